Context: an optimization exercise on an open-source flow, tuned for small area and a short achievable clock period. The choices shown serve that exercise and are no tape-out recipe. At most, simulation tests tie the RTL to the original design; equivalence was not proved. The runs stand in the order in which they began. Some may have run side by side, so a run need not build on the results above it, and the first need not be the original design. Some runs may be left out. An edit can pass the tests and still lose a function that they never use. No functional check of the RTL was part of runs 3 to 8, 10, 12, 14 to 19 and 21. Power figures rest on the tool's default switching activity, not on a simulated workload.

$ cat design.v
module fixed_order_selector #(
  parameter int  SAMPLE_W   = 16,
  parameter int  BLOCK_SIZE = 4096,
  parameter int  MAX_ORDER  = 4,
  localparam int RES_W      = SAMPLE_W + MAX_ORDER,
  localparam int IDX_W      = $clog2(BLOCK_SIZE),
  localparam int SUM_W      = RES_W + IDX_W
) (
  input  logic                       iClock,
  input  logic                       iReset_n,
  input  logic                       iEnable,
  input  logic signed [SAMPLE_W-1:0] iSample,
  output logic [2:0]                 oBest,
  output logic [SUM_W-1:0]           oBestSum,
  output logic                       oValid,
  output logic                       oBlockStart
);
  localparam logic [IDX_W-1:0] LAST_IDX = BLOCK_SIZE - 1;
  logic [IDX_W-1:0]        idx_r;
  logic signed [RES_W-1:0] hist_r [0:MAX_ORDER-1];
  logic signed [RES_W-1:0] res_s  [0:MAX_ORDER];
  logic [RES_W-1:0] abs1_r [0:MAX_ORDER];
  logic             v1_r;
  logic             first1_r;
  logic             last1_r;
  logic [SUM_W-1:0] acc_r [0:MAX_ORDER];
  logic             done2_r;
  logic [SUM_W-1:0] snap_r [0:MAX_ORDER];
  logic             v3_r;
  logic [2:0]       best_s;
  logic [SUM_W-1:0] best_sum_s;
  function automatic logic [RES_W-1:0] abs_res(input logic signed [RES_W-1:0] v);
    if (v[RES_W-1]) begin
      abs_res = -v;
    end else begin
      abs_res = v;
    end
  endfunction
  always_comb begin
    res_s[0] = {{MAX_ORDER{iSample[SAMPLE_W-1]}}, iSample};
    for (int k = 1; k <= MAX_ORDER; k++) begin
      res_s[k] = res_s[k-1] - hist_r[k-1];
    end
  end
  always_ff @(posedge iClock or negedge iReset_n) begin
    if (!iReset_n) begin
      idx_r <= {IDX_W{1'b0}};
      for (int k = 0; k < MAX_ORDER; k++) begin
        hist_r[k] <= {RES_W{1'b0}};
      end
    end else if (iEnable) begin
      idx_r <= (idx_r == LAST_IDX) ? {IDX_W{1'b0}} : idx_r + 1'b1;
      for (int k = 0; k < MAX_ORDER; k++) begin
        hist_r[k] <= res_s[k];
      end
    end
  end
  always_ff @(posedge iClock or negedge iReset_n) begin
    if (!iReset_n) begin
      v1_r     <= 1'b0;
      first1_r <= 1'b0;
      last1_r  <= 1'b0;
      for (int k = 0; k <= MAX_ORDER; k++) begin
        abs1_r[k] <= {RES_W{1'b0}};
      end
    end else begin
      v1_r <= iEnable;
      if (iEnable) begin
        first1_r <= (idx_r == {IDX_W{1'b0}});
        last1_r  <= (idx_r == LAST_IDX);
        for (int k = 0; k <= MAX_ORDER; k++) begin
          abs1_r[k] <= (idx_r < k) ? {RES_W{1'b0}} : abs_res(res_s[k]);
        end
      end
    end
  end
  always_ff @(posedge iClock or negedge iReset_n) begin
    if (!iReset_n) begin
      done2_r <= 1'b0;
      for (int k = 0; k <= MAX_ORDER; k++) begin
        acc_r[k] <= {SUM_W{1'b0}};
      end
    end else begin
      done2_r <= v1_r & last1_r;
      if (v1_r) begin
        for (int k = 0; k <= MAX_ORDER; k++) begin
          acc_r[k] <= (first1_r ? {SUM_W{1'b0}} : acc_r[k]) + {{IDX_W{1'b0}}, abs1_r[k]};
        end
      end
    end
  end
  always_ff @(posedge iClock or negedge iReset_n) begin
    if (!iReset_n) begin
      v3_r <= 1'b0;
      for (int k = 0; k <= MAX_ORDER; k++) begin
        snap_r[k] <= {SUM_W{1'b0}};
      end
    end else begin
      v3_r <= done2_r;
      if (done2_r) begin
        for (int k = 0; k <= MAX_ORDER; k++) begin
          snap_r[k] <= acc_r[k];
        end
      end
    end
  end
  always_comb begin
    best_s     = 3'd0;
    best_sum_s = snap_r[0];
    for (int k = 1; k <= MAX_ORDER; k++) begin
      if (snap_r[k] < best_sum_s) begin
        best_s     = k;
        best_sum_s = snap_r[k];
      end else begin
        best_s     = best_s;
        best_sum_s = best_sum_s;
      end
    end
  end
  always_ff @(posedge iClock or negedge iReset_n) begin
    if (!iReset_n) begin
      oValid   <= 1'b0;
      oBest    <= 3'd0;
      oBestSum <= {SUM_W{1'b0}};
    end else begin
      oValid <= v3_r;
      if (v3_r) begin
        oBest    <= best_s;
        oBestSum <= best_sum_s;
      end
    end
  end
  assign oBlockStart = (idx_r == {IDX_W{1'b0}});
endmodule
$ cat run.sh
#!/bin/bash
# synth_recipe.tcl (not shown) runs the flow's synth.tcl, then flattens the netlist and writes it again
# the make line also repeats each setting of config.mk as NAME=value (left out here)
make -C /OpenROAD-flow-scripts/flow DESIGN_CONFIG=/design/flow/config.mk WORK_HOME=/design/flow/orfs CLKGATE_MAP_FILE= SYNTH_SCRIPT=/design/flow/synth_recipe.tcl finish
$ cat config.mk
export PLATFORM = sky130hd
export DESIGN_NAME = fixed_order_selector
export DESIGN_NICKNAME = fixed_order_selector
export VERILOG_FILES = /design/flow/design.v
export SDC_FILE = /design/flow/constraint.sdc
export NUM_CORES = 4
export LEC_CHECK = 0
export CAP_MARGIN = 20
export CORE_MARGIN = 2
export CORE_UTILIZATION = 40
export SLEW_MARGIN = 20
$ cat constraint.sdc
create_clock -name core_clock -period 11.0 [get_ports {iClock}]
set_input_delay 2.2000 -clock core_clock [delete_from_list [all_inputs] [get_ports {iClock}]]
set_output_delay 2.2000 -clock core_clock [all_outputs]
set_load 0.01 [all_outputs]
==> results of run 1 <==
-- critical path, delay by kind of cell --
kind	cells	cell delay, ns
compound gates	14	2.97
xor+xnor	2	0.54
fa+ha+maj	5	1.72
buf+inv	7	1.41
simple gates	8	1.70
-- registers in the layout (all words and copies together), names as in the netlist, 3 cells and up --
name      flops
acc_r       160
snap_r      160
idx_r        12
hist_r       70
oBestSum     32
abs1_r      100
oBest         3
-- layout by cell type (no fill, tap or decap), drive strengths merged, types with 32 or more instances in the layout --
master and count:
inv 303, mux2 174, nand3 114, buf 88, ha 298, o21a 32, o31ai 40, o311ai 39
nor2 237, xor2 84, a21o 71, clkbuf 93, dfrtp 543, nor3 73, nand2 370, mux2i 45
nor2b 145, nand4 55, xnor2 126, a21oi 198, clkdlybuf4s50 53, o21ai 281, or3 36
-- layout make-up --
cell class,count,area (µm²)
Clock buffer,93,1947
Clock inverter,26,384.1
Fill cell,8407,47380
Inverter,302,1134
Multi-Input combinational cell,2832,19880
Sequential cell,543,13600
Tap cell,1155,1445
Timing Repair Buffer,141,1252
-- worst paths after layout --
check | from | end | slack (ns) | cells past startpoint
max in group asynchronous | iReset_n | first1_r | 7.24 | 3
max reg2reg | snap_r[1][28] | oBestSum[2] | 1.05 | 49
min | hist_r[3][0] | hist_r[3][0] | 0.49 | 2
max | iSample[0] | abs1_r[4][7] | 0.98 | 36
min in group asynchronous | iReset_n | acc_r[0][26] | 1.59 | 1
min reg2reg | hist_r[3][0] | hist_r[3][0] | 0.49 | 2
-- per-layer routing --
metal | up-vias | track usage | routed length (µm)
li1 | 13740 | - | -
met1 | 13300 | 0.2864 | 43670
met2 | 439 | 0.3274 | 41500
met3 | 131 | 0.02359 | 2890
met4 | 0 | 0.05188 | 1968
met5 | - | 0 | 0
-- per-stage QoR --
stage | setup slack [ns] | std cells | utilization | area, µm² | hold slack (ns)
after floorplan | 1.592 | 3829 | - | 35180 | 0.3519
after global placement | 0.4729 | 4970 | 0.4284 | 37280 | 0.4749
after detailed placement | 0.5010 | 4970 | 0.4284 | 37280 | 0.4830
after CTS | 0.6859 | 5089 | 0.4552 | 39610 | 0.4989
after global routing | 0.1141 | 5092 | 0.4555 | 39640 | 0.5206
final | 0.9788 | 5092 | 0.4555 | 39640 | 0.4923
-- logic make-up (layout without fill, tap and decap cells) --
kind of cell               Yosys count  in the layout  share of synthesized area
AOI/OAI and AO/OA                  918            918                     0.1704
buffers and inverters              454            562                    0.04923
xor gates and xnor gates           210            210                    0.05229
muxes                              219            219                    0.06861
DFF                                543            543                     0.3863
adders and majority gates          309            309                     0.1117
and+or+nand+nor                   1176           1176                     0.1614
==> metrics.cfg, run 1 <==
[route]
drt_iter0_markers=1672
vias_per_cell=5.422
wire_per_inst_um=17.68
drc=0
antenna_left=0
firstDrtPassIters=6
finalWirelength_mm=90.04
num_vias=27610

[timing]
worst_slew_pin_slew_ns=1.014
timing.fmax_mhz=99.79
max_slew_margin=0.3062
drv_slew=0
setup_tns_ns=0
skew_ns=0.03018
finalSetupViolCount=0
rsz0062_at_grt=no
period_share=0.9110
min_period_ns=10.02
hold_viol=0

[min_path]
worst_hold_path_type=register to register

[outcome]
outcome=finished clean

[floorplanning]
start_util=0.4042
boundaryPins=56
die_w_um=300.5
core_area_um2=87020
rows=108
die_h_um=300.5
die-area_um2=90330

[synthesis]
seq_area_frac_synth=0.3863
postSynthAreaPerCell_um2=9.187
synth_edf_count=0
synth_seq_cells=543
synth.distinct_cells=87
synthArstFlopShare=1.000
yosysMostFrequentCell=dfrtp_1
synth_cells=3829
syn_area_um2=35180
synth_top_area_share=0.3863
synth_area_leaders=dfrtp_1 (39%), ha_1 (11%), mux2_2 (5.6%)
yosysWarnings=6
synth_common_cells=dfrtp_1 (543), nand2_1 (370), ha_1 (298), inv_1 (298), o21ai_0 (262)
synth_area_leader_cell=dfrtp_1
synth_ff_type=dfrtp_1

[clock_network]
cts_buffers=67
post_cts_resized=0
clock_sinks=543
cts_hold_buf=0
insertion_delay_ns=0.62
post_cts_buffers=0
cts_root_buf=clkbuf_16
cts_tree=done
htree_levels=3
clockBufferDepth=3
clkTransAtPathRegs_ns=0.05

[cells_and_area]
antenna_cells=0
final_nets=4213
area_growth_pct=12.69
final_layout_size_suffix_gt1_frac=0.1041

[global_routing]
grt.overflow.total=0
antenna_found_initial=1
grt_pass1_wl_mm=147.8
grt_max_degree=149
grt_usage=0.2019
grt_pass1_vias=26890

[setup_path]
timing.critical_path.arrival_ns=10.56
startpoint_type=input port
crit_type=input port to register
critPathRequiredTime_ns=11.54
crit_slowest_cell=a2111oi_0
crit_fanout=18
crit_top_cell=a21oi_1
slowest_delay_ns=0.46
endpoint_kind=register

[placement]
post-dp-hpwl_mm=64.93
placement.io_buffers=55
gp_congestion=0.8909

[run]
cap_violations=0

Power of run 1 is not shown: default switching activity piles up to over one toggle a cycle in this logic, so the estimate is an artifact.
==> run 2: changes to the inputs <==
==> design.v (replaced) <==
module fixed_order_selector #(
  parameter int  SAMPLE_W   = 16,
  parameter int  BLOCK_SIZE = 4096,
  parameter int  MAX_ORDER  = 4,
  localparam int RES_W      = SAMPLE_W + MAX_ORDER,
  localparam int IDX_W      = $clog2(BLOCK_SIZE),
  localparam int SUM_W      = RES_W + IDX_W
) (
  input  logic                       iClock,
  input  logic                       iReset_n,
  input  logic                       iEnable,
  input  logic signed [SAMPLE_W-1:0] iSample,
  output logic [2:0]                 oBest,
  output logic [SUM_W-1:0]           oBestSum,
  output logic                       oValid,
  output logic                       oBlockStart
);
  localparam int W0 = SAMPLE_W;
  localparam int W1 = SAMPLE_W + 1;
  localparam int W2 = SAMPLE_W + 2;
  localparam int W3 = SAMPLE_W + 3;
  localparam int W4 = SAMPLE_W + 4;
  localparam int A0 = SAMPLE_W + IDX_W;        
  localparam int A1 = SAMPLE_W + IDX_W;        
  localparam int A2 = SAMPLE_W + IDX_W + 1;    
  localparam int A3 = SAMPLE_W + IDX_W + 2;    
  localparam int A4 = SAMPLE_W + IDX_W + 3;    
  localparam int BW = A4;
  logic [IDX_W-1:0] idx_r;
  logic             en_r;
  logic [W0-1:0]    x_r;
  logic [2:0]       pos0;    
  logic             last0;   
  always_ff @(posedge iClock or negedge iReset_n) begin
    if (!iReset_n) begin
      idx_r <= '0;
      en_r  <= 1'b0;
    end else begin
      en_r <= iEnable;
      if (iEnable) idx_r <= idx_r + 1'b1;
    end
  end
  always_ff @(posedge iClock) begin
    x_r   <= iSample;
    pos0  <= (idx_r < 5) ? idx_r[2:0] : 3'd5;
    last0 <= &idx_r;
  end
  assign oBlockStart = (idx_r == '0);
  logic [W1-1:0] d1;
  logic [W2-1:0] d2;
  logic [W3-1:0] d3;
  logic [W4-1:0] d4;
  logic [W0-1:0] p0;
  logic [W1-1:0] p1;
  logic [W2-1:0] p2;
  logic [W3-1:0] p3;
  logic          v1, v2, v3, v4;
  logic [2:0]    pos1, pos2, pos3, pos4;
  always_ff @(posedge iClock) begin
    v1 <= en_r;
    v2 <= v1;
    v3 <= v2;
    v4 <= v3;
    pos1 <= pos0;
    pos2 <= pos1;
    pos3 <= pos2;
    pos4 <= pos3;
    d1 <= {x_r[W0-1], x_r} - {p0[W0-1], p0};
    d2 <= {d1[W1-1], d1} - {p1[W1-1], p1};
    d3 <= {d2[W2-1], d2} - {p2[W2-1], p2};
    d4 <= {d3[W3-1], d3} - {p3[W3-1], p3};
    if (en_r) p0 <= x_r;
    if (v1)   p1 <= d1;
    if (v2)   p2 <= d2;
    if (v3)   p3 <= d3;
  end
  logic [A0-1:0] acc0;
  logic [A1-1:0] acc1;
  logic [A2-1:0] acc2;
  logic [A3-1:0] acc3;
  logic [A4-1:0] acc4;
  logic [A0:0] sum0;
  logic [A1:0] sum1;
  logic [A2:0] sum2;
  logic [A3:0] sum3;
  logic [A4:0] sum4;
  always_comb begin
    sum0 = {acc0 & {A0{pos0 != 3'd0}}, 1'b1} + {{(A0-W0){1'b0}}, x_r ^ {W0{x_r[W0-1]}}, x_r[W0-1]};
    sum1 = {acc1 & {A1{pos1 != 3'd1}}, 1'b1} + {{(A1-W1){1'b0}}, d1 ^ {W1{d1[W1-1]}}, d1[W1-1]};
    sum2 = {acc2 & {A2{pos2 != 3'd2}}, 1'b1} + {{(A2-W2){1'b0}}, d2 ^ {W2{d2[W2-1]}}, d2[W2-1]};
    sum3 = {acc3 & {A3{pos3 != 3'd3}}, 1'b1} + {{(A3-W3){1'b0}}, d3 ^ {W3{d3[W3-1]}}, d3[W3-1]};
    sum4 = {acc4 & {A4{pos4 != 3'd4}}, 1'b1} + {{(A4-W4){1'b0}}, d4 ^ {W4{d4[W4-1]}}, d4[W4-1]};
  end
  always_ff @(posedge iClock) begin
    if (en_r)                  acc0 <= sum0[A0:1];
    if (v1 && pos1 >= 3'd1)    acc1 <= sum1[A1:1];
    if (v2 && pos2 >= 3'd2)    acc2 <= sum2[A2:1];
    if (v3 && pos3 >= 3'd3)    acc3 <= sum3[A3:1];
    if (v4 && pos4 >= 3'd4)    acc4 <= sum4[A4:1];
  end
  logic [4:0]    ph;
  logic [BW-1:0] best;
  logic [2:0]    best_i;
  logic [BW-1:0] cand;
  logic          lt;
  always_ff @(posedge iClock or negedge iReset_n) begin
    if (!iReset_n) begin
      ph     <= '0;
      oValid <= 1'b0;
    end else begin
      ph     <= {ph[3:0], en_r & last0};
      oValid <= ph[4];
    end
  end
  always_comb begin
    cand = ({BW{ph[1]}} & {{(BW-A1){1'b0}}, acc1})
         | ({BW{ph[2]}} & {{(BW-A2){1'b0}}, acc2})
         | ({BW{ph[3]}} & {{(BW-A3){1'b0}}, acc3})
         | ({BW{ph[4]}} & acc4);
    lt = cand < best;
  end
  always_ff @(posedge iClock) begin
    if (ph[0]) begin
      best   <= {{(BW-A0){1'b0}}, acc0};
      best_i <= 3'd0;
    end else if ((ph[1] | ph[2] | ph[3] | ph[4]) && lt) begin
      best   <= cand;
      best_i <= {ph[4], ph[2] | ph[3], ph[1] | ph[3]};
    end
  end
  assign oBest    = best_i;
  assign oBestSum = {{(SUM_W-BW){1'b0}}, best};
endmodule
==> run 2 against run 1 <==
Effect of this change:
- via count shrank 40%
- first-iteration DRC count decreased by 33%
- register-to-register slack better by 5.5 ns
- clock-buffer cell count fell by 29
- maximum frequency rose by 120%
- worst hold slack worse by 0.13 ns
- worst setup slack improved by 5.4 ns
- global-route usage fell by 1.1 points
==> metrics.cfg, run 2 <==
[global_routing]
gr-max-usage-layer=met2
grt.overflow.total=0  ; unchanged
grt_max_degree=47  ; -68%
use_met1=0.2634  ; -0.02301
grt_pass1_wl_mm=89.08  ; -40%
grt_util_met3=0.02493  ; +0.001332
grt_use_met2=0.3029  ; -0.02445
antenna_found_initial=0  ; -1
grt_usage=0.1906  ; -0.01131
grt_pass1_vias=16180  ; -40%

[clock_network]
clockBufferDepth=3  ; unchanged
cts_hold_buf=0  ; unchanged
insertion_delay_ns=0.60  ; -0.02 ns
cts_tree=done
post_cts_buffers=0  ; unchanged
cts_root_buf=clkbuf_16
clkTransAtPathRegs_ns=0.06  ; about the same
post_cts_resized=0  ; unchanged
clock_sinks=379  ; -30%
htree_levels=2  ; -1
cts_buffers=45  ; -33%

[timing]
timing.fmax_mhz=216.4  ; +120%
setup_tns_ns=0  ; unchanged
period_share=0.4201  ; -0.4909
worst_slew_pin_slew_ns=1.056  ; +0.04143 ns
min_period_ns=4.622  ; -5.400 ns
finalSetupViolCount=0  ; unchanged
whs_ns=0.3669  ; -0.1254 ns
max_slew_margin=0.2961  ; -0.01013
rsz0062_at_grt=no
setup_ws_ns=6.378  ; +5.400 ns
hold_viol=0  ; unchanged
skew_ns=0.02863  ; -0.001549 ns
drv_slew=0  ; unchanged

[setup_path]
startpoint_type=register
critPathRequiredTime_ns=8.80  ; -2.74 ns
slowest_delay_ns=0.56  ; +0.10 ns
crit_slowest_cell=clkdlybuf4s50_1
path_cells=nor4_1, nand3_1, or2_2, nor2_1, clkdlybuf4s50_1
endpoint_kind=output pin
crit_fanout=4  ; -14
timing.critical_path.arrival_ns=2.42  ; -8.14 ns
crit_type=register to output pin

[placement]
post-dp-hpwl_mm=42.58  ; -34%
gp_congestion=0.8896  ; -0.15%
place_area_um2=24090  ; -35%
placement.io_buffers=54  ; -1.8%
place_ws_ns=6.471  ; +5.970 ns

[floorplanning]
die_h_um=242.3  ; -19%
start_util=0.4035  ; -0.0007606
boundaryPins=56  ; unchanged
die_w_um=242.3  ; -19%
core_area_um2=56280  ; -35%
die-area_um2=58690  ; -35%
rows=87  ; -19%

[synthesis]
synth_edf_count=244  ; +244
synth_seq_cells=379  ; -30%
syn_area_um2=22710  ; -35%
synthArstFlopShare=0.05013  ; -0.9499
seq_area_frac_synth=0.4459  ; +0.05963
yosysWarnings=1  ; -5
synth_area_leaders=edfxtp_1 (32%), ha_1 (10%), dfxtp_1 (10%)
synth_cells=2230  ; -42%
synth_xor_area_frac=0.09875  ; +0.04646
synth_ff_type=edfxtp_1
muxShareOfSynthArea=0.02022  ; -0.04839
synth_common_cells=edfxtp_1 (244), ha_1 (188), inv_1 (154)
synth.distinct_cells=85  ; -2.3%
postSynthAreaPerCell_um2=10.18  ; +11%
synth_area_leader_cell=edfxtp_1
yosys.area_share.simple=0.1458  ; -0.01564
synth_compound_area_frac=0.1476  ; -0.02288
yosysMostFrequentCell=edfxtp_1
synthAdderAreaFrac=0.1071  ; -0.004563
synth_top_area_share=0.3227  ; -0.06359
synth_comb_area_leader=compound AO/OA/AOI/OAI gates

[cells_and_area]
reg_top3=acc4 x31, best x31, acc3 x30
final_nets=2505  ; -41%
area_growth_pct=12.75  ; about the same
stdcell_area_um2=25600  ; -35%
layout_commonest_cell=edfxtp_1
layout_common_cells=edfxtp_1 (244), ha_1 (188), inv_1 (154), nand2_1 (147), nor2_1 (146)
final_layout_size_suffix_gt1_frac=0.06564  ; -0.03850
antenna_cells=0  ; unchanged

[route]
finalWirelength_mm=56.46  ; -37%
vias_per_cell=5.388  ; -0.62%
num_vias=16630  ; -40%
antenna_left=0  ; unchanged
drt_iter0_markers=1116  ; -33%
wire_per_inst_um=18.29  ; +3.4%
firstDrtPassIters=5  ; -1
drc=0  ; unchanged

[min_path]
worst_hold_path_type=register to register

[run]
cap_violations=0  ; unchanged

[outcome]
outcome=finished clean

[run 2: changes by cell type in the layout (fill, tap and decap cells not counted), sizes merged, moves of 65 or more]
cell    delta
nand3     -73
mux2     -143
edfxtp   +244
a21oi     -68
o21ai    -188
nand2    -223
nor2b     -93
nor2      -90
inv      -147
buf       -72
ha       -110
dfrtp    -524
dfxtp    +116
and2      +65
[run 2: final cells by class]
cell class / instances / area, µm²
Fill cell: 5290 / 30680
Clock buffer: 64 / 1299
Tap cell: 756 / 945.9
Clock inverter: 20 / 181.4
Sequential cell: 379 / 10130
Multi-Input combinational cell: 1645 / 11810
Timing Repair Buffer: 69 / 663.1
Inverter: 154 / 578.1
[run 2: worst max-delay path: cells and delay by family, from the launching register on]
family	cells	cell delay, ns
flip-flops	1	0.41
buffers and inverters	1	0.56
AND/OR/NAND/NOR	4	0.86
[run 2: per-stage QoR]
step	utilization	std cells
2_1_floorplan	-	2230
3_3_place_gp	0.4280	3000
3_5_place_dp	0.4280	3000
4_1_cts	0.4543	3084
5_1_grt	0.4549	3087
6_report	0.4549	3087
[run 2: kinds of logic (layout without fill, tap and decap cells)]
| family | Yosys count | after routing |
|---|---|---|
| AOI/OAI and AO/OA | 503 | 503 |
| xor gates and xnor gates | 256 | 256 |
| adders and majority gates | 192 | 192 |
| buffers and inverters | 206 | 307 |
| DFF | 379 | 379 |
| muxes | 42 | 42 |
| other | 1 | 1 |
| and+or+nand+nor | 651 | 651 |
[run 2: worst paths after layout]
check / start / to / slack (ns) / cells past startpoint
max in group asynchronous: iReset_n / en_r / 9.01 / 1
worst max register to register: ph[2] / best[0] / 6.55 / 10
worst max-delay path: idx_r[9] / oBlockStart / 6.38 / 5
min in group asynchronous: iReset_n / idx_r[0] / 1.59 / 1
worst min register to register: pos1[1] / pos2[1] / 0.37 / 0
worst min-delay path: pos1[1] / pos2[1] / 0.37 / 0
[run 2: metal layers]
metal / routed length (µm) / part of all wire / vias to the layer above
li1: - / - / 8160
met3: 2993 / 0.053 / 94
met2: 25150 / 0.45 / 406
met4: 2090 / 0.037 / 0
met5: 0 / 0 / -
met1: 26230 / 0.46 / 7974
Power of run 2 is not shown: the default activity estimate is doubtful for this run.
==> run 3: changes to the inputs <==
==> design.v (replaced) <==
module fixed_order_selector #(
  parameter int  SAMPLE_W   = 16,
  parameter int  BLOCK_SIZE = 4096,
  parameter int  MAX_ORDER  = 4,
  localparam int RES_W      = SAMPLE_W + MAX_ORDER,
  localparam int IDX_W      = $clog2(BLOCK_SIZE),
  localparam int SUM_W      = RES_W + IDX_W
) (
  input  logic                       iClock,
  input  logic                       iReset_n,
  input  logic                       iEnable,
  input  logic signed [SAMPLE_W-1:0] iSample,
  output logic [2:0]                 oBest,
  output logic [SUM_W-1:0]           oBestSum,
  output logic                       oValid,
  output logic                       oBlockStart
);
  localparam int W0 = SAMPLE_W;
  localparam int W1 = SAMPLE_W + 1;
  localparam int W2 = SAMPLE_W + 2;
  localparam int W3 = SAMPLE_W + 3;
  localparam int W4 = SAMPLE_W + 4;
  localparam int A0 = SAMPLE_W + IDX_W;        
  localparam int A1 = SAMPLE_W + IDX_W;        
  localparam int A2 = SAMPLE_W + IDX_W + 1;    
  localparam int A3 = SAMPLE_W + IDX_W + 2;    
  localparam int A4 = SAMPLE_W + IDX_W + 3;    
  localparam int BW = SAMPLE_W + IDX_W;        
  logic [IDX_W-1:0] idx_r;    
  logic             bs_r;     
  logic             en_r;     
  logic             f0;       
  logic             g1;       
  logic             last0;    
  logic [W0-1:0]    x_r;
  always_ff @(posedge iClock or negedge iReset_n) begin
    if (!iReset_n) begin
      idx_r <= '0;
      bs_r  <= 1'b1;
      en_r  <= 1'b0;
      last0 <= 1'b0;
    end else begin
      en_r  <= iEnable;
      last0 <= iEnable & (&idx_r);
      if (iEnable) begin
        idx_r <= idx_r + 1'b1;
        bs_r  <= &idx_r;
      end
    end
  end
  always_ff @(posedge iClock) begin
    x_r <= iSample & {W0{iEnable}};
    f0  <= iEnable & bs_r;
    g1  <= iEnable & !bs_r;
  end
  assign oBlockStart = bs_r;
  logic t2_0, t3_0, t4_0, t5_0;
  assign t2_0 = !(idx_r == 12'd1 || idx_r == 12'd2);
  assign t3_0 = t2_0 && idx_r != 12'd3;
  assign t4_0 = t3_0 && idx_r != 12'd4;
  assign t5_0 = t4_0 && idx_r != 12'd5;
  logic [W1-1:0] d1;
  logic [W2-1:0] d2;
  logic [W3-1:0] d3;
  logic [W4-1:0] d4;
  logic [W0-1:0] p0;
  logic [W1-1:0] p1;
  logic [W2-1:0] p2;
  logic [W3-1:0] p3;
  logic          v1, v2, v3;
  logic          f1, f2, f3, f4;
  logic          g2, g3, g4;
  logic          t3_1, t4_1, t5_1, t4_2, t5_2, t5_3;
  always_ff @(posedge iClock) begin
    v1 <= en_r;
    v2 <= v1;
    v3 <= v2;
    f1 <= g1 & !t2_0;
    g2 <= g1 &  t2_0;
    t3_1 <= t3_0;
    t4_1 <= t4_0;
    t5_1 <= t5_0;
    f2 <= g2 & !t3_1;
    g3 <= g2 &  t3_1;
    t4_2 <= t4_1;
    t5_2 <= t5_1;
    f3 <= g3 & !t4_2;
    g4 <= g3 &  t4_2;
    t5_3 <= t5_2;
    f4 <= g4 & !t5_3;
    d1 <= g1 ? {x_r[W0-1], x_r} - {p0[W0-1], p0} : '0;
    d2 <= g2 ? {d1[W1-1], d1} - {p1[W1-1], p1} : '0;
    d3 <= g3 ? {d2[W2-1], d2} - {p2[W2-1], p2} : '0;
    d4 <= g4 ? {d3[W3-1], d3} - {p3[W3-1], p3} : '0;
    if (en_r) p0 <= x_r;
    if (v1)   p1 <= d1;
    if (v2)   p2 <= d2;
    if (v3)   p3 <= d3;
  end
  logic [W0-2:0] lo0;  logic [A0-W0:0] hi0;  logic c0;
  logic [W1-2:0] lo1;  logic [A1-W1:0] hi1;  logic c1;
  logic [W2-2:0] lo2;  logic [A2-W2:0] hi2;  logic c2;
  logic [W3-2:0] lo3;  logic [A3-W3:0] hi3;  logic c3;
  logic [W4-2:0] lo4;  logic [A4-W4:0] hi4;  logic c4;
  always_ff @(posedge iClock) begin
    {c0, lo0} <= {1'b0, lo0 & {(W0-1){!f0}}} + {1'b0, x_r[W0-2:0] ^ {(W0-1){x_r[W0-1]}}} + x_r[W0-1];
    {c1, lo1} <= {1'b0, lo1 & {(W1-1){!f1}}} + {1'b0, d1[W1-2:0] ^ {(W1-1){d1[W1-1]}}} + d1[W1-1];
    {c2, lo2} <= {1'b0, lo2 & {(W2-1){!f2}}} + {1'b0, d2[W2-2:0] ^ {(W2-1){d2[W2-1]}}} + d2[W2-1];
    {c3, lo3} <= {1'b0, lo3 & {(W3-1){!f3}}} + {1'b0, d3[W3-2:0] ^ {(W3-1){d3[W3-1]}}} + d3[W3-1];
    {c4, lo4} <= {1'b0, lo4 & {(W4-1){!f4}}} + {1'b0, d4[W4-2:0] ^ {(W4-1){d4[W4-1]}}} + d4[W4-1];
    hi0 <= f0 ? '0 : hi0 + c0;
    hi1 <= f1 ? '0 : hi1 + c1;
    hi2 <= f2 ? '0 : hi2 + c2;
    hi3 <= f3 ? '0 : hi3 + c3;
    hi4 <= f4 ? '0 : hi4 + c4;
  end
  logic [5:0]    ph;      
  logic [BW-1:0] best;
  logic [2:0]    best_i;
  logic [BW-1:0] cand;
  logic          big;     
  logic          lt;
  always_ff @(posedge iClock or negedge iReset_n) begin
    if (!iReset_n) begin
      ph     <= '0;
      oValid <= 1'b0;
    end else begin
      ph     <= {ph[4:0], last0};
      oValid <= ph[5];
    end
  end
  always_comb begin
    cand = ({BW{ph[2]}} & {hi1, lo1})
         | ({BW{ph[3]}} & {hi2[A2-W2-1:0], lo2})
         | ({BW{ph[4]}} & {hi3[A3-W3-2:0], lo3})
         | ({BW{ph[5]}} & {hi4[A4-W4-3:0], lo4});
    big  = (ph[3] & hi2[A2-W2])
         | (ph[4] & (|hi3[A3-W3:A3-W3-1]))
         | (ph[5] & (|hi4[A4-W4:A4-W4-2]));
    lt   = !big && cand < best;
  end
  always_ff @(posedge iClock) begin
    if (ph[0]) begin
      best   <= {hi0 + c0, lo0};
      best_i <= 3'd0;
    end else if ((ph[2] | ph[3] | ph[4] | ph[5]) && lt) begin
      best   <= cand;
      best_i <= {ph[5], ph[3] | ph[4], ph[2] | ph[4]};
    end
  end
  assign oBest    = best_i;
  assign oBestSum = {{(SUM_W-BW){1'b0}}, best};
endmodule
==> run 3 against run 2 <==
Effect of this change:
- global-route usage decreased by 0.47 points
- routed wire length is 12% lower
- non-clock buffer count fell by 10
- register-to-register slack better by 0.43 ns
- still clean
- worst setup slack better by 0.60 ns
- largest cell class unchanged
- first-iteration DRC count down 17%
- synthesized cell count down 2.8%
- highest routed layer unchanged
- worst hold slack got worse by 0.042 ns
- critical path depth up 4
- die area decreased by 8.5%
==> metrics.cfg, run 3 <==
[outcome]
outcome=finished clean

[power]
p_leak_uw=0.01062
fin_total_pwr_uw=7200
cellPowerDensity_nw_per_um2=308.2
max-vdd-ir-drop_v=0.0001335

[clock_network]
cts_tree=done
cts_hold_buf=0  ; unchanged
htree_levels=2  ; unchanged
clock_sinks=382  ; +0.79%
post_cts_buffers=0  ; unchanged
insertion_delay_ns=0.58  ; -0.02 ns
clkTransAtPathRegs_ns=0.06  ; about the same
clockBufferDepth=3  ; unchanged
post_cts_resized=0  ; unchanged
cts_buffers=41  ; -8.9%
cts_root_buf=clkbuf_16

[timing]
skew_ns=0.02837  ; -0.0002610 ns
rsz0062_at_grt=no
hold_viol=0  ; unchanged
setup_tns_ns=0  ; unchanged
max_slew_margin=0.2545  ; -0.04151
period_share=0.3658  ; -0.05438
finalSetupViolCount=0  ; unchanged
timing.fmax_mhz=248.5  ; +15%
drv_slew=0  ; unchanged
min_period_ns=4.023  ; -0.5982 ns
setup_ws_ns=6.977  ; +0.5982 ns
worst_slew_pin_slew_ns=1.118  ; +0.06226 ns

[cells_and_area]
fin_util=0.4553  ; +0.0004650
largest_reg_flops=28
final_layout_size_suffix_gt1_frac=0.04900  ; -0.01664
area_growth_pct=12.58
layout_commonest_cell=dfxtp_1
final_nets=2431  ; -3.0%
layout_common_cells=dfxtp_1 (260), ha_1 (191), nor2_1 (173), inv_1 (151), xor2_1 (146)
largest-register=best
reg_top3=best x28, d4 x20

[global_routing]
grt.overflow.total=0  ; unchanged
grt_pass1_vias=14840  ; -8.3%
grt_pass1_wl_mm=79.00  ; -11%
grt_max_degree=45  ; -4.3%
grt_usage=0.1859  ; -0.004709
antenna_found_initial=2  ; +2

[setup_path]
startpoint_type=register
endpoint_kind=register
crit_type=register to register
timing.critical_path.arrival_ns=4.23  ; +1.81 ns
critPathRequiredTime_ns=11.21  ; +2.41 ns
crit_fanout=32  ; +28

[synthesis]
synth_area_leaders=dfxtp_1 (25%), edfxtp_1 (14%), ha_1 (12%)
synth_cells=2168  ; -2.8%
synthArstFlopShare=0.05759  ; +0.007460
synth_ff_type=dfxtp_1
synth_seq_cells=382  ; +0.79%
seq_area_frac_synth=0.4212  ; -0.02472
synth_top_area_share=0.2528  ; -0.06992
synth_area_leader_cell=dfxtp_1
syn_area_um2=20750  ; -8.6%
synth_common_cells=dfxtp_1 (262), ha_1 (191), nor2_1 (173)
synth.distinct_cells=77  ; -9.4%
yosysMostFrequentCell=dfxtp_1
synth_edf_count=98  ; -60%
yosysWarnings=1  ; unchanged
postSynthAreaPerCell_um2=9.571  ; -6.0%

[floorplanning]
die_w_um=231.8  ; -4.3%
start_util=0.4045  ; +0.001013
core_area_um2=51300  ; -8.8%
die_h_um=231.8  ; -4.3%
die-area_um2=53710  ; -8.5%
boundaryPins=56  ; unchanged
rows=83  ; -4.6%

[placement]
post-dp-hpwl_mm=38.02  ; -11%
gp_congestion=0.8909  ; +0.15%
place_ws_ns=6.988  ; +0.5169 ns
placement.io_buffers=51  ; -5.6%

[route]
firstDrtPassIters=5  ; unchanged
dr_wl_met2_mm=23.04  ; -8.4%
antenna_left=0  ; unchanged
drt_iter0_markers=922  ; -17%
wirelength_met1_mm=22.25  ; -15%
num_vias=15180  ; -8.7%
drc=0  ; unchanged
maxUsedRoutingLayer=met4
vias_per_cell=5.189  ; -3.7%
wire_per_inst_um=16.90  ; -7.6%
finalWirelength_mm=49.46  ; -12%
route.met3.wl_mm=2.592  ; -13%

[run]
cap_violations=0  ; unchanged

[min_path]
worst_hold_path_type=register to register

==> run 3: metrics by stage <==
step	instances	hold slack [ns]	instance area (µm²)
after floorplan	2171	0.3096	20760
after global placement	2849	0.3135	21930
after detailed placement	2849	0.3143	21930
after CTS	2925	0.3260	23350
after global routing	2925	0.3246	23360
final	2926	0.3244	23360
==> run 3: final cells by class <==
class                      instances  area (µm²)
antenna                            1       2.502
clock buffer                      61        1245
clock inverter                    15       181.4
fill                            4936       27940
inverter                         151       566.8
multi-input combinational       1577       11200
sequential                       382        8742
tap                              680       850.8
timing repair buffer              59       570.5
==> run 3: critical path: stages, from the launching register on <==
cell and delay (ns):
dfrtp_1 1.08, a22oi_1 0.26, nand2_1 0.18, ha_1 0.26, a21o_1 0.17, a211o_1 0.30, a21oi_1 0.21, nand3_1 0.12
o31ai_2 0.43, or2_2 0.63
==> run 3: final timing paths <==
kind / from / end / slack (ns) / depth (start not counted)
max: ph[5] / best[14] / 6.98 / 9
min: t5_1 / t5_2 / 0.32 / 0
max reg2reg: ph[5] / best[14] / 6.98 / 9
min reg2reg: t5_1 / t5_2 / 0.32 / 0
max in group asynchronous: iReset_n / bs_r / 8.68 / 2
min in group asynchronous: iReset_n / en_r / 2.01 / 2
==> run 3: logic make-up (layout without fill, tap and decap cells) <==
family,count (synthesis),after routing,share of synthesized area
compound gates,449,449,0.1410
xor+xnor,237,237,0.1000
fa+ha+maj,200,200,0.1239
buf+inv,212,286,0.03956
flops,382,382,0.4212
mux,33,33,0.01700
other cells,1,5,0.0001807
simple gates,654,654,0.1572
==> run 3: power by group <==
part           switching, µW  internal (µW)  leakage (µW)
clock network            579            879      0.000708
registers                459           1940       0.00337
logic                   1830           1510       0.00654
==> run 3: per-layer routing <==
| layer | GRT usage | vias to the layer above |
|---|---|---|
| li1 | - | 7660 |
| met4 | 0.06671 | 0 |
| met1 | 0.2419 | 7120 |
| met3 | 0.03622 | 87 |
| met2 | 0.3063 | 317 |
| met5 | 0 | - |
==> run 4: changes to the inputs <==
--- a/config.mk
+++ b/config.mk
@@ -8,4 +8,5 @@
 export CAP_MARGIN = 20
 export CORE_MARGIN = 2
-export CORE_UTILIZATION = 40
+export CORE_UTILIZATION = 60
+export CTS_BUF_LIST = sky130_fd_sc_hd__clkbuf_4 sky130_fd_sc_hd__clkbuf_8
 export SLEW_MARGIN = 20
==> run 4 against run 3 <==
Effect of this change:
- still clean on timing, DRC and antenna
- non-clock buffer count stayed put
- die area fell by 33%
- critical path depth is the same
- critical path type unchanged
- largest power group unchanged
==> metrics.cfg, run 4 <==
[outcome]
outcome=finished clean

[route]
finalWirelength_mm=48.32  ; -2.3%
maxUsedRoutingLayer=met4
dr_wl_met2_mm=23.09  ; +0.23%
num_vias=15420  ; +1.6%
wirelength_met1_mm=21.19  ; -4.7%
antenna_left=0  ; unchanged
drc=0  ; unchanged
wire_per_inst_um=17.62  ; +4.2%
drt_iter0_markers=929  ; +0.76%
route.met3.wl_mm=2.452  ; -5.4%
firstDrtPassIters=6  ; +1
vias_per_cell=5.623  ; +8.4%

[placement]
place_ws_ns=6.990  ; +0.002500 ns
post-dp-hpwl_mm=36.96  ; -2.8%
placement.io_buffers=51  ; unchanged
gp_congestion=0.8683  ; -2.5%

[power]
cellPowerDensity_nw_per_um2=305.7  ; -0.81%
max-vdd-ir-drop_v=0.0002061  ; +54%
clkPwrFrac=0.184  ; -0.018
p_leak_uw=0.01063  ; about the same
swShare=0.4059  ; +0.007144
p_seq_frac=0.338  ; +0.005
p_sw_uw=2851  ; -0.70%
p_int_uw=4173  ; -3.6%
pwr-share-comb=0.478  ; +0.013

[setup_path]
path_cells=a22oi_1, nand2_1, ha_1, a21o_1, a211o_1, a21oi_1, nand3_1, o31ai_2, or2_2
slowest_delay_ns=1.04  ; -0.04 ns
critPathTopFamily=compound AO/OA/AOI/OAI gates
startpoint_type=register
worst-path-buf-inv=0  ; unchanged
crit_fanout=31  ; -3.1%
critPathRequiredTime_ns=11.22  ; about the same
crit_slowest_cell=dfrtp_1
timing.critical_path.arrival_ns=4.17  ; -0.06 ns
crit_type=register to register
endpoint_kind=register

[cells_and_area]
reg_top3=best x28, d4 x20
area_growth_pct=10.72
fin_util=0.6700  ; +0.2147
layout_common_cells=dfxtp_1 (262), ha_1 (191), nor2_1 (173), inv_1 (151), xor2_1 (146)
final_nets=2456  ; +1.0%
largest-register=best
final_layout_size_suffix_gt1_frac=0.07037  ; +0.02137
antenna_cells=0  ; -1
layout_commonest_cell=dfxtp_1
largest_reg_flops=28  ; unchanged

[synthesis]
postSynthAreaPerCell_um2=9.571  ; unchanged
synth_area_leaders=dfxtp_1 (25%), edfxtp_1 (14%), ha_1 (12%)
synth_seq_cells=382  ; unchanged
synth_cells=2168  ; unchanged
synth_edf_count=98  ; unchanged
yosysMostFrequentCell=dfxtp_1
synthArstFlopShare=0.05759  ; unchanged
synth_ff_type=dfxtp_1
syn_area_um2=20750  ; unchanged
synth_common_cells=dfxtp_1 (262), ha_1 (191), nor2_1 (173)
synth_area_leader_cell=dfxtp_1
synth.distinct_cells=77  ; unchanged
seq_area_frac_synth=0.4212  ; unchanged
synth_top_area_share=0.2528  ; unchanged
yosysWarnings=1  ; unchanged

[global_routing]
grt.overflow.total=0  ; unchanged
grt_pass1_wl_mm=77.34  ; -2.1%
grt_max_degree=45  ; unchanged
grt_pass1_vias=14970  ; +0.88%
grt_usage=0.2721  ; +0.08621
antenna_found_initial=0  ; -2

[timing]
rsz0062_at_grt=no
timing.fmax_mhz=253.3  ; +1.9%
setup_ws_ns=7.051  ; +0.07479 ns
finalSetupViolCount=0  ; unchanged
setup_tns_ns=0  ; unchanged
skew_ns=0.03736  ; +0.008995 ns
min_period_ns=3.949  ; -0.07479 ns
hold_viol=0  ; unchanged
worst_slew_pin_slew_ns=1.068  ; -0.05016 ns
whs_ns=0.3283  ; +0.003834 ns
max_slew_margin=0.2880  ; +0.03344
drv_slew=0  ; unchanged
period_share=0.3590  ; -0.006799

[clock_network]
cts_buffers=66  ; +61%
cts_root_buf=clkbuf_8
htree_levels=3  ; +1
insertion_delay_ns=0.62  ; +0.04 ns
clock_sinks=382  ; unchanged
clkTransAtPathRegs_ns=0.06  ; about the same
clockBufferDepth=3  ; unchanged
post_cts_resized=0  ; unchanged
post_cts_buffers=0  ; unchanged
cts_tree=done
cts_hold_buf=0  ; unchanged

[floorplanning]
die_h_um=190.0  ; -18%
start_util=0.6052  ; +0.2007
core_area_um2=34290  ; -33%
die_w_um=190.0  ; -18%
rows=68  ; -18%
boundaryPins=56  ; unchanged
die-area_um2=36090  ; -33%

[run]
cap_violations=0  ; unchanged

[min_path]
worst_hold_path_type=register to register

run 4: cell counts after synthesis:
No cell type changed its count.
run 4: worst paths after layout:
| check | from | endpoint | slack, ns | cells after the start |
|---|---|---|---|---|
| worst max register to register | ph[2] | best[11] | 7.05 | 9 |
| worst min-delay path | t5_2 | t5_3 | 0.33 | 0 |
| worst min register to register | t5_2 | t5_3 | 0.33 | 0 |
| worst max-delay path | ph[2] | best[11] | 7.05 | 9 |
| max in group asynchronous | iReset_n | ph[4] | 9.02 | 1 |
| min in group asynchronous | iReset_n | idx_r[3] | 1.58 | 1 |
run 4: area by class of cell:
type | instances | area (µm²)
timing repair buffer | 59 | 565.5
inverter | 151 | 566.8
fill | 2823 | 11310
clock buffer | 103 | 1249
multi-input combinational | 1577 | 11200
sequential | 382 | 8741
tap | 455 | 569.3
clock inverter | 16 | 82.58
run 4: routing by layer:
| layer | vias up | global-route usage |
|---|---|---|
| met5 | - | 0 |
| met4 | 0 | 0.09750 |
| met3 | 104 | 0.05460 |
| met2 | 326 | 0.4587 |
| met1 | 7271 | 0.3472 |
| li1 | 7722 | - |
run 4: stage by stage:
| step | total power [µW] | std cells | instance area [µm²] |
|---|---|---|---|
| final | 7024 | 2743 | 22970 |
| after global routing | 7606 | 2743 | 22970 |
| after CTS | 7050 | 2743 | 22980 |
| after detailed placement | 5712 | 2624 | 21650 |
| after global placement | 5654 | 2624 | 21650 |
| after floorplan | 4926 | 2171 | 20760 |
run 4: logic make-up (layout without fill, tap and decap cells):
family | count (synthesis) | after routing | synth area share
simple gates | 654 | 654 | 0.1572
buf+inv | 212 | 329 | 0.03956
fa+ha+maj | 200 | 200 | 0.1239
compound gates | 449 | 449 | 0.1410
flops | 382 | 382 | 0.4212
xor+xnor | 237 | 237 | 0.1000
other cells | 1 | 4 | 0.0001807
mux | 33 | 33 | 0.01700
run 4: power groups by stage:
stage / registers (µW) / logic [µW] / clock network (µW)
5_1_grt: 2420 / 3800 / 1390
6_report: 2380 / 3360 / 1290
3_3_place_gp: 2410 / 3250 / 0
4_1_cts: 2370 / 3350 / 1320
3_5_place_dp: 2400 / 3320 / 0
2_1_floorplan: 2150 / 2770 / 0
==> run 5: changes to the inputs <==
==> flow/run.sh (new file) <==
#!/bin/bash
set -euo pipefail
export BUFFER_PORTS_ARGS="-buffer_cell sky130_fd_sc_hd__buf_4"
bash standard.sh > standard.log 2>&1
==> standard.sh (new file) <==
#!/bin/bash
# synth_recipe.tcl (not shown) runs the flow's synth.tcl, then flattens the netlist and writes it again
# the make line also repeats each setting of config.mk as NAME=value (left out here)
make -C /OpenROAD-flow-scripts/flow DESIGN_CONFIG=/design/flow/config.mk WORK_HOME=/design/flow/orfs CLKGATE_MAP_FILE= SYNTH_SCRIPT=/design/flow/synth_recipe.tcl "${@:-finish}"
removed: run.sh
==> run 5 against run 4 <==
Effect of this change:
- clock skew decreased by 0.0023 ns
- first-iteration DRC count decreased by 16%
- critical endpoint is now best[0]
- cell area decreased by 0.50%
- non-clock buffer count decreased by 3
- still clean
- critical path depth unchanged
- sequential share of layout area increased by 0.19 points
- synthesized cell count unchanged
- clock power increased by 3%
- via count about the same
==> metrics.cfg, run 5 <==
[setup_path]
endpoint_kind=register
crit_slowest_cell=dfrtp_1
crit_type=register to register
worst-path-buf-inv=0  ; unchanged
timing.critical_path.arrival_ns=4.14  ; -0.03 ns
crit_fanout=32  ; +3.2%
path_cells=a22oi_1, nand2_1, ha_1, a21o_1, a211o_1, a21oi_1, nand3_1, o31ai_2, or2_2
slowest_delay_ns=1.06  ; +0.02 ns
critPathTopFamily=compound AO/OA/AOI/OAI gates
startpoint_type=register
critPathRequiredTime_ns=11.23  ; about the same

[placement]
placement.io_buffers=51  ; unchanged
gp_congestion=0.8851  ; +1.9%
post-dp-hpwl_mm=37.91  ; +2.6%

[synthesis]
synth.distinct_cells=77  ; unchanged
seq_area_frac_synth=0.4212  ; unchanged
synthArstFlopShare=0.05759  ; unchanged
synth_top_area_share=0.2528  ; unchanged
synth_area_leader_cell=dfxtp_1
yosysMostFrequentCell=dfxtp_1
synth_cells=2168  ; unchanged
synth_edf_count=98  ; unchanged
synth_area_leaders=dfxtp_1 (25%), edfxtp_1 (14%), ha_1 (12%)
syn_area_um2=20750  ; unchanged
synth_seq_cells=382  ; unchanged
yosysWarnings=1  ; unchanged
synth_common_cells=dfxtp_1 (262), ha_1 (191), nor2_1 (173)
postSynthAreaPerCell_um2=9.571  ; unchanged
synth_ff_type=dfxtp_1

[floorplanning]
die_w_um=190.0  ; unchanged
die-area_um2=36090  ; unchanged
die_h_um=190.0  ; unchanged
rows=68  ; unchanged
core_area_um2=34290  ; unchanged
start_util=0.6052  ; unchanged
boundaryPins=56  ; unchanged

[timing]
min_period_ns=3.913  ; -0.03586 ns
timing.fmax_mhz=255.6  ; +0.92%
drv_slew=0  ; unchanged
skew_ns=0.03507  ; -0.002291 ns
rsz0062_at_grt=no
worst_slew_pin_slew_ns=1.094  ; +0.02587 ns
setup_tns_ns=0  ; unchanged
finalSetupViolCount=0  ; unchanged
max_slew_margin=0.2707  ; -0.01725
hold_viol=0  ; unchanged
period_share=0.3557  ; -0.003260

[global_routing]
grt_usage=0.2780  ; +0.005908
grt_max_degree=45  ; unchanged
grt_pass1_wl_mm=78.83  ; +1.9%
grt.overflow.total=0  ; unchanged
grt_pass1_vias=15180  ; +1.4%
antenna_found_initial=0  ; unchanged

[route]
wire_per_inst_um=18.04  ; +2.4%
antenna_left=0  ; unchanged
drc=0  ; unchanged
vias_per_cell=5.628  ; about the same
finalWirelength_mm=49.41  ; +2.2%
drt_iter0_markers=785  ; -16%
firstDrtPassIters=6  ; unchanged
num_vias=15410  ; -0.058%

[cells_and_area]
area_growth_pct=10.17
antenna_cells=0  ; unchanged
reg_top3=best x28, d4 x20
fin_util=0.6667  ; -0.003321
final_nets=2453  ; -0.12%
largest-register=best
largest_reg_flops=28  ; unchanged
layout_common_cells=dfxtp_1 (260), ha_1 (191), nor2_1 (173), inv_1 (151), xor2_1 (146)
final_layout_size_suffix_gt1_frac=0.08888  ; +0.01851
layout_commonest_cell=dfxtp_1

[clock_network]
post_cts_resized=0  ; unchanged
insertion_delay_ns=0.61  ; about the same
clock_sinks=382  ; unchanged
clkTransAtPathRegs_ns=0.06  ; about the same
cts_tree=done
cts_root_buf=clkbuf_8
cts_buffers=66  ; unchanged
htree_levels=3  ; unchanged
cts_hold_buf=0  ; unchanged
post_cts_buffers=0  ; unchanged
clockBufferDepth=3  ; unchanged

[power]
cellPowerDensity_nw_per_um2=309.9  ; +1.4%
max-vdd-ir-drop_v=0.0001929  ; -6.4%
p_leak_uw=0.01064  ; about the same

[run]
cap_violations=0  ; unchanged

[min_path]
worst_hold_path_type=register to register

[outcome]
outcome=finished clean

run 5: worst register-to-register path, stage by stage (launching register included):
cell     delay [ns]
dfrtp_1        1.06
a22oi_1        0.24
nand2_1        0.18
ha_1           0.26
a21o_1         0.17
a211o_1        0.30
a21oi_1        0.16
nand3_1        0.10
o31ai_2        0.44
or2_2          0.61
run 5: power by group:
group	switching (µW)	internal [µW]	total [µW]	leakage, µW
registers	461	1940	2400	0.00337
logic	1850	1510	3360	0.00654
clock network	574	751	1330	0.000723
run 5: cells by family after synthesis:
family,after synthesis,synth area share
AND/OR/NAND/NOR,654,0.1572
AO/OA/AOI/OAI,449,0.1410
flip-flops,382,0.4212
XOR/XNOR,237,0.1000
buffers and inverters,212,0.03956
adder cells (fa/ha/maj),200,0.1239
multiplexers,33,0.01700
other,1,0.0001807
run 5: stage by stage:
step,setup WS (ns),instance area (µm²),hold slack [ns],total power [µW],std cells
after floorplan,7.719,20760,0.3096,4926,2171
after CTS,7.168,22860,0.3538,7110,2739
final,7.087,22860,0.3532,7084,2739
after global placement,7.273,21500,0.3332,5688,2621
after global routing,6.852,22860,0.3614,7645,2739
after detailed placement,7.183,21500,0.3412,5742,2621
run 5: routing by layer:
metal | vias to the layer above | wire, µm | part of all wire | global-route usage
met5 | - | 0 | 0 | 0
met4 | 0 | 1680 | 0.034 | 0.1085
met3 | 103 | 1980 | 0.040 | 0.04372
met2 | 320 | 23960 | 0.48 | 0.4781
met1 | 7285 | 21790 | 0.44 | 0.3510
li1 | 7706 | - | - | -
run 5: area by class of cell:
| cell class | count | area [µm²] |
|---|---|---|
| fill | 2808 | 11430 |
| multi-input combinational | 1577 | 11200 |
| sequential | 382 | 8742 |
| clock buffer | 102 | 1260 |
| tap | 455 | 569.3 |
| inverter | 151 | 566.8 |
| timing repair buffer | 56 | 420.4 |
| clock inverter | 16 | 101.3 |
run 5: worst paths after layout:
kind | from | end | slack, ns | cells past startpoint
min in group asynchronous | iReset_n | en_r | 1.50 | 1
min reg2reg | t4_1 | t4_2 | 0.35 | 0
max reg2reg | ph[5] | best[0] | 7.09 | 9
min | t4_1 | t4_2 | 0.35 | 0
max in group asynchronous | iReset_n | bs_r | 9.20 | 1
max | ph[5] | best[0] | 7.09 | 9
==> run 6: changes to the inputs <==
--- a/design.v
+++ b/design.v
@@ -72,4 +72,12 @@
   logic          g2, g3, g4;
   logic          t3_1, t4_1, t5_1, t4_2, t5_2, t5_3;
+  logic [W1-1:0] n1;
+  logic [W2-1:0] n2;
+  logic [W3-1:0] n3;
+  logic [W4-1:0] n4;
+  skl_add #(W1) u_n1 (.a({x_r[W0-1], x_r}), .b(~{p0[W0-1], p0}), .ci(1'b1), .s(n1), .co());
+  skl_add #(W2) u_n2 (.a({d1[W1-1], d1}),   .b(~{p1[W1-1], p1}), .ci(1'b1), .s(n2), .co());
+  skl_add #(W3) u_n3 (.a({d2[W2-1], d2}),   .b(~{p2[W2-1], p2}), .ci(1'b1), .s(n3), .co());
+  skl_add #(W4) u_n4 (.a({d3[W3-1], d3}),   .b(~{p3[W3-1], p3}), .ci(1'b1), .s(n4), .co());
   always_ff @(posedge iClock) begin
     v1 <= en_r;
@@ -89,8 +97,8 @@
     t5_3 <= t5_2;
     f4 <= g4 & !t5_3;
-    d1 <= g1 ? {x_r[W0-1], x_r} - {p0[W0-1], p0} : '0;
-    d2 <= g2 ? {d1[W1-1], d1} - {p1[W1-1], p1} : '0;
-    d3 <= g3 ? {d2[W2-1], d2} - {p2[W2-1], p2} : '0;
-    d4 <= g4 ? {d3[W3-1], d3} - {p3[W3-1], p3} : '0;
+    d1 <= n1 & {W1{g1}};
+    d2 <= n2 & {W2{g2}};
+    d3 <= n3 & {W3{g3}};
+    d4 <= n4 & {W4{g4}};
     if (en_r) p0 <= x_r;
     if (v1)   p1 <= d1;
@@ -103,10 +111,20 @@
   logic [W3-2:0] lo3;  logic [A3-W3:0] hi3;  logic c3;
   logic [W4-2:0] lo4;  logic [A4-W4:0] hi4;  logic c4;
-  always_ff @(posedge iClock) begin
-    {c0, lo0} <= {1'b0, lo0 & {(W0-1){!f0}}} + {1'b0, x_r[W0-2:0] ^ {(W0-1){x_r[W0-1]}}} + x_r[W0-1];
-    {c1, lo1} <= {1'b0, lo1 & {(W1-1){!f1}}} + {1'b0, d1[W1-2:0] ^ {(W1-1){d1[W1-1]}}} + d1[W1-1];
-    {c2, lo2} <= {1'b0, lo2 & {(W2-1){!f2}}} + {1'b0, d2[W2-2:0] ^ {(W2-1){d2[W2-1]}}} + d2[W2-1];
-    {c3, lo3} <= {1'b0, lo3 & {(W3-1){!f3}}} + {1'b0, d3[W3-2:0] ^ {(W3-1){d3[W3-1]}}} + d3[W3-1];
-    {c4, lo4} <= {1'b0, lo4 & {(W4-1){!f4}}} + {1'b0, d4[W4-2:0] ^ {(W4-1){d4[W4-1]}}} + d4[W4-1];
+  logic [W0-2:0] sl0;  logic sc0;
+  logic [W1-2:0] sl1;  logic sc1;
+  logic [W2-2:0] sl2;  logic sc2;
+  logic [W3-2:0] sl3;  logic sc3;
+  logic [W4-2:0] sl4;  logic sc4;
+  skl_add #(W0-1) u_a0 (.a(lo0 & {(W0-1){!f0}}), .b(x_r[W0-2:0] ^ {(W0-1){x_r[W0-1]}}), .ci(x_r[W0-1]), .s(sl0), .co(sc0));
+  skl_add #(W1-1) u_a1 (.a(lo1 & {(W1-1){!f1}}), .b(d1[W1-2:0] ^ {(W1-1){d1[W1-1]}}),   .ci(d1[W1-1]),  .s(sl1), .co(sc1));
+  skl_add #(W2-1) u_a2 (.a(lo2 & {(W2-1){!f2}}), .b(d2[W2-2:0] ^ {(W2-1){d2[W2-1]}}),   .ci(d2[W2-1]),  .s(sl2), .co(sc2));
+  skl_add #(W3-1) u_a3 (.a(lo3 & {(W3-1){!f3}}), .b(d3[W3-2:0] ^ {(W3-1){d3[W3-1]}}),   .ci(d3[W3-1]),  .s(sl3), .co(sc3));
+  skl_add #(W4-1) u_a4 (.a(lo4 & {(W4-1){!f4}}), .b(d4[W4-2:0] ^ {(W4-1){d4[W4-1]}}),   .ci(d4[W4-1]),  .s(sl4), .co(sc4));
+  always_ff @(posedge iClock) begin
+    {c0, lo0} <= {sc0, sl0};
+    {c1, lo1} <= {sc1, sl1};
+    {c2, lo2} <= {sc2, sl2};
+    {c3, lo3} <= {sc3, sl3};
+    {c4, lo4} <= {sc4, sl4};
     hi0 <= f0 ? '0 : hi0 + c0;
     hi1 <= f1 ? '0 : hi1 + c1;
@@ -130,4 +148,6 @@
     end
   end
+  logic ge;
+  skl_add #(BW) u_cmp (.a(cand), .b(~best), .ci(1'b1), .s(), .co(ge));
   always_comb begin
     cand = ({BW{ph[2]}} & {hi1, lo1})
@@ -138,5 +158,5 @@
          | (ph[4] & (|hi3[A3-W3:A3-W3-1]))
          | (ph[5] & (|hi4[A4-W4:A4-W4-2]));
-    lt   = !big && cand < best;
+    lt   = !big && !ge;
   end
   always_ff @(posedge iClock) begin
@@ -152,2 +172,38 @@
   assign oBestSum = {{(SUM_W-BW){1'b0}}, best};
 endmodule
+module skl_add #(
+  parameter int N = 16
+) (
+  input  logic [N-1:0] a,
+  input  logic [N-1:0] b,
+  input  logic         ci,
+  output logic [N-1:0] s,
+  output logic         co
+);
+  localparam int L = $clog2(N + 1);
+  logic [N:0] g [0:L];
+  logic [N:0] p [0:L];
+  always_comb begin
+    g[0][0] = ci;
+    p[0][0] = 1'b0;
+    for (int i = 0; i < N; i++) begin
+      g[0][i+1] = a[i] & b[i];
+      p[0][i+1] = a[i] ^ b[i];
+    end
+    for (int l = 0; l < L; l++) begin
+      for (int i = 0; i <= N; i++) begin
+        if (((i >> l) & 1) == 1) begin
+          g[l+1][i] = g[l][i] | (p[l][i] & g[l][((i >> l) << l) - 1]);
+          p[l+1][i] = p[l][i] & p[l][((i >> l) << l) - 1];
+        end else begin
+          g[l+1][i] = g[l][i];
+          p[l+1][i] = p[l][i];
+        end
+      end
+    end
+    for (int i = 0; i < N; i++) begin
+      s[i] = p[0][i+1] ^ g[L][i];
+    end
+    co = g[L][N];
+  end
+endmodule
--- a/config.mk
+++ b/config.mk
@@ -9,4 +9,6 @@
 export CORE_MARGIN = 2
 export CORE_UTILIZATION = 60
-export CTS_BUF_LIST = sky130_fd_sc_hd__clkbuf_4 sky130_fd_sc_hd__clkbuf_8
+export CTS_BUF_LIST = sky130_fd_sc_hd__clkbuf_8
+export CTS_CLUSTER_DIAMETER = 60
+export CTS_CLUSTER_SIZE = 30
 export SLEW_MARGIN = 20
==> run 6 against run 5 <==
Effect of this change:
- first-iteration DRC count up 15%
- clock skew decreased by 0.0063 ns
- via count shrank 9.3%
- critical path type unchanged
- critical endpoint is now best[26]
==> metrics.cfg, run 6 <==
[placement]
place_area_um2=21040  ; -2.1%
gp_congestion=0.8974  ; +1.4%
post-dp-hpwl_mm=35.28  ; -6.9%
placement.io_buffers=51  ; unchanged
place_ws_ns=7.016  ; -0.1674 ns

[route]
wire_per_inst_um=17.79  ; -1.4%
maxUsedRoutingLayer=met4
finalWirelength_mm=45.00  ; -8.9%
antenna_left=0  ; unchanged
route.met3.wl_mm=2.164  ; +9.3%
drc=0  ; unchanged
drt_iter0_markers=899  ; +15%
num_vias=13970  ; -9.3%
firstDrtPassIters=6  ; unchanged
dr_wl_met2_mm=21.79  ; -9.0%
vias_per_cell=5.525  ; -1.8%
wirelength_met1_mm=19.53  ; -10%

[clock_network]
post_cts_resized=0  ; unchanged
clockBufferDepth=3  ; unchanged
cts_root_buf=clkbuf_8
insertion_delay_ns=0.59  ; -0.02 ns
clkTransAtPathRegs_ns=0.12  ; +0.06 ns
cts_hold_buf=0  ; unchanged
cts_buffers=35  ; -47%
clock_sinks=382  ; unchanged
post_cts_buffers=0  ; unchanged
cts_tree=done
htree_levels=2  ; -1

[synthesis]
synth_edf_count=98  ; unchanged
postSynthAreaPerCell_um2=10.05  ; +5.0%
synth_area_leaders=dfxtp_1 (26%), edfxtp_1 (14%), ha_1 (12%)
synth_seq_cells=382  ; unchanged
synth_area_leader_cell=dfxtp_1
synth_ff_type=dfxtp_1
yosysWarnings=22  ; +21
yosysMostFrequentCell=dfxtp_1
syn_area_um2=20320  ; -2.1%
synth_top_area_share=0.2582  ; +0.005402
seq_area_frac_synth=0.4302  ; +0.009001
synthArstFlopShare=0.05759  ; unchanged
synth.distinct_cells=66  ; -14%
synth_common_cells=dfxtp_1 (262), inv_1 (196), ha_1 (189)
synth_cells=2021  ; -6.8%

[power]
p_int_uw=3683  ; -12%
cellPowerDensity_nw_per_um2=286.1  ; -7.7%
p_seq_frac=0.386  ; +0.047
p_leak_uw=0.01022  ; -3.9%
clkPwrFrac=0.153  ; -0.034
max-vdd-ir-drop_v=0.0001618  ; -16%
swShare=0.4108  ; +0.003368
p_sw_uw=2568  ; -11%
pwr-share-comb=0.461  ; -0.013

[timing]
timing.fmax_mhz=245.6  ; -3.9%
max_slew_margin=0.2813  ; +0.01060
hold_viol=0  ; unchanged
setup_tns_ns=0  ; unchanged
finalSetupViolCount=0  ; unchanged
min_period_ns=4.072  ; +0.1588 ns
skew_ns=0.02879  ; -0.006281 ns
worst_slew_pin_slew_ns=1.078  ; -0.01590 ns
drv_slew=0  ; unchanged
rsz0062_at_grt=no
setup_ws_ns=6.928  ; -0.1588 ns
period_share=0.3701  ; +0.01444

[global_routing]
grt.overflow.total=0  ; unchanged
grt_usage=0.2573  ; -0.02065
grt_pass1_vias=13820  ; -8.9%
grt_pass1_wl_mm=72.02  ; -8.6%
antenna_found_initial=0  ; unchanged
grt_max_degree=45  ; unchanged

[cells_and_area]
antenna_cells=0  ; unchanged
area_growth_pct=7.538
final_nets=2298  ; -6.3%
layout_common_cells=dfxtp_1 (261), inv_1 (197), ha_1 (189), xor2_1 (146)
final_layout_size_suffix_gt1_frac=0.07160  ; -0.01728
layout_commonest_cell=dfxtp_1
nFillCells=2731  ; -2.7%
largest_reg_flops=28  ; unchanged
multi_input_area_um2=10580  ; -5.5%
reg_top3=best x28, d4 x20
area.sequential_um2=8741  ; about the same
stdcell_area_um2=21850  ; -4.4%
largest-register=best

[floorplanning]
die_h_um=188.0  ; -1.0%
die-area_um2=35350  ; -2.0%
start_util=0.6074  ; +0.002210
rows=67  ; -1.5%
core_area_um2=33450  ; -2.4%
boundaryPins=56  ; unchanged
die_w_um=188.0  ; -1.0%

[min_path]
hp-start=last0
worst_hold_path_type=register to register

[setup_path]
crit_fanout=32  ; unchanged
crit_type=register to register
timing.critical_path.arrival_ns=4.43  ; +0.29 ns
worst_r2r_startpoint=ph[4]
cp-startpoint=ph[4]
critPathRequiredTime_ns=11.36  ; +0.13 ns
endpoint_kind=register
startpoint_type=register

[run]
cap_violations=0  ; unchanged

[outcome]
outcome=finished clean

run 6: cell count changes in the layout (fill, tap and decap cells not counted), moves of 34 or more:
| cell | change |
|---|---|
| nor2_1 | -62 |
| inv_1 | +46 |
| and2_1 | +39 |
| clkbuf_8 | -42 |
| a21oi_1 | -34 |
| nand2_1 | -49 |
run 6: worst paths after layout:
path                             to  slack, ns  cells after the start
setup / recovery           best[26]       6.93                      9
hold / removal                ph[0]       0.36                      0
setup reg to reg           best[26]       6.93                      9
hold reg to reg               ph[0]       0.36                      0
max in group asynchronous      bs_r       9.23                      1
min in group asynchronous    oValid       1.48                      1
run 6: final cells by class:
type / instances / share of cell area
clock buffer: 37 / 0.02331
clock inverter: 26 / 0.01357
sequential: 382 / 0.4001
tap: 448 / 0.02566
inverter: 196 / 0.03368
timing repair buffer: 56 / 0.01924
multi-input combinational: 1384 / 0.4845
run 6: cell families (layout without fill, tap and decap cells):
family                   after synthesis  after routing  synth area share
buffers and inverters                258            315           0.04939
AND/OR/NAND/NOR                      558            558            0.1458
AO/OA/AOI/OAI                        354            354            0.1159
adder cells (fa/ha/maj)              224            224            0.1509
flip-flops                           382            382            0.4302
XOR/XNOR                             222            222           0.09571
multiplexers                          22             22           0.01189
other                                  1              4         0.0001846
run 6: power by group through the flow:
stage	Combinational [µW]	Sequential, µW	Clock, µW
CTS	2890	2410	984
finish	2880	2410	959
detailed placement	2870	2440	0
global placement	2780	2450	0
floorplan	2410	2180	0
global route	3280	2470	1030
run 6: critical path, cell delays in order, from the launching register on:
cell,delay [ns]
dfrtp_1,1.07
a22oi_1,0.24
nand2_1,0.19
ha_1,0.15
nand4_1,0.09
or2_2,0.31
or3_1,0.39
a41oi_1,0.48
nand2b_1,0.53
buf_4,0.38
run 6: layer usage:
| layer | GRT usage | vias up |
|---|---|---|
| met1 | 0.3304 | 6643 |
| li1 | - | 6936 |
| met3 | 0.03556 | 89 |
| met2 | 0.4458 | 305 |
| met4 | 0.08813 | 0 |
| met5 | 0 | - |
run 6: metrics by stage:
stage	utilization	total power (µW)	instances	hold slack, ns
6_report	0.6532	6251	2529	0.3598
5_1_grt	0.6532	6783	2529	0.3726
4_1_cts	0.6531	6288	2529	0.3656
2_1_floorplan	-	4582	2024	0.3096
3_5_place_dp	0.6290	5308	2466	0.3407
3_3_place_gp	0.6290	5232	2466	0.3351
==> run 7: changes to the inputs <==
--- a/design.v
+++ b/design.v
@@ -133,38 +133,55 @@
     hi4 <= f4 ? '0 : hi4 + c4;
   end
-  logic [5:0]    ph;      
+  localparam int BL = 16;                  
+  localparam int BH = BW - BL;             
+  logic [8:0]    ph;      
   logic [BW-1:0] best;
   logic [2:0]    best_i;
   logic [BW-1:0] cand;
   logic          big;     
-  logic          lt;
+  logic          lt_lo;   
+  logic          s1, s2, s3, s4;    
   always_ff @(posedge iClock or negedge iReset_n) begin
     if (!iReset_n) begin
       ph     <= '0;
+      s1     <= 1'b0;
+      s2     <= 1'b0;
+      s3     <= 1'b0;
+      s4     <= 1'b0;
       oValid <= 1'b0;
     end else begin
-      ph     <= {ph[4:0], last0};
-      oValid <= ph[5];
-    end
+      ph     <= {ph[7:0], last0};
+      s1     <= ph[0] | ph[1];
+      s2     <= ph[2] | ph[3];
+      s3     <= ph[4] | ph[5];
+      s4     <= ph[6] | ph[7];
+      oValid <= ph[8];
+    end
+  end
+  always_comb begin
+    cand = ({BW{s1}} & {hi1, lo1})
+         | ({BW{s2}} & {hi2[A2-W2-1:0], lo2})
+         | ({BW{s3}} & {hi3[A3-W3-2:0], lo3})
+         | ({BW{s4}} & {hi4[A4-W4-3:0], lo4});
+    big  = (s2 & hi2[A2-W2])
+         | (s3 & (|hi3[A3-W3:A3-W3-1]))
+         | (s4 & (|hi4[A4-W4:A4-W4-2]));
+  end
+  logic ge_lo;
+  skl_add #(BL) u_cmp_lo (.a(cand[BL-1:0]), .b(~best[BL-1:0]), .ci(1'b1), .s(), .co(ge_lo));
+  always_ff @(posedge iClock) begin
+    lt_lo <= !ge_lo;
   end
   logic ge;
-  skl_add #(BW) u_cmp (.a(cand), .b(~best), .ci(1'b1), .s(), .co(ge));
-  always_comb begin
-    cand = ({BW{ph[2]}} & {hi1, lo1})
-         | ({BW{ph[3]}} & {hi2[A2-W2-1:0], lo2})
-         | ({BW{ph[4]}} & {hi3[A3-W3-2:0], lo3})
-         | ({BW{ph[5]}} & {hi4[A4-W4-3:0], lo4});
-    big  = (ph[3] & hi2[A2-W2])
-         | (ph[4] & (|hi3[A3-W3:A3-W3-1]))
-         | (ph[5] & (|hi4[A4-W4:A4-W4-2]));
-    lt   = !big && !ge;
-  end
+  skl_add #(BH) u_cmp_hi (.a(cand[BW-1:BL]), .b(~best[BW-1:BL]), .ci(!lt_lo), .s(), .co(ge));
+  logic take;
+  assign take = (ph[2] | ph[4] | ph[6] | ph[8]) & !big & !ge;
   always_ff @(posedge iClock) begin
     if (ph[0]) begin
       best   <= {hi0 + c0, lo0};
       best_i <= 3'd0;
-    end else if ((ph[2] | ph[3] | ph[4] | ph[5]) && lt) begin
+    end else if (take) begin
       best   <= cand;
-      best_i <= {ph[5], ph[3] | ph[4], ph[2] | ph[4]};
+      best_i <= {ph[8], ph[4] | ph[6], ph[2] | ph[6]};
     end
   end
--- a/config.mk
+++ b/config.mk
@@ -12,3 +12,3 @@
 export CTS_CLUSTER_DIAMETER = 60
 export CTS_CLUSTER_SIZE = 30
-export SLEW_MARGIN = 20
+export SLEW_MARGIN = 60
==> run 7 against run 6 <==
Effect of this change:
- clock power down 2%
- sequential share of layout area is 0.71 points higher
- sequential power hardly changed
- worst hold slack got worse by 0.019 ns
- first-iteration DRC count fell by 24%
- combinational power is 1% higher
- die area is 0.54% higher
- routed wire length shrank 4.0%
- cell area grew 0.73%
- global-route usage shrank 1.1 points
- worst setup slack gained 0.63 ns
- critical path type is now register to output pin
- largest power group unchanged
==> metrics.cfg, run 7 <==
[setup_path]
r2r-end=d2[16]
worst-path-buf-inv=1  ; unchanged
critPathRequiredTime_ns=8.80  ; -2.56 ns
crit_fanout=4  ; -88%
worst_r2r_startpoint=d1[1]
slowest_delay_ns=0.57  ; -0.50 ns
r2r_setup_slack_ns=7.75  ; +0.82 ns
critPathTopFamily=flip-flops
crit_slowest_cell=dfstp_2
crit_type=register to output pin
startpoint_type=register
timing.critical_path.arrival_ns=1.24  ; -3.19 ns
path_cells=buf_4
worst-r2r-cell-count=11  ; +2
endpoint_kind=output pin

[synthesis]
synth_compound_area_frac=0.1084  ; -0.007499
synth_area_leader_cell=dfxtp_1
synth_comb_area_leader=adder cells
postSynthAreaPerCell_um2=10.08  ; +0.31%
yosysWarnings=22  ; unchanged
seq_area_frac_synth=0.4374  ; +0.007183
yosysMostFrequentCell=dfxtp_1
synthAdderAreaFrac=0.1501  ; -0.0008318
yosys.area_share.simple=0.1494  ; +0.003545
synth_common_cells=dfxtp_1 (263), ha_1 (189), inv_1 (185)
synth_cells=2026  ; +0.25%
synth_ff_type=dfxtp_1
synth_area_leaders=dfxtp_1 (26%), edfxtp_1 (14%), ha_1 (12%)
synth_top_area_share=0.2577  ; -0.0004432
muxShareOfSynthArea=0.01286  ; +0.0009757
synth_xor_area_frac=0.09561  ; -0.00009883
synth_seq_cells=390  ; +2.1%
syn_area_um2=20430  ; +0.55%
synth.distinct_cells=71  ; +7.6%
synth_edf_count=98  ; unchanged
synthArstFlopShare=0.07436  ; +0.01677

[floorplanning]
rows=67  ; unchanged
die-area_um2=35540  ; +0.54%
core_area_um2=33530  ; +0.25%
die_w_um=188.5  ; +0.27%
start_util=0.6092  ; +0.001840
die_h_um=188.5  ; +0.27%
boundaryPins=56  ; unchanged

[global_routing]
grt.overflow.total=0  ; unchanged
antenna_found_initial=0  ; unchanged
grt_pass1_vias=13510  ; -2.3%
grt_usage=0.2462  ; -0.01109
grt_max_degree=46  ; +2.2%
grt_pass1_wl_mm=69.95  ; -2.9%

[min_path]
hp-start=t4_1
hold_end=t4_2
hold_depth=0  ; unchanged
worst_hold_path_type=register to register

[timing]
drv_slew=0  ; unchanged
skew_ns=0.01552  ; -0.01327 ns
setup_tns_ns=0  ; unchanged
min_period_ns=3.444  ; -0.6275 ns
timing.fmax_mhz=290.4  ; +18%
whs_ns=0.3404  ; -0.01943 ns
period_share=0.3131  ; -0.05705
worst_slew_pin_slew_ns=0.5573  ; -0.5207 ns
hold_viol=0  ; unchanged
finalSetupViolCount=0  ; unchanged
max_slew_margin=0.6285  ; +0.3471
rsz0062_at_grt=no

[route]
finalWirelength_mm=43.18  ; -4.0%
num_vias=13780  ; -1.4%
wire_per_inst_um=17.00  ; -4.5%
drc=0  ; unchanged
antenna_left=0  ; unchanged
vias_per_cell=5.425  ; -1.8%
drt_iter0_markers=680  ; -24%
firstDrtPassIters=5  ; -1

[clock_network]
clock_sinks=390  ; +2.1%
cts_tree=done
cts_buffers=37  ; +5.7%
cts_hold_buf=0  ; unchanged
clockBufferDepth=3  ; unchanged
insertion_delay_ns=0.56  ; -0.03 ns
htree_levels=2  ; unchanged
cts_root_buf=clkbuf_8
clkTransAtPathRegs_ns=0.09  ; -0.03 ns
post_cts_buffers=0  ; unchanged
post_cts_resized=0  ; unchanged

[power]
max-vdd-ir-drop_v=0.0001529  ; -5.5%
p_leak_uw=0.01035  ; +1.3%
cellPowerDensity_nw_per_um2=284.9  ; -0.42%

[cells_and_area]
reg_top3=best x28, d4 x20
largest-register=best
layout_common_cells=dfxtp_1 (251), inv_1 (189), ha_1 (189), xor2_1 (144), nor2_1 (131)
final_nets=2309  ; +0.48%
final_layout_size_suffix_gt1_frac=0.08604  ; +0.01444
largest_reg_flops=28  ; unchanged
nFillCells=2823  ; +3.4%
area_growth_pct=7.723
antenna_cells=0  ; unchanged
layout_commonest_cell=dfxtp_1

[placement]
post-dp-hpwl_mm=33.49  ; -5.1%
placement.io_buffers=51  ; unchanged
gp_congestion=0.8956  ; -0.20%

[outcome]
outcome=finished clean

[run]
cap_violations=0  ; unchanged

## run 7: cell types whose count changed after synthesis, sizes merged, moves of 7 or more
cell	before	now
o21ai	64	57
inv	196	185
nand2	81	95
dfrtp	21	28
nor2	111	131
or2	4	12
and2	69	58
nor3	17	30
## run 7: worst max-delay path by stage
| stage | startpoint | to | slack, ns | cells after the start |
|---|---|---|---|---|
| 3_3_place_gp | f1 | lo1[15] | 7.48 | 10 |
| 5_1_grt | p1[1] | d2[16] | 7.47 | 12 |
| 3_5_place_dp | iEnable | idx_r[11] | 7.48 | 7 |
| 4_1_cts | bs_r | oBlockStart | 7.52 | 1 |
| 6_report | bs_r | oBlockStart | 7.56 | 1 |
| 2_1_floorplan | s3 | best[0] | 7.70 | 11 |
## run 7: area by class of cell
type | instances | area (µm²) | share of cell area
multi-input combinational | 1396 | 10590 | 0.4810
sequential | 390 | 8961 | 0.4072
inverter | 185 | 694.4 | 0.03156
tap | 448 | 560.5 | 0.02547
clock buffer | 38 | 523.0 | 0.02377
timing repair buffer | 56 | 420.4 | 0.01910
clock inverter | 27 | 261.5 | 0.01188
## run 7: cell families (layout without fill, tap and decap cells)
family          after synthesis  in the layout
flops                       390            390
mux                          24             24
simple gates                587            587
fa+ha+maj                   224            224
buf+inv                     243            306
compound gates              334            334
other cells                   1              4
xor+xnor                    223            223
## run 7: stage by stage
step	cell area [µm²]	std cells	total power [µW]	utilization	setup slack [ns]
2_1_floorplan	20440	2029	4629	-	7.704
3_3_place_gp	21170	2475	5239	0.6314	7.484
3_5_place_dp	21200	2475	5335	0.6323	7.484
4_1_cts	21990	2540	6305	0.6557	7.525
5_1_grt	22010	2540	6810	0.6563	7.469
6_report	22010	2540	6270	0.6563	7.556
## run 7: where the power goes
part / switching, µW / internal (µW) / total, µW
clock network: 543 / 400 / 943
registers: 436 / 1970 / 2410
logic: 1550 / 1370 / 2920
## run 7: layer usage
metal,global-route usage,share of wire
met5,0,0
met3,0.02999,0.034
met2,0.4143,0.48
met4,0.06641,0.025
met1,0.3370,0.46
==> run 8: changes to the inputs <==
--- a/config.mk
+++ b/config.mk
@@ -9,6 +9,6 @@
 export CORE_MARGIN = 2
 export CORE_UTILIZATION = 60
-export CTS_BUF_LIST = sky130_fd_sc_hd__clkbuf_8
-export CTS_CLUSTER_DIAMETER = 60
-export CTS_CLUSTER_SIZE = 30
-export SLEW_MARGIN = 60
+export CTS_BUF_LIST = sky130_fd_sc_hd__clkbuf_8 sky130_fd_sc_hd__clkbuf_16
+export CTS_CLUSTER_DIAMETER = 80
+export CTS_CLUSTER_SIZE = 40
+export SLEW_MARGIN = 20
==> run 8 against run 7 <==
Effect of this change:
- still clean
- clock power decreased by 2.8%
- utilization decreased by 0.31 points
- power decreased by 0.46%
- clock skew increased by 0.012 ns
- area after synthesis unchanged
- routed wire length decreased by 0.48%
- critical path type is now register to register
- highest routed layer unchanged
==> metrics.cfg, run 8 <==
[cells_and_area]
layout_commonest_cell=dfxtp_1
area_growth_pct=7.209
reg_top3=best x28, d4 x20
final_nets=2292  ; -0.74%
multi_input_area_um2=10560  ; -0.21%
layout_common_cells=dfxtp_1 (261), ha_1 (189), inv_1 (186), xor2_1 (144), nor2_1 (131)
antenna_cells=0  ; unchanged
nFillCells=2733  ; -3.2%
largest-register=best
final_cells=2511  ; -1.1%
largest_reg_flops=28  ; unchanged
final_layout_size_suffix_gt1_frac=0.06544  ; -0.02060
area.sequential_um2=8937  ; -0.27%

[timing]
hold_viol=0  ; unchanged
worst_slew_pin_slew_ns=1.051  ; +0.4934 ns
min_period_ns=3.586  ; +0.1418 ns
rsz0062_at_grt=no
finalSetupViolCount=0  ; unchanged
setup_tns_ns=0  ; unchanged
skew_ns=0.02791  ; +0.01239 ns
timing.fmax_mhz=278.9  ; -4.0%
setup_ws_ns=7.414  ; -0.1418 ns
drv_slew=0  ; unchanged
period_share=0.3260  ; +0.01290
max_slew_margin=0.2996  ; -0.3289

[clock_network]
post_cts_resized=0  ; unchanged
cts_buffers=20  ; -46%
clock_sinks=390  ; unchanged
cts_root_buf=clkbuf_16
cts_hold_buf=0  ; unchanged
post_cts_buffers=0  ; unchanged
insertion_delay_ns=0.56  ; about the same
clockBufferDepth=3  ; unchanged
clkTransAtPathRegs_ns=0.12  ; +0.03 ns
cts_tree=done
htree_levels=1  ; -1

[setup_path]
critPathRequiredTime_ns=11.21  ; +2.41 ns
endpoint_kind=register
crit_fanout=29  ; +25
worst_r2r_startpoint=s3
timing.critical_path.arrival_ns=3.80  ; +2.56 ns
crit_type=register to register
r2r_setup_slack_ns=7.41  ; -0.34 ns
cp-startpoint=s3
crit_path_end=best[2]
worst-r2r-cell-count=10  ; -1
startpoint_type=register
r2r-end=best[2]

[synthesis]
yosysMostFrequentCell=dfxtp_1
syn_area_um2=20430  ; unchanged
synth_area_leader_cell=dfxtp_1
synth.distinct_cells=71  ; unchanged
synth_common_cells=dfxtp_1 (263), ha_1 (189), inv_1 (185)
synth_top_area_share=0.2577  ; unchanged
synth_ff_type=dfxtp_1
synth_area_leaders=dfxtp_1 (26%), edfxtp_1 (14%), ha_1 (12%)
synth_edf_count=98  ; unchanged
synthArstFlopShare=0.07436  ; unchanged
yosysWarnings=22  ; unchanged
synth_cells=2026  ; unchanged
synth_seq_cells=390  ; unchanged
postSynthAreaPerCell_um2=10.08  ; unchanged
seq_area_frac_synth=0.4374  ; unchanged

[min_path]
hp-start=t4_1
worst_hold_path_type=register to register

[route]
route.met3.wl_mm=1.054  ; -28%
wire_per_inst_um=17.11  ; +0.67%
wirelength_met1_mm=20.09  ; +0.20%
dr_wl_met2_mm=20.52  ; -0.24%
vias_per_cell=5.451  ; +0.49%
drt_iter0_markers=688  ; +1.2%
antenna_left=0  ; unchanged
drc=0  ; unchanged
maxUsedRoutingLayer=met4
firstDrtPassIters=5  ; unchanged
num_vias=13690  ; -0.66%
finalWirelength_mm=42.97  ; -0.48%

[placement]
post-dp-hpwl_mm=33.49  ; about the same
place_inst=2475  ; unchanged
placement.io_buffers=51  ; unchanged
place_ws_ns=7.309  ; -0.1748 ns
gp_congestion=0.8956  ; unchanged

[floorplanning]
die_w_um=188.5  ; unchanged
die_h_um=188.5  ; unchanged
start_util=0.6092  ; unchanged
core_area_um2=33530  ; unchanged
die-area_um2=35540  ; unchanged
boundaryPins=56  ; unchanged
rows=67  ; unchanged

[global_routing]
grt_pass1_vias=13330  ; -1.3%
grt_max_degree=46  ; unchanged
grt.overflow.total=0  ; unchanged
grt_pass1_wl_mm=69.05  ; -1.3%
antenna_found_initial=0  ; unchanged
grt_usage=0.2421  ; -0.004169

[power]
cellPowerDensity_nw_per_um2=285.0  ; about the same
max-vdd-ir-drop_v=0.0001471  ; -3.8%
p_leak_uw=0.01028  ; -0.66%

[outcome]
outcome=finished clean

[run]
cap_violations=0  ; unchanged

run 8: cell counts after synthesis:
No cell type changed its count.
run 8: worst min-delay path by stage:
stage                       to  slack [ns]  cells past startpoint
after floorplan           t4_2        0.31                      0
after global placement    t4_2        0.31                      0
after detailed placement  t4_2        0.32                      0
after CTS                 t4_2        0.34                      0
after global routing      t4_2        0.34                      0
final                     t4_2        0.34                      0
run 8: cell families after synthesis:
logic type | synth area share
DFF | 0.4374
buffers and inverters | 0.04612
other | 0.0001836
xor gates and xnor gates | 0.09561
muxes | 0.01286
and+or+nand+nor | 0.1494
AOI/OAI and AO/OA | 0.1084
adders and majority gates | 0.1501
run 8: metal layers:
| layer | GRT usage | vias up |
|---|---|---|
| li1 | - | 6934 |
| met1 | 0.3351 | 6515 |
| met2 | 0.4084 | 176 |
| met3 | 0.01993 | 63 |
| met4 | 0.06881 | 0 |
| met5 | 0 | - |
run 8: final cells by class:
type,instances,share of cell area
clock buffers,21,0.02399
clock inverters,15,0.009141
inverters,185,0.03171
multi-input cells,1396,0.4823
flip-flops and latches,390,0.4081
well taps,448,0.02559
repair buffers,56,0.01920
run 8: report_power, final:
part	total (µW)	internal (µW)	leakage, µW	switching, µW
clock network	917	386	0.000352	531
registers	2410	1970	0.00348	436
logic	2920	1370	0.00645	1550
run 8: worst max-delay path, stage by stage (launching register included):
cell and delay (ns):
dfrtp_1 1.02, a22oi_1 0.21, nand2_1 0.15, ha_1 0.23, nor2b_1 0.12, o21ai_0 0.14, nand2b_1 0.07, a2111oi_0 0.47
o31ai_1 0.29, nand2b_1 0.17, buf_4 0.36
run 8: stage by stage:
stage / util / power (µW) / cell area, µm² / hold slack (ns)
floorplan: - / 4629 / 20440 / 0.3096
global placement: 0.6314 / 5239 / 21170 / 0.3138
detailed placement: 0.6314 / 5334 / 21170 / 0.3191
CTS: 0.6531 / 6278 / 21900 / 0.3352
global route: 0.6531 / 6761 / 21900 / 0.3368
finish: 0.6531 / 6241 / 21900 / 0.3354
==> run 9: changes to the inputs <==
--- a/design.v
+++ b/design.v
@@ -119,6 +119,17 @@
   skl_add #(W1-1) u_a1 (.a(lo1 & {(W1-1){!f1}}), .b(d1[W1-2:0] ^ {(W1-1){d1[W1-1]}}),   .ci(d1[W1-1]),  .s(sl1), .co(sc1));
   skl_add #(W2-1) u_a2 (.a(lo2 & {(W2-1){!f2}}), .b(d2[W2-2:0] ^ {(W2-1){d2[W2-1]}}),   .ci(d2[W2-1]),  .s(sl2), .co(sc2));
-  skl_add #(W3-1) u_a3 (.a(lo3 & {(W3-1){!f3}}), .b(d3[W3-2:0] ^ {(W3-1){d3[W3-1]}}),   .ci(d3[W3-1]),  .s(sl3), .co(sc3));
-  skl_add #(W4-1) u_a4 (.a(lo4 & {(W4-1){!f4}}), .b(d4[W4-2:0] ^ {(W4-1){d4[W4-1]}}),   .ci(d4[W4-1]),  .s(sl4), .co(sc4));
+  logic [W3-2:0] m3;
+  logic [W4-2:0] m4;
+  logic          k3a, k3b, k4a, k4b, k4c;
+  logic          q3a, q3b, q4a, q4b, q4c;
+  assign m3 = lo3 & {(W3-1){!f3}};
+  assign m4 = lo4 & {(W4-1){!f4}};
+  rca #(6) u_a3a (.a(m3[5:0]),   .b(d3[5:0]   ^ {6{d3[W3-1]}}), .ci(d3[W3-1]),  .s(sl3[5:0]),   .co(q3a));
+  rca #(6) u_a3b (.a(m3[11:6]),  .b(d3[11:6]  ^ {6{d3[W3-1]}}), .ci(k3a & !f3), .s(sl3[11:6]),  .co(q3b));
+  rca #(6) u_a3c (.a(m3[17:12]), .b(d3[17:12] ^ {6{d3[W3-1]}}), .ci(k3b & !f3), .s(sl3[17:12]), .co(sc3));
+  rca #(5) u_a4a (.a(m4[4:0]),   .b(d4[4:0]   ^ {5{d4[W4-1]}}), .ci(d4[W4-1]),  .s(sl4[4:0]),   .co(q4a));
+  rca #(5) u_a4b (.a(m4[9:5]),   .b(d4[9:5]   ^ {5{d4[W4-1]}}), .ci(k4a & !f4), .s(sl4[9:5]),   .co(q4b));
+  rca #(5) u_a4c (.a(m4[14:10]), .b(d4[14:10] ^ {5{d4[W4-1]}}), .ci(k4b & !f4), .s(sl4[14:10]), .co(q4c));
+  rca #(4) u_a4d (.a(m4[18:15]), .b(d4[18:15] ^ {4{d4[W4-1]}}), .ci(k4c & !f4), .s(sl4[18:15]), .co(sc4));
   always_ff @(posedge iClock) begin
     {c0, lo0} <= {sc0, sl0};
@@ -127,4 +138,9 @@
     {c3, lo3} <= {sc3, sl3};
     {c4, lo4} <= {sc4, sl4};
+    k3a <= q3a;
+    k3b <= q3b;
+    k4a <= q4a;
+    k4b <= q4b;
+    k4c <= q4c;
     hi0 <= f0 ? '0 : hi0 + c0;
     hi1 <= f1 ? '0 : hi1 + c1;
@@ -225,2 +241,21 @@
   end
 endmodule
+module rca #(
+  parameter int N = 8
+) (
+  input  logic [N-1:0] a,
+  input  logic [N-1:0] b,
+  input  logic         ci,
+  output logic [N-1:0] s,
+  output logic         co
+);
+  logic [N:0] c;
+  always_comb begin
+    c[0] = ci;
+    for (int i = 0; i < N; i++) begin
+      s[i]   = a[i] ^ b[i] ^ c[i];
+      c[i+1] = (a[i] & b[i]) | (a[i] & c[i]) | (b[i] & c[i]);
+    end
+    co = c[N];
+  end
+endmodule
==> config.mk (replaced) <==
export PLATFORM = sky130hd
export DESIGN_NAME = fixed_order_selector
export DESIGN_NICKNAME = fixed_order_selector
export VERILOG_FILES = /design/flow/design.v
export SDC_FILE = /design/flow/constraint.sdc
export NUM_CORES = 4
export LEC_CHECK = 0
export CAP_MARGIN = 20
export CORE_MARGIN = 2
export CORE_UTILIZATION = 70
export CTS_BUF_LIST = sky130_fd_sc_hd__clkbuf_8
export CTS_CLUSTER_DIAMETER = 60
export CTS_CLUSTER_SIZE = 30
export SLEW_MARGIN = 80
==> run 9 against run 8 <==
Effect of this change:
- power decreased by 8.1%
- non-clock buffer count grew 31
- clock power down 2.9%
- combinational power is 16% lower
- synthesized cell count is 6.8% lower
- worst hold slack improved by 0.014 ns
- area after synthesis fell by 3.2%
- die area fell by 17%
- worst setup slack better by 0.070 ns
- flip-flop and latch count rose by 5
- sequential power barely moved
- largest power group unchanged
==> metrics.cfg, run 9 <==
[outcome]
outcome=finished clean

[timing]
hold_viol=0  ; unchanged
setup_tns_ns=0  ; unchanged
finalSetupViolCount=0  ; unchanged
skew_ns=0.02627  ; -0.001635 ns
period_share=0.3197  ; -0.006326
setup_ws_ns=7.484  ; +0.06959 ns
min_period_ns=3.516  ; -0.06959 ns
rsz0062_at_grt=no
whs_ns=0.3490  ; +0.01353 ns
timing.fmax_mhz=284.4  ; +2.0%
drv_slew=0  ; unchanged

[synthesis]
synth_area_leaders=dfxtp_1 (27%), edfxtp_1 (15%), ha_1 (9.7%)
yosysWarnings=25  ; +14%
postSynthAreaPerCell_um2=10.47  ; +3.9%
synth_cells=1889  ; -6.8%
synthArstFlopShare=0.07342  ; -0.0009413
synth_ff_type=dfxtp_1
synth_edf_count=98  ; unchanged
synth_seq_cells=395  ; +1.3%
yosysMostFrequentCell=dfxtp_1
synth_top_area_share=0.2712  ; +0.01345
synth_area_leader_cell=dfxtp_1
synth_common_cells=dfxtp_1 (268), inv_1 (193), ha_1 (154)
syn_area_um2=19780  ; -3.2%
seq_area_frac_synth=0.4567  ; +0.01930
synth.distinct_cells=65  ; -8.5%

[setup_path]
worst-path-buf-inv=1  ; unchanged
r2r-end=lo1[15]
endpoint_kind=output pin
crit_path_end=oBlockStart
slowest_delay_ns=0.58  ; -0.44 ns
worst_r2r_startpoint=f1
startpoint_type=register
timing.critical_path.arrival_ns=1.32  ; -2.48 ns
critPathTopFamily=flip-flops
cp.depth=1  ; -9
cp-startpoint=bs_r
crit_type=register to output pin
r2r_setup_slack_ns=7.63  ; +0.22 ns
crit_fanout=4  ; -86%
critPathRequiredTime_ns=8.80  ; -2.41 ns
path_cells=buf_4
crit_slowest_cell=dfstp_2
worst-r2r-cell-count=14  ; +4

[power]
p_seq_frac=0.418  ; +0.032
p_leak_uw=0.009967  ; -3.1%
swShare=0.3928  ; -0.01075
cellPowerDensity_nw_per_um2=262.3  ; -7.9%
max-vdd-ir-drop_v=0.0001377  ; -6.4%
pwr-share-comb=0.427  ; -0.040
clkPwrFrac=0.155  ; +0.008
p_sw_uw=2254  ; -11%
p_int_uw=3484  ; -6.4%

[route]
drt_iter0_markers=760  ; +10%
drc=0  ; unchanged
vias_per_cell=5.596  ; +2.7%
finalWirelength_mm=41.01  ; -4.6%
wire_per_inst_um=17.41  ; +1.7%
antenna_left=0  ; unchanged
num_vias=13180  ; -3.7%
firstDrtPassIters=5  ; unchanged

[cells_and_area]
area_growth_pct=10.56
final_nets=2188  ; -4.5%
largest-register=best
final_cells=2355  ; -6.2%
layout_commonest_cell=dfxtp_1
final_layout_size_suffix_gt1_frac=0.1163  ; +0.05090
fin_util=0.7873  ; +0.1342
nFillCells=1859  ; -32%
reg_top3=best x28, d4 x20
antenna_cells=0  ; unchanged
largest_reg_flops=28  ; unchanged
layout_common_cells=dfxtp_1 (252), inv_1 (193), ha_1 (154), xor2_1 (107), nor2_1 (100)

[floorplanning]
die_w_um=172.1  ; -8.7%
start_util=0.7121  ; +0.1029
core_area_um2=27780  ; -17%
die-area_um2=29620  ; -17%
rows=61  ; -9.0%
boundaryPins=56  ; unchanged
die_h_um=172.1  ; -8.7%

[global_routing]
antenna_found_initial=1  ; +1
grt.overflow.total=0  ; unchanged
grt_usage=0.2828  ; +0.04076
grt_pass1_vias=13120  ; -1.6%
grt_pass1_wl_mm=65.55  ; -5.1%
grt_max_degree=46  ; unchanged

[placement]
placement.io_buffers=51  ; unchanged
place_inst=2292  ; -7.4%
gp_congestion=0.8766  ; -2.1%
post-dp-hpwl_mm=31.31  ; -6.5%
place_ws_ns=7.511  ; +0.2015 ns

[clock_network]
post_cts_buffers=0  ; unchanged
cts_root_buf=clkbuf_8
cts_tree=done
post_cts_resized=0  ; unchanged
clockBufferDepth=3  ; unchanged
cts_hold_buf=0  ; unchanged
htree_levels=1  ; unchanged
clkTransAtPathRegs_ns=0.11  ; about the same
clock_sinks=395  ; +1.3%
insertion_delay_ns=0.64  ; +0.08 ns
cts_buffers=31  ; +55%

[min_path]
worst_hold_path_type=register to register

[run]
cap_violations=0  ; unchanged

run 9: cell count changes after synthesis, moves of 8 or more:
cell and delta:
ha_1 -35, xor2_1 -33, nor2_1 -29, fa_1 +27, a21o_1 -22, nand2_1 -22, nand2b_1 +18, a21oi_1 -15
nor3_1 -11, inv_1 +8, nand4_1 -8
run 9: area by class of cell:
| type | count | area, µm² | area share |
|---|---|---|---|
| Multi-Input combinational cell | 1245 | 10080 | 0.4610 |
| Timing Repair Buffer | 87 | 758.2 | 0.03466 |
| Clock inverter | 25 | 284.0 | 0.01298 |
| Inverter | 193 | 724.4 | 0.03312 |
| Sequential cell | 395 | 9109 | 0.4164 |
| Tap cell | 378 | 473.0 | 0.02162 |
| Clock buffer | 32 | 440.4 | 0.02013 |
run 9: through the flow:
step	total power, µW	area, µm²
floorplan	4130	19800
global placement	4598	20450
detailed placement	4809	20970
CTS	5711	21690
global route	6216	21870
finish	5738	21870
run 9: per-layer routing:
layer | part of all wire | GRT usage
met2 | 0.50 | 0.4929
met4 | 0.034 | 0.09244
met5 | 0.00032 | 0
met3 | 0.039 | 0.04051
met1 | 0.43 | 0.3648
run 9: cells by family (layout without fill, tap and decap cells):
| logic type | after synthesis | after routing | share of synthesized area |
|---|---|---|---|
| flip-flops | 395 | 395 | 0.4567 |
| other | 1 | 4 | 0.0001895 |
| buffers and inverters | 252 | 337 | 0.04889 |
| multiplexers | 22 | 22 | 0.01221 |
| AND/OR/NAND/NOR | 533 | 533 | 0.1440 |
| XOR/XNOR | 195 | 195 | 0.08633 |
| adder cells (fa/ha/maj) | 216 | 216 | 0.1601 |
| AO/OA/AOI/OAI | 275 | 275 | 0.09158 |
run 9: how the worst min path moves through the flow:
stage / from / endpoint / depth (start not counted)
floorplan: t4_1 / t4_2 / 0
global placement: t5_1 / t5_2 / 0
detailed placement: t5_1 / t5_2 / 0
CTS: t5_1 / t5_2 / 0
global route: t5_1 / t5_2 / 0
finish: t5_1 / t5_2 / 0
run 9: power by group through the flow:
stage	Clock (µW)	Combinational [µW]	Sequential [µW]
after floorplan	0	1910	2220
after global placement	0	2180	2420
after detailed placement	0	2380	2430
after CTS	908	2410	2400
after global routing	960	2810	2450
final	890	2450	2400
==> run 10: changes to the inputs <==
--- a/design.v
+++ b/design.v
@@ -28,5 +28,5 @@
   localparam int BW = SAMPLE_W + IDX_W;        
   logic [IDX_W-1:0] idx_r;    
-  logic             bs_r;     
+  logic             bsn_r;    
   logic             en_r;     
   logic             f0;       
@@ -37,5 +37,5 @@
     if (!iReset_n) begin
       idx_r <= '0;
-      bs_r  <= 1'b1;
+      bsn_r <= 1'b0;
       en_r  <= 1'b0;
       last0 <= 1'b0;
@@ -45,5 +45,5 @@
       if (iEnable) begin
         idx_r <= idx_r + 1'b1;
-        bs_r  <= &idx_r;
+        bsn_r <= !(&idx_r);
       end
     end
@@ -51,8 +51,8 @@
   always_ff @(posedge iClock) begin
     x_r <= iSample & {W0{iEnable}};
-    f0  <= iEnable & bs_r;
-    g1  <= iEnable & !bs_r;
-  end
-  assign oBlockStart = bs_r;
+    f0  <= iEnable & (idx_r == '0);
+    g1  <= iEnable & (idx_r != '0);
+  end
+  assign oBlockStart = !bsn_r;
   logic t2_0, t3_0, t4_0, t5_0;
   assign t2_0 = !(idx_r == 12'd1 || idx_r == 12'd2);
@@ -193,12 +193,18 @@
   logic take;
   assign take = (ph[2] | ph[4] | ph[6] | ph[8]) & !big & !ge;
-  always_ff @(posedge iClock) begin
-    if (ph[0]) begin
-      best   <= {hi0 + c0, lo0};
-      best_i <= 3'd0;
-    end else if (take) begin
-      best   <= cand;
-      best_i <= {ph[8], ph[4] | ph[6], ph[2] | ph[6]};
-    end
+  logic          keep;
+  logic [BW-1:0] best_nx;
+  logic [2:0]    best_i_nx;
+  assign keep = !(ph[0] | take);
+  always_comb begin
+    best_nx   = ({BW{ph[0]}} & {hi0 + c0, lo0})
+              | ({BW{take}}  & cand)
+              | ({BW{keep}}  & best);
+    best_i_nx = ({3{take}} & {ph[8], ph[4] | ph[6], ph[2] | ph[6]})
+              | ({3{keep}} & best_i);
+  end
+  always_ff @(posedge iClock) begin
+    best   <= best_nx;
+    best_i <= best_i_nx;
   end
   assign oBest    = best_i;
--- a/config.mk
+++ b/config.mk
@@ -8,7 +8,7 @@
 export CAP_MARGIN = 20
 export CORE_MARGIN = 2
-export CORE_UTILIZATION = 70
-export CTS_BUF_LIST = sky130_fd_sc_hd__clkbuf_8
-export CTS_CLUSTER_DIAMETER = 60
-export CTS_CLUSTER_SIZE = 30
-export SLEW_MARGIN = 80
+export CORE_UTILIZATION = 60
+export CTS_BUF_LIST = sky130_fd_sc_hd__clkbuf_16
+export CTS_CLUSTER_DIAMETER = 45
+export CTS_CLUSTER_SIZE = 24
+export SLEW_MARGIN = 60
==> run 10 against run 9 <==
Effect of this change:
- critical path depth increased by 1
- die area is 17% higher
- worst setup slack gained 0.22 ns
- first-iteration DRC count is 1.7% higher
- via count increased by 2.8%
- critical path type unchanged
- cell count grew 5.1%
- largest cell class unchanged
- worst hold slack got worse by 0.021 ns
==> metrics.cfg, run 10 <==
[clock_network]
cts_hold_buf=0  ; unchanged
post_cts_resized=0  ; unchanged
htree_levels=2  ; +1
clkTransAtPathRegs_ns=0.06  ; -0.05 ns
insertion_delay_ns=0.55  ; -0.09 ns
cts_buffers=44  ; +42%
cts_root_buf=clkbuf_16
cts_tree=done
clockBufferDepth=3  ; unchanged
clock_sinks=395  ; unchanged
post_cts_buffers=0  ; unchanged

[timing]
worst_slew_pin_slew_ns=0.5245
hold_viol=0  ; unchanged
finalSetupViolCount=0  ; unchanged
rsz0062_at_grt=no
timing.fmax_mhz=303.3  ; +6.6%
setup_tns_ns=0  ; unchanged
setup_ws_ns=7.703  ; +0.2191 ns
skew_ns=0.01656  ; -0.009715 ns
whs_ns=0.3275  ; -0.02150 ns
period_share=0.2998  ; -0.01991
min_period_ns=3.297  ; -0.2191 ns
drv_slew=0  ; unchanged
max_slew_margin=0.6503

[cells_and_area]
antenna_cells=0  ; unchanged
layout_common_cells=dfxtp_1 (282), inv_1 (201), ha_1 (154), xor2_1 (117), nor2b_1 (104)
largest_reg_flops=28  ; unchanged
final_nets=2234  ; +2.1%
final_layout_size_suffix_gt1_frac=0.08264  ; -0.03370
reg_top3=best x28, d4 x20
largest-register=best
layout_commonest_cell=dfxtp_1
stdcell_area_um2=22220  ; +1.6%
area_growth_pct=11.59

[placement]
placement.io_buffers=51  ; unchanged
place_area_um2=20670  ; -1.4%
post-dp-hpwl_mm=33.01  ; +5.4%
gp_congestion=0.8614  ; -1.7%
place_ws_ns=7.450  ; -0.06042 ns

[global_routing]
grt_pass1_wl_mm=69.11  ; +5.4%
antenna_found_initial=0  ; -1
grt_max_degree=56  ; +22%
grt_pass1_vias=13200  ; +0.63%
grt.overflow.total=0  ; unchanged
grt_usage=0.2591  ; -0.02378

[route]
antenna_left=0  ; unchanged
vias_per_cell=5.473  ; -2.2%
drc=0  ; unchanged
drt_iter0_markers=773  ; +1.7%
firstDrtPassIters=5  ; unchanged
finalWirelength_mm=43.67  ; +6.5%
wire_per_inst_um=17.64  ; +1.3%
num_vias=13550  ; +2.8%

[power]
clkPwrFrac=0.250  ; +0.095
p_sw_uw=2247  ; -0.31%
p_seq_frac=0.390  ; -0.028
cellPowerDensity_nw_per_um2=277.0  ; +5.6%
max-vdd-ir-drop_v=0.0001913  ; +39%
swShare=0.3651  ; -0.02778
p_leak_uw=0.01013  ; +1.6%
p_int_uw=3908  ; +12%
pwr-share-comb=0.360  ; -0.067

[run]
cap_violations=0  ; unchanged

[synthesis]
syn_area_um2=19910  ; +0.65%
synth_ff_type=dfxtp_1
synth_edf_count=70  ; -29%
synth_area_leader_cell=dfxtp_1
postSynthAreaPerCell_um2=10.16  ; -3.0%
yosysMostFrequentCell=dfxtp_1
seq_area_frac_synth=0.4396  ; -0.01709
synth_cells=1960  ; +3.8%
synth.distinct_cells=68  ; +4.6%
synthArstFlopShare=0.07342  ; unchanged
synth_seq_cells=395  ; unchanged
yosysWarnings=25  ; unchanged
synth_top_area_share=0.2976  ; +0.02639
synth_common_cells=dfxtp_1 (296), inv_1 (199), ha_1 (154)
synth_area_leaders=dfxtp_1 (30%), edfxtp_1 (11%), ha_1 (9.7%)

[setup_path]
endpoint_kind=output pin
crit_type=register to output pin
worst_r2r_startpoint=s3
r2r-end=best[17]
timing.critical_path.arrival_ns=1.10  ; -0.22 ns
cp-startpoint=bsn_r
crit_path_end=oBlockStart
worst-r2r-cell-count=10  ; -4
r2r_setup_slack_ns=7.73  ; +0.10 ns
critPathRequiredTime_ns=8.80  ; about the same
crit_fanout=2  ; -2
startpoint_type=register

[floorplanning]
core_area_um2=32620  ; +17%
die_w_um=186.2  ; +8.2%
die_h_um=186.2  ; +8.2%
rows=66  ; +8.2%
start_util=0.6105  ; -0.1017
boundaryPins=56  ; unchanged
die-area_um2=34660  ; +17%

[outcome]
outcome=finished clean

[min_path]
worst_hold_path_type=register to register
hold_depth=0  ; unchanged

==> run 10: cell types whose count changed after synthesis, moves of 6 or more <==
cell / delta
o21a_1: -8
a211oi_1: +7
a32oi_1: +17
dfxtp_1: +28
edfxtp_1: -28
inv_1: +6
o31ai_1: +15
a221o_1: +8
xor2_1: +6
o311ai_0: +6
mux2_2: -15
nand2_1: +26
nor2_1: -8
==> run 10: worst min path at each step <==
stage          start  endpoint  slack [ns]
2_1_floorplan   t4_1      t4_2        0.31
3_3_place_gp    t5_1      t5_2        0.31
3_5_place_dp    t5_1      t5_2        0.31
4_1_cts         t5_1      t5_2        0.33
5_1_grt         t5_1      t5_2        0.33
6_report        t5_1      t5_2        0.33
==> run 10: power groups by stage <==
stage	clock network, µW	logic (µW)	registers (µW)
after floorplan	0	1810	2210
after global placement	0	2110	2420
after detailed placement	0	2200	2420
after CTS	1570	2230	2400
after global routing	1630	2580	2450
final	1540	2220	2400
==> run 10: cells by family (layout without fill, tap and decap cells) <==
family / count (synthesis) / count (layout) / synth area share
AO/OA/AOI/OAI: 317 / 317 / 0.1094
flip-flops: 395 / 395 / 0.4396
adder cells (fa/ha/maj): 216 / 216 / 0.1591
buffers and inverters: 266 / 336 / 0.05152
other: 1 / 4 / 0.0001883
XOR/XNOR: 201 / 201 / 0.08841
multiplexers: 9 / 9 / 0.004650
AND/OR/NAND/NOR: 555 / 555 / 0.1472
==> run 10: worst max-delay path, cell delays in order, from the launching register on <==
cell,delay (ns)
dfrtp_1,0.38
inv_1,0.05
buf_4,0.12
==> run 10: cell type report <==
cell class | instances | area, µm²
Inverter | 199 | 747.0
Tap cell | 442 | 553.0
Sequential cell | 395 | 8787
Clock buffer | 46 | 1151
Timing Repair Buffer | 57 | 427.9
Multi-Input combinational cell | 1302 | 10160
Fill cell | 2578 | 10400
Clock inverter | 34 | 390.4
==> run 10: routing by layer <==
| layer | wire, µm | share of wire | GRT usage | vias to the layer above |
|---|---|---|---|---|
| met2 | 20480 | 0.47 | 0.4294 | 262 |
| met3 | 1691 | 0.039 | 0.03641 | 94 |
| met5 | 0 | 0 | 0 | - |
| met4 | 1557 | 0.036 | 0.09543 | 0 |
| met1 | 19930 | 0.46 | 0.3474 | 6485 |
| li1 | - | - | - | 6704 |
==> run 10: stage by stage <==
stage | cells | total power, µW | util
after floorplan | 1963 | 4017 | -
after global placement | 2394 | 4525 | 0.6322
after detailed placement | 2395 | 4623 | 0.6336
after CTS | 2475 | 6198 | 0.6809
after global routing | 2475 | 6655 | 0.6812
final | 2475 | 6155 | 0.6812
==> run 11: changes to the inputs <==
--- a/design.v
+++ b/design.v
@@ -28,5 +28,5 @@
   localparam int BW = SAMPLE_W + IDX_W;        
   logic [IDX_W-1:0] idx_r;    
-  logic             bsn_r;    
+  logic             bs_r;     
   logic             en_r;     
   logic             f0;       
@@ -37,5 +37,5 @@
     if (!iReset_n) begin
       idx_r <= '0;
-      bsn_r <= 1'b0;
+      bs_r  <= 1'b1;
       en_r  <= 1'b0;
       last0 <= 1'b0;
@@ -45,5 +45,5 @@
       if (iEnable) begin
         idx_r <= idx_r + 1'b1;
-        bsn_r <= !(&idx_r);
+        bs_r  <= &idx_r;
       end
     end
@@ -51,8 +51,8 @@
   always_ff @(posedge iClock) begin
     x_r <= iSample & {W0{iEnable}};
-    f0  <= iEnable & (idx_r == '0);
-    g1  <= iEnable & (idx_r != '0);
-  end
-  assign oBlockStart = !bsn_r;
+    f0  <= iEnable & bs_r;
+    g1  <= iEnable & !bs_r;
+  end
+  assign oBlockStart = bs_r;
   logic t2_0, t3_0, t4_0, t5_0;
   assign t2_0 = !(idx_r == 12'd1 || idx_r == 12'd2);
@@ -193,18 +193,12 @@
   logic take;
   assign take = (ph[2] | ph[4] | ph[6] | ph[8]) & !big & !ge;
-  logic          keep;
-  logic [BW-1:0] best_nx;
-  logic [2:0]    best_i_nx;
-  assign keep = !(ph[0] | take);
-  always_comb begin
-    best_nx   = ({BW{ph[0]}} & {hi0 + c0, lo0})
-              | ({BW{take}}  & cand)
-              | ({BW{keep}}  & best);
-    best_i_nx = ({3{take}} & {ph[8], ph[4] | ph[6], ph[2] | ph[6]})
-              | ({3{keep}} & best_i);
-  end
-  always_ff @(posedge iClock) begin
-    best   <= best_nx;
-    best_i <= best_i_nx;
+  always_ff @(posedge iClock) begin
+    if (ph[0]) begin
+      best   <= {hi0 + c0, lo0};
+      best_i <= 3'd0;
+    end else if (take) begin
+      best   <= cand;
+      best_i <= {ph[8], ph[4] | ph[6], ph[2] | ph[6]};
+    end
   end
   assign oBest    = best_i;
--- a/config.mk
+++ b/config.mk
@@ -9,6 +9,6 @@
 export CORE_MARGIN = 2
 export CORE_UTILIZATION = 60
-export CTS_BUF_LIST = sky130_fd_sc_hd__clkbuf_16
-export CTS_CLUSTER_DIAMETER = 45
-export CTS_CLUSTER_SIZE = 24
+export CTS_BUF_LIST = sky130_fd_sc_hd__clkbuf_8
+export CTS_CLUSTER_DIAMETER = 60
+export CTS_CLUSTER_SIZE = 30
 export SLEW_MARGIN = 60
==> run 11 against run 10 <==
Effect of this change:
- still clean on timing, DRC and antenna
- via count is 5.9% lower
- global-route usage is 1.6 points lower
- sequential power hardly changed
- die area is 0.63% lower
- combinational power is 3% higher
- flip-flop and latch count stayed put
- cell count is 3.3% lower
- power is 8.9% lower
- non-clock buffer count stayed put
- maximum frequency is 4.4% lower
- first-iteration DRC count is 20% lower
- clock skew is 0.0033 ns higher
- critical endpoint unchanged
==> metrics.cfg, run 11 <==
[min_path]
worst_hold_path_type=register to register

[setup_path]
crit_fanout=4  ; +2
crit_slowest_cell=dfstp_2
worst-path-buf-inv=1  ; -1
critPathRequiredTime_ns=8.80  ; about the same
endpoint_kind=output pin
critPathTopFamily=flip-flops
slowest_delay_ns=0.58  ; +0.20 ns
r2r_setup_slack_ns=7.75  ; +0.02 ns
crit_type=register to output pin
path_cells=buf_4
startpoint_type=register
timing.critical_path.arrival_ns=1.25  ; +0.15 ns

[clock_network]
cts_tree=done
clockBufferDepth=3  ; unchanged
cts_hold_buf=0  ; unchanged
post_cts_resized=0  ; unchanged
htree_levels=2  ; unchanged
post_cts_buffers=0  ; unchanged
cts_root_buf=clkbuf_8
insertion_delay_ns=0.56  ; about the same
clkTransAtPathRegs_ns=0.10  ; +0.04 ns
cts_buffers=34  ; -23%
clock_sinks=395  ; unchanged

[placement]
placement.io_buffers=51  ; unchanged
post-dp-hpwl_mm=31.51  ; -4.5%
gp_congestion=0.8806  ; +2.2%

[synthesis]
postSynthAreaPerCell_um2=10.47  ; +3.1%
yosysMostFrequentCell=dfxtp_1
synth_ff_type=dfxtp_1
synth_common_cells=dfxtp_1 (268), inv_1 (193), ha_1 (154)
synth_seq_cells=395  ; unchanged
synth_edf_count=98  ; +40%
synth_area_leader_cell=dfxtp_1
seq_area_frac_synth=0.4567  ; +0.01709
synth_area_leaders=dfxtp_1 (27%), edfxtp_1 (15%), ha_1 (9.7%)
synth_top_area_share=0.2712  ; -0.02639
synthArstFlopShare=0.07342  ; unchanged
synth.distinct_cells=65  ; -4.4%
yosysWarnings=25  ; unchanged
synth_cells=1889  ; -3.6%
syn_area_um2=19780  ; -0.65%

[timing]
whs_ns=0.3510  ; +0.02357 ns
hold_viol=0  ; unchanged
drv_slew=0  ; unchanged
timing.fmax_mhz=289.8  ; -4.4%
worst_slew_pin_slew_ns=0.5547  ; +0.03021 ns
finalSetupViolCount=0  ; unchanged
skew_ns=0.01988  ; +0.003328 ns
max_slew_margin=0.6302  ; -0.02014
rsz0062_at_grt=no
setup_tns_ns=0  ; unchanged
period_share=0.3137  ; +0.01391
min_period_ns=3.450  ; +0.1530 ns

[power]
max-vdd-ir-drop_v=0.0001305  ; -32%
cellPowerDensity_nw_per_um2=262.9  ; -5.1%
p_leak_uw=0.009790  ; -3.4%

[global_routing]
grt_usage=0.2429  ; -0.01611
grt_pass1_vias=12530  ; -5.1%
grt_max_degree=46  ; -18%
antenna_found_initial=0  ; unchanged
grt_pass1_wl_mm=65.07  ; -5.9%
grt.overflow.total=0  ; unchanged

[route]
drc=0  ; unchanged
antenna_left=0  ; unchanged
finalWirelength_mm=40.64  ; -6.9%
firstDrtPassIters=5  ; unchanged
drt_iter0_markers=620  ; -20%
vias_per_cell=5.323  ; -2.7%
num_vias=12740  ; -5.9%
wire_per_inst_um=16.98  ; -3.8%

[cells_and_area]
final_nets=2161  ; -3.3%
antenna_cells=0  ; unchanged
area_growth_pct=7.842
largest_reg_flops=28  ; unchanged
layout_common_cells=dfxtp_1 (254), inv_1 (195), ha_1 (154), xor2_1 (111), nor2_1 (102)
reg_top3=best x28, d4 x20
largest-register=best
final_layout_size_suffix_gt1_frac=0.08811  ; +0.005478
layout_commonest_cell=dfxtp_1

[floorplanning]
core_area_um2=32540  ; -0.25%
rows=66  ; unchanged
die-area_um2=34440  ; -0.63%
die_w_um=185.6  ; -0.32%
die_h_um=185.6  ; -0.32%
start_util=0.6081  ; -0.002412
boundaryPins=56  ; unchanged

[run]
cap_violations=0  ; unchanged

[outcome]
outcome=finished clean

run 11: changes by cell type in the layout (fill, tap and decap cells not counted), moves of 17 or more:
| cell | previous run | this run |
|---|---|---|
| nand2_1 | 99 | 73 |
| clkbuf_16 | 46 | 0 |
| edfxtp_1 | 70 | 98 |
| clkbuf_8 | 0 | 38 |
| dfxtp_1 | 282 | 254 |
| a32oi_1 | 18 | 1 |
run 11: cells by family (layout without fill, tap and decap cells):
family | Yosys count | after routing | synth area share
muxes | 22 | 22 | 0.01221
adders and majority gates | 216 | 216 | 0.1601
and+or+nand+nor | 533 | 533 | 0.1440
xor gates and xnor gates | 195 | 195 | 0.08633
DFF | 395 | 395 | 0.4567
other | 1 | 4 | 0.0001895
buffers and inverters | 252 | 312 | 0.04889
AOI/OAI and AO/OA | 275 | 275 | 0.09158
run 11: routing by layer:
layer	global-route usage	vias up	part of all wire
li1	-	6381	-
met1	0.3204	6086	0.44
met2	0.4190	218	0.49
met3	0.03052	58	0.038
met4	0.07339	0	0.028
met5	0	-	0
run 11: where the power goes:
part	switching, µW	internal [µW]
Sequential	423	1990
Combinational	1200	1090
Clock	536	376
run 11: final timing paths:
path                           from           to  cells past startpoint
min in group asynchronous  iReset_n       oValid                      1
min reg2reg                    t5_1         t5_2                      0
max                            bs_r  oBlockStart                      1
max in group asynchronous  iReset_n         bs_r                      1
min                            t5_1         t5_2                      0
max reg2reg                      f2      lo2[15]                     13
run 11: final cells by class:
| cell class | instances | area, µm² |
|---|---|---|
| repair buffers | 57 | 435.4 |
| clock buffers | 38 | 523.0 |
| fillers | 2785 | 11200 |
| multi-input cells | 1245 | 9796 |
| flip-flops and latches | 395 | 9064 |
| inverters | 193 | 724.4 |
| clock inverters | 24 | 240.2 |
| well taps | 442 | 553.0 |
run 11: stage by stage:
| stage | power (µW) | std cells | setup slack (ns) | instance area [µm²] | utilization |
|---|---|---|---|---|---|
| after floorplan | 4130 | 1892 | 7.701 | 19800 | - |
| after global placement | 4649 | 2331 | 7.407 | 20530 | 0.6309 |
| after detailed placement | 4727 | 2331 | 7.494 | 20550 | 0.6316 |
| after CTS | 5661 | 2393 | 7.509 | 21310 | 0.6551 |
| after global routing | 6120 | 2394 | 7.452 | 21340 | 0.6557 |
| final | 5609 | 2394 | 7.550 | 21340 | 0.6557 |
==> run 12: changes to the inputs <==
--- a/design.v
+++ b/design.v
@@ -28,5 +28,5 @@
   localparam int BW = SAMPLE_W + IDX_W;        
   logic [IDX_W-1:0] idx_r;    
-  logic             bs_r;     
+  logic             bsn_r;    
   logic             en_r;     
   logic             f0;       
@@ -37,5 +37,5 @@
     if (!iReset_n) begin
       idx_r <= '0;
-      bs_r  <= 1'b1;
+      bsn_r <= 1'b0;
       en_r  <= 1'b0;
       last0 <= 1'b0;
@@ -45,5 +45,5 @@
       if (iEnable) begin
         idx_r <= idx_r + 1'b1;
-        bs_r  <= &idx_r;
+        bsn_r <= !(&idx_r);
       end
     end
@@ -51,8 +51,8 @@
   always_ff @(posedge iClock) begin
     x_r <= iSample & {W0{iEnable}};
-    f0  <= iEnable & bs_r;
-    g1  <= iEnable & !bs_r;
-  end
-  assign oBlockStart = bs_r;
+    f0  <= iEnable & (idx_r == '0);
+    g1  <= iEnable & (idx_r != '0);
+  end
+  assign oBlockStart = !bsn_r;
   logic t2_0, t3_0, t4_0, t5_0;
   assign t2_0 = !(idx_r == 12'd1 || idx_r == 12'd2);
@@ -193,12 +193,18 @@
   logic take;
   assign take = (ph[2] | ph[4] | ph[6] | ph[8]) & !big & !ge;
-  always_ff @(posedge iClock) begin
-    if (ph[0]) begin
-      best   <= {hi0 + c0, lo0};
-      best_i <= 3'd0;
-    end else if (take) begin
-      best   <= cand;
-      best_i <= {ph[8], ph[4] | ph[6], ph[2] | ph[6]};
-    end
+  logic          keep;
+  logic [BW-1:0] best_nx;
+  logic [2:0]    best_i_nx;
+  assign keep = !(ph[0] | take);
+  always_comb begin
+    best_nx   = ({BW{ph[0]}} & {hi0 + c0, lo0})
+              | ({BW{take}}  & cand)
+              | ({BW{keep}}  & best);
+    best_i_nx = ({3{take}} & {ph[8], ph[4] | ph[6], ph[2] | ph[6]})
+              | ({3{keep}} & best_i);
+  end
+  always_ff @(posedge iClock) begin
+    best   <= best_nx;
+    best_i <= best_i_nx;
   end
   assign oBest    = best_i;
==> flow/run.sh (replaced) <==
#!/bin/bash
set -euo pipefail
export BUFFER_PORTS_ARGS="-buffer_cell sky130_fd_sc_hd__buf_4"
export CTS_ARGS="-sink_clustering_enable -repair_clock_nets -sink_clustering_size 24 -sink_clustering_max_diameter 45 -buf_list sky130_fd_sc_hd__clkbuf_8 -root_buf sky130_fd_sc_hd__clkbuf_16 -dont_use_dummy_load"
bash standard.sh > standard.log 2>&1
--- a/config.mk
+++ b/config.mk
@@ -9,6 +9,3 @@
 export CORE_MARGIN = 2
 export CORE_UTILIZATION = 60
-export CTS_BUF_LIST = sky130_fd_sc_hd__clkbuf_8
-export CTS_CLUSTER_DIAMETER = 60
-export CTS_CLUSTER_SIZE = 30
 export SLEW_MARGIN = 60
==> run 12 against run 11 <==
Effect of this change:
- cell area about the same
- combinational power decreased by 3%
- die area increased by 0.64%
- first-iteration DRC count increased by 11%
- clock-buffer cell count increased by 6
- clock power decreased by 4.9%
- global-route usage increased by 1.2 points
- clock skew increased by 0.020 ns
- worst setup slack improved by 0.18 ns
- sequential power about the same
- register-to-register slack improved by 0.02 ns
- non-clock buffer count unchanged
==> metrics.cfg, run 12 <==
[timing]
timing.fmax_mhz=306.0  ; +5.6%
min_period_ns=3.267  ; -0.1828 ns
max_slew_margin=0.6467  ; +0.01657
period_share=0.2970  ; -0.01662
skew_ns=0.03974  ; +0.01985 ns
hold_viol=0  ; unchanged
finalSetupViolCount=0  ; unchanged
setup_tns_ns=0  ; unchanged
worst_slew_pin_slew_ns=0.5299  ; -0.02485 ns
drv_slew=0  ; unchanged
rsz0062_at_grt=no

[synthesis]
synth_common_cells=dfxtp_1 (296), inv_1 (199), ha_1 (154)
synth_top_area_share=0.2976  ; +0.02639
yosysWarnings=25  ; unchanged
synth_area_leader_cell=dfxtp_1
synth_area_leaders=dfxtp_1 (30%), edfxtp_1 (11%), ha_1 (9.7%)
synth.distinct_cells=68  ; +4.6%
synth_cells=1960  ; +3.8%
synth_edf_count=70  ; -29%
yosysMostFrequentCell=dfxtp_1
seq_area_frac_synth=0.4396  ; -0.01709
syn_area_um2=19910  ; +0.65%
synth_ff_type=dfxtp_1
synthArstFlopShare=0.07342  ; unchanged
synth_seq_cells=395  ; unchanged
postSynthAreaPerCell_um2=10.16  ; -3.0%

[placement]
placement.io_buffers=51  ; unchanged
post-dp-hpwl_mm=33.01  ; +4.8%
gp_congestion=0.8614  ; -2.2%

[clock_network]
insertion_delay_ns=0.51  ; -0.05 ns
post_cts_resized=0  ; unchanged
clock_sinks=395  ; unchanged
clkTransAtPathRegs_ns=0.08  ; -0.02 ns
cts_root_buf=clkbuf_16
post_cts_buffers=0  ; unchanged
cts_tree=done
cts_buffers=44  ; +29%
cts_hold_buf=0  ; unchanged
clockBufferDepth=3  ; unchanged
htree_levels=2  ; unchanged

[cells_and_area]
final_nets=2234  ; +3.4%
fin_util=0.6543  ; -0.001468
multi_input_area_um2=10160  ; +3.8%
area.sequential_um2=8787  ; -3.1%
reg_top3=best x28, d4 x20
largest-register=best
largest_reg_flops=28  ; unchanged
final_layout_size_suffix_gt1_frac=0.06810  ; -0.02001
layout_common_cells=dfxtp_1 (282), inv_1 (199), ha_1 (154), xor2_1 (117), nor2b_1 (104)
layout_commonest_cell=dfxtp_1
nFillCells=2672  ; -4.1%
antenna_cells=0  ; unchanged
area_growth_pct=7.176

[setup_path]
critPathRequiredTime_ns=8.80  ; about the same
endpoint_kind=output pin
timing.critical_path.arrival_ns=1.07  ; -0.18 ns
crit_fanout=3  ; -1
slowest_delay_ns=0.40  ; -0.18 ns
critPathTopFamily=flip-flops
crit_slowest_cell=dfxtp_1
startpoint_type=register
path_cells=buf_4
crit_type=register to output pin
worst-path-buf-inv=1  ; unchanged

[min_path]
worst_hold_path_type=register to register

[global_routing]
grt.overflow.total=0  ; unchanged
grt_max_degree=56  ; +22%
antenna_found_initial=0  ; unchanged
grt_usage=0.2546  ; +0.01168
grt_pass1_wl_mm=67.92  ; +4.4%
grt_pass1_vias=13000  ; +3.8%

[route]
drc=0  ; unchanged
firstDrtPassIters=5  ; unchanged
antenna_left=0  ; unchanged
drt_iter0_markers=691  ; +11%
finalWirelength_mm=43.02  ; +5.9%
num_vias=13430  ; +5.4%
vias_per_cell=5.508  ; +3.5%
wire_per_inst_um=17.64  ; +3.9%

[floorplanning]
start_util=0.6105  ; +0.002412
die_w_um=186.2  ; +0.32%
die-area_um2=34660  ; +0.64%
boundaryPins=56  ; unchanged
core_area_um2=32620  ; +0.25%
rows=66  ; unchanged
die_h_um=186.2  ; +0.32%

[run]
cap_violations=0  ; unchanged

[outcome]
outcome=finished clean

[power]
max-vdd-ir-drop_v=0.0001341  ; +2.8%
p_leak_uw=0.009708  ; -0.84%
cellPowerDensity_nw_per_um2=256.3  ; -2.5%

## run 12: cell count changes after synthesis, moves of 15 or more
cell	delta
edfxtp_1	-28
a32oi_1	+17
dfxtp_1	+28
mux2_2	-15
o31ai_1	+15
nand2_1	+26
## run 12: metal layers
layer / vias to the layer above / routed length [µm] / part of all wire / GRT usage
li1: 6658 / - / - / -
met1: 6434 / 19810 / 0.46 / 0.3439
met2: 270 / 20160 / 0.47 / 0.4233
met3: 72 / 1795 / 0.042 / 0.03719
met4: 0 / 1253 / 0.029 / 0.08283
met5: - / 0 / 0 / 0
## run 12: cell families (layout without fill, tap and decap cells)
logic type / Yosys count / count (layout) / synth area share
xor gates and xnor gates: 201 / 201 / 0.08841
and+or+nand+nor: 555 / 555 / 0.1472
adders and majority gates: 216 / 216 / 0.1591
DFF: 395 / 395 / 0.4396
buffers and inverters: 266 / 300 / 0.05152
AOI/OAI and AO/OA: 317 / 317 / 0.1094
other: 1 / 4 / 0.0001883
muxes: 9 / 9 / 0.004650
## run 12: metrics by stage
stage	std cells	area [µm²]	total power, µW	setup WS (ns)	hold WS (ns)
2_1_floorplan	1963	19920	4017	7.705	0.3096
5_1_grt	2439	21340	5964	7.591	0.3341
4_1_cts	2439	21330	5515	7.698	0.3309
3_3_place_gp	2394	20620	4525	7.223	0.3134
3_5_place_dp	2395	20670	4623	7.450	0.3121
6_report	2439	21340	5471	7.733	0.3308
## run 12: area by class of cell
type,instances,area share
clock buffer,44,0.03101
inverter,199,0.03500
timing repair buffer,57,0.02005
multi-input combinational,1302,0.4763
tap,442,0.02591
sequential,395,0.4117
## run 12: report_power, final
group | internal [µW] | total (µW) | switching [µW]
Clock | 398 | 867 | 469
Combinational | 1030 | 2210 | 1180
Sequential | 1970 | 2400 | 423
Total | 3400 | 5470 | 2070
## run 12: path summary, 6_finish.rpt
path	startpoint	to	slack (ns)	depth (start not counted)
max	best[6]	oBestSum[6]	7.73	1
min	t5_1	t5_2	0.33	0
max reg2reg	s3	best[17]	7.77	10
min reg2reg	t5_1	t5_2	0.33	0
max in group asynchronous	iReset_n	s4	9.03	1
min in group asynchronous	iReset_n	idx_r[1]	1.61	1
==> run 13: changes to the inputs <==
--- a/design.v
+++ b/design.v
@@ -22,8 +22,5 @@
   localparam int W4 = SAMPLE_W + 4;
   localparam int A0 = SAMPLE_W + IDX_W;        
-  localparam int A1 = SAMPLE_W + IDX_W;        
-  localparam int A2 = SAMPLE_W + IDX_W + 1;    
-  localparam int A3 = SAMPLE_W + IDX_W + 2;    
-  localparam int A4 = SAMPLE_W + IDX_W + 3;    
+  localparam int AK = SAMPLE_W + IDX_W - 1;    
   localparam int BW = SAMPLE_W + IDX_W;        
   logic [IDX_W-1:0] idx_r;    
@@ -107,8 +104,8 @@
   end
   logic [W0-2:0] lo0;  logic [A0-W0:0] hi0;  logic c0;
-  logic [W1-2:0] lo1;  logic [A1-W1:0] hi1;  logic c1;
-  logic [W2-2:0] lo2;  logic [A2-W2:0] hi2;  logic c2;
-  logic [W3-2:0] lo3;  logic [A3-W3:0] hi3;  logic c3;
-  logic [W4-2:0] lo4;  logic [A4-W4:0] hi4;  logic c4;
+  logic [W1-2:0] lo1;  logic [AK-W1:0] hi1;  logic c1;  logic big1;
+  logic [W2-2:0] lo2;  logic [AK-W2:0] hi2;  logic c2;  logic big2;
+  logic [W3-2:0] lo3;  logic [AK-W3:0] hi3;  logic c3;  logic big3;
+  logic [W4-2:0] lo4;  logic [AK-W4:0] hi4;  logic c4;  logic big4;
   logic [W0-2:0] sl0;  logic sc0;
   logic [W1-2:0] sl1;  logic sc1;
@@ -144,8 +141,8 @@
     k4c <= q4c;
     hi0 <= f0 ? '0 : hi0 + c0;
-    hi1 <= f1 ? '0 : hi1 + c1;
-    hi2 <= f2 ? '0 : hi2 + c2;
-    hi3 <= f3 ? '0 : hi3 + c3;
-    hi4 <= f4 ? '0 : hi4 + c4;
+    {big1, hi1} <= f1 ? '0 : {big1, hi1} + c1 | {big1, {(AK-W1+1){1'b0}}};
+    {big2, hi2} <= f2 ? '0 : {big2, hi2} + c2 | {big2, {(AK-W2+1){1'b0}}};
+    {big3, hi3} <= f3 ? '0 : {big3, hi3} + c3 | {big3, {(AK-W3+1){1'b0}}};
+    {big4, hi4} <= f4 ? '0 : {big4, hi4} + c4 | {big4, {(AK-W4+1){1'b0}}};
   end
   localparam int BL = 16;                  
@@ -176,11 +173,9 @@
   end
   always_comb begin
-    cand = ({BW{s1}} & {hi1, lo1})
-         | ({BW{s2}} & {hi2[A2-W2-1:0], lo2})
-         | ({BW{s3}} & {hi3[A3-W3-2:0], lo3})
-         | ({BW{s4}} & {hi4[A4-W4-3:0], lo4});
-    big  = (s2 & hi2[A2-W2])
-         | (s3 & (|hi3[A3-W3:A3-W3-1]))
-         | (s4 & (|hi4[A4-W4:A4-W4-2]));
+    cand = ({BW{s1}} & {1'b0, hi1, lo1})
+         | ({BW{s2}} & {1'b0, hi2, lo2})
+         | ({BW{s3}} & {1'b0, hi3, lo3})
+         | ({BW{s4}} & {1'b0, hi4, lo4});
+    big  = (s1 & big1) | (s2 & big2) | (s3 & big3) | (s4 & big4);
   end
   logic ge_lo;
==> flow/run.sh (replaced) <==
#!/bin/bash
set -euo pipefail
export BUFFER_PORTS_ARGS="-buffer_cell sky130_fd_sc_hd__buf_2"
export CTS_ARGS="-sink_clustering_enable -repair_clock_nets -sink_clustering_size 32 -sink_clustering_max_diameter 60 -buf_list sky130_fd_sc_hd__clkbuf_16 -root_buf sky130_fd_sc_hd__clkbuf_16 -dont_use_dummy_load"
bash standard.sh > standard.log 2>&1
==> run 13 against run 12 <==
Effect of this change:
- still clean on timing, DRC and antenna
- critical path depth did not move
- utilization rose by 0.58 points
- flip-flop and latch count fell by 6
- clock power rose by about 20%
- clock-buffer cell count fell by 9
- routed wire length fell by 6.8%
- sequential share of layout area rose by 0.22 points
- combinational power barely moved
- die area fell by 2.5%
==> metrics.cfg, run 13 <==
[min_path]
worst_hold_path_type=register to register
hold_depth=0  ; unchanged
hold_end=t4_2
hp-start=t4_1

[route]
wire_per_inst_um=17.34  ; -1.7%
finalWirelength_mm=40.11  ; -6.8%
antenna_left=0  ; unchanged
drc=0  ; unchanged
num_vias=12580  ; -6.4%
firstDrtPassIters=5  ; unchanged
drt_iter0_markers=629  ; -9.0%
vias_per_cell=5.439  ; -1.3%

[cells_and_area]
antenna_cells=0  ; unchanged
layout_common_cells=dfxtp_1 (276), inv_1 (200), ha_1 (153), nor2b_1 (118), xor2_1 (108)
stdcell_area_um2=20940  ; -1.9%
final_cells=2313  ; -5.2%
area_growth_pct=7.914
final_layout_size_suffix_gt1_frac=0.06384  ; -0.004261
largest-register=best
layout_commonest_cell=dfxtp_1
largest_reg_flops=28  ; unchanged
reg_top3=best x28, d4 x20
final_nets=2147  ; -3.9%

[clock_network]
clockBufferDepth=3  ; unchanged
post_cts_buffers=0  ; unchanged
htree_levels=2  ; unchanged
cts_root_buf=clkbuf_16
clock_sinks=389  ; -1.5%
cts_tree=done
insertion_delay_ns=0.51  ; about the same
post_cts_resized=0  ; unchanged
clkTransAtPathRegs_ns=0.06  ; -0.02 ns
cts_hold_buf=0  ; unchanged
cts_buffers=35  ; -20%

[placement]
post-dp-hpwl_mm=30.72  ; -6.9%
place_area_um2=20020  ; -3.1%
placement.io_buffers=51  ; unchanged
gp_congestion=0.8819  ; +2.4%
place_inst=2277  ; -4.9%
place_ws_ns=7.484  ; +0.03388 ns

[setup_path]
r2r-end=d1[15]
worst_r2r_startpoint=x_r[1]
startpoint_type=register
crit_slowest_cell=dfxtp_1
crit_type=register to output pin
worst-r2r-cell-count=11  ; +1
r2r_setup_slack_ns=7.81  ; +0.04 ns
worst-path-buf-inv=1  ; unchanged
endpoint_kind=output pin
crit_fanout=2  ; -1
slowest_delay_ns=0.42  ; +0.02 ns
timing.critical_path.arrival_ns=1.10  ; +0.03 ns
critPathRequiredTime_ns=8.80  ; about the same
critPathTopFamily=flip-flops
path_cells=buf_2

[synthesis]
synth_area_leaders=dfxtp_1 (30%), edfxtp_1 (11%), ha_1 (9.9%)
synth_cells=1881  ; -4.0%
synth_edf_count=70  ; unchanged
synth_seq_cells=389  ; -1.5%
postSynthAreaPerCell_um2=10.31  ; +1.5%
synth_ff_type=dfxtp_1
syn_area_um2=19400  ; -2.6%
synth_area_leader_cell=dfxtp_1
synth.distinct_cells=57  ; -16%
synthArstFlopShare=0.07455  ; +0.001132
seq_area_frac_synth=0.4450  ; +0.005432
yosysWarnings=25  ; unchanged
yosysMostFrequentCell=dfxtp_1
synth_common_cells=dfxtp_1 (290), inv_1 (200), ha_1 (153)
synth_top_area_share=0.2993  ; +0.001677

[timing]
finalSetupViolCount=0  ; unchanged
skew_ns=0.03733  ; -0.002405 ns
min_period_ns=3.301  ; +0.03377 ns
timing.fmax_mhz=302.9  ; -1.0%
setup_ws_ns=7.699  ; -0.03377 ns
whs_ns=0.3274  ; -0.003375 ns
worst_slew_pin_slew_ns=0.5319  ; +0.001992 ns
drv_slew=0  ; unchanged
period_share=0.3001  ; +0.003070
setup_tns_ns=0  ; unchanged
max_slew_margin=0.6417  ; -0.005075
rsz0062_at_grt=no
hold_viol=0  ; unchanged

[power]
p_seq_frac=0.418  ; -0.020
cellPowerDensity_nw_per_um2=265.8  ; +3.7%
swShare=0.3631  ; -0.01575
max-vdd-ir-drop_v=0.0001188  ; -11%
clkPwrFrac=0.187  ; +0.029
pwr-share-comb=0.395  ; -0.009
p_leak_uw=0.009681  ; -0.27%
p_int_uw=3544  ; +4.3%
p_sw_uw=2020  ; -2.5%

[floorplanning]
boundaryPins=56  ; unchanged
die-area_um2=33790  ; -2.5%
rows=65  ; -1.5%
die_h_um=183.8  ; -1.3%
die_w_um=183.8  ; -1.3%
core_area_um2=31720  ; -2.8%
start_util=0.6116  ; +0.001165

[global_routing]
grt_pass1_vias=12410  ; -4.6%
antenna_found_initial=0  ; unchanged
grt_pass1_wl_mm=64.55  ; -5.0%
grt_usage=0.2436  ; -0.01107
grt.overflow.total=0  ; unchanged
grt_max_degree=58  ; +3.6%

[outcome]
outcome=finished clean

[run]
cap_violations=0  ; unchanged

## run 13: cell types whose count changed in the layout (fill, tap and decap cells not counted), sizes merged, moves of 10 or more
cell   delta
and2     +10
a221o    +20
nand3    -16
o31ai    -15
a32oi    -14
a21oi    -10
xnor2    +11
nor2b    +14
and3     -10
nand2    -27
nor2     -15
o21ai    -10
nor3     +23
## run 13: per-stage QoR
| step | power [µW] | utilization |
|---|---|---|
| after detailed placement | 4534 | 0.6312 |
| after global placement | 4447 | 0.6285 |
| after CTS | 5605 | 0.6588 |
| after floorplan | 3957 | - |
| after global routing | 6035 | 0.6600 |
| final | 5564 | 0.6600 |
## run 13: power by group through the flow
| stage | Sequential, µW | Clock [µW] | Combinational [µW] |
|---|---|---|---|
| floorplan | 2160 | 0 | 1800 |
| global placement | 2350 | 0 | 2090 |
| detailed placement | 2350 | 0 | 2180 |
| CTS | 2330 | 1070 | 2210 |
| global route | 2370 | 1120 | 2540 |
| finish | 2320 | 1040 | 2200 |
## run 13: layout make-up
class                      count  area (µm²)
fill                        2608       10780
clock buffer                  35       875.8
tap                          402       503.0
inverter                     200       750.7
multi-input combinational   1230        9777
sequential                   389        8666
timing repair buffer          57       362.8
## run 13: how the worst max path moves through the flow
stage | startpoint | to | slack (ns) | depth (start not counted)
3_3_place_gp | f1 | lo1[15] | 7.49 | 12
3_5_place_dp | iEnable | idx_r[8] | 7.48 | 5
6_report | best[13] | oBestSum[13] | 7.70 | 1
4_1_cts | f1 | lo1[15] | 7.66 | 12
5_1_grt | d1[16] | lo1[15] | 7.50 | 11
2_1_floorplan | d3[18] | lo3[11] | 7.71 | 10
## run 13: routing by layer
| metal | GRT usage | routed length (µm) |
|---|---|---|
| met4 | 0.07200 | 1129 |
| met1 | 0.3286 | 18570 |
| met3 | 0.02674 | 1363 |
| met5 | 0 | 0 |
| met2 | 0.4149 | 19050 |
## run 13: cell families (layout without fill, tap and decap cells)
family	Yosys count	in the layout	share of synthesized area
buffers and inverters	265	292	0.05205
multiplexers	5	5	0.002644
flip-flops	389	389	0.4450
XOR/XNOR	203	203	0.09165
other	1	4	0.0001933
adder cells (fa/ha/maj)	215	215	0.1627
AO/OA/AOI/OAI	283	283	0.1011
AND/OR/NAND/NOR	520	520	0.1447
==> run 14: changes to the inputs <==
--- a/design.v
+++ b/design.v
@@ -179,13 +179,12 @@
     big  = (s1 & big1) | (s2 & big2) | (s3 & big3) | (s4 & big4);
   end
-  logic ge_lo;
-  skl_add #(BL) u_cmp_lo (.a(cand[BL-1:0]), .b(~best[BL-1:0]), .ci(1'b1), .s(), .co(ge_lo));
-  always_ff @(posedge iClock) begin
-    lt_lo <= !ge_lo;
-  end
-  logic ge;
-  skl_add #(BH) u_cmp_hi (.a(cand[BW-1:BL]), .b(~best[BW-1:BL]), .ci(!lt_lo), .s(), .co(ge));
+  logic c_lo, lt_lo_n, lt;
+  skl_add #(BL) u_cmp_lo (.a(best[BL-1:0]), .b(~cand[BL-1:0]), .ci(1'b0), .s(), .co(c_lo));
+  always_ff @(posedge iClock) begin
+    lt_lo <= c_lo;
+  end
+  skl_add #(BH) u_cmp_hi (.a(best[BW-1:BL]), .b(~cand[BW-1:BL]), .ci(lt_lo), .s(), .co(lt));
   logic take;
-  assign take = (ph[2] | ph[4] | ph[6] | ph[8]) & !big & !ge;
+  assign take = (ph[2] | ph[4] | ph[6] | ph[8]) & !big & lt;
   logic          keep;
   logic [BW-1:0] best_nx;
==> flow/run.sh (replaced) <==
#!/bin/bash
set -euo pipefail
export BUFFER_PORTS_ARGS="-buffer_cell sky130_fd_sc_hd__buf_4"
export CTS_ARGS="-sink_clustering_enable -repair_clock_nets -sink_clustering_size 50 -sink_clustering_max_diameter 80 -buf_list sky130_fd_sc_hd__clkbuf_16 -root_buf sky130_fd_sc_hd__clkbuf_16 -dont_use_dummy_load"
bash standard.sh > standard.log 2>&1
==> run 14 against run 13 <==
Effect of this change:
- still clean on timing, DRC and antenna
- flip-flop and latch count unchanged
- worst setup slack got worse by 0.36 ns
- maximum frequency decreased by 9.8%
- cell count decreased by 1.4%
- via count increased by 0.31%
- non-clock buffer count increased by 6
- critical path type is now register to register
- highest routed layer unchanged
==> metrics.cfg, run 14 <==
[setup_path]
crit_type=register to register
timing.critical_path.arrival_ns=4.09  ; +2.99 ns
startpoint_type=register
endpoint_kind=register
crit_fanout=37  ; +35
critPathRequiredTime_ns=11.43  ; +2.63 ns

[clock_network]
clock_sinks=389  ; unchanged
post_cts_resized=0  ; unchanged
clkTransAtPathRegs_ns=0.10  ; +0.04 ns
cts_hold_buf=0  ; unchanged
post_cts_buffers=0  ; unchanged
htree_levels=1  ; -1
cts_tree=done
clockBufferDepth=3  ; unchanged
insertion_delay_ns=0.53  ; +0.02 ns
cts_buffers=18  ; -49%
cts_root_buf=clkbuf_16

[floorplanning]
start_util=0.6109  ; -0.0007101
core_area_um2=31720  ; unchanged
die_w_um=183.7  ; about the same
die_h_um=183.7  ; about the same
rows=65  ; unchanged
die-area_um2=33750  ; -0.11%
boundaryPins=56  ; unchanged

[power]
p_leak_uw=0.009257  ; -4.4%
max-vdd-ir-drop_v=0.0001795  ; +51%
cellPowerDensity_nw_per_um2=282.1  ; +6.1%

[timing]
period_share=0.3329  ; +0.03275
worst_slew_pin_slew_ns=0.5667  ; +0.03485 ns
max_slew_margin=0.6222  ; -0.01949
hold_viol=0  ; unchanged
rsz0062_at_grt=no
setup_tns_ns=0  ; unchanged
skew_ns=0.03152  ; -0.005813 ns
drv_slew=0  ; unchanged
timing.fmax_mhz=273.1  ; -9.8%
min_period_ns=3.662  ; +0.3602 ns
finalSetupViolCount=0  ; unchanged

[global_routing]
grt_pass1_wl_mm=64.56  ; about the same
grt_max_degree=38  ; -34%
grt_util_met3=0.02001  ; -0.006735
use_met1=0.3426  ; +0.01403
grt_use_met2=0.4180  ; +0.003019
grt_pass1_vias=12070  ; -2.8%
grt_usage=0.2451  ; +0.001569
antenna_found_initial=0  ; unchanged
gr-max-usage-layer=met2
grt.overflow.total=0  ; unchanged

[placement]
place_area_um2=20110  ; +0.45%
placement.io_buffers=51  ; unchanged
post-dp-hpwl_mm=31.72  ; +3.3%
gp_congestion=0.8485  ; -3.8%

[route]
antenna_left=0  ; unchanged
firstDrtPassIters=5  ; unchanged
wire_per_inst_um=17.96  ; +3.5%
drc=0  ; unchanged
drt_iter0_markers=765  ; +22%
vias_per_cell=5.535  ; +1.8%
finalWirelength_mm=40.94  ; +2.1%
num_vias=12620  ; +0.31%

[synthesis]
syn_area_um2=19380  ; -0.12%
synthArstFlopShare=0.07455  ; unchanged
synth_area_leader_cell=dfxtp_1
synth_seq_cells=389  ; unchanged
yosysWarnings=25  ; unchanged
synth_edf_count=70  ; unchanged
synth.distinct_cells=77  ; +35%
yosysMostFrequentCell=dfxtp_1
synth_common_cells=dfxtp_1 (290), inv_1 (171), ha_1 (153)
seq_area_frac_synth=0.4455  ; +0.0005172
synth_ff_type=dfxtp_1
synth_area_leaders=dfxtp_1 (30%), edfxtp_1 (11%), ha_1 (9.9%)
synth_top_area_share=0.2996  ; +0.0003478
synth_cells=1856  ; -1.3%
postSynthAreaPerCell_um2=10.44  ; +1.2%

[cells_and_area]
nFillCells=2603  ; -0.19%
area_growth_pct=6.250
final_nets=2114  ; -1.5%
largest-register=best
reg_top3=best x28, d4 x20
final_layout_size_suffix_gt1_frac=0.07135  ; +0.007512
stdcell_area_um2=20590  ; -1.7%
layout_common_cells=dfxtp_1 (276), inv_1 (170), ha_1 (153), nor2_1 (116), xor2_1 (108)
largest_reg_flops=28  ; unchanged
antenna_cells=0  ; unchanged
layout_commonest_cell=dfxtp_1

[min_path]
worst_hold_path_type=register to register

[run]
cap_violations=0  ; unchanged

[outcome]
outcome=finished clean

[run 14: metal layers]
layer  wire, µm  vias up
li1           -     6299
met1      19070     6096
met2      19710      181
met3       1238       43
met4        923        0
met5          0        -
[run 14: critical path: stages (launching register included)]
cell and delay [ns]:
dfrtp_2 0.61, a22o_1 0.32, a221oi_1 0.28, ha_1 0.32
a21o_1 0.16, a21o_1 0.18, a211oi_2 0.24, o211ai_1 0.20
nand3_1 0.43, buf_4 0.42, o21ai_0 0.15, a31o_2 0.23
[run 14: power breakdown]
| part | leakage, µW | internal, µW | switching, µW | total [µW] |
|---|---|---|---|---|
| sequential | 0.00350 | 1980 | 492 | 2470 |
| combinational | 0.00554 | 1250 | 1370 | 2610 |
| clock | 0.000222 | 295 | 425 | 720 |
[run 14: worst paths after layout]
path,start,to,slack (ns),cells after the start
worst min-delay path,t4_1,t4_2,0.34,0
worst max register to register,s1,best[1],7.34,11
max in group asynchronous,iReset_n,en_r,9.06,1
worst max-delay path,s1,best[1],7.34,11
min in group asynchronous,iReset_n,idx_r[7],1.61,1
worst min register to register,t4_1,t4_2,0.34,0
[run 14: through the flow]
stage | setup slack (ns) | hold slack [ns] | util | power, µW | instances
floorplan | 7.701 | 0.3096 | - | 4412 | 1859
global placement | 7.286 | 0.3154 | 0.6314 | 5010 | 2252
detailed placement | 7.378 | 0.3128 | 0.6340 | 5112 | 2261
CTS | 7.357 | 0.3362 | 0.6482 | 5848 | 2279
global route | 7.082 | 0.3442 | 0.6491 | 6307 | 2280
finish | 7.339 | 0.3361 | 0.6491 | 5807 | 2280
[run 14: cells by family (layout without fill, tap and decap cells)]
| logic type | count (synthesis) | in the layout | synth area share |
|---|---|---|---|
| and+or+nand+nor | 493 | 493 | 0.1339 |
| DFF | 389 | 389 | 0.4455 |
| AOI/OAI and AO/OA | 322 | 322 | 0.1187 |
| buffers and inverters | 234 | 253 | 0.04694 |
| adders and majority gates | 215 | 215 | 0.1628 |
| xor gates and xnor gates | 194 | 194 | 0.08769 |
| muxes | 8 | 8 | 0.004133 |
| other | 1 | 4 | 0.0001935 |
[run 14: final cells by class]
class	count	area (µm²)	area share
repair buffers	63	444.2	0.02157
well taps	402	503.0	0.02443
flip-flops and latches	389	8673	0.4213
multi-input cells	1236	9872	0.4795
inverters	172	645.6	0.03136
clock buffers	18	450.4	0.02188
==> run 15: changes to the inputs <==
==> flow/run.sh (replaced) <==
#!/bin/bash
set -euo pipefail
export BUFFER_PORTS_ARGS="-buffer_cell sky130_fd_sc_hd__buf_4"
export CTS_ARGS="-sink_clustering_enable -repair_clock_nets -sink_clustering_size 24 -sink_clustering_max_diameter 45 -buf_list sky130_fd_sc_hd__clkbuf_8 -root_buf sky130_fd_sc_hd__clkbuf_16 -dont_use_dummy_load"
bash standard.sh > standard.log 2>&1
==> run 15 against run 14 <==
Effect of this change:
- power rose by 2.8%
- still clean on timing, DRC and antenna
- die area did not move
- worst setup slack got worse by 0.014 ns
- cell count rose by 1.2%
- via count rose by 1.7%
- first-iteration DRC count rose by 12%
- largest power group unchanged
- utilization rose by 0.71 points
- non-clock buffer count did not move
- clock-buffer cell count rose by 27
- cell area rose by 1.1%
- sequential share of layout area fell by 0.46 points
==> metrics.cfg, run 15 <==
[outcome]
outcome=finished clean

[power]
p_int_uw=3635  ; +3.2%
clkPwrFrac=0.147  ; +0.023
p_leak_uw=0.009385  ; +1.4%
max-vdd-ir-drop_v=0.0001741  ; -3.0%
p_seq_frac=0.415  ; -0.011
swShare=0.3909  ; -0.002664
p_sw_uw=2333  ; +2.1%
cellPowerDensity_nw_per_um2=286.7  ; +1.6%
pwr-share-comb=0.438  ; -0.012

[timing]
setup_tns_ns=0  ; unchanged
timing.fmax_mhz=272.1  ; -0.38%
max_slew_margin=0.6182  ; -0.004014
drv_slew=0  ; unchanged
hold_viol=0  ; unchanged
skew_ns=0.06267  ; +0.03116 ns
finalSetupViolCount=0  ; unchanged
min_period_ns=3.675  ; +0.01398 ns
rsz0062_at_grt=no
worst_slew_pin_slew_ns=0.5728  ; +0.006020 ns
period_share=0.3341  ; +0.001271

[floorplanning]
start_util=0.6109  ; unchanged
die_w_um=183.7  ; unchanged
core_area_um2=31720  ; unchanged
die_h_um=183.7  ; unchanged
rows=65  ; unchanged
boundaryPins=56  ; unchanged
die-area_um2=33750  ; unchanged

[clock_network]
clkTransAtPathRegs_ns=0.11  ; about the same
post_cts_resized=0  ; unchanged
cts_root_buf=clkbuf_16
clock_sinks=389  ; unchanged
cts_tree=done
insertion_delay_ns=0.55  ; +0.02 ns
cts_hold_buf=0  ; unchanged
post_cts_buffers=0  ; unchanged
htree_levels=2  ; +1
clockBufferDepth=3  ; unchanged
cts_buffers=45  ; +27

[global_routing]
grt.overflow.total=0  ; unchanged
antenna_found_initial=0  ; unchanged
grt_pass1_wl_mm=65.58  ; +1.6%
grt_max_degree=38  ; unchanged
grt_usage=0.2512  ; +0.006128
grt_pass1_vias=12300  ; +1.9%

[synthesis]
synth_ff_type=dfxtp_1
synthArstFlopShare=0.07455  ; unchanged
syn_area_um2=19380  ; unchanged
yosysMostFrequentCell=dfxtp_1
synth_top_area_share=0.2996  ; unchanged
seq_area_frac_synth=0.4455  ; unchanged
yosysWarnings=25  ; unchanged
synth_edf_count=70  ; unchanged
synth_seq_cells=389  ; unchanged
synth_common_cells=dfxtp_1 (290), inv_1 (171), ha_1 (153)
synth.distinct_cells=77  ; unchanged
synth_area_leader_cell=dfxtp_1
synth_area_leaders=dfxtp_1 (30%), edfxtp_1 (11%), ha_1 (9.9%)
synth_cells=1856  ; unchanged
postSynthAreaPerCell_um2=10.44  ; unchanged

[cells_and_area]
layout_common_cells=dfxtp_1 (276), inv_1 (170), ha_1 (153), nor2_1 (116), xor2_1 (108)
area_growth_pct=7.413
layout_commonest_cell=dfxtp_1
fin_util=0.6562  ; +0.007101
largest-register=best
final_nets=2141  ; +1.3%
antenna_cells=0  ; unchanged
final_layout_size_suffix_gt1_frac=0.08451  ; +0.01316
nFillCells=2578  ; -0.96%
reg_top3=best x28, d4 x20
largest_reg_flops=28  ; unchanged

[route]
firstDrtPassIters=5  ; unchanged
drt_iter0_markers=853  ; +12%
vias_per_cell=5.562  ; +0.49%
drc=0  ; unchanged
wire_per_inst_um=18.03  ; +0.43%
antenna_left=0  ; unchanged
num_vias=12830  ; +1.7%
finalWirelength_mm=41.60  ; +1.6%

[min_path]
hold_depth=0  ; unchanged
worst_hold_path_type=register to register

[setup_path]
worst-r2r-cell-count=11  ; unchanged
critPathRequiredTime_ns=11.42  ; about the same
crit_type=register to register
endpoint_kind=register
startpoint_type=register
crit_fanout=37  ; unchanged
timing.critical_path.arrival_ns=4.09  ; about the same

[run]
cap_violations=0  ; unchanged

[placement]
gp_congestion=0.8485  ; unchanged
post-dp-hpwl_mm=31.72  ; unchanged
placement.io_buffers=51  ; unchanged

run 15: cell counts after synthesis:
Identical to the previous run, type by type.
run 15: final cells by class:
| type | count | area, µm² | share of cell area |
|---|---|---|---|
| inverters | 172 | 645.6 | 0.03102 |
| well taps | 402 | 503.0 | 0.02417 |
| clock buffers | 45 | 675.6 | 0.03246 |
| repair buffers | 63 | 444.2 | 0.02134 |
| multi-input cells | 1236 | 9872 | 0.4743 |
| flip-flops and latches | 389 | 8673 | 0.4167 |
run 15: metal layers:
layer  up-vias  share of wire  routed length [µm]  GRT usage
met5         -              0                   0          0
met4         0          0.023                 977    0.07712
met3        58          0.040                1663    0.03387
met2       254           0.48               19850     0.4190
met1      6167           0.46               19120     0.3417
li1       6352              -                   -          -
run 15: worst paths after layout:
path	start	endpoint	slack, ns
max	s1	best[1]	7.32
min	t4_1	t4_2	0.34
max reg2reg	s1	best[1]	7.32
min reg2reg	t4_1	t4_2	0.34
max in group asynchronous	iReset_n	s2	9.04
min in group asynchronous	iReset_n	idx_r[8]	1.59
run 15: cell families after synthesis:
kind of cell | count (synthesis) | share of synthesized area
XOR/XNOR | 194 | 0.08769
AND/OR/NAND/NOR | 493 | 0.1339
multiplexers | 8 | 0.004133
AO/OA/AOI/OAI | 322 | 0.1187
buffers and inverters | 234 | 0.04694
other | 1 | 0.0001935
flip-flops | 389 | 0.4455
adder cells (fa/ha/maj) | 215 | 0.1628
run 15: power groups by stage:
stage	logic, µW	registers, µW	clock network [µW]
5_1_grt	2990	2530	955
6_report	2620	2480	876
2_1_floorplan	2200	2220	0
4_1_cts	2630	2480	906
3_5_place_dp	2610	2500	0
3_3_place_gp	2510	2500	0
run 15: metrics by stage:
step                worst slack, ns  instances  area, µm²  power, µW  hold WS (ns)
finish                        7.325       2307      20810       5968        0.3390
global route                  7.019       2307      20810       6479        0.3473
CTS                           7.310       2306      20780       6014        0.3395
detailed placement            7.378       2261      20110       5112        0.3128
global placement              7.286       2252      20030       5010        0.3154
floorplan                     7.701       1859      19390       4412        0.3096
run 15: critical path, stage by stage, from the launching register on:
cell and delay, ns:
dfrtp_2 0.61, a22o_1 0.32, a221oi_1 0.28, ha_1 0.32, a21o_1 0.16, a21o_1 0.18
a211oi_2 0.24, o211ai_1 0.20, nand3_1 0.42, buf_4 0.41, o21ai_0 0.15, a31o_2 0.23
==> run 16: changes to the inputs <==
--- a/design.v
+++ b/design.v
@@ -173,9 +173,13 @@
   end
   always_comb begin
-    cand = ({BW{s1}} & {1'b0, hi1, lo1})
-         | ({BW{s2}} & {1'b0, hi2, lo2})
-         | ({BW{s3}} & {1'b0, hi3, lo3})
-         | ({BW{s4}} & {1'b0, hi4, lo4});
-    big  = (s1 & big1) | (s2 & big2) | (s3 & big3) | (s4 & big4);
+    cand[BL-1:0]  = ({BL{s1}} & lo1[BL-1:0])
+                  | ({BL{s2}} & lo2[BL-1:0])
+                  | ({BL{s3}} & lo3[BL-1:0])
+                  | ({BL{s4}} & lo4[BL-1:0]);
+    cand[BW-1:BL] = ({BH{ph[2]}} & {1'b0, hi1})
+                  | ({BH{ph[4]}} & {1'b0, hi2, lo2[W2-2:BL]})
+                  | ({BH{ph[6]}} & {1'b0, hi3, lo3[W3-2:BL]})
+                  | ({BH{ph[8]}} & {1'b0, hi4, lo4[W4-2:BL]});
+    big  = (ph[2] & big1) | (ph[4] & big2) | (ph[6] & big3) | (ph[8] & big4);
   end
   logic c_lo, lt_lo_n, lt;
==> run 16 against run 15 <==
Effect of this change:
- synthesized cell count up 1.5%
- cell area up 0.13%
- clock skew up 0.0060 ns
- die area up 0.44%
- worst setup slack better by 0.23 ns
- non-clock buffer count up 2
- area after synthesis up 0.45%
- critical path type unchanged
- critical endpoint is now best[17]
- largest power group unchanged
==> metrics.cfg, run 16 <==
[placement]
placement.io_buffers=51  ; unchanged
gp_congestion=0.8433  ; -0.61%
post-dp-hpwl_mm=31.99  ; +0.86%

[timing]
timing.fmax_mhz=289.8  ; +6.5%
rsz0062_at_grt=no
max_slew_margin=0.6082  ; -0.01001
skew_ns=0.06870  ; +0.006024 ns
setup_tns_ns=0  ; unchanged
drv_slew=0  ; unchanged
finalSetupViolCount=0  ; unchanged
min_period_ns=3.450  ; -0.2252 ns
hold_viol=0  ; unchanged
period_share=0.3137  ; -0.02048
worst_slew_pin_slew_ns=0.5878  ; +0.01502 ns

[setup_path]
endpoint_kind=register
critPathTopFamily=compound AO/OA/AOI/OAI gates
r2r-end=best[17]
crit_slowest_cell=dfrtp_1
critPathRequiredTime_ns=11.44  ; +0.02 ns
startpoint_type=register
path_cells=a22oi_1, nand2_1, inv_1, ha_1, a21o_1, a211o_1, a2111oi_2, o21a_4, nor2_4, nor2_2, a221o_1
crit_type=register to register
r2r_setup_slack_ns=7.55  ; +0.23 ns
slowest_delay_ns=0.72  ; +0.11 ns
worst-path-buf-inv=1  ; unchanged
worst-r2r-cell-count=11  ; unchanged
crit_fanout=38  ; +2.7%
timing.critical_path.arrival_ns=3.89  ; -0.20 ns
worst_r2r_startpoint=ph[6]

[power]
max-vdd-ir-drop_v=0.0001590  ; -8.7%
p_seq_frac=0.418  ; +0.003
swShare=0.3910  ; about the same
cellPowerDensity_nw_per_um2=283.2  ; -1.2%
p_int_uw=3595  ; -1.1%
clkPwrFrac=0.145  ; -0.002
p_sw_uw=2308  ; -1.1%
pwr-share-comb=0.436  ; -0.002
p_leak_uw=0.009296  ; -0.94%

[cells_and_area]
largest_reg_flops=28  ; unchanged
largest-register=best
final_nets=2165  ; +1.1%
final_layout_size_suffix_gt1_frac=0.06947  ; -0.01505
multi_input_area_um2=9912  ; +0.41%
nFillCells=2594  ; +0.62%
antenna_cells=0  ; unchanged
fin_util=0.6571  ; +0.0008680
layout_common_cells=dfxtp_1 (275), inv_1 (176), ha_1 (153), nor2_1 (113), xor2_1 (110)
area.sequential_um2=8671  ; about the same
area_growth_pct=7.077
reg_top3=best x28, d4 x20
layout_commonest_cell=dfxtp_1

[min_path]
hp-start=t5_2
hold_depth=0  ; unchanged
worst_hold_path_type=register to register
hold_end=t5_3

[route]
firstDrtPassIters=7  ; +2
antenna_left=0  ; unchanged
vias_per_cell=5.538  ; -0.44%
drc=0  ; unchanged
finalWirelength_mm=41.97  ; +0.89%
drt_iter0_markers=739  ; -13%
wire_per_inst_um=18.01  ; -0.15%
num_vias=12910  ; +0.60%

[floorplanning]
core_area_um2=31720  ; unchanged
rows=65  ; unchanged
die_h_um=184.1  ; +0.22%
start_util=0.6136  ; +0.002722
die-area_um2=33900  ; +0.44%
die_w_um=184.1  ; +0.22%
boundaryPins=56  ; unchanged

[global_routing]
antenna_found_initial=0  ; unchanged
grt_usage=0.2575  ; +0.006246
grt_use_met2=0.4184  ; -0.0006038
use_met1=0.3570  ; +0.01535
grt.overflow.total=0  ; unchanged
gr-max-usage-layer=met2
grt_util_met3=0.03813  ; +0.004260
grt_pass1_wl_mm=67.48  ; +2.9%
grt_max_degree=43  ; +13%
grt_pass1_vias=12830  ; +4.3%

[synthesis]
synth_area_leaders=dfxtp_1 (30%), edfxtp_1 (11%), ha_1 (9.8%)
synthArstFlopShare=0.07455  ; unchanged
synth_area_leader_cell=dfxtp_1
synth_edf_count=70  ; unchanged
synth_top_area_share=0.2983  ; -0.001329
synth_common_cells=dfxtp_1 (290), inv_1 (176), ha_1 (153)
yosysMostFrequentCell=dfxtp_1
synth_cells=1884  ; +1.5%
synth_ff_type=dfxtp_1
yosysWarnings=25  ; unchanged
syn_area_um2=19460  ; +0.45%
seq_area_frac_synth=0.4436  ; -0.001976
synth.distinct_cells=72  ; -6.5%
synth_seq_cells=389  ; unchanged
postSynthAreaPerCell_um2=10.33  ; -1.0%

[clock_network]
cts_tree=done
post_cts_buffers=0  ; unchanged
clkTransAtPathRegs_ns=0.10  ; about the same
clockBufferDepth=3  ; unchanged
htree_levels=2  ; unchanged
cts_root_buf=clkbuf_16
insertion_delay_ns=0.54  ; about the same
clock_sinks=389  ; unchanged
post_cts_resized=0  ; unchanged
cts_hold_buf=0  ; unchanged
cts_buffers=43  ; -4.4%

[outcome]
outcome=finished clean

[run]
cap_violations=0  ; unchanged

run 16: worst max path at each step:
stage / from / end / slack, ns / cells past startpoint
after floorplan: d1[16] / lo1[15] / 7.52 / 12
after global placement: f2 / lo2[15] / 7.35 / 12
after detailed placement: ph[6] / best[26] / 7.46 / 11
after CTS: ph[6] / best[22] / 7.43 / 11
after global routing: ph[2] / best[17] / 7.35 / 11
final: ph[6] / best[17] / 7.55 / 11
run 16: through the flow:
| step | std cells | instance area (µm²) | power (µW) | setup WS [ns] | hold WS [ns] |
|---|---|---|---|---|---|
| 6_report | 2331 | 20840 | 5902 | 7.550 | 0.3074 |
| 4_1_cts | 2330 | 20810 | 5942 | 7.431 | 0.3107 |
| 2_1_floorplan | 1887 | 19470 | 4357 | 7.523 | 0.3096 |
| 5_1_grt | 2331 | 20840 | 6447 | 7.351 | 0.3290 |
| 3_3_place_gp | 2276 | 20090 | 4960 | 7.354 | 0.3144 |
| 3_5_place_dp | 2287 | 20160 | 5048 | 7.461 | 0.3192 |
run 16: cell families after synthesis:
family	synth area share
other	0.0001927
buffers and inverters	0.04866
AND/OR/NAND/NOR	0.1416
AO/OA/AOI/OAI	0.1130
flip-flops	0.4436
multiplexers	0.003600
XOR/XNOR	0.08730
adder cells (fa/ha/maj)	0.1621
run 16: power by group through the flow:
stage | combinational [µW] | clock [µW] | sequential [µW]
finish | 2580 | 858 | 2470
global route | 2980 | 939 | 2530
CTS | 2590 | 886 | 2470
detailed placement | 2560 | 0 | 2490
global placement | 2480 | 0 | 2480
floorplan | 2140 | 0 | 2210
run 16: final cells by class:
cell class	instances	area share
inverter	177	0.03188
clock buffer	43	0.03110
tap	402	0.02413
sequential	389	0.4160
timing repair buffer	65	0.02125
multi-input combinational	1255	0.4756
run 16: per-layer routing:
layer	vias to the layer above	wire, µm
li1	6457	-
met1	6124	19740
met2	255	19360
met3	72	1751
met4	0	1129
met5	-	0
==> run 17: changes to the inputs <==
--- a/design.v
+++ b/design.v
@@ -191,18 +191,12 @@
   logic take;
   assign take = (ph[2] | ph[4] | ph[6] | ph[8]) & !big & lt;
-  logic          keep;
-  logic [BW-1:0] best_nx;
-  logic [2:0]    best_i_nx;
-  assign keep = !(ph[0] | take);
-  always_comb begin
-    best_nx   = ({BW{ph[0]}} & {hi0 + c0, lo0})
-              | ({BW{take}}  & cand)
-              | ({BW{keep}}  & best);
-    best_i_nx = ({3{take}} & {ph[8], ph[4] | ph[6], ph[2] | ph[6]})
-              | ({3{keep}} & best_i);
-  end
-  always_ff @(posedge iClock) begin
-    best   <= best_nx;
-    best_i <= best_i_nx;
+  always_ff @(posedge iClock) begin
+    if (ph[0]) begin
+      best   <= {hi0 + c0, lo0};
+      best_i <= 3'd0;
+    end else if (take) begin
+      best   <= cand;
+      best_i <= {ph[8], ph[4] | ph[6], ph[2] | ph[6]};
+    end
   end
   assign oBest    = best_i;
==> run 17 against run 16 <==
Effect of this change:
- still clean
- power barely moved
- sequential share of layout area rose by 1.2 points
- first-iteration DRC count fell by 31%
- largest cell class unchanged
==> metrics.cfg, run 17 <==
[global_routing]
use_met1=0.3345  ; -0.02250
gr-max-usage-layer=met2
grt_max_degree=35  ; -19%
grt_usage=0.2472  ; -0.01031
antenna_found_initial=0  ; unchanged
grt_pass1_vias=12360  ; -3.7%
grt_util_met3=0.03170  ; -0.006439
grt_use_met2=0.4205  ; +0.002113
grt_pass1_wl_mm=65.32  ; -3.2%
grt.overflow.total=0  ; unchanged

[timing]
setup_ws_ns=7.571  ; +0.02091 ns
whs_ns=0.3214  ; +0.01398 ns
finalSetupViolCount=0  ; unchanged
timing.fmax_mhz=291.6  ; +0.61%
worst_slew_pin_slew_ns=0.5702  ; -0.01760 ns
max_slew_margin=0.6199  ; +0.01173
period_share=0.3118  ; -0.001901
skew_ns=0.06787  ; -0.0008252 ns
min_period_ns=3.429  ; -0.02091 ns
hold_viol=0  ; unchanged
setup_tns_ns=0  ; unchanged
drv_slew=0  ; unchanged
rsz0062_at_grt=no

[setup_path]
crit_type=register to register
endpoint_kind=register
timing.critical_path.arrival_ns=3.63  ; -0.26 ns
crit_fanout=28  ; -26%
path_cells=a22o_1, a221oi_1, ha_1, a21o_1, a21o_1, a211oi_1, o21ai_0, a21oi_1, nand2b_1, buf_4
critPathRequiredTime_ns=11.20  ; -0.24 ns
crit_slowest_cell=dfrtp_1
crit_top_cell=a21o_1
slowest_delay_ns=0.58  ; -0.14 ns
startpoint_type=register

[power]
pwr-share-comb=0.437  ; about the same
cellPowerDensity_nw_per_um2=282.1  ; -0.39%
p_seq_frac=0.415  ; -0.003
p_leak_uw=0.009186  ; -1.2%
max-vdd-ir-drop_v=0.0001257  ; -21%
clkPwrFrac=0.147  ; +0.002
p_int_uw=3629  ; +0.96%
p_sw_uw=2271  ; -1.6%
swShare=0.3849  ; -0.006047

[run]
cap_violations=0  ; unchanged

[synthesis]
seq_area_frac_synth=0.4589  ; +0.01537
synthArstFlopShare=0.07455  ; unchanged
synth_common_cells=dfxtp_1 (262), inv_1 (185), ha_1 (153)
synth.distinct_cells=68  ; -5.6%
synth_ff_type=dfxtp_1
syn_area_um2=19420  ; -0.21%
synth_cells=1810  ; -3.9%
synth_top_area_share=0.2701  ; -0.02823
yosysWarnings=25  ; unchanged
synth_edf_count=98  ; +40%
synth_area_leader_cell=dfxtp_1
postSynthAreaPerCell_um2=10.73  ; +3.9%
synth_area_leaders=dfxtp_1 (27%), edfxtp_1 (15%), ha_1 (9.9%)
yosysMostFrequentCell=dfxtp_1
synth_seq_cells=389  ; unchanged

[outcome]
outcome=finished clean

[floorplanning]
start_util=0.6123  ; -0.001302
core_area_um2=31720  ; unchanged
rows=65  ; unchanged
die_h_um=183.9  ; -0.10%
die_w_um=183.9  ; -0.10%
boundaryPins=56  ; unchanged
die-area_um2=33830  ; -0.21%

[route]
drc=0  ; unchanged
antenna_left=0  ; unchanged
firstDrtPassIters=6  ; -1
finalWirelength_mm=40.22  ; -4.2%
vias_per_cell=5.431  ; -1.9%
drt_iter0_markers=507  ; -31%
wire_per_inst_um=17.73  ; -1.6%
num_vias=12320  ; -4.5%

[min_path]
worst_hold_path_type=register to register

[cells_and_area]
layout_common_cells=dfxtp_1 (247), inv_1 (185), ha_1 (153), xor2_1 (110), nor2_1 (108)
area_growth_pct=7.692
largest_reg_flops=28  ; unchanged
final_cells=2269  ; -2.7%
largest-register=best
final_layout_size_suffix_gt1_frac=0.08356  ; +0.01409
final_nets=2103  ; -2.9%
antenna_cells=0  ; unchanged
reg_top3=best x28, d4 x20
layout_commonest_cell=dfxtp_1

[clock_network]
insertion_delay_ns=0.52  ; -0.02 ns
cts_tree=done
post_cts_resized=0  ; unchanged
clockBufferDepth=3  ; unchanged
clock_sinks=389  ; unchanged
clkTransAtPathRegs_ns=0.10  ; about the same
cts_root_buf=clkbuf_16
post_cts_buffers=0  ; unchanged
cts_hold_buf=0  ; unchanged
cts_buffers=45  ; +4.7%
htree_levels=2  ; unchanged

[placement]
gp_congestion=0.8464  ; +0.37%
placement.io_buffers=51  ; unchanged
place_ws_ns=7.600  ; +0.1396 ns
post-dp-hpwl_mm=31.16  ; -2.6%
place_inst=2223  ; -2.8%

==> run 17: cell count changes in the layout (fill, tap and decap cells not counted), sizes merged, moves of 8 or more <==
cell,change
a21o,-9
and2,+10
o21ai,-16
a221o,-9
a22oi,-16
edfxtp,+28
or3,-17
dfxtp,-28
inv,+9
o211ai,-15
o21a,+8
nand2,-11
mux2i,+28
==> run 17: routing by layer <==
metal / vias to the layer above / part of all wire
met5: - / 0
met4: 0 / 0.023
met3: 56 / 0.038
met2: 189 / 0.48
met1: 5912 / 0.46
li1: 6165 / -
==> run 17: path summary, 6_finish.rpt <==
kind                          start        to  slack [ns]  cells past startpoint
setup / recovery              ph[4]   best[5]        7.57                     10
hold / removal                 t5_1      t5_2        0.32                      0
setup reg to reg              ph[4]   best[5]        7.57                     10
hold reg to reg                t5_1      t5_2        0.32                      0
max in group asynchronous  iReset_n        s4        9.04                      1
min in group asynchronous  iReset_n  idx_r[8]        1.61                      1
==> run 17: area by class of cell <==
type | instances | area, µm²
fill | 2537 | 10800
multi-input combinational | 1182 | 9630
sequential | 389 | 8946
inverter | 185 | 694.4
clock buffer | 45 | 675.6
tap | 402 | 503.0
timing repair buffer | 66 | 466.7
==> run 17: power groups by stage <==
stage / registers (µW) / logic, µW / clock network (µW)
floorplan: 2230 / 2140 / 0
detailed placement: 2480 / 2560 / 0
global placement: 2470 / 2470 / 0
CTS: 2460 / 2590 / 898
finish: 2450 / 2580 / 870
global route: 2510 / 2960 / 952
==> run 17: cells by family (layout without fill, tap and decap cells) <==
logic type	Yosys count	in the layout	synth area share
mux	37	37	0.01984
compound gates	256	256	0.09354
other cells	1	4	0.0001931
fa+ha+maj	215	215	0.1625
xor+xnor	193	193	0.08703
flops	389	389	0.4589
buf+inv	242	296	0.04774
simple gates	477	477	0.1303
==> run 17: worst max-delay path, delay by kind of cell, from the launching register on <==
family	cells	cell delay, ns
simple gates	1	0.13
buf+inv	1	0.28
compound gates	7	1.78
fa+ha+maj	1	0.33
flops	1	0.58
==> run 17: per-stage QoR <==
step / power [µW] / utilization / area, µm²
2_1_floorplan: 4368 / - / 19430
6_report: 5900 / 0.6594 / 20920
4_1_cts: 5946 / 0.6587 / 20890
3_5_place_dp: 5048 / 0.6374 / 20220
3_3_place_gp: 4944 / 0.6342 / 20120
5_1_grt: 6424 / 0.6594 / 20920
==> run 18: changes to the inputs <==
--- a/design.v
+++ b/design.v
@@ -191,12 +191,18 @@
   logic take;
   assign take = (ph[2] | ph[4] | ph[6] | ph[8]) & !big & lt;
-  always_ff @(posedge iClock) begin
-    if (ph[0]) begin
-      best   <= {hi0 + c0, lo0};
-      best_i <= 3'd0;
-    end else if (take) begin
-      best   <= cand;
-      best_i <= {ph[8], ph[4] | ph[6], ph[2] | ph[6]};
-    end
+  logic          keep;
+  logic [BW-1:0] best_nx;
+  logic [2:0]    best_i_nx;
+  assign keep = !(ph[0] | take);
+  always_comb begin
+    best_nx   = ({BW{ph[0]}} & {hi0 + c0, lo0})
+              | ({BW{take}}  & cand)
+              | ({BW{keep}}  & best);
+    best_i_nx = ({3{take}} & {ph[8], ph[4] | ph[6], ph[2] | ph[6]})
+              | ({3{keep}} & best_i);
+  end
+  always_ff @(posedge iClock) begin
+    best   <= best_nx;
+    best_i <= best_i_nx;
   end
   assign oBest    = best_i;
--- a/config.mk
+++ b/config.mk
@@ -9,3 +9,3 @@
 export CORE_MARGIN = 2
 export CORE_UTILIZATION = 60
-export SLEW_MARGIN = 60
+export SLEW_MARGIN = 70
==> run 18 against run 17 <==
Effect of this change:
- largest power group unchanged
- area after synthesis grew 0.21%
- still clean on timing, DRC and antenna
- worst hold slack got worse by 0.029 ns
- via count is 4.0% higher
- utilization rose by 0.17 points
==> metrics.cfg, run 18 <==
[power]
fin_total_pwr_uw=5910  ; +0.17%
p_leak_uw=0.009325  ; +1.5%
max-vdd-ir-drop_v=0.0001728  ; +37%
cellPowerDensity_nw_per_um2=281.9  ; about the same

[cells_and_area]
reg_top3=best x28, d4 x20
nFillCells=2560  ; +0.91%
final_layout_size_suffix_gt1_frac=0.08338  ; -0.0001797
area_growth_pct=7.734  ; about the same
layout_commonest_cell=dfxtp_1
multi_input_area_um2=10040  ; +4.2%
final_nets=2155  ; +2.5%
antenna_cells=0  ; unchanged
area.sequential_um2=8706  ; -2.7%
largest-register=best
largest_reg_flops=28  ; unchanged
layout_common_cells=dfxtp_1 (275), inv_1 (175), ha_1 (153), nor2_1 (113), xor2_1 (110)
final_cells=2321  ; +2.3%

[setup_path]
timing.critical_path.arrival_ns=1.12  ; -2.51 ns
cp.depth=1  ; -9
critPathTopFamily=flip-flops
path_cells=buf_4
crit_fanout=3  ; -89%
endpoint_kind=output pin
critPathRequiredTime_ns=8.80  ; -2.40 ns
crit_slowest_cell=dfxtp_1
crit_type=register to output pin
worst-r2r-cell-count=10  ; unchanged
startpoint_type=register
worst-path-buf-inv=1  ; unchanged
slowest_delay_ns=0.45  ; -0.13 ns

[clock_network]
clock_sinks=389  ; unchanged
post_cts_resized=0  ; unchanged
cts_hold_buf=0  ; unchanged
cts_buffers=42  ; -6.7%
cts_root_buf=clkbuf_16
clkTransAtPathRegs_ns=0.11  ; about the same
htree_levels=2  ; unchanged
cts_tree=done
insertion_delay_ns=0.52  ; about the same
clockBufferDepth=3  ; unchanged
post_cts_buffers=0  ; unchanged

[synthesis]
muxShareOfSynthArea=0.003600  ; -0.01624
synth_xor_area_frac=0.08730  ; +0.0002654
synth_comb_area_leader=adder cells
synth_seq_cells=389  ; unchanged
yosysMostFrequentCell=dfxtp_1
seq_area_frac_synth=0.4436  ; -0.01537
yosysWarnings=25  ; unchanged
synthArstFlopShare=0.07455  ; unchanged
synthAdderAreaFrac=0.1621  ; -0.0003447
synth_edf_count=70  ; -29%
synth_common_cells=dfxtp_1 (290), inv_1 (176), ha_1 (153)
postSynthAreaPerCell_um2=10.33  ; -3.7%
synth_area_leaders=dfxtp_1 (30%), edfxtp_1 (11%), ha_1 (9.8%)
synth_cells=1884  ; +4.1%
synth_compound_area_frac=0.1130  ; +0.01947
synth.distinct_cells=72  ; +5.9%
synth_ff_type=dfxtp_1
synth_area_leader_cell=dfxtp_1
synth_top_area_share=0.2983  ; +0.02823
yosys.area_share.simple=0.1416  ; +0.01129
syn_area_um2=19460  ; +0.21%

[timing]
timing.fmax_mhz=301.2  ; +3.3%
hold_viol=0  ; unchanged
min_period_ns=3.320  ; -0.1095 ns
rsz0062_at_grt=no
setup_tns_ns=0  ; unchanged
period_share=0.3018  ; -0.009957
drv_slew=0  ; unchanged
skew_ns=0.05959  ; -0.008280 ns
finalSetupViolCount=0  ; unchanged

[min_path]
hold_depth=0  ; unchanged
worst_hold_path_type=register to register

[floorplanning]
die-area_um2=33900  ; +0.21%
die_w_um=184.1  ; +0.10%
start_util=0.6136  ; +0.001302
core_area_um2=31720  ; unchanged
rows=65  ; unchanged
boundaryPins=56  ; unchanged
die_h_um=184.1  ; +0.10%

[placement]
placement.io_buffers=51  ; unchanged
gp_congestion=0.8433  ; -0.37%
place_inst=2278  ; +2.5%
post-dp-hpwl_mm=32.05  ; +2.9%

[global_routing]
grt.overflow.total=0  ; unchanged
grt_pass1_wl_mm=66.88  ; +2.4%
antenna_found_initial=0  ; unchanged
grt_usage=0.2538  ; +0.006632
grt_pass1_vias=12560  ; +1.6%
grt_max_degree=43  ; +23%

[route]
antenna_left=0  ; unchanged
drc=0  ; unchanged
drt_iter0_markers=761  ; +50%
finalWirelength_mm=41.81  ; +3.9%
num_vias=12810  ; +4.0%
wire_per_inst_um=18.01  ; +1.6%
vias_per_cell=5.520  ; +1.6%
firstDrtPassIters=6  ; unchanged

[outcome]
outcome=finished clean

[run]
cap_violations=0  ; unchanged

==> run 18: area by class of cell <==
class	count	share of cell area
multi-input cells	1255	0.4786
flip-flops and latches	389	0.4152
inverters	177	0.03174
clock buffers	42	0.03025
well taps	402	0.02399
repair buffers	56	0.02023
==> run 18: worst paths after layout <==
kind                       startpoint           to  slack, ns
hold reg to reg                  t5_2         t5_3       0.29
setup / recovery              best[3]  oBestSum[3]       7.68
min in group asynchronous    iReset_n        ph[1]       1.55
setup reg to reg                ph[2]     best[17]       7.79
hold / removal                   t5_2         t5_3       0.29
max in group asynchronous    iReset_n           s3       9.16
==> run 18: logic make-up after synthesis <==
logic type,Yosys count
muxes,7
AOI/OAI and AO/OA,316
xor gates and xnor gates,194
and+or+nand+nor,519
adders and majority gates,215
buffers and inverters,243
DFF,389
other,1
==> run 18: power breakdown <==
part	total (µW)	leakage, µW	internal, µW	switching, µW
logic	2580	0.00550	1230	1350
clock network	846	0.000328	382	464
registers	2480	0.00349	1980	500
==> run 18: stage by stage <==
stage,worst slack [ns],utilization,instance area (µm²),hold slack [ns]
2_1_floorplan,7.523,-,19470,0.3096
3_3_place_gp,7.354,0.6335,20090,0.3144
3_5_place_dp,7.698,0.6402,20300,0.3150
4_1_cts,7.654,0.6602,20940,0.3020
5_1_grt,7.586,0.6611,20970,0.3014
6_report,7.680,0.6611,20970,0.2923
==> run 18: routing by layer <==
| metal | track usage | share of wire | up-vias |
|---|---|---|---|
| met5 | 0 | 0 | - |
| met3 | 0.03576 | 0.047 | 62 |
| met2 | 0.4139 | 0.46 | 268 |
| met4 | 0.06560 | 0.024 | 0 |
| met1 | 0.3572 | 0.47 | 6047 |
| li1 | - | - | 6434 |
==> run 19: changes to the inputs <==
--- a/config.mk
+++ b/config.mk
@@ -8,4 +8,4 @@
 export CAP_MARGIN = 20
 export CORE_MARGIN = 2
-export CORE_UTILIZATION = 60
+export CORE_UTILIZATION = 70
 export SLEW_MARGIN = 70
==> run 19 against run 18 <==
Effect of this change:
- register-to-register slack lost 0.06 ns
- die area is 14% lower
- via count grew 2.2%
- clock-buffer cell count did not move
- global-route usage grew 3.4 points
- sequential share of layout area is essentially flat
- cell area decreased by 0.11%
- power increased by 0.10%
- maximum frequency fell by 0.75%
- cell count shrank 0.95%
- largest power group unchanged
==> metrics.cfg, run 19 <==
[timing]
min_period_ns=3.345  ; +0.02513 ns
period_share=0.3041  ; +0.002285
skew_ns=0.05540  ; -0.004192 ns
drv_slew=0  ; unchanged
rsz0062_at_grt=no
hold_viol=0  ; unchanged
setup_tns_ns=0  ; unchanged
whs_ns=0.3406  ; +0.04834 ns
timing.fmax_mhz=299.0  ; -0.75%
finalSetupViolCount=0  ; unchanged
setup_ws_ns=7.655  ; -0.02513 ns

[synthesis]
seq_area_frac_synth=0.4436  ; unchanged
synth_seq_cells=389  ; unchanged
yosysMostFrequentCell=dfxtp_1
synth_area_leader_cell=dfxtp_1
synth_ff_type=dfxtp_1
syn_area_um2=19460  ; unchanged
synth_common_cells=dfxtp_1 (290), inv_1 (176), ha_1 (153)
yosysWarnings=25  ; unchanged
synth_edf_count=70  ; unchanged
synth.distinct_cells=72  ; unchanged
synthArstFlopShare=0.07455  ; unchanged
synth_area_leaders=dfxtp_1 (30%), edfxtp_1 (11%), ha_1 (9.8%)
synth_top_area_share=0.2983  ; unchanged
synth_cells=1884  ; unchanged
postSynthAreaPerCell_um2=10.33  ; unchanged

[placement]
place_inst=2256  ; -0.97%
place_ws_ns=7.736  ; +0.03830 ns
post-dp-hpwl_mm=31.55  ; -1.6%
placement.io_buffers=51  ; unchanged
gp_congestion=0.8937  ; +6.0%

[floorplanning]
boundaryPins=56  ; unchanged
core_area_um2=27550  ; -13%
die_h_um=170.8  ; -7.3%
die-area_um2=29160  ; -14%
start_util=0.7064  ; +0.09277
die_w_um=170.8  ; -7.3%
rows=61  ; -6.2%

[route]
firstDrtPassIters=6  ; unchanged
antenna_left=0  ; unchanged
vias_per_cell=5.694  ; +3.2%
drc=0  ; unchanged
drt_iter0_markers=792  ; +4.1%
num_vias=13090  ; +2.2%
wire_per_inst_um=18.01  ; about the same
finalWirelength_mm=41.41  ; -0.96%

[setup_path]
path_cells=buf_4
r2r-end=best[19]
cp-startpoint=best[3]
critPathRequiredTime_ns=8.80  ; about the same
worst-path-buf-inv=1  ; unchanged
crit_fanout=3  ; unchanged
critPathTopFamily=flip-flops
crit_type=register to output pin
slowest_delay_ns=0.46  ; about the same
endpoint_kind=output pin
timing.critical_path.arrival_ns=1.14  ; +0.02 ns
crit_path_end=oBestSum[3]
worst-r2r-cell-count=11  ; +1
startpoint_type=register
cp.depth=1  ; unchanged
r2r_setup_slack_ns=7.73  ; -0.06 ns
worst_r2r_startpoint=ph[6]
crit_slowest_cell=dfxtp_1

[clock_network]
htree_levels=2  ; unchanged
cts_root_buf=clkbuf_16
post_cts_buffers=0  ; unchanged
clockBufferDepth=3  ; unchanged
cts_tree=done
cts_buffers=42  ; unchanged
insertion_delay_ns=0.52  ; about the same
cts_hold_buf=0  ; unchanged
post_cts_resized=0  ; unchanged
clock_sinks=389  ; unchanged
clkTransAtPathRegs_ns=0.11  ; about the same

[global_routing]
antenna_found_initial=0  ; unchanged
grt_usage=0.2880  ; +0.03419
grt_pass1_wl_mm=65.52  ; -2.0%
grt_max_degree=43  ; unchanged
grt_pass1_vias=12780  ; +1.7%
grt.overflow.total=0  ; unchanged

[cells_and_area]
layout_common_cells=dfxtp_1 (275), inv_1 (175), ha_1 (153), nor2_1 (113), xor2_1 (110)
final_layout_size_suffix_gt1_frac=0.08277  ; -0.0006074
fin_util=0.7602  ; +0.09908
reg_top3=best x28, d4 x20
final_nets=2157  ; +0.093%
antenna_cells=0  ; unchanged
layout_commonest_cell=dfxtp_1
largest_reg_flops=28  ; unchanged
largest-register=best
area_growth_pct=7.611
nFillCells=1938  ; -24%
final_cells=2299  ; -0.95%

[min_path]
worst_hold_path_type=register to register

[power]
max-vdd-ir-drop_v=0.0001912  ; +11%
p_sw_uw=2323  ; +0.25%
p_int_uw=3594  ; about the same
swShare=0.3926  ; +0.0005770
p_leak_uw=0.009325  ; about the same
clkPwrFrac=0.142  ; about the same
p_seq_frac=0.419  ; about the same
pwr-share-comb=0.439  ; +0.002
cellPowerDensity_nw_per_um2=282.5  ; +0.21%

[run]
cap_violations=0  ; unchanged

[outcome]
outcome=finished clean

-- run 19: changes by cell type in the layout (fill, tap and decap cells not counted) --
cell	change
dlymetal6s2s_1	+1
a221oi_1	+2
clkdlybuf4s25_1	-1
nor3_1	-1
buf_2	-1
a2111oi_2	+1
nor3_2	+1
a221oi_2	-2
a2111oi_1	-1
buf_1	+3
-- run 19: kinds of logic (layout without fill, tap and decap cells) --
| group | count (synthesis) | after routing | synth area share |
|---|---|---|---|
| buf+inv | 243 | 277 | 0.04866 |
| xor+xnor | 194 | 194 | 0.08730 |
| compound gates | 316 | 316 | 0.1130 |
| flops | 389 | 389 | 0.4436 |
| simple gates | 519 | 519 | 0.1416 |
| other cells | 1 | 4 | 0.0001927 |
| fa+ha+maj | 215 | 215 | 0.1621 |
| mux | 7 | 7 | 0.003600 |
-- run 19: stage by stage --
step                area (µm²)  power [µW]
finish                   20950        5916
global route             20950        6408
CTS                      20890        5923
detailed placement       20260        5068
global placement         20060        4913
floorplan                19470        4357
-- run 19: worst min-delay path by stage --
stage               start  endpoint  depth (start not counted)
floorplan            t4_1      t4_2                          0
global placement     t4_1      t4_2                          0
detailed placement   t5_2      t5_3                          0
CTS                  t4_1      t4_2                          0
global route         t4_1      t4_2                          0
finish               t4_1      t4_2                          0
-- run 19: power by group through the flow --
stage	logic [µW]	clock network (µW)	registers, µW
3_3_place_gp	2440	0	2470
6_report	2600	841	2480
2_1_floorplan	2140	0	2210
4_1_cts	2590	859	2470
3_5_place_dp	2570	0	2490
5_1_grt	2960	914	2530
-- run 19: layer usage --
layer	GRT usage	vias up	share of wire
met3	0.03747	86	0.048
met4	0.1085	0	0.034
li1	-	6432	-
met5	0	-	0
met2	0.4709	318	0.47
met1	0.3936	6255	0.45
-- run 19: area by class of cell --
class,count,area [µm²],share of cell area
well taps,378,473.0,0.02258
inverters,177,665.6,0.03178
repair buffers,58,432.9,0.02067
flip-flops and latches,389,8706,0.4157
clock buffers,42,634.4,0.03029
multi-input cells,1255,10030,0.4790
==> run 20: changes to the inputs <==
--- a/design.v
+++ b/design.v
@@ -173,22 +173,19 @@
   end
   always_comb begin
-    cand[BL-1:0]  = ({BL{s1}} & lo1[BL-1:0])
-                  | ({BL{s2}} & lo2[BL-1:0])
-                  | ({BL{s3}} & lo3[BL-1:0])
-                  | ({BL{s4}} & lo4[BL-1:0]);
-    cand[BW-1:BL] = ({BH{ph[2]}} & {1'b0, hi1})
-                  | ({BH{ph[4]}} & {1'b0, hi2, lo2[W2-2:BL]})
-                  | ({BH{ph[6]}} & {1'b0, hi3, lo3[W3-2:BL]})
-                  | ({BH{ph[8]}} & {1'b0, hi4, lo4[W4-2:BL]});
-    big  = (ph[2] & big1) | (ph[4] & big2) | (ph[6] & big3) | (ph[8] & big4);
-  end
-  logic c_lo, lt_lo_n, lt;
-  skl_add #(BL) u_cmp_lo (.a(best[BL-1:0]), .b(~cand[BL-1:0]), .ci(1'b0), .s(), .co(c_lo));
-  always_ff @(posedge iClock) begin
-    lt_lo <= c_lo;
-  end
-  skl_add #(BH) u_cmp_hi (.a(best[BW-1:BL]), .b(~cand[BW-1:BL]), .ci(lt_lo), .s(), .co(lt));
+    cand = ({BW{s1}} & {1'b0, hi1, lo1})
+         | ({BW{s2}} & {1'b0, hi2, lo2})
+         | ({BW{s3}} & {1'b0, hi3, lo3})
+         | ({BW{s4}} & {1'b0, hi4, lo4});
+    big  = (s1 & big1) | (s2 & big2) | (s3 & big3) | (s4 & big4);
+  end
+  logic ge_lo;
+  skl_add #(BL) u_cmp_lo (.a(cand[BL-1:0]), .b(~best[BL-1:0]), .ci(1'b1), .s(), .co(ge_lo));
+  always_ff @(posedge iClock) begin
+    lt_lo <= !ge_lo;
+  end
+  logic ge;
+  skl_add #(BH) u_cmp_hi (.a(cand[BW-1:BL]), .b(~best[BW-1:BL]), .ci(!lt_lo), .s(), .co(ge));
   logic take;
-  assign take = (ph[2] | ph[4] | ph[6] | ph[8]) & !big & lt;
+  assign take = (ph[2] | ph[4] | ph[6] | ph[8]) & !big & !ge;
   logic          keep;
   logic [BW-1:0] best_nx;
--- a/config.mk
+++ b/config.mk
@@ -8,4 +8,4 @@
 export CAP_MARGIN = 20
 export CORE_MARGIN = 2
-export CORE_UTILIZATION = 70
-export SLEW_MARGIN = 70
+export CORE_UTILIZATION = 60
+export SLEW_MARGIN = 60
==> run 20 against run 19 <==
Effect of this change:
- die area up 16%
- cell count up 0.87%
- combinational power down 17%
- clock power up 2.6%
- power down 9.4%
- via count down 3.2%
- first-iteration DRC count down 20%
- sequential share of layout area up 0.12 points
- register-to-register slack better by 0.10 ns
- area after synthesis down 0.33%
- critical path type unchanged
- highest routed layer unchanged
==> metrics.cfg, run 20 <==
[route]
antenna_left=0  ; unchanged
wire_per_inst_um=17.32  ; -3.8%
drc=0  ; unchanged
finalWirelength_mm=40.17  ; -3.0%
vias_per_cell=5.466  ; -4.0%
num_vias=12680  ; -3.2%
drt_iter0_markers=630  ; -20%
firstDrtPassIters=5  ; -1

[global_routing]
use_met1=0.3209  ; -0.07272
grt_usage=0.2480  ; -0.04005
grt_use_met2=0.4238  ; -0.04702
grt_util_met3=0.04041  ; +0.002938
grt_pass1_wl_mm=65.30  ; -0.34%
antenna_found_initial=0  ; unchanged
grt_max_degree=58  ; +35%
grt_pass1_vias=12560  ; -1.7%
grt.overflow.total=0  ; unchanged
gr-max-usage-layer=met2

[synthesis]
synth_seq_cells=389  ; unchanged
synthArstFlopShare=0.07455  ; unchanged
yosysWarnings=25  ; unchanged
synth_area_leaders=dfxtp_1 (30%), edfxtp_1 (11%), ha_1 (9.9%)
synth_ff_type=dfxtp_1
synth_top_area_share=0.2993  ; +0.0009811
synth_cells=1881  ; -0.16%
synth_common_cells=dfxtp_1 (290), inv_1 (200), ha_1 (153)
synth_area_leader_cell=dfxtp_1
syn_area_um2=19400  ; -0.33%
synth.distinct_cells=57  ; -21%
postSynthAreaPerCell_um2=10.31  ; -0.17%
synth_edf_count=70  ; unchanged
yosysMostFrequentCell=dfxtp_1
seq_area_frac_synth=0.4450  ; +0.001459

[cells_and_area]
layout_commonest_cell=dfxtp_1
final_layout_size_suffix_gt1_frac=0.06729  ; -0.01548
antenna_cells=0  ; unchanged
largest_reg_flops=28  ; unchanged
nFillCells=2587  ; +33%
largest-register=best
area_growth_pct=7.249
layout_common_cells=dfxtp_1 (274), inv_1 (200), ha_1 (153), nor2b_1 (118), xor2_1 (108)
reg_top3=best x28, d4 x20
final_nets=2153  ; -0.19%
final_cells=2319  ; +0.87%

[setup_path]
timing.critical_path.arrival_ns=1.10  ; -0.04 ns
crit_slowest_cell=dfxtp_1
worst-path-buf-inv=1  ; unchanged
critPathTopFamily=flip-flops
crit_type=register to output pin
slowest_delay_ns=0.42  ; -0.04 ns
critPathRequiredTime_ns=8.80  ; about the same
path_cells=buf_4
crit_fanout=2  ; -1
endpoint_kind=output pin
startpoint_type=register

[clock_network]
clkTransAtPathRegs_ns=0.08  ; -0.03 ns
post_cts_buffers=0  ; unchanged
clock_sinks=389  ; unchanged
clockBufferDepth=3  ; unchanged
cts_tree=done
cts_root_buf=clkbuf_16
insertion_delay_ns=0.53  ; about the same
cts_buffers=44  ; +4.8%
cts_hold_buf=0  ; unchanged
htree_levels=2  ; unchanged
post_cts_resized=0  ; unchanged

[floorplanning]
die_w_um=183.8  ; +7.7%
boundaryPins=56  ; unchanged
die-area_um2=33790  ; +16%
start_util=0.6116  ; -0.09478
die_h_um=183.8  ; +7.7%
rows=65  ; +6.6%
core_area_um2=31720  ; +15%

[timing]
period_share=0.2998  ; -0.004250
setup_tns_ns=0  ; unchanged
rsz0062_at_grt=no
skew_ns=0.04044  ; -0.01496 ns
worst_slew_pin_slew_ns=0.5503
hold_viol=0  ; unchanged
max_slew_margin=0.6331
min_period_ns=3.298  ; -0.04675 ns
timing.fmax_mhz=303.2  ; +1.4%
drv_slew=0  ; unchanged
finalSetupViolCount=0  ; unchanged

[placement]
place_inst=2274  ; +0.80%
post-dp-hpwl_mm=30.88  ; -2.1%
placement.io_buffers=51  ; unchanged
gp_congestion=0.9013  ; +0.85%

[min_path]
worst_hold_path_type=register to register

[outcome]
outcome=finished clean

[run]
cap_violations=0  ; unchanged

[power]
max-vdd-ir-drop_v=0.0001122  ; -41%
cellPowerDensity_nw_per_um2=257.6  ; -8.8%
p_leak_uw=0.009633  ; +3.3%

## run 20: report_power, final
group          total, µW  leakage [µW]  switching (µW)  internal, µW
Sequential          2330       0.00350             398          1930
Combinational       2170       0.00579            1120          1040
Clock                863      0.000342             465           398
## run 20: final cells by class
| class | count | area [µm²] | share of cell area |
|---|---|---|---|
| Clock buffer | 44 | 661.9 | 0.03181 |
| Sequential cell | 389 | 8673 | 0.4169 |
| Inverter | 200 | 750.7 | 0.03608 |
| Multi-Input combinational cell | 1230 | 9772 | 0.4697 |
| Timing Repair Buffer | 54 | 445.4 | 0.02141 |
| Tap cell | 402 | 503.0 | 0.02417 |
## run 20: metrics by stage
| step | power (µW) | cell area [µm²] | hold WS, ns | setup WS [ns] | utilization |
|---|---|---|---|---|---|
| floorplan | 3957 | 19410 | 0.3096 | 7.705 | - |
| global placement | 4444 | 20050 | 0.3154 | 7.489 | 0.6321 |
| detailed placement | 4541 | 20110 | 0.3348 | 7.594 | 0.6339 |
| CTS | 5420 | 20770 | 0.3381 | 7.669 | 0.6548 |
| global route | 5845 | 20810 | 0.3438 | 7.541 | 0.6560 |
| finish | 5360 | 20810 | 0.3435 | 7.702 | 0.6560 |
## run 20: metal layers
metal  part of all wire  up-vias  routed length (µm)
li1                   -     6352                   -
met1               0.44     5981               17820
met2               0.48      257               19340
met3              0.045       86                1801
met4              0.030        0                1215
met5                  0        -                   0
## run 20: cells by family after synthesis
family / synth area share
buffers and inverters: 0.05205
XOR/XNOR: 0.09165
flip-flops: 0.4450
AO/OA/AOI/OAI: 0.1011
AND/OR/NAND/NOR: 0.1447
multiplexers: 0.002644
other: 0.0001933
adder cells (fa/ha/maj): 0.1627
## run 20: worst paths after layout
kind	slack, ns	depth (start not counted)	endpoint	startpoint
min in group asynchronous	1.61	1	idx_r[0]	iReset_n
min reg2reg	0.34	0	t5_3	t5_2
min	0.34	0	t5_3	t5_2
max reg2reg	7.83	11	d1[15]	x_r[1]
max	7.70	1	oBestSum[14]	best[14]
max in group asynchronous	9.04	1	ph[0]	iReset_n
==> run 21: changes to the inputs <==
--- a/design.v
+++ b/design.v
@@ -173,19 +173,22 @@
   end
   always_comb begin
-    cand = ({BW{s1}} & {1'b0, hi1, lo1})
-         | ({BW{s2}} & {1'b0, hi2, lo2})
-         | ({BW{s3}} & {1'b0, hi3, lo3})
-         | ({BW{s4}} & {1'b0, hi4, lo4});
-    big  = (s1 & big1) | (s2 & big2) | (s3 & big3) | (s4 & big4);
-  end
-  logic ge_lo;
-  skl_add #(BL) u_cmp_lo (.a(cand[BL-1:0]), .b(~best[BL-1:0]), .ci(1'b1), .s(), .co(ge_lo));
-  always_ff @(posedge iClock) begin
-    lt_lo <= !ge_lo;
-  end
-  logic ge;
-  skl_add #(BH) u_cmp_hi (.a(cand[BW-1:BL]), .b(~best[BW-1:BL]), .ci(!lt_lo), .s(), .co(ge));
+    cand[BL-1:0]  = ({BL{s1}} & lo1[BL-1:0])
+                  | ({BL{s2}} & lo2[BL-1:0])
+                  | ({BL{s3}} & lo3[BL-1:0])
+                  | ({BL{s4}} & lo4[BL-1:0]);
+    cand[BW-1:BL] = ({BH{ph[2]}} & {1'b0, hi1})
+                  | ({BH{ph[4]}} & {1'b0, hi2, lo2[W2-2:BL]})
+                  | ({BH{ph[6]}} & {1'b0, hi3, lo3[W3-2:BL]})
+                  | ({BH{ph[8]}} & {1'b0, hi4, lo4[W4-2:BL]});
+    big  = (ph[2] & big1) | (ph[4] & big2) | (ph[6] & big3) | (ph[8] & big4);
+  end
+  logic c_lo, lt_lo_n, lt;
+  skl_add #(BL) u_cmp_lo (.a(best[BL-1:0]), .b(~cand[BL-1:0]), .ci(1'b0), .s(), .co(c_lo));
+  always_ff @(posedge iClock) begin
+    lt_lo <= c_lo;
+  end
+  skl_add #(BH) u_cmp_hi (.a(best[BW-1:BL]), .b(~cand[BW-1:BL]), .ci(lt_lo), .s(), .co(lt));
   logic take;
-  assign take = (ph[2] | ph[4] | ph[6] | ph[8]) & !big & !ge;
+  assign take = (ph[2] | ph[4] | ph[6] | ph[8]) & !big & lt;
   logic          keep;
   logic [BW-1:0] best_nx;
==> flow/run.sh (replaced) <==
#!/bin/bash
set -euo pipefail
export BUFFER_PORTS_ARGS="-buffer_cell sky130_fd_sc_hd__buf_4"
export CTS_ARGS="-sink_clustering_enable -repair_clock_nets -sink_clustering_size 24 -sink_clustering_max_diameter 45 -sink_clustering_levels 1 -buf_list sky130_fd_sc_hd__clkbuf_8 -root_buf sky130_fd_sc_hd__clkbuf_16 -dont_use_dummy_load"
bash standard.sh > standard.log 2>&1
--- a/config.mk
+++ b/config.mk
@@ -9,3 +9,3 @@
 export CORE_MARGIN = 2
 export CORE_UTILIZATION = 60
-export SLEW_MARGIN = 60
+export SLEW_MARGIN = 70
==> run 21 against run 20 <==
Effect of this change:
- synthesized cell count grew 0.16%
- clock skew grew 0.019 ns
- sequential power grew 6%
- critical endpoint is now oBestSum[3]
- flip-flop and latch count is the same
- worst hold slack lost 0.051 ns
- cell count is essentially flat
- combinational power grew 19%
- worst setup slack lost 0.022 ns
==> metrics.cfg, run 21 <==
[outcome]
outcome=finished clean

[clock_network]
cts_hold_buf=0  ; unchanged
clockBufferDepth=3  ; unchanged
post_cts_resized=0  ; unchanged
clkTransAtPathRegs_ns=0.11  ; +0.03 ns
htree_levels=2  ; unchanged
cts_root_buf=clkbuf_16
cts_buffers=42  ; -4.5%
post_cts_buffers=0  ; unchanged
cts_tree=done
clock_sinks=389  ; unchanged
insertion_delay_ns=0.52  ; about the same

[route]
antenna_left=0  ; unchanged
drt_iter0_markers=761  ; +21%
firstDrtPassIters=6  ; +1
drc=0  ; unchanged
num_vias=12810  ; +1.1%
vias_per_cell=5.520  ; +0.98%
finalWirelength_mm=41.81  ; +4.1%
wire_per_inst_um=18.01  ; +4.0%

[synthesis]
yosysWarnings=25  ; unchanged
synth_seq_cells=389  ; unchanged
synth.distinct_cells=72  ; +26%
synth_common_cells=dfxtp_1 (290), inv_1 (176), ha_1 (153)
synth_area_leaders=dfxtp_1 (30%), edfxtp_1 (11%), ha_1 (9.8%)
synth_top_area_share=0.2983  ; -0.0009811
yosysMostFrequentCell=dfxtp_1
synthArstFlopShare=0.07455  ; unchanged
syn_area_um2=19460  ; +0.33%
synth_ff_type=dfxtp_1
synth_area_leader_cell=dfxtp_1
seq_area_frac_synth=0.4436  ; -0.001459
synth_edf_count=70  ; unchanged
postSynthAreaPerCell_um2=10.33  ; +0.17%
synth_cells=1884  ; +0.16%

[cells_and_area]
area_growth_pct=7.734
reg_top3=best x28, d4 x20
layout_common_cells=dfxtp_1 (275), inv_1 (175), ha_1 (153), nor2_1 (113), xor2_1 (110)
largest-register=best
stdcell_area_um2=20970  ; +0.78%
largest_reg_flops=28  ; unchanged
layout_commonest_cell=dfxtp_1
final_nets=2155  ; +0.093%
final_layout_size_suffix_gt1_frac=0.08338  ; +0.01608
antenna_cells=0  ; unchanged

[timing]
min_period_ns=3.320  ; +0.02162 ns
skew_ns=0.05959  ; +0.01915 ns
drv_slew=0  ; unchanged
rsz0062_at_grt=no
hold_viol=0  ; unchanged
finalSetupViolCount=0  ; unchanged
period_share=0.3018  ; +0.001965
setup_tns_ns=0  ; unchanged
timing.fmax_mhz=301.2  ; -0.65%

[setup_path]
startpoint_type=register
crit_type=register to output pin
worst_r2r_startpoint=ph[2]
crit_fanout=3  ; +1
critPathTopFamily=flip-flops
crit_slowest_cell=dfxtp_1
worst-r2r-cell-count=10  ; -1
cp-startpoint=best[3]
critPathRequiredTime_ns=8.80  ; about the same
r2r-end=best[17]
r2r_setup_slack_ns=7.79  ; -0.04 ns
path_cells=buf_4
endpoint_kind=output pin
worst-path-buf-inv=1  ; unchanged
timing.critical_path.arrival_ns=1.12  ; +0.02 ns
slowest_delay_ns=0.45  ; +0.03 ns

[global_routing]
grt_pass1_wl_mm=66.88  ; +2.4%
antenna_found_initial=0  ; unchanged
grt.overflow.total=0  ; unchanged
grt_usage=0.2538  ; +0.005863
grt_util_met3=0.03576  ; -0.004648
gr-max-usage-layer=met2
use_met1=0.3572  ; +0.03630
grt_max_degree=43  ; -26%
grt_pass1_vias=12560  ; +0.0080%
grt_use_met2=0.4139  ; -0.009962

[min_path]
hp-start=t5_2
worst_hold_path_type=register to register
hold_depth=0  ; unchanged
hold_end=t5_3

[placement]
post-dp-hpwl_mm=32.05  ; +3.8%
place_area_um2=20300  ; +0.98%
placement.io_buffers=51  ; unchanged
gp_congestion=0.8433  ; -6.4%

[floorplanning]
die_h_um=184.1  ; +0.16%
rows=65  ; unchanged
start_util=0.6136  ; +0.002012
die_w_um=184.1  ; +0.16%
die-area_um2=33900  ; +0.32%
core_area_um2=31720  ; unchanged
boundaryPins=56  ; unchanged

[run]
cap_violations=0  ; unchanged

[power]
cellPowerDensity_nw_per_um2=281.9  ; +9.4%
max-vdd-ir-drop_v=0.0001728  ; +54%
p_leak_uw=0.009325  ; -3.2%

-- run 21: cell count changes after synthesis, moves of 17 or more --
cell,change
or3_1,+19
a22oi_1,-38
nor2b_1,-23
o21ai_0,+17
nor3_1,-21
a221oi_1,+22
and2_1,-20
nor2_1,+34
inv_1,-24
o211ai_1,+19
a221o_1,-18
a22o_1,+19
-- run 21: final cells by class --
type / instances / area, µm²
fill: 2560 / 10750
multi-input combinational: 1255 / 10040
clock buffer: 42 / 634.4
sequential: 389 / 8706
inverter: 177 / 665.6
timing repair buffer: 56 / 424.2
tap: 402 / 503.0
-- run 21: layer usage --
layer | share of wire | vias up
li1 | - | 6434
met1 | 0.47 | 6047
met2 | 0.46 | 268
met3 | 0.047 | 62
met4 | 0.024 | 0
met5 | 0 | -
-- run 21: worst max-delay path by stage --
stage | slack (ns) | endpoint | depth (start not counted)
2_1_floorplan | 7.52 | lo1[15] | 12
3_3_place_gp | 7.35 | lo2[15] | 12
3_5_place_dp | 7.70 | idx_r[5] | 5
4_1_cts | 7.65 | oBestSum[3] | 1
5_1_grt | 7.59 | best[26] | 11
6_report | 7.68 | oBestSum[3] | 1
-- run 21: metrics by stage --
step / setup WS (ns) / hold WS [ns] / total power, µW / util / cells
floorplan: 7.523 / 0.3096 / 4357 / - / 1887
global placement: 7.354 / 0.3144 / 4960 / 0.6335 / 2276
detailed placement: 7.698 / 0.3150 / 5082 / 0.6402 / 2278
CTS: 7.654 / 0.3020 / 5955 / 0.6602 / 2320
global route: 7.586 / 0.3014 / 6444 / 0.6611 / 2321
finish: 7.680 / 0.2923 / 5910 / 0.6611 / 2321
-- run 21: where the power goes --
part,leakage [µW],internal [µW],switching (µW)
sequential,0.00349,1980,500
combinational,0.00550,1230,1350
clock,0.000328,382,464
-- run 21: kinds of logic after synthesis --
| kind of cell | after synthesis | synth area share |
|---|---|---|
| other | 1 | 0.0001927 |
| xor gates and xnor gates | 194 | 0.08730 |
| buffers and inverters | 243 | 0.04866 |
| and+or+nand+nor | 519 | 0.1416 |
| DFF | 389 | 0.4436 |
| AOI/OAI and AO/OA | 316 | 0.1130 |
| muxes | 7 | 0.003600 |
| adders and majority gates | 215 | 0.1621 |
==> run 22: changes to the inputs <==
--- a/design.v
+++ b/design.v
@@ -173,22 +173,19 @@
   end
   always_comb begin
-    cand[BL-1:0]  = ({BL{s1}} & lo1[BL-1:0])
-                  | ({BL{s2}} & lo2[BL-1:0])
-                  | ({BL{s3}} & lo3[BL-1:0])
-                  | ({BL{s4}} & lo4[BL-1:0]);
-    cand[BW-1:BL] = ({BH{ph[2]}} & {1'b0, hi1})
-                  | ({BH{ph[4]}} & {1'b0, hi2, lo2[W2-2:BL]})
-                  | ({BH{ph[6]}} & {1'b0, hi3, lo3[W3-2:BL]})
-                  | ({BH{ph[8]}} & {1'b0, hi4, lo4[W4-2:BL]});
-    big  = (ph[2] & big1) | (ph[4] & big2) | (ph[6] & big3) | (ph[8] & big4);
-  end
-  logic c_lo, lt_lo_n, lt;
-  skl_add #(BL) u_cmp_lo (.a(best[BL-1:0]), .b(~cand[BL-1:0]), .ci(1'b0), .s(), .co(c_lo));
-  always_ff @(posedge iClock) begin
-    lt_lo <= c_lo;
-  end
-  skl_add #(BH) u_cmp_hi (.a(best[BW-1:BL]), .b(~cand[BW-1:BL]), .ci(lt_lo), .s(), .co(lt));
+    cand = ({BW{s1}} & {1'b0, hi1, lo1})
+         | ({BW{s2}} & {1'b0, hi2, lo2})
+         | ({BW{s3}} & {1'b0, hi3, lo3})
+         | ({BW{s4}} & {1'b0, hi4, lo4});
+    big  = (s1 & big1) | (s2 & big2) | (s3 & big3) | (s4 & big4);
+  end
+  logic ge_lo;
+  skl_add #(BL) u_cmp_lo (.a(cand[BL-1:0]), .b(~best[BL-1:0]), .ci(1'b1), .s(), .co(ge_lo));
+  always_ff @(posedge iClock) begin
+    lt_lo <= !ge_lo;
+  end
+  logic ge;
+  skl_add #(BH) u_cmp_hi (.a(cand[BW-1:BL]), .b(~best[BW-1:BL]), .ci(!lt_lo), .s(), .co(ge));
   logic take;
-  assign take = (ph[2] | ph[4] | ph[6] | ph[8]) & !big & lt;
+  assign take = (ph[2] | ph[4] | ph[6] | ph[8]) & !big & !ge;
   logic          keep;
   logic [BW-1:0] best_nx;
==> flow/run.sh (replaced) <==
#!/bin/bash
set -euo pipefail
export BUFFER_PORTS_ARGS="-buffer_cell sky130_fd_sc_hd__buf_4"
export CTS_ARGS="-sink_clustering_enable -repair_clock_nets -sink_clustering_size 24 -sink_clustering_max_diameter 45 -buf_list sky130_fd_sc_hd__clkbuf_8 -root_buf sky130_fd_sc_hd__clkbuf_16 -dont_use_dummy_load"
bash standard.sh > standard.log 2>&1
--- a/config.mk
+++ b/config.mk
@@ -9,3 +9,4 @@
 export CORE_MARGIN = 2
 export CORE_UTILIZATION = 60
-export SLEW_MARGIN = 70
+export PLACE_DENSITY = 0.85
+export SLEW_MARGIN = 60
==> run 22 against run 21 <==
Effect of this change:
- still clean on timing, DRC and antenna
- synthesized cell count fell by 0.16%
- register-to-register slack got worse by 0.03 ns
- cell area fell by 1.0%
- utilization fell by 0.68 points
- non-clock buffer count fell by 1
- via count rose by 1.5%
- highest routed layer unchanged
==> metrics.cfg, run 22 <==
[setup_path]
critPathRequiredTime_ns=8.80  ; about the same
r2r-end=lo1[15]
worst-path-buf-inv=1  ; unchanged
critPathTopFamily=flip-flops
timing.critical_path.arrival_ns=1.06  ; -0.06 ns
crit_type=register to output pin
crit_slowest_cell=dfxtp_1
endpoint_kind=output pin
startpoint_type=register
path_cells=buf_4
worst_r2r_startpoint=d1[16]
slowest_delay_ns=0.41  ; -0.04 ns
cp.depth=1  ; unchanged
r2r_setup_slack_ns=7.76  ; -0.03 ns
crit_fanout=4  ; +1
worst-r2r-cell-count=11  ; +1

[power]
swShare=0.3765  ; -0.01549
clkPwrFrac=0.152  ; +0.009
p_leak_uw=0.009611  ; +3.1%
cellPowerDensity_nw_per_um2=258.8  ; -8.2%
p_sw_uw=2022  ; -13%
max-vdd-ir-drop_v=0.0001515  ; -12%
pwr-share-comb=0.413  ; -0.024
p_seq_frac=0.436  ; +0.016
p_int_uw=3348  ; -6.8%

[cells_and_area]
layout_commonest_cell=dfxtp_1
final_cells=2316  ; -0.22%
final_nets=2150  ; -0.23%
layout_common_cells=dfxtp_1 (273), inv_1 (200), ha_1 (153), nor2b_1 (118), xor2_1 (108)
reg_top3=best x28, d4 x20
fin_util=0.6543  ; -0.006825
largest_reg_flops=28  ; unchanged
largest-register=best
final_layout_size_suffix_gt1_frac=0.06635  ; -0.01702
area_growth_pct=6.972
antenna_cells=0  ; unchanged

[placement]
post-dp-hpwl_mm=31.01  ; -3.3%
place_inst=2275  ; -0.13%
gp_congestion=0.9226  ; +9.4%
placement.io_buffers=51  ; unchanged

[synthesis]
syn_area_um2=19400  ; -0.33%
synth_common_cells=dfxtp_1 (290), inv_1 (200), ha_1 (153)
synth_cells=1881  ; -0.16%
synthArstFlopShare=0.07455  ; unchanged
synth_edf_count=70  ; unchanged
synth_seq_cells=389  ; unchanged
synth_ff_type=dfxtp_1
synth_area_leaders=dfxtp_1 (30%), edfxtp_1 (11%), ha_1 (9.9%)
synth_top_area_share=0.2993  ; +0.0009811
synth_area_leader_cell=dfxtp_1
postSynthAreaPerCell_um2=10.31  ; -0.17%
synth.distinct_cells=57  ; -21%
seq_area_frac_synth=0.4450  ; +0.001459
yosysWarnings=25  ; unchanged
yosysMostFrequentCell=dfxtp_1

[timing]
min_period_ns=3.256  ; -0.06385 ns
skew_ns=0.07123  ; +0.01163 ns
max_slew_margin=0.6452
finalSetupViolCount=0  ; unchanged
worst_slew_pin_slew_ns=0.5322
period_share=0.2960  ; -0.005805
timing.fmax_mhz=307.1  ; +2.0%
rsz0062_at_grt=no
setup_tns_ns=0  ; unchanged
drv_slew=0  ; unchanged
hold_viol=0  ; unchanged

[floorplanning]
rows=65  ; unchanged
core_area_um2=31720  ; unchanged
die-area_um2=33790  ; -0.32%
boundaryPins=56  ; unchanged
die_w_um=183.8  ; -0.16%
start_util=0.6116  ; -0.002012
die_h_um=183.8  ; -0.16%

[min_path]
hp-start=t5_2
worst_hold_path_type=register to register
hold_end=t5_3
hold_depth=0  ; unchanged

[global_routing]
grt_max_degree=58  ; +35%
grt_pass1_wl_mm=65.96  ; -1.4%
grt_util_met3=0.03229  ; -0.003474
grt_pass1_vias=13050  ; +3.9%
gr-max-usage-layer=met2
grt_usage=0.2466  ; -0.007263
antenna_found_initial=0  ; unchanged
grt_use_met2=0.4242  ; +0.01026
use_met1=0.3168  ; -0.04032
grt.overflow.total=0  ; unchanged

[clock_network]
cts_root_buf=clkbuf_16
clock_sinks=389  ; unchanged
cts_buffers=40  ; -4.8%
clockBufferDepth=3  ; unchanged
cts_hold_buf=0  ; unchanged
cts_tree=done
post_cts_resized=0  ; unchanged
htree_levels=2  ; unchanged
clkTransAtPathRegs_ns=0.11  ; about the same
insertion_delay_ns=0.52  ; about the same
post_cts_buffers=0  ; unchanged

[route]
finalWirelength_mm=40.47  ; -3.2%
num_vias=13000  ; +1.5%
wire_per_inst_um=17.47  ; -3.0%
vias_per_cell=5.613  ; +1.7%
drt_iter0_markers=857  ; +13%
firstDrtPassIters=5  ; -1
drc=0  ; unchanged
antenna_left=0  ; unchanged

[outcome]
outcome=finished clean

[run]
cap_violations=0  ; unchanged

==> run 22: worst max-delay path by stage <==
| stage | startpoint | endpoint | slack, ns |
|---|---|---|---|
| 6_report | best[27] | oBestSum[27] | 7.74 |
| 5_1_grt | d1[16] | lo1[15] | 7.48 |
| 4_1_cts | f1 | lo1[15] | 7.72 |
| 3_5_place_dp | iEnable | idx_r[8] | 7.61 |
| 3_3_place_gp | f1 | lo1[15] | 7.51 |
| 2_1_floorplan | d3[18] | lo3[11] | 7.71 |
==> run 22: cell type report <==
type	count	area (µm²)
multi-input combinational	1230	9777
tap	402	503.0
inverter	200	750.7
sequential	389	8663
fill	2384	10970
clock buffer	40	606.8
timing repair buffer	55	451.7
==> run 22: power groups by stage <==
stage,registers [µW],clock network [µW],logic [µW]
6_report,2340,814,2220
5_1_grt,2380,897,2550
4_1_cts,2330,834,2210
3_5_place_dp,2360,0,2200
3_3_place_gp,2350,0,2050
2_1_floorplan,2160,0,1800
==> run 22: layer usage <==
layer | vias up | routed length (µm)
met3 | 103 | 1985
met5 | - | 0
met1 | 6243 | 17290
met4 | 0 | 1476
met2 | 332 | 19720
li1 | 6321 | -
==> run 22: logic make-up after synthesis <==
logic type               synth area share
AO/OA/AOI/OAI                      0.1011
XOR/XNOR                          0.09165
adder cells (fa/ha/maj)            0.1627
buffers and inverters             0.05205
flip-flops                         0.4450
multiplexers                     0.002644
other                           0.0001933
AND/OR/NAND/NOR                    0.1447
==> run 22: through the flow <==
step | worst slack [ns] | instance area [µm²] | total power [µW] | hold WS (ns)
final | 7.744 | 20750 | 5370 | 0.3117
after global routing | 7.483 | 20750 | 5827 | 0.3129
after CTS | 7.723 | 20720 | 5383 | 0.3157
after detailed placement | 7.605 | 20120 | 4558 | 0.3229
after global placement | 7.512 | 20050 | 4395 | 0.3182
after floorplan | 7.705 | 19410 | 3957 | 0.3096
==> run 23: changes to the inputs <==
--- a/config.mk
+++ b/config.mk
@@ -8,5 +8,5 @@
 export CAP_MARGIN = 20
 export CORE_MARGIN = 2
-export CORE_UTILIZATION = 60
-export PLACE_DENSITY = 0.85
+export CORE_UTILIZATION = 45
+export PLACE_DENSITY = 0.75
 export SLEW_MARGIN = 60
==> run 23 against run 22 <==
Effect of this change:
- sequential share of layout area shrank 0.27 points
- clock skew barely moved
- register-to-register slack is essentially flat
- still clean
- die area is 33% higher
- maximum frequency down 1.7%
- worst setup slack lost 0.056 ns
==> metrics.cfg, run 23 <==
[outcome]
outcome=finished clean

[route]
num_vias=12940  ; -0.47%
wire_per_inst_um=16.52  ; -5.5%
vias_per_cell=5.264  ; -6.2%
drc=0  ; unchanged
firstDrtPassIters=6  ; +1
drt_iter0_markers=837  ; -2.3%
finalWirelength_mm=40.60  ; +0.33%
antenna_left=0  ; unchanged

[setup_path]
crit_fanout=2  ; -2
path_cells=buf_4
critPathTopFamily=flip-flops
endpoint_kind=output pin
timing.critical_path.arrival_ns=1.11  ; +0.05 ns
crit_slowest_cell=dfxtp_1
crit_type=register to output pin
worst-path-buf-inv=1  ; unchanged
critPathRequiredTime_ns=8.80  ; about the same
startpoint_type=register
slowest_delay_ns=0.43  ; +0.02 ns

[clock_network]
clockBufferDepth=3  ; unchanged
post_cts_resized=0  ; unchanged
cts_root_buf=clkbuf_16
insertion_delay_ns=0.51  ; about the same
htree_levels=2  ; unchanged
cts_tree=done
post_cts_buffers=0  ; unchanged
clkTransAtPathRegs_ns=0.10  ; about the same
cts_buffers=39  ; -2.5%
cts_hold_buf=0  ; unchanged
clock_sinks=389  ; unchanged

[floorplanning]
die_h_um=211.6  ; +15%
die_w_um=211.6  ; +15%
start_util=0.4534  ; -0.1583
rows=76  ; +17%
boundaryPins=56  ; unchanged
core_area_um2=42790  ; +35%
die-area_um2=44790  ; +33%

[global_routing]
grt.overflow.total=0  ; unchanged
antenna_found_initial=1  ; +1
grt_usage=0.1843  ; -0.06223
grt_pass1_vias=12670  ; -2.9%
grt_max_degree=58  ; unchanged
grt_pass1_wl_mm=65.03  ; -1.4%

[synthesis]
postSynthAreaPerCell_um2=10.31  ; unchanged
synth.distinct_cells=57  ; unchanged
synthArstFlopShare=0.07455  ; unchanged
synth_area_leader_cell=dfxtp_1
seq_area_frac_synth=0.4450  ; unchanged
synth_ff_type=dfxtp_1
syn_area_um2=19400  ; unchanged
synth_edf_count=70  ; unchanged
yosysMostFrequentCell=dfxtp_1
synth_top_area_share=0.2993  ; unchanged
yosysWarnings=25  ; unchanged
synth_area_leaders=dfxtp_1 (30%), edfxtp_1 (11%), ha_1 (9.9%)
synth_seq_cells=389  ; unchanged
synth_common_cells=dfxtp_1 (290), inv_1 (200), ha_1 (153)
synth_cells=1881  ; unchanged

[timing]
worst_slew_pin_slew_ns=0.5557  ; +0.02357 ns
timing.fmax_mhz=302.0  ; -1.7%
min_period_ns=3.312  ; +0.05558 ns
rsz0062_at_grt=no
setup_tns_ns=0  ; unchanged
skew_ns=0.07141  ; +0.0001871 ns
hold_viol=0  ; unchanged
max_slew_margin=0.6295  ; -0.01571
period_share=0.3010  ; +0.005053
finalSetupViolCount=0  ; unchanged
drv_slew=0  ; unchanged

[placement]
post-dp-hpwl_mm=31.16  ; +0.47%
placement.io_buffers=51  ; unchanged
gp_congestion=0.8827  ; -4.3%

[run]
cap_violations=0  ; unchanged

[cells_and_area]
final_layout_size_suffix_gt1_frac=0.06384  ; -0.002512
area.sequential_um2=8662  ; about the same
layout_commonest_cell=dfxtp_1
final_nets=2147  ; -0.14%
reg_top3=best x28, d4 x20
layout_common_cells=dfxtp_1 (274), inv_1 (200), ha_1 (153), nor2b_1 (118), xor2_1 (108)
largest-register=best
largest_reg_flops=28  ; unchanged
area_growth_pct=7.655
nFillCells=3828  ; +61%
fin_util=0.4881  ; -0.1662
multi_input_area_um2=9772  ; about the same

[min_path]
worst_hold_path_type=register to register

[power]
cellPowerDensity_nw_per_um2=256.3  ; -0.94%
p_leak_uw=0.009588  ; -0.24%
max-vdd-ir-drop_v=0.0001112  ; -27%

run 23: cell types whose count changed in the layout (fill, tap and decap cells not counted), sizes merged:
cell    change
clkbuf      -1
diode       +1
buf         -2
run 23: final timing paths:
check / depth (start not counted) / endpoint / slack, ns / startpoint
worst max-delay path: 1 / oBestSum[19] / 7.69 / best[19]
worst min-delay path: 0 / t4_2 / 0.35 / t4_1
worst max register to register: 12 / lo1[15] / 7.76 / f1
worst min register to register: 0 / t4_2 / 0.35 / t4_1
max in group asynchronous: 1 / s4 / 9.06 / iReset_n
min in group asynchronous: 1 / ph[1] / 1.60 / iReset_n
run 23: power by group:
part | internal (µW) | switching (µW) | total [µW]
combinational | 1040 | 1150 | 2190
clock | 358 | 456 | 814
sequential | 1930 | 416 | 2350
run 23: kinds of logic after synthesis:
group,after synthesis,synth area share
flops,389,0.4450
mux,5,0.002644
compound gates,283,0.1011
buf+inv,265,0.05205
other cells,1,0.0001933
fa+ha+maj,215,0.1627
xor+xnor,203,0.09165
simple gates,520,0.1447
run 23: routing by layer:
metal | vias up | share of wire | global-route usage
li1 | 6313 | - | -
met1 | 6228 | 0.43 | 0.2419
met2 | 319 | 0.48 | 0.3080
met3 | 78 | 0.054 | 0.02744
met4 | 0 | 0.035 | 0.07042
met5 | - | 0 | 0
run 23: per-stage QoR:
stage	total power [µW]	area (µm²)	worst slack (ns)	hold slack, ns	std cells
floorplan	3957	19410	7.705	0.3096	1884
global placement	4421	20230	7.466	0.3295	2417
detailed placement	4550	20280	7.600	0.3280	2418
CTS	5389	20880	7.673	0.3495	2457
global route	5818	20880	7.466	0.3560	2457
finish	5354	20890	7.688	0.3495	2458
run 23: layout make-up:
| class | count | share of cell area |
|---|---|---|
| clock buffer | 39 | 0.02840 |
| antenna | 1 | 0.0001198 |
| multi-input combinational | 1230 | 0.4679 |
| inverter | 200 | 0.03595 |
| timing repair buffer | 53 | 0.02019 |
| sequential | 389 | 0.4148 |
| tap | 546 | 0.03271 |

[afterwards: timing with drivers on the ports]
Ports are ideal in the flow. The routed layouts listed here were re-timed in OpenROAD. Step 1 sets driving cells, clkbuf_16 on the clock port and buf_2 on the other inputs (assumed; they add their load-dependent delay and slew). Step 2 also shifts input and output timing later by t, the mid clock arrival at the registers, as if the neighbouring blocks saw the same clock. Slacks: ideal / step 1 / step 2; pairs: ideal / step 1.
| run | t, ns | setup slack, ns | worst setup path after step 2 | latest minus earliest clock arrival (ns) | worst slew at a driven data input, ns |
|---|---|---|---|---|---|
| run 1 | 0.661 | 0.979 / 1.012 / 0.351 | input to register | 0.032 / 0.031 | 0.05 |
| run 2 | 0.641 | 6.378 / 6.319 / 6.547 | register to register | 0.031 / 0.031 | 0.03 |
| run 3 | 0.627 | 6.977 / 6.977 / 6.977 | register to register | 0.033 / 0.033 | 0.04 |
| run 4 | 0.651 | 7.051 / 7.051 / 6.969 | input to register | 0.039 / 0.038 | 0.03 |
| run 5 | 0.648 | 7.087 / 7.087 / 7.087 | register to register | 0.036 / 0.036 | 0.03 |
| run 6 | 0.631 | 6.928 / 6.928 / 6.928 | register to register | 0.029 / 0.029 | 0.03 |
| run 7 | 0.597 | 7.556 / 7.507 / 7.494 | input to register | 0.019 / 0.018 | 0.03 |
| run 8 | 0.594 | 7.414 / 7.414 / 7.414 | register to register | 0.030 / 0.030 | 0.03 |
| run 9 | 0.672 | 7.484 / 7.436 / 7.532 | input to register | 0.032 / 0.033 | 0.05 |
| run 10 | 0.597 | 7.703 / 7.649 / 7.401 | input to register | 0.017 / 0.017 | 0.03 |
| run 11 | 0.600 | 7.550 / 7.500 / 7.498 | input to register | 0.025 / 0.024 | 0.03 |
| run 12 | 0.554 | 7.733 / 7.679 / 7.437 | input to register | 0.052 / 0.052 | 0.03 |
| run 13 | 0.553 | 7.699 / 7.645 / 7.495 | input to register | 0.044 / 0.044 | 0.03 |
| run 14 | 0.572 | 7.338 / 7.338 / 7.338 | register to register | 0.033 / 0.033 | 0.03 |
| run 15 | 0.567 | 7.325 / 7.325 / 7.325 | register to register | 0.063 / 0.063 | 0.03 |
| run 16 | 0.560 | 7.550 / 7.550 / 7.550 | register to register | 0.070 / 0.069 | 0.04 |
| run 17 | 0.541 | 7.571 / 7.567 / 7.571 | register to register | 0.068 / 0.068 | 0.04 |
| run 18 | 0.547 | 7.680 / 7.625 / 7.699 | input to register | 0.064 / 0.064 | 0.04 |
| run 19 | 0.547 | 7.655 / 7.603 / 7.732 | input to register | 0.058 / 0.058 | 0.04 |
| run 20 | 0.559 | 7.702 / 7.649 / 7.591 | input to register | 0.041 / 0.041 | 0.04 |
| run 21 | 0.547 | 7.680 / 7.625 / 7.699 | input to register | 0.064 / 0.064 | 0.04 |
| run 22 | 0.541 | 7.744 / 7.692 / 7.594 | input to register | 0.072 / 0.071 | 0.03 |
| run 23 | 0.541 | 7.688 / 7.633 / 7.622 | input to register | 0.085 / 0.085 | 0.03 |
After both steps setup and hold are still met in every run listed. The setup slack of run 1, which loses most, moves by +0.033 ns with the drivers and by -0.628 ns with both steps.
